Context: an optimization exercise on an open-source flow, tuned for a short achievable clock period and few clock cycles. The choices shown serve that exercise and are no tape-out recipe.
Where RTL was checked, it was by simulation tests only, not by an equivalence proof against the original.
Order is by start time. A run may have started before the one above it ended, and the first run may already hold edits.
Some runs may be left out. An edit can pass the tests and still lose a function that they never use.
No functional check of the RTL was part of run 2.
No driver is modelled on the clock port, so clocking that relies on it looks cheaper here than on a real chip.
Power figures rest on the tool's default switching activity, not on a simulated workload.

--- flow/run.sh ---
#!/bin/bash
# synth_recipe.tcl (not shown) runs the flow's synth.tcl, then flattens the netlist and writes it again
# the make line also repeats each setting of config.mk as NAME=value (left out here)
make -C /OpenROAD-flow-scripts/flow DESIGN_CONFIG=/design/flow/config.mk WORK_HOME=/design/flow/orfs CLKGATE_MAP_FILE= SYNTH_SCRIPT=/design/flow/synth_recipe.tcl finish
--- flow/config.mk ---
export PLATFORM = sky130hd
export DESIGN_NAME = rv_core_top
export DESIGN_NICKNAME = rv_core_top
export VERILOG_FILES = /design/flow/design.v
export SDC_FILE = /design/flow/constraint.sdc
export NUM_CORES = 8
export LEC_CHECK = 0
export CAP_MARGIN = 20
export CORE_MARGIN = 2
export CORE_UTILIZATION = 30
export SLEW_MARGIN = 20
--- flow/constraint.sdc ---
create_clock -name core_clock -period 13.0 [get_ports {clk_i}]
set_input_delay 2.6000 -clock core_clock [delete_from_list [all_inputs] [get_ports {clk_i}]]
set_output_delay 2.6000 -clock core_clock [all_outputs]
set_load 0.01 [all_outputs]
--- flow/design.v ---
`default_nettype none
package rv_pkg;
    localparam int XLEN       = 32;
    localparam int REG_ADDR_W = 5;
    localparam logic [6:0] OPC_OP_IMM = 7'b0010011;
    localparam logic [6:0] OPC_STORE  = 7'b0100011;
    localparam logic [6:0] OPC_LOAD   = 7'b0000011;
    localparam logic [6:0] OPC_LUI    = 7'b0110111;
    localparam logic [6:0] OPC_AUIPC  = 7'b0010111;
    localparam logic [6:0] OPC_JAL    = 7'b1101111;
    localparam logic [6:0] OPC_JALR   = 7'b1100111;
    localparam logic [2:0] F3_ADDI = 3'b000;
    localparam logic [2:0] F3_SW   = 3'b010;
    localparam logic [2:0] F3_LW   = 3'b010;
    localparam logic [2:0] F3_JALR = 3'b000;
    localparam logic [7:0] WMASK_WORD = 8'b0000_1111;
    typedef enum logic [2:0] {
        SRC_RS1_IMMI  = 3'd0,
        SRC_RS1_IMMS  = 3'd1,
        SRC_ZERO_UIMM = 3'd2,
        SRC_PC_UIMM   = 3'd3,
        SRC_PC_4      = 3'd4
    } alu_src_e;
    typedef enum logic [1:0] {
        WB_NONE = 2'd0,
        WB_ALU  = 2'd1,
        WB_MEM  = 2'd2
    } wb_sel_e;
endpackage
`default_nettype wire
`timescale 1ns/1ps
`default_nettype none
import rv_pkg::*;
module rv_pc_reg
#(
    parameter logic [XLEN-1:0] RESET_PC = '0
) (
    input  wire logic            clk_i,
    input  wire logic            rst_n_i,
    input  wire logic            jump_en_i,
    input  wire logic [XLEN-1:0] jump_addr_i,
    output logic      [XLEN-1:0] pc_o,
    output logic                 run_o
);
    logic [XLEN-1:0] pc_next;
    assign pc_next = jump_en_i ? jump_addr_i : pc_o + XLEN'(4);
    always_ff @(posedge clk_i or negedge rst_n_i) begin
        if (!rst_n_i) begin
            pc_o  <= RESET_PC;
            run_o <= 1'b0;
        end else begin
            run_o <= 1'b1;
            if (run_o) begin
                pc_o <= pc_next;
            end
        end
    end
endmodule
`default_nettype wire
`timescale 1ns/1ps
`default_nettype none
import rv_pkg::*;
module rv_idu
(
    input  wire logic [XLEN-1:0]       inst_i,
    input  wire logic [XLEN-1:0]       pc_i,
    input  wire logic                  run_i,
    input  wire logic [XLEN-1:0]       rs1_data_i,
    input  wire logic [XLEN-1:0]       rs2_data_i,
    output logic      [REG_ADDR_W-1:0] rs1_addr_o,
    output logic      [REG_ADDR_W-1:0] rs2_addr_o,
    output logic      [XLEN-1:0]       op1_o,
    output logic      [XLEN-1:0]       op2_o,
    output logic      [XLEN-1:0]       jop1_o,
    output logic      [XLEN-1:0]       jop2_o,
    output logic      [XLEN-1:0]       store_data_o,
    output logic      [REG_ADDR_W-1:0] rd_o,
    output logic                       reg_wen_o,
    output logic                       mem_wen_o,
    output logic                       mem_ren_o,
    output logic                       jump_o,
    output logic                       jalr_o
);
    logic [6:0]      opcode;
    logic [2:0]      funct3;
    logic [XLEN-1:0] imm_i;
    logic [XLEN-1:0] imm_s;
    logic [XLEN-1:0] imm_u;
    logic [XLEN-1:0] imm_j;
    rv_pkg::alu_src_e alu_src;
    logic            dec_reg_wen;
    logic            dec_mem_wen;
    logic            dec_mem_ren;
    logic            dec_jump;
    logic            dec_jalr;
    assign opcode = inst_i[6:0];
    assign funct3 = inst_i[14:12];
    assign rs1_addr_o = inst_i[19:15];
    assign rs2_addr_o = inst_i[24:20];
    assign rd_o       = inst_i[11:7];
    assign imm_i = {{(XLEN-12){inst_i[31]}}, inst_i[31:20]};
    assign imm_s = {{(XLEN-12){inst_i[31]}}, inst_i[31:25], inst_i[11:7]};
    assign imm_u = {inst_i[31:12], 12'b0};
    assign imm_j = {{(XLEN-20){inst_i[31]}}, inst_i[19:12], inst_i[20],
                    inst_i[30:21], 1'b0};
    always_comb begin
        alu_src     = SRC_RS1_IMMI;
        dec_reg_wen = 1'b0;
        dec_mem_wen = 1'b0;
        dec_mem_ren = 1'b0;
        dec_jump    = 1'b0;
        dec_jalr    = 1'b0;
        case (opcode)
            OPC_OP_IMM: begin
                dec_reg_wen = (funct3 == F3_ADDI);
            end
            OPC_LOAD: begin
                dec_reg_wen = (funct3 == F3_LW);
                dec_mem_ren = (funct3 == F3_LW);
            end
            OPC_STORE: begin
                alu_src     = SRC_RS1_IMMS;
                dec_mem_wen = (funct3 == F3_SW);
            end
            OPC_LUI: begin
                alu_src     = SRC_ZERO_UIMM;
                dec_reg_wen = 1'b1;
            end
            OPC_AUIPC: begin
                alu_src     = SRC_PC_UIMM;
                dec_reg_wen = 1'b1;
            end
            OPC_JAL: begin
                alu_src     = SRC_PC_4;
                dec_reg_wen = 1'b1;
                dec_jump    = 1'b1;
            end
            OPC_JALR: begin
                alu_src     = SRC_PC_4;
                dec_reg_wen = (funct3 == F3_JALR);
                dec_jump    = (funct3 == F3_JALR);
                dec_jalr    = (funct3 == F3_JALR);
            end
            default: ;
        endcase
    end
    always_comb begin
        case (alu_src)
            SRC_RS1_IMMS: begin
                op1_o = rs1_data_i;
                op2_o = imm_s;
            end
            SRC_ZERO_UIMM: begin
                op1_o = '0;
                op2_o = imm_u;
            end
            SRC_PC_UIMM: begin
                op1_o = pc_i;
                op2_o = imm_u;
            end
            SRC_PC_4: begin
                op1_o = pc_i;
                op2_o = XLEN'(4);
            end
            default: begin
                op1_o = rs1_data_i;
                op2_o = imm_i;
            end
        endcase
    end
    assign jop1_o = dec_jalr ? rs1_data_i : pc_i;
    assign jop2_o = dec_jalr ? imm_i : imm_j;
    assign store_data_o = rs2_data_i;
    assign reg_wen_o = run_i & dec_reg_wen;
    assign mem_wen_o = run_i & dec_mem_wen;
    assign mem_ren_o = run_i & dec_mem_ren;
    assign jump_o    = run_i & dec_jump;
    assign jalr_o    = run_i & dec_jalr;
endmodule
`default_nettype wire
`timescale 1ns/1ps
`default_nettype none
import rv_pkg::*;
module rv_regfile
(
    input  wire logic                  clk_i,
    input  wire logic                  rst_n_i,
    input  wire logic [REG_ADDR_W-1:0] raddr1_i,
    input  wire logic [REG_ADDR_W-1:0] raddr2_i,
    output logic      [XLEN-1:0]       rdata1_o,
    output logic      [XLEN-1:0]       rdata2_o,
    input  wire logic                  wen_i,
    input  wire logic [REG_ADDR_W-1:0] waddr_i,
    input  wire logic [XLEN-1:0]       wdata_i
);
    localparam int NUM_REGS = 2 ** REG_ADDR_W;
    logic [XLEN-1:0] regs [NUM_REGS];
    always_ff @(posedge clk_i or negedge rst_n_i) begin
        if (!rst_n_i) begin
            for (int i = 0; i < NUM_REGS; i++) begin
                regs[i] <= '0;
            end
        end else if (wen_i && (waddr_i != '0)) begin
            regs[waddr_i] <= wdata_i;
        end
    end
    assign rdata1_o = regs[raddr1_i];
    assign rdata2_o = regs[raddr2_i];
endmodule
`default_nettype wire
`timescale 1ns/1ps
`default_nettype none
import rv_pkg::*;
module rv_exu
(
    input  wire logic [XLEN-1:0]       op1_i,
    input  wire logic [XLEN-1:0]       op2_i,
    input  wire logic [XLEN-1:0]       jop1_i,
    input  wire logic [XLEN-1:0]       jop2_i,
    input  wire logic [XLEN-1:0]       store_data_i,
    input  wire logic [REG_ADDR_W-1:0] rd_i,
    input  wire logic                  reg_wen_i,
    input  wire logic                  mem_wen_i,
    input  wire logic                  mem_ren_i,
    input  wire logic                  jump_i,
    input  wire logic                  jalr_i,
    input  wire logic [XLEN-1:0]       mem_rdata_i,
    output logic                       jump_en_o,
    output logic      [XLEN-1:0]       jump_addr_o,
    output logic                       mem_wen_o,
    output logic      [XLEN-1:0]       mem_waddr_o,
    output logic      [XLEN-1:0]       mem_wdata_o,
    output logic      [7:0]            mem_wmask_o,
    output logic      [XLEN-1:0]       mem_raddr_o,
    output logic      [REG_ADDR_W-1:0] waddr_o,
    output logic      [XLEN-1:0]       wdata_o,
    output logic                       reg_wen_o
);
    logic [XLEN-1:0] alu_res;
    logic [XLEN-1:0] jump_sum;
    rv_pkg::wb_sel_e wb_sel;
    assign alu_res  = op1_i + op2_i;
    assign jump_sum = jop1_i + jop2_i;
    assign jump_en_o = jump_i;
    always_comb begin
        jump_addr_o = '0;
        if (jump_i) begin
            jump_addr_o = jalr_i ? (jump_sum & {{(XLEN-1){1'b1}}, 1'b0}) : jump_sum;
        end
    end
    assign mem_wen_o   = mem_wen_i;
    assign mem_waddr_o = mem_wen_i ? alu_res : '0;
    assign mem_wdata_o = mem_wen_i ? store_data_i : '0;
    assign mem_wmask_o = mem_wen_i ? WMASK_WORD : 8'b0;
    assign mem_raddr_o = mem_ren_i ? alu_res : '0;
    always_comb begin
        if (!reg_wen_i) begin
            wb_sel = WB_NONE;
        end else if (mem_ren_i) begin
            wb_sel = WB_MEM;
        end else begin
            wb_sel = WB_ALU;
        end
    end
    always_comb begin
        case (wb_sel)
            WB_ALU:  wdata_o = alu_res;
            WB_MEM:  wdata_o = mem_rdata_i;
            default: wdata_o = '0;
        endcase
    end
    assign waddr_o   = rd_i;
    assign reg_wen_o = reg_wen_i;
endmodule
`default_nettype wire
`timescale 1ns/1ps
`default_nettype none
import rv_pkg::*;
module rv_core_top
#(
    parameter logic [XLEN-1:0] RESET_PC = '0
) (
    input  wire logic            clk_i,
    input  wire logic            rst_n_i,
    output logic      [XLEN-1:0] inst_addr_o,
    input  wire logic [XLEN-1:0] inst_i,
    output logic                 mem_wen_o,
    output logic      [XLEN-1:0] mem_waddr_o,
    output logic      [XLEN-1:0] mem_wdata_o,
    output logic      [7:0]      mem_wmask_o,
    output logic      [XLEN-1:0] mem_raddr_o,
    input  wire logic [XLEN-1:0] mem_rdata_i
);
    logic [XLEN-1:0]       pc;
    logic                  run;
    logic                  jump_en;
    logic [XLEN-1:0]       jump_addr;
    logic [REG_ADDR_W-1:0] rs1_addr;
    logic [REG_ADDR_W-1:0] rs2_addr;
    logic [XLEN-1:0]       rs1_data;
    logic [XLEN-1:0]       rs2_data;
    logic [XLEN-1:0]       op1;
    logic [XLEN-1:0]       op2;
    logic [XLEN-1:0]       jop1;
    logic [XLEN-1:0]       jop2;
    logic [XLEN-1:0]       store_data;
    logic [REG_ADDR_W-1:0] rd;
    logic                  dec_reg_wen;
    logic                  dec_mem_wen;
    logic                  dec_mem_ren;
    logic                  dec_jump;
    logic                  dec_jalr;
    logic [REG_ADDR_W-1:0] wb_addr;
    logic [XLEN-1:0]       wb_data;
    logic                  wb_wen;
    assign inst_addr_o = pc;
    rv_pc_reg #(
        .RESET_PC (RESET_PC)
    ) i_rv_pc_reg (
        .clk_i       (clk_i),
        .rst_n_i     (rst_n_i),
        .jump_en_i   (jump_en),
        .jump_addr_i (jump_addr),
        .pc_o        (pc),
        .run_o       (run)
    );
    rv_idu i_rv_idu (
        .inst_i       (inst_i),
        .pc_i         (pc),
        .run_i        (run),
        .rs1_data_i   (rs1_data),
        .rs2_data_i   (rs2_data),
        .rs1_addr_o   (rs1_addr),
        .rs2_addr_o   (rs2_addr),
        .op1_o        (op1),
        .op2_o        (op2),
        .jop1_o       (jop1),
        .jop2_o       (jop2),
        .store_data_o (store_data),
        .rd_o         (rd),
        .reg_wen_o    (dec_reg_wen),
        .mem_wen_o    (dec_mem_wen),
        .mem_ren_o    (dec_mem_ren),
        .jump_o       (dec_jump),
        .jalr_o       (dec_jalr)
    );
    rv_regfile i_rv_regfile (
        .clk_i    (clk_i),
        .rst_n_i  (rst_n_i),
        .raddr1_i (rs1_addr),
        .raddr2_i (rs2_addr),
        .rdata1_o (rs1_data),
        .rdata2_o (rs2_data),
        .wen_i    (wb_wen),
        .waddr_i  (wb_addr),
        .wdata_i  (wb_data)
    );
    rv_exu i_rv_exu (
        .op1_i        (op1),
        .op2_i        (op2),
        .jop1_i       (jop1),
        .jop2_i       (jop2),
        .store_data_i (store_data),
        .rd_i         (rd),
        .reg_wen_i    (dec_reg_wen),
        .mem_wen_i    (dec_mem_wen),
        .mem_ren_i    (dec_mem_ren),
        .jump_i       (dec_jump),
        .jalr_i       (dec_jalr),
        .mem_rdata_i  (mem_rdata_i),
        .jump_en_o    (jump_en),
        .jump_addr_o  (jump_addr),
        .mem_wen_o    (mem_wen_o),
        .mem_waddr_o  (mem_waddr_o),
        .mem_wdata_o  (mem_wdata_o),
        .mem_wmask_o  (mem_wmask_o),
        .mem_raddr_o  (mem_raddr_o),
        .waddr_o      (wb_addr),
        .wdata_o      (wb_data),
        .reg_wen_o    (wb_wen)
    );
endmodule
`default_nettype wire
==> impl_metrics.csv, run 1 <==
group,metric,value,unit
worst_setup_path,crit_required,10.40,ns
job,maxCapViolations,0,
pwr,seqPwrFrac,45.2,%
placement,io_buffers,198,
finish,drive_gt1_share,10.4,%
clocking,cts_tree,"built",
synth,synth.most_common_cell,"dfrtp_1",
drt,vias,57400,
pwr,powerDensity,119,nW/µm²
worst_setup_path,critPathSlowestCell,"nor2_4",
synth,seq_area_frac_synth,48.5,%
placement,placement.cell_area,60100,µm²
drt,drtPass1Iterations,22,
clocking,path_clk_slew,0.06,ns
worst_setup_path,path_buf_inv,4,
worst_setup_path,critPathArrivalTime,9.80,ns
synth,synth_top_area_share,48.5,%
floorplan,pin_count,203,
floorplan,coreArea,181000,µm²
clocking,ctsRootBufferMaster,"clkbuf_16",
global_routing,grt_pass1_wl,429000,µm
pwr,switching_power,2.12,mW
synth,ys_ff_latch,1057,
floorplan,die-width,431,µm
timing,hold_viol_final,0,
synth,synthFlopType,"dfrtp_1",
timing,rsz0062_at_grt,"no",
pwr,intPower,5.49,mW
synth,synth_common_cells,"1,057 x dfrtp_1, 835 x nand2_1, 715 x o21ai_0",
clocking,cts_inserted_buffers,113,
drt,vias_per_cell,6.64,
global_routing,grt_use_total,32.7,%
synth,ys_top_cells_by_area,"dfrtp_1 48%, o21ai_0 6.6%, a22oi_1 6.4%",
timing,max_freq,80.6,MHz
worst_setup_path,max_stage_delay,1.12,ns
drt,drc_errors,0,
finish,final_cell_area,64000,µm²
pwr,peakVddDrop,0.000101,V
worst_setup_path,endpoint_kind,"primary output",
pwr,p_sw_share,27.9,%
timing,relSlewSlack,12.3,%
synth,synth_edf_count,0,
drt,ant_nets,0,
pwr,clkPwrFrac,44.9,%
finish,num-nets-final,6290,
synth,synthesis.area,54600,µm²
synth,syn_inst,6201,
finish,n_fill_cell,18400,
placement,dp_hpwl,195000,µm
outcome,outcome,"timing/DRC/antenna clean",
pwr,p_leak,26.8,nW
timing,finalMaxSlewViolations,0,
global_routing,first_global_vias,53500,
global_routing,overflow,0,
synth,async_flop_share,100,%
timing,finalSetupViolCount,0,
clocking,post_cts_resized,0,
drt,wl_per_cell,36.1,µm
clocking,clk-insertion-delay-late,0.80,ns
clocking,ctsHoldBuffers,0,
worst_setup_path,cp_max_fo,18,
drt,drt_iter0_markers,11200,
min_path,worstHoldPathType,"flip-flop to flip-flop",
synth,ys.warnings.count,5,
clocking,post-cts-setup-buffers,0,
worst_setup_path,crit_path_start_kind,"input port",
floorplan,start_util,30.2,%
timing,period_needed,12.40,ns
global_routing,grt_max_degree,158,
timing,fin_skew,0.0411,ns
finish,synthToLayoutAreaGrowth,17.3,%
worst_setup_path,path_cells,"clkdlybuf4s50_1, buf_4, nand3b_1, nor2_4, buf_4, a22o_1, a221oi_1, nand3_1, nor4_1, nor2_1, a22o_1, ha_1, and4_1, nand3_1, nor3_1, or2_1, a211o_1, a21oi_1, xor2_1, nor2_1, clkdlybuf4s50_1",
synth,syn_area_per_cell,8.80,µm²
floorplan,dieArea,185000,µm²
placement,gp_congestion,1.01,
synth,synth_top_cell_by_area,"dfrtp_1",
clocking,htreeDepth,3,
worst_setup_path,path_class,"input port to primary output",
worst_setup_path,cp_top_family,"simple AND/OR/NAND/NOR gates",
clocking,cts.path.max_buffers,3,
drt,totalWireLength,312000,µm
clocking,clock-sinks,1057,
floorplan,rows,156,
synth,yosysUniqueCellTypes,80,
pwr,share_comb_of_total_power,9.9,%
timing,worst_pin_slew,1.32,ns
pwr,p_total,7.61,mW
floorplan,die_h,431,µm
timing,fin_setup_tns,0,ns
global_routing,grt_antenna_before_repair,21,
timing,fin_crit_sh,95.4,%
## layout make-up
cell class              count  area [µm²]  area share (%)
multi-input cells        4518       26600            41.5
flip-flops and latches   1057       26500            41.3
repair buffers            444        4040            6.32
clock buffers             150        3190            4.98
well taps                2370        2970            4.63
clock inverters            59         626           0.977
inverters                  25        93.8           0.147
diodes                     25        62.6          0.0977
## layout by cell type, fill, tap and decap left out, types with 63 or more instances in the layout
master	instances
a21oi_1	486
a221oi_1	247
a22o_1	271
a22oi_1	461
buf_4	229
clkbuf_16	116
clkdlybuf4s50_1	197
dfrtp_1	1057
ha_1	63
nand2_1	812
nand3_1	128
nand4_1	140
nor2_1	583
nor2_4	77
o21ai_0	714
## kinds of logic after synthesis
logic type	after synthesis	share of synthesized area [%]
other	2	0.0138
adders and majority gates	65	1.52
xor gates and xnor gates	68	1.09
muxes	12	0.250
buffers and inverters	629	4.49
and+or+nand+nor	1969	15.4
AOI/OAI and AO/OA	2399	28.8
DFF	1057	48.5
## registers in the layout, indices dropped and copies added (netlist names)
| signal | count |
|---|---|
| i_rv_pc_reg.pc_o | 32 |
| i_rv_regfile.regs | 1024 |
| i_rv_pc_reg.run_o | 1 |
## worst paths after layout
check / end / startpoint / slack [ns] / cells past startpoint
setup / recovery: mem_raddr_o[24] / inst_i[15] / 0.60 / 21
max in group asynchronous: i_rv_regfile.regs[21][26] / rst_n_i / 8.60 / 3
min in group asynchronous: i_rv_regfile.regs[3][8] / rst_n_i / 1.87 / 1
hold / removal: i_rv_regfile.regs[0][29] / i_rv_regfile.regs[0][29] / 0.40 / 0
setup reg to reg: i_rv_regfile.regs[17][17] / i_rv_regfile.regs[14][4] / 7.12 / 16
hold reg to reg: i_rv_regfile.regs[0][29] / i_rv_regfile.regs[0][29] / 0.40 / 0
## per-layer routing
metal | global-route usage (%) | vias to the layer above | routed length, µm
met5 | 0.859 | - | 361
met4 | 22.1 | 18 | 27700
met3 | 15.3 | 1796 | 50000
met2 | 45.0 | 5440 | 122000
met1 | 40.3 | 27600 | 112000
li1 | - | 22600 | -
## power groups by stage
| stage | Clock (mW) | Sequential, mW | Combinational, mW |
|---|---|---|---|
| 2_1_floorplan | 0 | 3.46 | 0.361 |
| 3_3_place_gp | 0 | 3.49 | 0.713 |
| 3_5_place_dp | 0 | 3.49 | 0.719 |
| 4_1_cts | 3.41 | 3.43 | 0.723 |
| 5_1_grt | 3.55 | 3.44 | 0.794 |
| 6_report | 3.42 | 3.44 | 0.754 |
## per-stage QoR
| step | worst slack [ns] | std cells | hold WS, ns | util [%] |
|---|---|---|---|---|
| detailed placement | 0.981 | 8413 | 0.388 | 33.3 |
| floorplan | 3.65 | 6204 | 0.439 | - |
| finish | 0.597 | 8648 | 0.402 | 35.4 |
| global placement | 1.02 | 8411 | 0.382 | 33.2 |
| global route | 0.570 | 8627 | 0.412 | 35.4 |
| CTS | 0.966 | 8622 | 0.402 | 35.4 |
Testbench counts, summed over its fixed seeds: cycles 38,383.
==> run 2, diff against run 1 <==
==> flow/design.v (replaced) <==
`default_nettype none
package rv_pkg;
    localparam int XLEN       = 32;
    localparam int REG_ADDR_W = 5;
    localparam int NUM_REGS   = 32;
    localparam logic [6:0] OPC_OP_IMM = 7'b0010011;
    localparam logic [6:0] OPC_STORE  = 7'b0100011;
    localparam logic [6:0] OPC_LOAD   = 7'b0000011;
    localparam logic [6:0] OPC_LUI    = 7'b0110111;
    localparam logic [6:0] OPC_AUIPC  = 7'b0010111;
    localparam logic [6:0] OPC_JAL    = 7'b1101111;
    localparam logic [6:0] OPC_JALR   = 7'b1100111;
    localparam logic [2:0] F3_ADDI = 3'b000;
    localparam logic [2:0] F3_SW   = 3'b010;
    localparam logic [2:0] F3_LW   = 3'b010;
    localparam logic [2:0] F3_JALR = 3'b000;
    localparam logic [7:0] WMASK_WORD = 8'b0000_1111;
endpackage
`default_nettype wire
`timescale 1ns/1ps
`default_nettype none
import rv_pkg::*;
module rv_pc_reg
#(
    parameter logic [XLEN-1:0] RESET_PC = '0
) (
    input  wire logic            clk_i,
    input  wire logic            rst_n_i,
    input  wire logic [XLEN-1:0] inst_i,
    input  wire logic            jal_i,        
    input  wire logic            stall_i,      
    input  wire logic            redirect_i,   
    input  wire logic [XLEN-1:0] redirect_addr_i,
    output logic      [XLEN-1:0] pc_o,
    output logic      [XLEN-1:0] pc4_o
);
    logic [XLEN-1:0] imm_j;
    logic [XLEN-1:0] jal_target;
    assign imm_j = {{(XLEN-20){inst_i[31]}}, inst_i[19:12], inst_i[20],
                    inst_i[30:21], 1'b0};
    assign jal_target = pc_o + imm_j;
    assign pc4_o      = pc_o + XLEN'(4);
    always_ff @(posedge clk_i or negedge rst_n_i) begin
        if (!rst_n_i) begin
            pc_o <= RESET_PC;
        end else if (redirect_i) begin
            pc_o <= redirect_addr_i;
        end else if (!stall_i) begin
            pc_o <= jal_i ? jal_target : pc4_o;
        end
    end
endmodule
`default_nettype wire
`timescale 1ns/1ps
`default_nettype none
import rv_pkg::*;
module rv_idu
(
    input  wire logic [XLEN-1:0]     inst_i,
    output logic                     addi_o,
    output logic                     lui_o,
    output logic                     auipc_o,
    output logic                     jal_o,
    output logic                     jalr_o,
    output logic                     lw_o,
    output logic                     sw_o,
    output logic                     wrx_o,      
    output logic [NUM_REGS-1:0]      rs1_oh_o,
    output logic [NUM_REGS-1:0]      rs2_oh_o,
    output logic [NUM_REGS-1:0]      rd_oh_o,
    output logic [XLEN-1:0]          imm_a_o     
);
    logic [6:0] opcode;
    logic [2:0] funct3;
    logic [4:0] rs1, rs2, rd;
    logic       use_rs1;
    assign opcode = inst_i[6:0];
    assign funct3 = inst_i[14:12];
    assign rs1    = inst_i[19:15];
    assign rs2    = inst_i[24:20];
    assign rd     = inst_i[11:7];
    assign addi_o  = (opcode == OPC_OP_IMM) && (funct3 == F3_ADDI);
    assign lui_o   = (opcode == OPC_LUI);
    assign auipc_o = (opcode == OPC_AUIPC);
    assign jal_o   = (opcode == OPC_JAL);
    assign jalr_o  = (opcode == OPC_JALR) && (funct3 == F3_JALR);
    assign lw_o    = (opcode == OPC_LOAD) && (funct3 == F3_LW);
    assign sw_o    = (opcode == OPC_STORE) && (funct3 == F3_SW);
    assign wrx_o   = addi_o | lui_o | auipc_o | jal_o | jalr_o;
    assign use_rs1 = addi_o | jalr_o | lw_o | sw_o;
    always_comb begin
        rs1_oh_o = '0;
        rs2_oh_o = '0;
        rd_oh_o  = '0;
        for (int i = 1; i < NUM_REGS; i++) begin
            rs1_oh_o[i] = use_rs1 && (rs1 == REG_ADDR_W'(i));
            rs2_oh_o[i] = sw_o && (rs2 == REG_ADDR_W'(i));
            rd_oh_o[i]  = (wrx_o || lw_o) && (rd == REG_ADDR_W'(i));
        end
    end
    assign imm_a_o = {{(XLEN-12){inst_i[31]}}, inst_i[31:25],
                      sw_o ? inst_i[11:7] : inst_i[24:20]};
endmodule
`default_nettype wire
`timescale 1ns/1ps
`default_nettype none
import rv_pkg::*;
module rv_regfile
(
    input  wire logic                  clk_i,
    input  wire logic                  rst_n_i,
    input  wire logic [NUM_REGS-1:0]   rsel1_i,
    input  wire logic [NUM_REGS-1:0]   rsel2_i,
    output logic      [XLEN-1:0]       rdata1_o,
    output logic      [XLEN-1:0]       rdata2_o,
    input  wire logic [NUM_REGS-1:0]   wsel_x_i,
    input  wire logic [XLEN-1:0]       wdata_x_i,
    input  wire logic [NUM_REGS-1:0]   wsel_m_i,
    input  wire logic [XLEN-1:0]       wdata_m_i
);
    logic [XLEN-1:0]     regs [1:NUM_REGS-1];
    logic [NUM_REGS-1:0] valid;
    always_ff @(posedge clk_i or negedge rst_n_i) begin
        if (!rst_n_i) begin
            valid <= '0;
        end else begin
            valid <= valid | ((wsel_x_i | wsel_m_i) & ~NUM_REGS'(1));
        end
    end
    for (genvar i = 1; i < NUM_REGS; i++) begin : g_reg
        always_ff @(posedge clk_i) begin
            if (wsel_x_i[i]) begin
                regs[i] <= wdata_x_i;
            end else if (wsel_m_i[i]) begin
                regs[i] <= wdata_m_i;
            end
        end
    end
    always_comb begin
        rdata1_o = '0;
        rdata2_o = '0;
        for (int i = 1; i < NUM_REGS; i++) begin
            rdata1_o = rdata1_o | (regs[i] & {XLEN{rsel1_i[i] & valid[i]}});
            rdata2_o = rdata2_o | (regs[i] & {XLEN{rsel2_i[i] & valid[i]}});
        end
    end
endmodule
`default_nettype wire
`timescale 1ns/1ps
`default_nettype none
import rv_pkg::*;
module rv_exu
(
    input  wire logic [XLEN-1:0] rs1_data_i,
    input  wire logic [XLEN-1:0] imm_a_i,
    input  wire logic [XLEN-1:0] inst_i,
    input  wire logic [XLEN-1:0] pc_i,
    input  wire logic [XLEN-1:0] pc4_i,
    input  wire logic            addi_i,
    input  wire logic            lui_i,
    input  wire logic            auipc_i,
    output logic      [XLEN-1:0] sum_o,
    output logic      [XLEN-1:0] jump_addr_o,
    output logic      [XLEN-1:0] wdata_o
);
    logic [XLEN-1:0] imm_u;
    logic [XLEN-1:0] alt;
    assign sum_o       = rs1_data_i + imm_a_i;
    assign jump_addr_o = {sum_o[XLEN-1:1], 1'b0};
    assign imm_u = {inst_i[31:12], 12'b0};
    always_comb begin
        if (lui_i) begin
            alt = imm_u;
        end else if (auipc_i) begin
            alt = pc_i + imm_u;
        end else begin
            alt = pc4_i;
        end
    end
    assign wdata_o = addi_i ? sum_o : alt;
endmodule
`default_nettype wire
`timescale 1ns/1ps
`default_nettype none
import rv_pkg::*;
module rv_core_top
#(
    parameter logic [XLEN-1:0] RESET_PC = '0
) (
    input  wire logic            clk_i,
    input  wire logic            rst_n_i,
    output logic      [XLEN-1:0] inst_addr_o,
    input  wire logic [XLEN-1:0] inst_i,
    output logic                 mem_wen_o,
    output logic      [XLEN-1:0] mem_waddr_o,
    output logic      [XLEN-1:0] mem_wdata_o,
    output logic      [7:0]      mem_wmask_o,
    output logic      [XLEN-1:0] mem_raddr_o,
    input  wire logic [XLEN-1:0] mem_rdata_i
);
    logic [XLEN-1:0]     pc;
    logic [XLEN-1:0]     pc4;
    logic                f_addi, f_lui, f_auipc, f_jal, f_jalr, f_lw, f_sw, f_wrx;
    logic [NUM_REGS-1:0] f_rs1_oh, f_rs2_oh, f_rd_oh;
    logic [XLEN-1:0]     f_imm_a;
    logic                x_valid;
    logic [XLEN-1:0]     x_inst;
    logic [XLEN-1:0]     x_pc;
    logic [XLEN-1:0]     x_pc4;
    logic                x_addi, x_lui, x_auipc, x_jalr, x_lw, x_sw, x_wrx;
    logic [NUM_REGS-1:0] x_rs1_oh, x_rs2_oh, x_rd_oh;
    logic [XLEN-1:0]     x_imm_a;
    logic [XLEN-1:0]     rs1_data;
    logic [XLEN-1:0]     rs2_data;
    logic [XLEN-1:0]     x_sum;
    logic [XLEN-1:0]     x_jump_addr;
    logic [XLEN-1:0]     x_wdata;
    logic                stall;
    logic                x_go;
    logic                redirect;
    logic                m_load;
    logic [NUM_REGS-1:0] m_rd_oh;
    logic [XLEN-1:0]     m_raddr;
    logic                m_store;
    logic [XLEN-1:0]     m_waddr;
    logic [XLEN-1:0]     m_wdata;
    assign inst_addr_o = pc;
    rv_idu i_rv_idu (
        .inst_i   (inst_i),
        .addi_o   (f_addi),
        .lui_o    (f_lui),
        .auipc_o  (f_auipc),
        .jal_o    (f_jal),
        .jalr_o   (f_jalr),
        .lw_o     (f_lw),
        .sw_o     (f_sw),
        .wrx_o    (f_wrx),
        .rs1_oh_o (f_rs1_oh),
        .rs2_oh_o (f_rs2_oh),
        .rd_oh_o  (f_rd_oh),
        .imm_a_o  (f_imm_a)
    );
    rv_pc_reg #(
        .RESET_PC (RESET_PC)
    ) i_rv_pc_reg (
        .clk_i           (clk_i),
        .rst_n_i         (rst_n_i),
        .inst_i          (inst_i),
        .jal_i           (f_jal),
        .stall_i         (stall),
        .redirect_i      (redirect),
        .redirect_addr_i (x_jump_addr),
        .pc_o            (pc),
        .pc4_o           (pc4)
    );
    always_ff @(posedge clk_i or negedge rst_n_i) begin
        if (!rst_n_i) begin
            x_valid <= 1'b0;
        end else if (redirect) begin
            x_valid <= 1'b0;
        end else if (!stall) begin
            x_valid <= 1'b1;
        end
    end
    always_ff @(posedge clk_i) begin
        if (!stall) begin
            x_inst   <= inst_i;
            x_pc     <= pc;
            x_pc4    <= pc4;
            x_addi   <= f_addi;
            x_lui    <= f_lui;
            x_auipc  <= f_auipc;
            x_jalr   <= f_jalr;
            x_lw     <= f_lw;
            x_sw     <= f_sw;
            x_wrx    <= f_wrx;
            x_rs1_oh <= f_rs1_oh;
            x_rs2_oh <= f_rs2_oh;
            x_rd_oh  <= f_rd_oh;
            x_imm_a  <= f_imm_a;
        end
    end
    assign stall    = m_load && (|((x_rs1_oh | x_rs2_oh) & m_rd_oh));
    assign x_go     = x_valid && !stall;
    assign redirect = x_go && x_jalr;
    rv_regfile i_rv_regfile (
        .clk_i     (clk_i),
        .rst_n_i   (rst_n_i),
        .rsel1_i   (x_rs1_oh),
        .rsel2_i   (x_rs2_oh),
        .rdata1_o  (rs1_data),
        .rdata2_o  (rs2_data),
        .wsel_x_i  (x_rd_oh & {NUM_REGS{x_go && x_wrx}}),
        .wdata_x_i (x_wdata),
        .wsel_m_i  (m_rd_oh & {NUM_REGS{m_load}}),
        .wdata_m_i (mem_rdata_i)
    );
    rv_exu i_rv_exu (
        .rs1_data_i  (rs1_data),
        .imm_a_i     (x_imm_a),
        .inst_i      (x_inst),
        .pc_i        (x_pc),
        .pc4_i       (x_pc4),
        .addi_i      (x_addi),
        .lui_i       (x_lui),
        .auipc_i     (x_auipc),
        .sum_o       (x_sum),
        .jump_addr_o (x_jump_addr),
        .wdata_o     (x_wdata)
    );
    always_ff @(posedge clk_i or negedge rst_n_i) begin
        if (!rst_n_i) begin
            m_load  <= 1'b0;
            m_store <= 1'b0;
        end else begin
            m_load  <= x_go && x_lw;
            m_store <= x_go && x_sw;
        end
    end
    always_ff @(posedge clk_i) begin
        m_rd_oh <= x_rd_oh;
        m_raddr <= x_sum;
        m_waddr <= x_sum;
        m_wdata <= rs2_data;
    end
    assign mem_raddr_o = m_raddr;
    assign mem_wen_o   = m_store;
    assign mem_waddr_o = m_waddr;
    assign mem_wdata_o = m_wdata;
    assign mem_wmask_o = m_store ? WMASK_WORD : 8'b0;
endmodule
`default_nettype wire
--- a/flow/config.mk
+++ b/flow/config.mk
@@ -6,6 +6,9 @@
 export NUM_CORES = 8
 export LEC_CHECK = 0
+export ABC_CLOCK_PERIOD_IN_PS = 3500
 export CAP_MARGIN = 20
 export CORE_MARGIN = 2
 export CORE_UTILIZATION = 30
+export SETUP_SLACK_MARGIN = 5
 export SLEW_MARGIN = 20
+export TNS_END_PERCENT = 100
==> impl_metrics.csv, run 2 <==
group,metric,value,unit
outcome,outcome,"timing/DRC/antenna clean",
finish,drive_gt1_share,5.63,%
synth,synth_top_area_share,33.5,%
synth,synth_edf_count,108,
pwr,powerDensity,157,nW/µm²
floorplan,dieArea,33700,µm²
global_routing,grt_use_total,15.2,%
worst_setup_path,ff2ff_setup_slack,9.13,ns
synth,seq_area_frac_synth,51.2,%
clocking,post_cts_resized,0,
synth,yosysUniqueCellTypes,77,
drt,drc_errors,0,
worst_setup_path,critPathArrivalTime,5.81,ns
global_routing,first_global_vias,6781,
worst_setup_path,timing.rr.end,"i_rv_pc_reg.pc_o[28]",
placement,dp_hpwl,18200,µm
worst_setup_path,crit_path_start_kind,"input port",
timing,finalMaxSlewViolations,0,
placement,io_buffers,133,
placement,gp_congestion,0.858,
synth,synth_common_cells,"144 x nor2_1, 108 x edfxtp_1, 94 x buf_4",
drt,totalWireLength,25500,µm
clocking,clock-sinks,185,
synth,synthFlopType,"edfxtp_1",
drt,wl_per_cell,17.6,µm
job,maxCapViolations,0,
timing,finalSetupViolCount,0,
finish,final_cell_area,11600,µm²
floorplan,start_util,30.6,%
finish,final_cell_mix,"144 x nor2_1, 132 x clkdlybuf4s50_1, 108 x edfxtp_1",
floorplan,die_h,184,µm
clocking,cts_tree,"built",
global_routing,grt_antenna_before_repair,6,
timing,fin_crit_sh,42.2,%
timing,worst_pin_slew,1.11,ns
worst_setup_path,path_class,"input port to flip-flop",
synth,synth.most_common_cell,"nor2_1",
worst_setup_path,startpoint,"inst_i[21]",
min_path,hold_end,"m_rd_oh[11]",
clocking,ctsHoldBuffers,0,
clocking,cts.path.max_buffers,2,
worst_setup_path,worst_r2r_path_depth,10,
timing,rsz0062_at_grt,"no",
min_path,worstHoldPathType,"flip-flop to flip-flop",
clocking,post-cts-setup-buffers,0,
timing,fin_setup_tns,0,ns
synth,syn_inst,956,
clocking,cts_inserted_buffers,17,
placement,placement.cell_area,10900,µm²
synth,ys.warnings.count,6,
global_routing,overflow,0,
timing,max_freq,182,MHz
drt,drt_iter0_markers,651,
drt,vias_per_cell,5.01,
timing,fin_skew,0.0152,ns
finish,layout_commonest_cell,"nor2_1",
floorplan,pin_count,203,
finish,layout.cells.non_filler,1453,
finish,n_fill_cell,3142,
min_path,hold_start,"x_rd_oh[11]",
pwr,p_leak,4.56,nW
floorplan,die-width,184,µm
timing,period_needed,5.49,ns
min_path,hold_depth,0,
clocking,htreeDepth,4,
synth,syn_area_per_cell,10.1,µm²
finish,synthToLayoutAreaGrowth,19.4,%
finish,num-nets-final,1133,
finish,final_util,36.5,%
synth,ys_top_cells_by_area,"edfxtp_1 33%, dfxtp_1 8.9%, dfrtp_1 8.8%",
global_routing,grt_pass1_wl,39000,µm
synth,async_flop_share,18.4,%
synth,synth_top_cell_by_area,"edfxtp_1",
global_routing,grt_max_degree,90,
worst_setup_path,endpoint_kind,"flip-flop",
worst_setup_path,crit_required,13.33,ns
clocking,clk-insertion-delay-late,0.45,ns
worst_setup_path,reg2reg_from,"x_rs2_oh[21]",
clocking,ctsRootBufferMaster,"clkbuf_16",
placement,dp.cells,1418,
worst_setup_path,cp_max_fo,6,
drt,vias,7281,
drt,drtPass1Iterations,5,
pwr,peakVddDrop,0.0000855,V
synth,synthesis.area,9690,µm²
clocking,path_clk_slew,0.09,ns
timing,relSlewSlack,25.7,%
pwr,p_total,1.82,mW
synth,ys_ff_latch,185,
timing,hold_viol_final,0,
drt,ant_nets,0,
floorplan,rows,65,
floorplan,coreArea,31600,µm²
## run 2: cell families after synthesis
kind of cell | share of synthesized area, %
fa+ha+maj | 4.21
buf+inv | 8.86
xor+xnor | 3.80
mux | 0.555
other cells | 0.0387
simple gates | 16.9
flops | 51.2
compound gates | 14.5
## run 2: layer usage
layer | vias up | part of all wire (%) | global-route usage (%) | wire, µm
li1 | 3494 | - | - | -
met1 | 3504 | 45 | 20.0 | 11400
met2 | 236 | 46 | 24.0 | 11700
met3 | 41 | 7.0 | 4.06 | 1800
met4 | 6 | 2.2 | 5.25 | 558
met5 | - | 0.16 | 0 | 41
## run 2: worst max path at each step
stage,endpoint,cells past startpoint,slack [ns]
after detailed placement,i_rv_pc_reg.pc_o[31],13,7.14
after floorplan,x_imm_a[0],5,7.95
after CTS,i_rv_pc_reg.pc_o[31],13,7.57
after global placement,i_rv_pc_reg.pc_o[31],13,7.11
final,i_rv_pc_reg.pc_o[31],13,7.51
after global routing,i_rv_pc_reg.pc_o[31],13,7.33
## run 2: per-stage QoR
| step | hold WS [ns] | setup WS, ns |
|---|---|---|
| floorplan | 0.323 | 7.95 |
| finish | 0.338 | 7.51 |
| CTS | 0.342 | 7.57 |
| global placement | 0.324 | 7.11 |
| detailed placement | 0.327 | 7.14 |
| global route | 0.344 | 7.33 |
## run 2: power by group
group          internal [mW]  total [mW]  switching, mW
clock network          0.272       0.551          0.279
registers              0.650       0.715         0.0656
logic                  0.265       0.550          0.285
total                   1.19        1.82          0.629
## run 2: cell type report
cell class	count	area (µm²)	area share, %
Tap cell	402	503	4.35
Clock buffer	17	425	3.68
Inverter	16	60.1	0.519
Multi-Input combinational cell	676	4020	34.7
Antenna cell	3	7.51	0.0649
Timing Repair Buffer	139	1370	11.9
Sequential cell	185	4960	42.9
Clock inverter	15	223	1.93
## run 2: critical path: stages
cell and delay [ns]:
clkdlybuf4s50_1 0.57, ha_1 0.25, inv_1 0.07, fa_1 0.42, nor2b_4 0.17, o31a_1 0.24, o31ai_4 0.11, a2111oi_0 0.51
o2111ai_1 0.22, nand4_1 0.10, nor3b_1 0.26, mux2i_1 0.22, nand2_1 0.07
==> run 3, diff against run 2 <==
--- a/flow/design.v
+++ b/flow/design.v
@@ -29,7 +29,7 @@
     input  wire logic [XLEN-1:0] inst_i,
     input  wire logic            jal_i,        
-    input  wire logic            stall_i,      
-    input  wire logic            redirect_i,   
-    input  wire logic [XLEN-1:0] redirect_addr_i,
+    input  wire logic            hold_i,       
+    input  wire logic            take_sum_i,   
+    input  wire logic [XLEN-1:0] sum_i,
     output logic      [XLEN-1:0] pc_o,
     output logic      [XLEN-1:0] pc4_o
@@ -37,15 +37,27 @@
     logic [XLEN-1:0] imm_j;
     logic [XLEN-1:0] jal_target;
+    logic [XLEN-1:0] pc_early;
     assign imm_j = {{(XLEN-20){inst_i[31]}}, inst_i[19:12], inst_i[20],
                     inst_i[30:21], 1'b0};
-    assign jal_target = pc_o + imm_j;
-    assign pc4_o      = pc_o + XLEN'(4);
+    rv_add32 i_add (
+        .a_i (pc_o),
+        .b_i (imm_j),
+        .s_o (jal_target)
+    );
+    assign pc4_o = pc_o + 32'd4;
+    always_comb begin
+        if (take_sum_i) begin
+            pc_early = {sum_i[XLEN-1:1], 1'b0};
+        end else if (hold_i) begin
+            pc_early = pc_o;
+        end else begin
+            pc_early = pc4_o;
+        end
+    end
     always_ff @(posedge clk_i or negedge rst_n_i) begin
         if (!rst_n_i) begin
             pc_o <= RESET_PC;
-        end else if (redirect_i) begin
-            pc_o <= redirect_addr_i;
-        end else if (!stall_i) begin
-            pc_o <= jal_i ? jal_target : pc4_o;
+        end else begin
+            pc_o <= jal_i ? jal_target : pc_early;
         end
     end
@@ -66,4 +78,6 @@
     output logic                     sw_o,
     output logic                     wrx_o,      
+    output logic                     use1_o,     
+    output logic                     imm0_o,     
     output logic [NUM_REGS-1:0]      rs1_oh_o,
     output logic [NUM_REGS-1:0]      rs2_oh_o,
@@ -74,5 +88,4 @@
     logic [2:0] funct3;
     logic [4:0] rs1, rs2, rd;
-    logic       use_rs1;
     assign opcode = inst_i[6:0];
     assign funct3 = inst_i[14:12];
@@ -88,5 +101,6 @@
     assign sw_o    = (opcode == OPC_STORE) && (funct3 == F3_SW);
     assign wrx_o   = addi_o | lui_o | auipc_o | jal_o | jalr_o;
-    assign use_rs1 = addi_o | jalr_o | lw_o | sw_o;
+    assign use1_o  = addi_o | jalr_o | lw_o | sw_o;
+    assign imm0_o  = (inst_i[31:20] == 12'd0);
     always_comb begin
         rs1_oh_o = '0;
@@ -94,7 +108,7 @@
         rd_oh_o  = '0;
         for (int i = 1; i < NUM_REGS; i++) begin
-            rs1_oh_o[i] = use_rs1 && (rs1 == REG_ADDR_W'(i));
-            rs2_oh_o[i] = sw_o && (rs2 == REG_ADDR_W'(i));
-            rd_oh_o[i]  = (wrx_o || lw_o) && (rd == REG_ADDR_W'(i));
+            rs1_oh_o[i] = (rs1 == i);
+            rs2_oh_o[i] = (rs2 == i);
+            rd_oh_o[i]  = (rd == i);
         end
     end
@@ -114,8 +128,7 @@
     output logic      [XLEN-1:0]       rdata1_o,
     output logic      [XLEN-1:0]       rdata2_o,
-    input  wire logic [NUM_REGS-1:0]   wsel_x_i,
-    input  wire logic [XLEN-1:0]       wdata_x_i,
-    input  wire logic [NUM_REGS-1:0]   wsel_m_i,
-    input  wire logic [XLEN-1:0]       wdata_m_i
+    output logic      [NUM_REGS-1:0]   valid_o,
+    input  wire logic [NUM_REGS-1:0]   wsel_i,
+    input  wire logic [XLEN-1:0]       wdata_i
 );
     logic [XLEN-1:0]     regs [1:NUM_REGS-1];
@@ -125,13 +138,12 @@
             valid <= '0;
         end else begin
-            valid <= valid | ((wsel_x_i | wsel_m_i) & ~NUM_REGS'(1));
+            valid <= valid | wsel_i;
         end
     end
+    assign valid_o = valid;
     for (genvar i = 1; i < NUM_REGS; i++) begin : g_reg
         always_ff @(posedge clk_i) begin
-            if (wsel_x_i[i]) begin
-                regs[i] <= wdata_x_i;
-            end else if (wsel_m_i[i]) begin
-                regs[i] <= wdata_m_i;
+            if (wsel_i[i]) begin
+                regs[i] <= wdata_i;
             end
         end
@@ -141,6 +153,6 @@
         rdata2_o = '0;
         for (int i = 1; i < NUM_REGS; i++) begin
-            rdata1_o = rdata1_o | (regs[i] & {XLEN{rsel1_i[i] & valid[i]}});
-            rdata2_o = rdata2_o | (regs[i] & {XLEN{rsel2_i[i] & valid[i]}});
+            rdata1_o = rdata1_o | (regs[i] & {XLEN{rsel1_i[i]}});
+            rdata2_o = rdata2_o | (regs[i] & {XLEN{rsel2_i[i]}});
         end
     end
@@ -150,4 +162,12 @@
 `default_nettype none
 import rv_pkg::*;
+module rv_add32
+(
+    input  wire logic [XLEN-1:0] a_i,
+    input  wire logic [XLEN-1:0] b_i,
+    output logic      [XLEN-1:0] s_o
+);
+    assign s_o = a_i + b_i;
+endmodule
 module rv_exu
 (
@@ -161,11 +181,13 @@
     input  wire logic            auipc_i,
     output logic      [XLEN-1:0] sum_o,
-    output logic      [XLEN-1:0] jump_addr_o,
     output logic      [XLEN-1:0] wdata_o
 );
     logic [XLEN-1:0] imm_u;
     logic [XLEN-1:0] alt;
-    assign sum_o       = rs1_data_i + imm_a_i;
-    assign jump_addr_o = {sum_o[XLEN-1:1], 1'b0};
+    rv_add32 i_add (
+        .a_i (rs1_data_i),
+        .b_i (imm_a_i),
+        .s_o (sum_o)
+    );
     assign imm_u = {inst_i[31:12], 12'b0};
     always_comb begin
@@ -202,6 +224,11 @@
     logic [XLEN-1:0]     pc4;
     logic                f_addi, f_lui, f_auipc, f_jal, f_jalr, f_lw, f_sw, f_wrx;
+    logic                f_use1, f_imm0;
     logic [NUM_REGS-1:0] f_rs1_oh, f_rs2_oh, f_rd_oh;
     logic [XLEN-1:0]     f_imm_a;
+    logic [4:0]          f_rs1, f_rs2;
+    logic                hazard;
+    logic                f_jalr_now;
+    logic                take_sum;
     logic                x_valid;
     logic [XLEN-1:0]     x_inst;
@@ -209,21 +236,32 @@
     logic [XLEN-1:0]     x_pc4;
     logic                x_addi, x_lui, x_auipc, x_jalr, x_lw, x_sw, x_wrx;
-    logic [NUM_REGS-1:0] x_rs1_oh, x_rs2_oh, x_rd_oh;
+    logic [NUM_REGS-1:0] x_rd_oh;
+    logic [4:0]          x_rd;
+    logic [NUM_REGS-1:0] x_rsel1, x_rsel2;
+    logic                x_byp1, x_byp2;
     logic [XLEN-1:0]     x_imm_a;
+    logic [XLEN-1:0]     x_rdata1, x_rdata2;
     logic [XLEN-1:0]     rs1_data;
     logic [XLEN-1:0]     rs2_data;
     logic [XLEN-1:0]     x_sum;
-    logic [XLEN-1:0]     x_jump_addr;
     logic [XLEN-1:0]     x_wdata;
-    logic                stall;
-    logic                x_go;
+    logic                x_wr;
     logic                redirect;
+    logic                w_wen;
+    logic [XLEN-1:0]     w_data;
+    logic [NUM_REGS-1:0] w_rd_oh;
     logic                m_load;
-    logic [NUM_REGS-1:0] m_rd_oh;
     logic [XLEN-1:0]     m_raddr;
     logic                m_store;
     logic [XLEN-1:0]     m_waddr;
     logic [XLEN-1:0]     m_wdata;
+    logic [NUM_REGS-1:0] s2_wsel;
+    logic [XLEN-1:0]     s2_wdata;
+    logic [NUM_REGS-1:0] valid;
+    logic [NUM_REGS-1:0] valid_next;
+    logic [NUM_REGS-1:0] n_wtgt;
     assign inst_addr_o = pc;
+    assign f_rs1       = inst_i[19:15];
+    assign f_rs2       = inst_i[24:20];
     rv_idu i_rv_idu (
         .inst_i   (inst_i),
@@ -236,4 +274,6 @@
         .sw_o     (f_sw),
         .wrx_o    (f_wrx),
+        .use1_o   (f_use1),
+        .imm0_o   (f_imm0),
         .rs1_oh_o (f_rs1_oh),
         .rs2_oh_o (f_rs2_oh),
@@ -241,83 +281,95 @@
         .imm_a_o  (f_imm_a)
     );
+    assign hazard = x_valid && x_lw && (x_rd != 5'd0) &&
+                    ((f_use1 && (f_rs1 == x_rd)) || (f_sw && (f_rs2 == x_rd)));
+    assign f_jalr_now = f_jalr && f_imm0 && x_valid && x_addi &&
+                        (f_rs1 == x_rd) && (x_rd != 5'd0);
+    assign take_sum   = redirect || f_jalr_now;
     rv_pc_reg #(
         .RESET_PC (RESET_PC)
     ) i_rv_pc_reg (
-        .clk_i           (clk_i),
-        .rst_n_i         (rst_n_i),
-        .inst_i          (inst_i),
-        .jal_i           (f_jal),
-        .stall_i         (stall),
-        .redirect_i      (redirect),
-        .redirect_addr_i (x_jump_addr),
-        .pc_o            (pc),
-        .pc4_o           (pc4)
+        .clk_i      (clk_i),
+        .rst_n_i    (rst_n_i),
+        .inst_i     (inst_i),
+        .jal_i      (f_jal && !redirect && !hazard),
+        .hold_i     (hazard),
+        .take_sum_i (take_sum),
+        .sum_i      (x_sum),
+        .pc_o       (pc),
+        .pc4_o      (pc4)
     );
     always_ff @(posedge clk_i or negedge rst_n_i) begin
         if (!rst_n_i) begin
             x_valid <= 1'b0;
-        end else if (redirect) begin
-            x_valid <= 1'b0;
-        end else if (!stall) begin
-            x_valid <= 1'b1;
+        end else begin
+            x_valid <= !redirect && !hazard;
         end
     end
     always_ff @(posedge clk_i) begin
-        if (!stall) begin
-            x_inst   <= inst_i;
-            x_pc     <= pc;
-            x_pc4    <= pc4;
-            x_addi   <= f_addi;
-            x_lui    <= f_lui;
-            x_auipc  <= f_auipc;
-            x_jalr   <= f_jalr;
-            x_lw     <= f_lw;
-            x_sw     <= f_sw;
-            x_wrx    <= f_wrx;
-            x_rs1_oh <= f_rs1_oh;
-            x_rs2_oh <= f_rs2_oh;
-            x_rd_oh  <= f_rd_oh;
-            x_imm_a  <= f_imm_a;
-        end
+        x_inst  <= inst_i;
+        x_pc    <= pc;
+        x_pc4   <= pc4;
+        x_addi  <= f_addi;
+        x_lui   <= f_lui;
+        x_auipc <= f_auipc;
+        x_jalr  <= f_jalr && !f_jalr_now;
+        x_lw    <= f_lw;
+        x_sw    <= f_sw;
+        x_wrx   <= f_wrx;
+        x_rd_oh <= f_rd_oh;
+        x_rd    <= inst_i[11:7];
+        x_imm_a <= f_imm_a;
+    end
+    assign x_wr   = x_valid && x_wrx;
+    assign n_wtgt = x_wr ? x_rd_oh : '0;
+    always_ff @(posedge clk_i) begin
+        x_rsel1 <= f_rs1_oh & valid_next & ~n_wtgt;
+        x_rsel2 <= f_rs2_oh & valid_next & ~n_wtgt;
+        x_byp1  <= x_wr && (x_rd != 5'd0) && (f_rs1 == x_rd);
+        x_byp2  <= x_wr && (x_rd != 5'd0) && (f_rs2 == x_rd);
     end
-    assign stall    = m_load && (|((x_rs1_oh | x_rs2_oh) & m_rd_oh));
-    assign x_go     = x_valid && !stall;
-    assign redirect = x_go && x_jalr;
+    assign redirect = x_valid && x_jalr;
+    assign s2_wsel    = w_rd_oh & {NUM_REGS{w_wen || m_load}};
+    assign s2_wdata   = m_load ? mem_rdata_i : w_data;
+    assign valid_next = valid | s2_wsel;
     rv_regfile i_rv_regfile (
-        .clk_i     (clk_i),
-        .rst_n_i   (rst_n_i),
-        .rsel1_i   (x_rs1_oh),
-        .rsel2_i   (x_rs2_oh),
-        .rdata1_o  (rs1_data),
-        .rdata2_o  (rs2_data),
-        .wsel_x_i  (x_rd_oh & {NUM_REGS{x_go && x_wrx}}),
-        .wdata_x_i (x_wdata),
-        .wsel_m_i  (m_rd_oh & {NUM_REGS{m_load}}),
-        .wdata_m_i (mem_rdata_i)
+        .clk_i    (clk_i),
+        .rst_n_i  (rst_n_i),
+        .rsel1_i  (x_rsel1),
+        .rsel2_i  (x_rsel2),
+        .rdata1_o (x_rdata1),
+        .rdata2_o (x_rdata2),
+        .valid_o  (valid),
+        .wsel_i   (s2_wsel),
+        .wdata_i  (s2_wdata)
     );
+    assign rs1_data = x_rdata1 | (x_byp1 ? w_data : '0);
+    assign rs2_data = x_rdata2 | (x_byp2 ? w_data : '0);
     rv_exu i_rv_exu (
-        .rs1_data_i  (rs1_data),
-        .imm_a_i     (x_imm_a),
-        .inst_i      (x_inst),
-        .pc_i        (x_pc),
-        .pc4_i       (x_pc4),
-        .addi_i      (x_addi),
-        .lui_i       (x_lui),
-        .auipc_i     (x_auipc),
-        .sum_o       (x_sum),
-        .jump_addr_o (x_jump_addr),
-        .wdata_o     (x_wdata)
+        .rs1_data_i (rs1_data),
+        .imm_a_i    (x_imm_a),
+        .inst_i     (x_inst),
+        .pc_i       (x_pc),
+        .pc4_i      (x_pc4),
+        .addi_i     (x_addi),
+        .lui_i      (x_lui),
+        .auipc_i    (x_auipc),
+        .sum_o      (x_sum),
+        .wdata_o    (x_wdata)
     );
     always_ff @(posedge clk_i or negedge rst_n_i) begin
         if (!rst_n_i) begin
+            w_wen   <= 1'b0;
             m_load  <= 1'b0;
             m_store <= 1'b0;
         end else begin
-            m_load  <= x_go && x_lw;
-            m_store <= x_go && x_sw;
+            w_wen   <= x_wr;
+            m_load  <= x_valid && x_lw;
+            m_store <= x_valid && x_sw;
         end
     end
     always_ff @(posedge clk_i) begin
-        m_rd_oh <= x_rd_oh;
+        w_data  <= x_wdata;
+        w_rd_oh <= x_rd_oh;
         m_raddr <= x_sum;
         m_waddr <= x_sum;
==> flow/flow/run.sh (new file) <==
#!/bin/bash
# Own layout flow: the standard ORFS flow (standard.sh), with
#  - the standard synthesis, unchanged;
#  - port buffers of a plain buffer cell (buf_4) that repair may resize.
# The SDC, clock period, I/O delays and loads are the standard flow's, unchanged.
# Each make run writes its full output to a log file here; ORFS's per-step
# logs are under orfs/logs.
set -euo pipefail
KNOBS=(
  SETUP_SLACK_MARGIN=9.2
  TNS_END_PERCENT=20
  MATCH_CELL_FOOTPRINT=0
  "BUFFER_PORTS_ARGS=-buffer_cell sky130_fd_sc_hd__buf_4"
)
bash standard.sh synth > std_synth.log 2>&1
bash standard.sh "${KNOBS[@]}" finish > std_finish.log 2>&1
==> flow/standard.sh (new file) <==
#!/bin/bash
# synth_recipe.tcl (not shown) runs the flow's synth.tcl, then flattens the netlist and writes it again
# the make line also repeats each setting of config.mk as NAME=value (left out here)
make -C /OpenROAD-flow-scripts/flow DESIGN_CONFIG=/design/flow/config.mk WORK_HOME=/design/flow/orfs CLKGATE_MAP_FILE= SYNTH_SCRIPT=/design/flow/synth_recipe.tcl "${@:-finish}"
--- a/flow/config.mk
+++ b/flow/config.mk
@@ -9,6 +9,4 @@
 export CAP_MARGIN = 20
 export CORE_MARGIN = 2
-export CORE_UTILIZATION = 30
-export SETUP_SLACK_MARGIN = 5
+export CORE_UTILIZATION = 25
 export SLEW_MARGIN = 20
-export TNS_END_PERCENT = 100
removed: flow/run.sh
==> impl_metrics.csv, run 3 <==
group,metric,value,unit
placement,dp_hpwl,143000,µm
timing,rsz0062_at_grt,"yes",
worst_setup_path,path_class,"flip-flop to flip-flop",
finish,num-nets-final,4826,
finish,layout_commonest_cell,"edfxtp_1",
finish,n_fill_cell,22300,
finish,multi_input_area,19400,µm²
synth,synth_top_cell_by_area,"edfxtp_1",
drt,drtPass1Iterations,12,
drt,vias_per_cell,6.35,
floorplan,start_util,25.1,%
clocking,path_clk_slew,0.07,ns
pwr,powerDensity,150,nW/µm²
global_routing,grt_antenna_before_repair,25,
worst_setup_path,cp_max_fo,32,
timing,worst_pin_slew,1.26,ns
finish,seq_area,38000,µm²
synth,yosysUniqueCellTypes,77,
synth,syn_area_per_cell,13.4,µm²
synth,synth-simple-area-share,8.70,%
finish,largest_reg_flops,992,
drt,drt_iter0_markers,10800,
synth,async_flop_share,4.79,%
timing,finalSetupViolCount,0,
worst_setup_path,endpoint_kind,"flip-flop",
drt,ant_nets,0,
clocking,clock-sinks,1378,
timing,fin_crit_sh,34.7,%
synth,synth_comb_area_leader,"compound AO/OA/AOI/OAI gates",
finish,final_cell_mix,"992 x edfxtp_1, 771 x a22oi_1, 442 x buf_4",
worst_setup_path,crit_required,13.70,ns
floorplan,rows,175,
floorplan,dieArea,232000,µm²
synth,synth_top_area_share,52.1,%
timing,fin_setup_tns,0,ns
synth,synthesis.area,57200,µm²
timing,max_freq,222,MHz
floorplan,pin_count,203,
synth,ys_ff_latch,1378,
timing,relSlewSlack,16.3,%
synth,synth_common_cells,"992 x edfxtp_1, 778 x a22oi_1, 320 x dfxtp_1",
clocking,ctsRootBufferMaster,"clkbuf_16",
synth,synth.most_common_cell,"edfxtp_1",
synth,muxShareOfSynthArea,1.30,%
outcome,outcome,"timing/DRC/antenna clean",
pwr,p_leak,24.7,nW
min_path,worstHoldPathType,"flip-flop to flip-flop",
global_routing,grt_pass1_wl,381000,µm
synth,yosys.area_share.adder,1.92,%
synth,syn_inst,4270,
clocking,cts_inserted_buffers,138,
placement,gp_congestion,0.941,
floorplan,die_h,482,µm
synth,synth_edf_count,992,
worst_setup_path,critPathArrivalTime,5.21,ns
timing,period_needed,4.51,ns
global_routing,overflow,0,
synth,ys.warnings.count,6,
drt,vias,49600,
finish,synthToLayoutAreaGrowth,24.9,%
finish,largest-register,"i_rv_regfile.regs",
drt,wl_per_cell,37.0,µm
clocking,htreeDepth,4,
synth,synth_xor_area_share,1.61,%
timing,hold_ws,0.322,ns
timing,hold_viol_final,0,
synth,synthFlopType,"edfxtp_1",
drt,drc_errors,0,
global_routing,grt_max_degree,66,
clocking,cts.path.max_buffers,3,
pwr,peakVddDrop,0.0000965,V
finish,drive_gt1_share,24.3,%
synth,seq_area_frac_synth,66.2,%
timing,finalMaxSlewViolations,0,
placement,io_buffers,197,
global_routing,grt_use_total,23.7,%
synth,synth-compound-area-share,17.8,%
clocking,clk-insertion-delay-late,0.82,ns
synth,ys_top_cells_by_area,"edfxtp_1 52%, dfxtp_1 11%, a22oi_1 10%",
floorplan,coreArea,227000,µm²
floorplan,die-width,482,µm
job,maxCapViolations,0,
drt,totalWireLength,289000,µm
timing,fin_skew,0.0449,ns
clocking,cts_tree,"built",
worst_setup_path,crit_path_start_kind,"flip-flop",
global_routing,first_global_vias,45200,
==> run 3: changes by cell type after synthesis, sizes merged, moves of 65 or more <==
cell,before,now
or4,2,67
clkbuf,18,207
edfxtp,108,992
nand2,67,179
a221oi,5,129
nand4,12,143
a22o,0,130
nand3,32,164
a22oi,0,778
dfxtp,43,320
nor3,19,86
==> run 3: metal layers <==
| layer | share of wire, % | global-route usage, % | up-vias |
|---|---|---|---|
| li1 | - | - | 18100 |
| met1 | 33 | 28.6 | 24000 |
| met2 | 38 | 31.9 | 5784 |
| met3 | 20 | 13.9 | 1745 |
| met4 | 8.9 | 14.7 | 31 |
| met5 | 0.21 | 0.633 | - |
==> run 3: kinds of logic (layout without fill, tap and decap cells) <==
family | Yosys count | after routing
buffers and inverters | 328 | 838
AOI/OAI and AO/OA | 1363 | 1365
muxes | 69 | 69
xor gates and xnor gates | 105 | 105
DFF | 1378 | 1378
other | 1 | 23
adders and majority gates | 86 | 86
and+or+nand+nor | 940 | 941
==> run 3: stage by stage <==
| step | power [mW] | area [µm²] | utilization [%] | std cells | setup WS [ns] |
|---|---|---|---|---|---|
| final | 10.7 | 71400 | 31.4 | 7814 | 8.49 |
| after global routing | 11.0 | 71300 | 31.4 | 7799 | 8.44 |
| after CTS | 10.6 | 70600 | 31.1 | 7751 | 8.66 |
| after detailed placement | 6.41 | 62200 | 27.4 | 7286 | 7.17 |
| after global placement | 6.39 | 62200 | 27.4 | 7286 | 7.16 |
| after floorplan | 5.94 | 57300 | - | 4274 | 8.17 |
==> run 3: repair_timing <==
item                                    in CTS  in global routing
resized for setup                          345                102
hold buffers                                 0                  0
endpoints found under the setup margin     221                211
pin swaps                                   89                 65
gates cloned                                18                  0
setup buffers                              194                 45
==> run 3: worst max-delay path: stages (launching register included) <==
cell and delay, ns:
dfxtp_2 0.33, buf_12 0.20, a22o_1 0.30, a221oi_1 0.23
nand3_1 0.14, or4_1 0.78, ha_1 0.53, nand4_1 0.13
or4_1 0.46, o22ai_2 0.17, o31a_1 0.33, nor2_1 0.09
a21oi_1 0.14, o2111ai_1 0.11, or3_1 0.38
==> run 3: final timing paths <==
| kind | startpoint | end | slack [ns] | depth (start not counted) |
|---|---|---|---|---|
| min reg2reg | x_rd_oh[20] | w_rd_oh[20] | 0.32 | 0 |
| max in group asynchronous | rst_n_i | m_load | 10.18 | 2 |
| min in group asynchronous | rst_n_i | m_store | 1.60 | 1 |
| max reg2reg | x_rsel1[30] | i_rv_pc_reg.pc_o[30] | 8.49 | 14 |
| max | x_rsel1[30] | i_rv_pc_reg.pc_o[30] | 8.49 | 14 |
| min | x_rd_oh[20] | w_rd_oh[20] | 0.32 | 0 |
==> run 3: cell type report <==
class / count / share of cell area (%)
sequential: 1378 / 53.3
multi-input combinational: 2571 / 27.2
timing repair buffer: 553 / 7.53
clock buffer: 192 / 5.55
tap: 3009 / 5.27
clock inverter: 61 / 0.980
inverter: 32 / 0.174
antenna: 18 / 0.0631
==> run 3: report_power, final <==
part	internal (mW)	switching, mW
clock	2.40	1.81
sequential	5.08	0.228
combinational	0.481	0.746
Testbench counts for the RTL of run 3, summed over its fixed seeds: cycles 39,815.
==> run 4, diff against run 3 <==
--- a/flow/design.v
+++ b/flow/design.v
@@ -21,4 +21,80 @@
 `default_nettype none
 import rv_pkg::*;
+module rv_pc_hi
+(
+    input  wire logic [XLEN-1:0] pc_i,
+    output logic      [XLEN-1:0] pc4_o,
+    output logic      [19:0]     inc_o,
+    output logic      [19:0]     dec_o
+);
+    assign pc4_o = pc_i + 32'd4;
+    assign inc_o = pc_i[31:12] + 20'd1;
+    assign dec_o = pc_i[31:12] - 20'd1;
+endmodule
+module rv_jal
+(
+    input  wire logic [XLEN-1:0] inst_i,
+    input  wire logic [XLEN-1:0] pc_i,
+    input  wire logic [19:0]     hi_inc_i,
+    input  wire logic [19:0]     hi_dec_i,
+    output logic      [XLEN-1:0] target_o
+);
+    logic [12:0] lo_sum;
+    logic [19:0] hi;
+    assign lo_sum = {1'b0, pc_i[11:0]} + {1'b0, inst_i[20], inst_i[30:21], 1'b0};
+    always_comb begin
+        case ({inst_i[31], lo_sum[12]})
+            2'b00:   hi = pc_i[31:12];
+            2'b01:   hi = hi_inc_i;
+            2'b10:   hi = hi_dec_i;
+            default: hi = pc_i[31:12];
+        endcase
+    end
+    assign target_o = {hi, lo_sum[11:0]};
+endmodule
+module rv_fsel
+(
+    input  wire logic [XLEN-1:0] inst_i,
+    input  wire logic            x_valid_i,
+    input  wire logic            x_addi_i,
+    input  wire logic            x_lw_i,
+    input  wire logic            x_jalr_i,    
+    input  wire logic            x_jlong_i,   
+    input  wire logic [4:0]      x_rd_i,
+    output logic                 jal_go_o,    
+    output logic                 take_sum_o,  
+    output logic                 take_jt_o,   
+    output logic                 hold_o,      
+    output logic                 seq_o,       
+    output logic                 jalr_now_o,  
+    output logic                 jal_short_o,
+    output logic                 redirect_o   
+);
+    logic [6:0] opcode;
+    logic [2:0] funct3;
+    logic [4:0] rs1, rs2;
+    logic       jal, jalr, use1, sw;
+    logic       x_rd_nz;
+    assign opcode  = inst_i[6:0];
+    assign funct3  = inst_i[14:12];
+    assign rs1     = inst_i[19:15];
+    assign rs2     = inst_i[24:20];
+    assign x_rd_nz = (x_rd_i != 5'd0);
+    assign jal  = (opcode == OPC_JAL);
+    assign jalr = (opcode == OPC_JALR) && (funct3 == F3_JALR);
+    assign sw   = (opcode == OPC_STORE) && (funct3 == F3_SW);
+    assign use1 = ((opcode == OPC_OP_IMM) && (funct3 == F3_ADDI)) || jalr ||
+                  ((opcode == OPC_LOAD) && (funct3 == F3_LW)) || sw;
+    assign jal_short_o = (inst_i[19:12] == {8{inst_i[31]}}) && (inst_i[20] == inst_i[31]);
+    assign redirect_o = x_valid_i && (x_jalr_i || x_jlong_i);
+    assign hold_o     = x_valid_i && x_lw_i && x_rd_nz &&
+                        ((use1 && (rs1 == x_rd_i)) || (sw && (rs2 == x_rd_i)));
+    assign jalr_now_o = jalr && (inst_i[31:20] == 12'd0) && x_valid_i && x_addi_i &&
+                        x_rd_nz && (rs1 == x_rd_i);
+    assign take_sum_o = (x_valid_i && x_jalr_i) || jalr_now_o;
+    assign take_jt_o  = x_valid_i && x_jlong_i;
+    assign jal_go_o   = jal && jal_short_o && !redirect_o && !hold_o;
+    assign seq_o      = !jal_go_o && !take_sum_o && !take_jt_o && !hold_o;
+endmodule
 module rv_pc_reg
 #(
@@ -27,37 +103,43 @@
     input  wire logic            clk_i,
     input  wire logic            rst_n_i,
-    input  wire logic [XLEN-1:0] inst_i,
-    input  wire logic            jal_i,        
-    input  wire logic            hold_i,       
-    input  wire logic            take_sum_i,   
+    input  wire logic            jal_go_i,
+    input  wire logic [XLEN-1:0] jal_target_i,
+    input  wire logic            take_sum_i,
     input  wire logic [XLEN-1:0] sum_i,
-    output logic      [XLEN-1:0] pc_o,
-    output logic      [XLEN-1:0] pc4_o
+    input  wire logic            take_jt_i,
+    input  wire logic [XLEN-1:0] jt_i,
+    input  wire logic            hold_i,
+    input  wire logic            seq_i,
+    input  wire logic [XLEN-1:0] pc4_i,
+    output logic      [XLEN-1:0] pc_next_o,
+    output logic      [XLEN-1:0] pc_o
 );
-    logic [XLEN-1:0] imm_j;
-    logic [XLEN-1:0] jal_target;
-    logic [XLEN-1:0] pc_early;
-    assign imm_j = {{(XLEN-20){inst_i[31]}}, inst_i[19:12], inst_i[20],
-                    inst_i[30:21], 1'b0};
-    rv_add32 i_add (
-        .a_i (pc_o),
-        .b_i (imm_j),
-        .s_o (jal_target)
-    );
-    assign pc4_o = pc_o + 32'd4;
-    always_comb begin
-        if (take_sum_i) begin
-            pc_early = {sum_i[XLEN-1:1], 1'b0};
-        end else if (hold_i) begin
-            pc_early = pc_o;
+    assign pc_next_o = ({XLEN{jal_go_i}}   & jal_target_i) |
+                       ({XLEN{take_sum_i}} & {sum_i[XLEN-1:1], 1'b0}) |
+                       ({XLEN{take_jt_i}}  & jt_i) |
+                       ({XLEN{hold_i}}     & pc_o) |
+                       ({XLEN{seq_i}}      & pc4_i);
+    always_ff @(posedge clk_i or negedge rst_n_i) begin
+        if (!rst_n_i) begin
+            pc_o <= RESET_PC;
         end else begin
-            pc_early = pc4_o;
+            pc_o <= pc_next_o;
         end
     end
+endmodule
+module rv_pc_out
+#(
+    parameter logic [XLEN-1:0] RESET_PC = '0
+) (
+    input  wire logic            clk_i,
+    input  wire logic            rst_n_i,
+    input  wire logic [XLEN-1:0] pc_next_i,
+    output logic      [XLEN-1:0] inst_addr_o
+);
     always_ff @(posedge clk_i or negedge rst_n_i) begin
         if (!rst_n_i) begin
-            pc_o <= RESET_PC;
+            inst_addr_o <= RESET_PC;
         end else begin
-            pc_o <= jal_i ? jal_target : pc_early;
+            inst_addr_o <= pc_next_i;
         end
     end
@@ -203,4 +285,31 @@
 endmodule
 `default_nettype wire
+`default_nettype none
+module rv_mport
+(
+    input  wire logic            clk_i,
+    input  wire logic            rst_n_i,
+    input  wire logic            store_i,
+    input  wire logic [XLEN-1:0] addr_i,
+    input  wire logic [XLEN-1:0] data_i,
+    output logic                 mem_wen_o,
+    output logic      [XLEN-1:0] mem_waddr_o,
+    output logic      [XLEN-1:0] mem_wdata_o,
+    output logic      [7:0]      mem_wmask_o
+);
+    always_ff @(posedge clk_i or negedge rst_n_i) begin
+        if (!rst_n_i) begin
+            mem_wen_o <= 1'b0;
+        end else begin
+            mem_wen_o <= store_i;
+        end
+    end
+    always_ff @(posedge clk_i) begin
+        mem_waddr_o <= addr_i;
+        mem_wdata_o <= data_i;
+    end
+    assign mem_wmask_o = mem_wen_o ? WMASK_WORD : 8'b0;
+endmodule
+`default_nettype wire
 `timescale 1ns/1ps
 `default_nettype none
@@ -231,4 +340,13 @@
     logic                f_jalr_now;
     logic                take_sum;
+    logic                take_jt;
+    logic                jal_go;
+    logic [19:0]         hi_inc, hi_dec;
+    logic [XLEN-1:0]     jal_target;
+    logic [XLEN-1:0]     pc_next;
+    logic                f_seq;
+    logic                f_jal_short;
+    logic [NUM_REGS-1:0] f_mask;
+    logic [XLEN-1:0]     f_rdata1, f_rdata2;
     logic                x_valid;
     logic [XLEN-1:0]     x_inst;
@@ -238,8 +356,10 @@
     logic [NUM_REGS-1:0] x_rd_oh;
     logic [4:0]          x_rd;
-    logic [NUM_REGS-1:0] x_rsel1, x_rsel2;
+    logic [XLEN-1:0]     x_rv1, x_rv2;
     logic                x_byp1, x_byp2;
+    logic                x_bq1, x_bq2;
+    logic                x_jlong;
+    logic [XLEN-1:0]     x_jt;
     logic [XLEN-1:0]     x_imm_a;
-    logic [XLEN-1:0]     x_rdata1, x_rdata2;
     logic [XLEN-1:0]     rs1_data;
     logic [XLEN-1:0]     rs2_data;
@@ -253,13 +373,10 @@
     logic                m_load;
     logic [XLEN-1:0]     m_raddr;
-    logic                m_store;
-    logic [XLEN-1:0]     m_waddr;
-    logic [XLEN-1:0]     m_wdata;
     logic [NUM_REGS-1:0] s2_wsel;
     logic [XLEN-1:0]     s2_wdata;
     logic [NUM_REGS-1:0] valid;
-    logic [NUM_REGS-1:0] valid_next;
-    logic [NUM_REGS-1:0] n_wtgt;
-    assign inst_addr_o = pc;
+    logic [4:0]          w_rd;
+    logic                s2_wr;
+    logic [XLEN-1:0]     w2_data;
     assign f_rs1       = inst_i[19:15];
     assign f_rs2       = inst_i[24:20];
@@ -281,21 +398,58 @@
         .imm_a_o  (f_imm_a)
     );
-    assign hazard = x_valid && x_lw && (x_rd != 5'd0) &&
-                    ((f_use1 && (f_rs1 == x_rd)) || (f_sw && (f_rs2 == x_rd)));
-    assign f_jalr_now = f_jalr && f_imm0 && x_valid && x_addi &&
-                        (f_rs1 == x_rd) && (x_rd != 5'd0);
-    assign take_sum   = redirect || f_jalr_now;
+    rv_fsel i_rv_fsel (
+        .inst_i      (inst_i),
+        .x_valid_i   (x_valid),
+        .x_addi_i    (x_addi),
+        .x_lw_i      (x_lw),
+        .x_jalr_i    (x_jalr),
+        .x_jlong_i   (x_jlong),
+        .x_rd_i      (x_rd),
+        .jal_go_o    (jal_go),
+        .take_sum_o  (take_sum),
+        .take_jt_o   (take_jt),
+        .hold_o      (hazard),
+        .seq_o       (f_seq),
+        .jalr_now_o  (f_jalr_now),
+        .jal_short_o (f_jal_short),
+        .redirect_o  (redirect)
+    );
+    rv_pc_hi i_rv_pc_hi (
+        .pc_i  (pc),
+        .pc4_o (pc4),
+        .inc_o (hi_inc),
+        .dec_o (hi_dec)
+    );
+    rv_jal i_rv_jal (
+        .inst_i   (inst_i),
+        .pc_i     (pc),
+        .hi_inc_i (hi_inc),
+        .hi_dec_i (hi_dec),
+        .target_o (jal_target)
+    );
     rv_pc_reg #(
         .RESET_PC (RESET_PC)
     ) i_rv_pc_reg (
-        .clk_i      (clk_i),
-        .rst_n_i    (rst_n_i),
-        .inst_i     (inst_i),
-        .jal_i      (f_jal && !redirect && !hazard),
-        .hold_i     (hazard),
-        .take_sum_i (take_sum),
-        .sum_i      (x_sum),
-        .pc_o       (pc),
-        .pc4_o      (pc4)
+        .clk_i        (clk_i),
+        .rst_n_i      (rst_n_i),
+        .jal_go_i     (jal_go),
+        .jal_target_i (jal_target),
+        .take_sum_i   (take_sum),
+        .sum_i        (x_sum),
+        .take_jt_i    (take_jt),
+        .jt_i         (x_jt),
+        .hold_i       (hazard),
+        .seq_i        (f_seq),
+        .pc4_i        (pc4),
+        .pc_next_o    (pc_next),
+        .pc_o         (pc)
+    );
+    rv_pc_out #(
+        .RESET_PC (RESET_PC)
+    ) i_rv_pc_out (
+        .clk_i       (clk_i),
+        .rst_n_i     (rst_n_i),
+        .pc_next_i   (pc_next),
+        .inst_addr_o (inst_addr_o)
     );
     always_ff @(posedge clk_i or negedge rst_n_i) begin
@@ -320,30 +474,37 @@
         x_rd    <= inst_i[11:7];
         x_imm_a <= f_imm_a;
+        x_jlong <= f_jal && !f_jal_short;
     end
     assign x_wr   = x_valid && x_wrx;
-    assign n_wtgt = x_wr ? x_rd_oh : '0;
+    assign s2_wr  = w_wen || m_load;
+    assign f_mask = valid & ~s2_wsel & ~(x_wr ? x_rd_oh : '0);
     always_ff @(posedge clk_i) begin
-        x_rsel1 <= f_rs1_oh & valid_next & ~n_wtgt;
-        x_rsel2 <= f_rs2_oh & valid_next & ~n_wtgt;
+        x_rv1   <= f_rdata1;
+        x_rv2   <= f_rdata2;
         x_byp1  <= x_wr && (x_rd != 5'd0) && (f_rs1 == x_rd);
         x_byp2  <= x_wr && (x_rd != 5'd0) && (f_rs2 == x_rd);
-    end
-    assign redirect = x_valid && x_jalr;
-    assign s2_wsel    = w_rd_oh & {NUM_REGS{w_wen || m_load}};
+        x_bq1   <= s2_wr && (w_rd != 5'd0) && (f_rs1 == w_rd) &&
+                   !(x_wr && (f_rs1 == x_rd));
+        x_bq2   <= s2_wr && (w_rd != 5'd0) && (f_rs2 == w_rd) &&
+                   !(x_wr && (f_rs2 == x_rd));
+        w2_data <= s2_wdata;
+    end
+    assign x_jt = x_pc + {{(XLEN-20){x_inst[31]}}, x_inst[19:12], x_inst[20],
+                          x_inst[30:21], 1'b0};
+    assign s2_wsel    = w_rd_oh & {NUM_REGS{s2_wr}};
     assign s2_wdata   = m_load ? mem_rdata_i : w_data;
-    assign valid_next = valid | s2_wsel;
     rv_regfile i_rv_regfile (
         .clk_i    (clk_i),
         .rst_n_i  (rst_n_i),
-        .rsel1_i  (x_rsel1),
-        .rsel2_i  (x_rsel2),
-        .rdata1_o (x_rdata1),
-        .rdata2_o (x_rdata2),
+        .rsel1_i  (f_rs1_oh & f_mask),
+        .rsel2_i  (f_rs2_oh & f_mask),
+        .rdata1_o (f_rdata1),
+        .rdata2_o (f_rdata2),
         .valid_o  (valid),
         .wsel_i   (s2_wsel),
         .wdata_i  (s2_wdata)
     );
-    assign rs1_data = x_rdata1 | (x_byp1 ? w_data : '0);
-    assign rs2_data = x_rdata2 | (x_byp2 ? w_data : '0);
+    assign rs1_data = x_rv1 | (x_byp1 ? w_data : '0) | (x_bq1 ? w2_data : '0);
+    assign rs2_data = x_rv2 | (x_byp2 ? w_data : '0) | (x_bq2 ? w2_data : '0);
     rv_exu i_rv_exu (
         .rs1_data_i (rs1_data),
@@ -362,9 +523,7 @@
             w_wen   <= 1'b0;
             m_load  <= 1'b0;
-            m_store <= 1'b0;
         end else begin
             w_wen   <= x_wr;
             m_load  <= x_valid && x_lw;
-            m_store <= x_valid && x_sw;
         end
     end
@@ -372,13 +531,19 @@
         w_data  <= x_wdata;
         w_rd_oh <= x_rd_oh;
+        w_rd    <= x_rd;
         m_raddr <= x_sum;
-        m_waddr <= x_sum;
-        m_wdata <= rs2_data;
     end
     assign mem_raddr_o = m_raddr;
-    assign mem_wen_o   = m_store;
-    assign mem_waddr_o = m_waddr;
-    assign mem_wdata_o = m_wdata;
-    assign mem_wmask_o = m_store ? WMASK_WORD : 8'b0;
+    rv_mport i_rv_mport (
+        .clk_i       (clk_i),
+        .rst_n_i     (rst_n_i),
+        .store_i     (x_valid && x_sw),
+        .addr_i      (x_sum),
+        .data_i      (rs2_data),
+        .mem_wen_o   (mem_wen_o),
+        .mem_waddr_o (mem_waddr_o),
+        .mem_wdata_o (mem_wdata_o),
+        .mem_wmask_o (mem_wmask_o)
+    );
 endmodule
 `default_nettype wire
--- a/flow/flow/run.sh
+++ b/flow/flow/run.sh
@@ -8,6 +8,6 @@
 set -euo pipefail
 KNOBS=(
-  SETUP_SLACK_MARGIN=9.2
-  TNS_END_PERCENT=20
+  SETUP_SLACK_MARGIN=9.3
+  TNS_END_PERCENT=100
   MATCH_CELL_FOOTPRINT=0
   "BUFFER_PORTS_ARGS=-buffer_cell sky130_fd_sc_hd__buf_4"
--- a/flow/config.mk
+++ b/flow/config.mk
@@ -11,2 +11,3 @@
 export CORE_UTILIZATION = 25
 export SLEW_MARGIN = 20
+export SYNTH_HIERARCHICAL = 1
==> impl_metrics.csv, run 4 <==
group,metric,value,unit
outcome,outcome,"timing/DRC/antenna clean",
timing,hold_viol_final,0,
job,maxCapViolations,0,
drt,vias,52400,
finish,layout.cells.non_filler,8741,
finish,largest_reg_flops,992,
worst_setup_path,path_class,"input port to flip-flop",
drt,ant_nets,0,
synth,synthesis.area,64000,µm²
timing,worst_pin_slew,1.34,ns
worst_setup_path,worst_r2r_path_depth,10,
drt,totalWireLength,294000,µm
placement,gp_congestion,0.892,
timing,fin_crit_sh,34.2,%
pwr,powerDensity,152,nW/µm²
finish,final_cell_mix,"992 x edfxtp_1, 717 x a22oi_1, 325 x dfxtp_1",
floorplan,coreArea,254000,µm²
clocking,cts.path.max_buffers,3,
drt,drtPass1Iterations,17,
min_path,hold_start,"x_rd_oh[3]",
timing,relSlewSlack,10.9,%
pwr,p_leak,28.1,nW
synth,syn_inst,4863,
floorplan,die_h,510,µm
global_routing,overflow,0,
drt,vias_per_cell,6.00,
finish,largest-register,"i_rv_regfile.regs",
worst_setup_path,ff2ff_setup_slack,9.04,ns
worst_setup_path,crit_required,13.70,ns
global_routing,grt_max_degree,68,
min_path,worstHoldPathType,"flip-flop to flip-flop",
drt,drc_errors,0,
timing,rsz0062_at_grt,"yes",
floorplan,pin_count,203,
drt,wl_per_cell,33.6,µm
finish,layout_commonest_cell,"edfxtp_1",
clocking,clock-sinks,1515,
timing,fin_skew,0.0385,ns
global_routing,first_global_vias,48600,
min_path,hold_end,"w_rd_oh[3]",
clocking,clk-insertion-delay-late,0.84,ns
synth,ys.warnings.count,15,
worst_setup_path,reg2reg_from,"m_load",
clocking,htreeDepth,4,
timing,fin_setup_tns,0,ns
floorplan,start_util,25.2,%
worst_setup_path,endpoint_kind,"flip-flop",
worst_setup_path,cp_max_fo,32,
worst_setup_path,max_stage_delay,0.55,ns
min_path,hold_depth,0,
clocking,ctsRootBufferMaster,"clkbuf_16",
finish,drive_gt1_share,26.2,%
timing,finalSetupViolCount,0,
global_routing,grt_use_total,20.6,%
clocking,cts_tree,"built",
worst_setup_path,critPathArrivalTime,5.15,ns
clocking,cts_inserted_buffers,159,
pwr,peakVddDrop,0.000144,V
placement,dp_hpwl,146000,µm
worst_setup_path,timing.rr.end,"x_rv1[11]",
floorplan,dieArea,260000,µm²
finish,synthToLayoutAreaGrowth,26.1,%
global_routing,grt_pass1_wl,377000,µm
clocking,ctsHoldBuffers,0,
timing,finalMaxSlewViolations,0,
drt,drt_iter0_markers,9901,
finish,num-nets-final,5391,
global_routing,grt_antenna_before_repair,25,
timing,period_needed,4.45,ns
worst_setup_path,critPathSlowestCell,"or4_1",
clocking,path_clk_slew,0.07,ns
worst_setup_path,crit_path_start_kind,"input port",
timing,fin_ws,8.55,ns
synth,syn_area_per_cell,13.2,µm²
placement,dp.cells,8173,
floorplan,die-width,510,µm
timing,max_freq,225,MHz
worst_setup_path,path_cells,"buf_16, buf_4, buf_12, nand3b_1, buf_4, nor2_1, and3_1, buf_8, a22oi_1, nand4_1, or4_1",
placement,dp_slack,7.53,ns
placement,io_buffers,198,
worst_setup_path,cpMostUsedCell,"buf_4",
floorplan,rows,185,
## run 4: how the worst max path moves through the flow
| stage | startpoint | to | slack [ns] | cells past startpoint |
|---|---|---|---|---|
| 2_1_floorplan | inst_i[12] | i_rv_pc_out.inst_addr_o[12] | 8.27 | 8 |
| 3_3_place_gp | inst_i[22] | i_rv_pc_out.inst_addr_o[17] | 7.49 | 11 |
| 3_5_place_dp | inst_i[22] | i_rv_pc_reg.pc_o[20] | 7.53 | 11 |
| 4_1_cts | inst_i[22] | i_rv_pc_out.inst_addr_o[27] | 8.80 | 11 |
| 5_1_grt | inst_i[22] | i_rv_pc_reg.pc_o[31] | 8.65 | 11 |
| 6_report | inst_i[22] | x_rv2[22] | 8.55 | 11 |
## run 4: through the flow
stage / area [µm²] / hold WS (ns) / utilization [%] / total power, mW
global placement: 69100 / 0.336 / 27.1 / 7.30
global route: 80700 / 0.350 / 31.7 / 12.5
CTS: 78500 / 0.349 / 30.9 / 12.1
detailed placement: 69100 / 0.338 / 27.2 / 7.31
floorplan: 64600 / 0.331 / - / 6.75
finish: 80700 / 0.351 / 31.7 / 12.2
## run 4: where the power goes
group | internal [mW] | switching, mW
sequential | 5.56 | 0.281
combinational | 0.633 | 1.03
clock | 2.72 | 2.02
total | 8.91 | 3.33
## run 4: per-layer routing
layer	global-route usage, %	part of all wire [%]
met5	0.274	0.084
met4	14.5	8.7
met3	8.07	16
met2	30.4	41
met1	24.4	34
## run 4: repair_timing
| action | in CTS | in global routing |
|---|---|---|
| setup endpoints to repair | 302 | 283 |
| cloned | 47 | 23 |
| pin swaps | 155 | 164 |
| setup buffers | 103 | 84 |
| resized for setup | 632 | 232 |
## run 4: layout make-up
type / count / area [µm²]
fillers: 24700 / 174000
flip-flops and latches: 1515 / 40900
multi-input cells: 2987 / 23600
repair buffers: 516 / 6440
clock buffers: 219 / 4490
well taps: 3366 / 4210
clock inverters: 76 / 870
inverters: 46 / 173
diodes: 16 / 40.0
## run 4: worst max-delay path: cells and delay by family
family | cells | cell delay [ns]
AO/OA/AOI/OAI | 1 | 0.42
buffers and inverters | 5 | 0.72
AND/OR/NAND/NOR | 5 | 1.23
Testbench counts for the RTL of run 4, summed over its fixed seeds: cycles 39,815.
==> run 5, diff against run 4 <==
--- a/flow/design.v
+++ b/flow/design.v
@@ -25,10 +25,21 @@
     input  wire logic [XLEN-1:0] pc_i,
     output logic      [XLEN-1:0] pc4_o,
-    output logic      [19:0]     inc_o,
-    output logic      [19:0]     dec_o
+    output logic      [24:0]     inc_o,
+    output logic      [24:0]     dec_o
 );
     assign pc4_o = pc_i + 32'd4;
-    assign inc_o = pc_i[31:12] + 20'd1;
-    assign dec_o = pc_i[31:12] - 20'd1;
+    assign inc_o = pc_i[31:7] + 25'd1;
+    assign dec_o = pc_i[31:7] - 25'd1;
+endmodule
+module rv_addc
+#(
+    parameter int W = 6
+) (
+    input  wire logic [W-1:0] a_i,
+    input  wire logic [W-1:0] b_i,
+    input  wire logic         cin_i,
+    output logic      [W:0]   s_o
+);
+    assign s_o = {1'b0, a_i} + {1'b0, b_i} + {{W{1'b0}}, cin_i};
 endmodule
 module rv_jal
@@ -36,20 +47,30 @@
     input  wire logic [XLEN-1:0] inst_i,
     input  wire logic [XLEN-1:0] pc_i,
-    input  wire logic [19:0]     hi_inc_i,
-    input  wire logic [19:0]     hi_dec_i,
-    output logic      [XLEN-1:0] target_o
-);
-    logic [12:0] lo_sum;
-    logic [19:0] hi;
-    assign lo_sum = {1'b0, pc_i[11:0]} + {1'b0, inst_i[20], inst_i[30:21], 1'b0};
-    always_comb begin
-        case ({inst_i[31], lo_sum[12]})
-            2'b00:   hi = pc_i[31:12];
-            2'b01:   hi = hi_inc_i;
-            2'b10:   hi = hi_dec_i;
-            default: hi = pc_i[31:12];
-        endcase
-    end
-    assign target_o = {hi, lo_sum[11:0]};
+    output logic      [6:0]      lo_o,
+    output logic                 c7_o       
+);
+    logic [3:0] s_a;
+    logic [3:0] s_b0;
+    logic [3:0] s_b1;
+    rv_addc #(.W(3)) i_a (
+        .a_i   (pc_i[3:1]),
+        .b_i   (inst_i[23:21]),
+        .cin_i (1'b0),
+        .s_o   (s_a)
+    );
+    rv_addc #(.W(3)) i_b0 (
+        .a_i   (pc_i[6:4]),
+        .b_i   (inst_i[26:24]),
+        .cin_i (1'b0),
+        .s_o   (s_b0)
+    );
+    rv_addc #(.W(3)) i_b1 (
+        .a_i   (pc_i[6:4]),
+        .b_i   (inst_i[26:24]),
+        .cin_i (1'b1),
+        .s_o   (s_b1)
+    );
+    assign lo_o = {(s_a[3] ? s_b1[2:0] : s_b0[2:0]), s_a[2:0], pc_i[0]};
+    assign c7_o = s_a[3] ? s_b1[3] : s_b0[3];
 endmodule
 module rv_fsel
@@ -58,4 +79,7 @@
     input  wire logic            x_valid_i,
     input  wire logic            x_addi_i,
+    input  wire logic            x_wrx_i,     
+    input  wire logic            lc_valid_i,  
+    input  wire logic [4:0]      lc_rd_i,
     input  wire logic            x_lw_i,
     input  wire logic            x_jalr_i,    
@@ -68,4 +92,5 @@
     output logic                 seq_o,       
     output logic                 jalr_now_o,  
+    output logic                 take_rf_o,   
     output logic                 jal_short_o,
     output logic                 redirect_o   
@@ -76,4 +101,6 @@
     logic       jal, jalr, use1, sw;
     logic       x_rd_nz;
+    logic       xw_rs1;
+    logic       imm0;
     assign opcode  = inst_i[6:0];
     assign funct3  = inst_i[14:12];
@@ -86,14 +113,21 @@
     assign use1 = ((opcode == OPC_OP_IMM) && (funct3 == F3_ADDI)) || jalr ||
                   ((opcode == OPC_LOAD) && (funct3 == F3_LW)) || sw;
-    assign jal_short_o = (inst_i[19:12] == {8{inst_i[31]}}) && (inst_i[20] == inst_i[31]);
+    assign jal_short_o = (inst_i[19:12] == {8{inst_i[31]}}) && (inst_i[20] == inst_i[31]) &&
+                         (inst_i[30:26] == {5{inst_i[31]}});
+    assign xw_rs1 = x_valid_i && x_rd_nz && (rs1 == x_rd_i);
+    assign imm0   = (inst_i[31:20] == 12'd0);
     assign redirect_o = x_valid_i && (x_jalr_i || x_jlong_i);
     assign hold_o     = x_valid_i && x_lw_i && x_rd_nz &&
                         ((use1 && (rs1 == x_rd_i)) || (sw && (rs2 == x_rd_i)));
-    assign jalr_now_o = jalr && (inst_i[31:20] == 12'd0) && x_valid_i && x_addi_i &&
-                        x_rd_nz && (rs1 == x_rd_i);
+    assign jalr_now_o = jalr && imm0 && xw_rs1 && x_addi_i;
+    assign take_rf_o  = jalr && imm0 && !redirect_o && lc_valid_i && (rs1 == lc_rd_i) &&
+                        !(xw_rs1 && (x_wrx_i || x_lw_i));
     assign take_sum_o = (x_valid_i && x_jalr_i) || jalr_now_o;
     assign take_jt_o  = x_valid_i && x_jlong_i;
-    assign jal_go_o   = jal && jal_short_o && !redirect_o && !hold_o;
-    assign seq_o      = !jal_go_o && !take_sum_o && !take_jt_o && !hold_o;
+    assign jal_go_o   = jal && jal_short_o && !redirect_o;
+    assign seq_o      = !redirect_o && !(jal && jal_short_o) && !hold_o &&
+                        !(jalr && imm0 && ((xw_rs1 && x_addi_i) ||
+                                           (lc_valid_i && (rs1 == lc_rd_i) &&
+                                            !(xw_rs1 && (x_wrx_i || x_lw_i)))));
 endmodule
 module rv_pc_reg
@@ -104,9 +138,15 @@
     input  wire logic            rst_n_i,
     input  wire logic            jal_go_i,
-    input  wire logic [XLEN-1:0] jal_target_i,
+    input  wire logic [6:0]      jal_lo_i,
+    input  wire logic            jal_c7_i,
+    input  wire logic            jal_neg_i,   
+    input  wire logic [24:0]     hi_inc_i,
+    input  wire logic [24:0]     hi_dec_i,
     input  wire logic            take_sum_i,
     input  wire logic [XLEN-1:0] sum_i,
     input  wire logic            take_jt_i,
     input  wire logic [XLEN-1:0] jt_i,
+    input  wire logic            take_rf_i,
+    input  wire logic [XLEN-1:0] rf_i,
     input  wire logic            hold_i,
     input  wire logic            seq_i,
@@ -115,9 +155,22 @@
     output logic      [XLEN-1:0] pc_o
 );
-    assign pc_next_o = ({XLEN{jal_go_i}}   & jal_target_i) |
-                       ({XLEN{take_sum_i}} & {sum_i[XLEN-1:1], 1'b0}) |
-                       ({XLEN{take_jt_i}}  & jt_i) |
-                       ({XLEN{hold_i}}     & pc_o) |
-                       ({XLEN{seq_i}}      & pc4_i);
+    logic [XLEN-1:0] other;
+    logic [24:0]     hi_c1;
+    logic [24:0]     hi_c0;
+    logic [24:0]     hi;
+    assign other = ({XLEN{take_sum_i}} & {sum_i[XLEN-1:1], 1'b0}) |
+                   ({XLEN{take_jt_i}}  & jt_i) |
+                   ({XLEN{take_rf_i}}  & {rf_i[XLEN-1:1], 1'b0}) |
+                   ({XLEN{hold_i}}     & pc_o) |
+                   ({XLEN{seq_i}}      & pc4_i);
+    assign hi_c1 = !jal_go_i ? other[31:7] : (jal_neg_i ? pc_o[31:7] : hi_inc_i);
+    assign hi_c0 = !jal_go_i ? other[31:7] : (jal_neg_i ? hi_dec_i : pc_o[31:7]);
+    rv_mux2 #(.W(25)) i_hi (
+        .a_i     (hi_c1),
+        .b_i     (hi_c0),
+        .sel_a_i (jal_c7_i),
+        .y_o     (hi)
+    );
+    assign pc_next_o = {hi, jal_go_i ? jal_lo_i : other[6:0]};
     always_ff @(posedge clk_i or negedge rst_n_i) begin
         if (!rst_n_i) begin
@@ -128,4 +181,15 @@
     end
 endmodule
+module rv_mux2
+#(
+    parameter int W = 32
+) (
+    input  wire logic [W-1:0] a_i,
+    input  wire logic [W-1:0] b_i,
+    input  wire logic         sel_a_i,
+    output logic      [W-1:0] y_o
+);
+    assign y_o = sel_a_i ? a_i : b_i;
+endmodule
 module rv_pc_out
 #(
@@ -208,23 +272,15 @@
     input  wire logic [NUM_REGS-1:0]   rsel1_i,
     input  wire logic [NUM_REGS-1:0]   rsel2_i,
-    output logic      [XLEN-1:0]       rdata1_o,
-    output logic      [XLEN-1:0]       rdata2_o,
-    output logic      [NUM_REGS-1:0]   valid_o,
+    output logic      [4*XLEN-1:0]     rpart1_o,
+    output logic      [4*XLEN-1:0]     rpart2_o,
     input  wire logic [NUM_REGS-1:0]   wsel_i,
     input  wire logic [XLEN-1:0]       wdata_i
 );
-    logic [XLEN-1:0]     regs [1:NUM_REGS-1];
-    logic [NUM_REGS-1:0] valid;
-    always_ff @(posedge clk_i or negedge rst_n_i) begin
-        if (!rst_n_i) begin
-            valid <= '0;
-        end else begin
-            valid <= valid | wsel_i;
-        end
-    end
-    assign valid_o = valid;
+    logic [XLEN-1:0] regs [1:NUM_REGS-1];
     for (genvar i = 1; i < NUM_REGS; i++) begin : g_reg
-        always_ff @(posedge clk_i) begin
-            if (wsel_i[i]) begin
+        always_ff @(posedge clk_i or negedge rst_n_i) begin
+            if (!rst_n_i) begin
+                regs[i] <= '0;
+            end else if (wsel_i[i]) begin
                 regs[i] <= wdata_i;
             end
@@ -232,9 +288,11 @@
     end
     always_comb begin
-        rdata1_o = '0;
-        rdata2_o = '0;
+        rpart1_o = '0;
+        rpart2_o = '0;
         for (int i = 1; i < NUM_REGS; i++) begin
-            rdata1_o = rdata1_o | (regs[i] & {XLEN{rsel1_i[i]}});
-            rdata2_o = rdata2_o | (regs[i] & {XLEN{rsel2_i[i]}});
+            rpart1_o[(i/8)*XLEN +: XLEN] = rpart1_o[(i/8)*XLEN +: XLEN] |
+                                           (regs[i] & {XLEN{rsel1_i[i]}});
+            rpart2_o[(i/8)*XLEN +: XLEN] = rpart2_o[(i/8)*XLEN +: XLEN] |
+                                           (regs[i] & {XLEN{rsel2_i[i]}});
         end
     end
@@ -309,5 +367,31 @@
         mem_wdata_o <= data_i;
     end
-    assign mem_wmask_o = mem_wen_o ? WMASK_WORD : 8'b0;
+    for (genvar b = 0; b < 8; b++) begin : g_mask
+        if (WMASK_WORD[b]) begin : g_on
+            rv_mask_bit i_bit (
+                .clk_i   (clk_i),
+                .rst_n_i (rst_n_i),
+                .d_i     (store_i),
+                .q_o     (mem_wmask_o[b])
+            );
+        end else begin : g_off
+            assign mem_wmask_o[b] = 1'b0;
+        end
+    end
+endmodule
+module rv_mask_bit
+(
+    input  wire logic clk_i,
+    input  wire logic rst_n_i,
+    input  wire logic d_i,
+    output logic      q_o
+);
+    always_ff @(posedge clk_i or negedge rst_n_i) begin
+        if (!rst_n_i) begin
+            q_o <= 1'b0;
+        end else begin
+            q_o <= d_i;
+        end
+    end
 endmodule
 `default_nettype wire
@@ -342,11 +426,17 @@
     logic                take_jt;
     logic                jal_go;
-    logic [19:0]         hi_inc, hi_dec;
-    logic [XLEN-1:0]     jal_target;
+    logic [24:0]         hi_inc, hi_dec;
+    logic [6:0]          jal_lo;
+    logic                jal_c7;
     logic [XLEN-1:0]     pc_next;
     logic                f_seq;
+    logic                take_rf;
     logic                f_jal_short;
     logic [NUM_REGS-1:0] f_mask;
-    logic [XLEN-1:0]     f_rdata1, f_rdata2;
+    logic                lc_valid;
+    logic [4:0]          lc_rd;
+    logic [XLEN-1:0]     lc_val;
+    logic                x_link;
+    logic [4*XLEN-1:0]   f_rpart1, f_rpart2;
     logic                x_valid;
     logic [XLEN-1:0]     x_inst;
@@ -356,7 +446,7 @@
     logic [NUM_REGS-1:0] x_rd_oh;
     logic [4:0]          x_rd;
-    logic [XLEN-1:0]     x_rv1, x_rv2;
-    logic                x_byp1, x_byp2;
-    logic                x_bq1, x_bq2;
+    logic [4*XLEN-1:0]   x_rp1, x_rp2;
+    logic [XLEN-1:0]     x_xb1, x_xb2, x_sb1, x_sb2;
+    logic                f_hx1, f_hx2, f_hs1, f_hs2;
     logic                x_jlong;
     logic [XLEN-1:0]     x_jt;
@@ -375,8 +465,6 @@
     logic [NUM_REGS-1:0] s2_wsel;
     logic [XLEN-1:0]     s2_wdata;
-    logic [NUM_REGS-1:0] valid;
     logic [4:0]          w_rd;
     logic                s2_wr;
-    logic [XLEN-1:0]     w2_data;
     assign f_rs1       = inst_i[19:15];
     assign f_rs2       = inst_i[24:20];
@@ -402,4 +490,7 @@
         .x_valid_i   (x_valid),
         .x_addi_i    (x_addi),
+        .x_wrx_i     (x_wrx),
+        .lc_valid_i  (lc_valid),
+        .lc_rd_i     (lc_rd),
         .x_lw_i      (x_lw),
         .x_jalr_i    (x_jalr),
@@ -412,4 +503,5 @@
         .seq_o       (f_seq),
         .jalr_now_o  (f_jalr_now),
+        .take_rf_o   (take_rf),
         .jal_short_o (f_jal_short),
         .redirect_o  (redirect)
@@ -424,7 +516,6 @@
         .inst_i   (inst_i),
         .pc_i     (pc),
-        .hi_inc_i (hi_inc),
-        .hi_dec_i (hi_dec),
-        .target_o (jal_target)
+        .lo_o     (jal_lo),
+        .c7_o     (jal_c7)
     );
     rv_pc_reg #(
@@ -434,9 +525,15 @@
         .rst_n_i      (rst_n_i),
         .jal_go_i     (jal_go),
-        .jal_target_i (jal_target),
+        .jal_lo_i     (jal_lo),
+        .jal_c7_i     (jal_c7),
+        .jal_neg_i    (inst_i[31]),
+        .hi_inc_i     (hi_inc),
+        .hi_dec_i     (hi_dec),
         .take_sum_i   (take_sum),
         .sum_i        (x_sum),
         .take_jt_i    (take_jt),
         .jt_i         (x_jt),
+        .take_rf_i    (take_rf),
+        .rf_i         (lc_val),
         .hold_i       (hazard),
         .seq_i        (f_seq),
@@ -467,5 +564,6 @@
         x_lui   <= f_lui;
         x_auipc <= f_auipc;
-        x_jalr  <= f_jalr && !f_jalr_now;
+        x_jalr  <= f_jalr && !f_jalr_now && !take_rf;
+        x_link  <= f_jal || f_jalr;
         x_lw    <= f_lw;
         x_sw    <= f_sw;
@@ -478,15 +576,33 @@
     assign x_wr   = x_valid && x_wrx;
     assign s2_wr  = w_wen || m_load;
-    assign f_mask = valid & ~s2_wsel & ~(x_wr ? x_rd_oh : '0);
+    assign f_hx1  = x_wr && (x_rd != 5'd0) && (f_rs1 == x_rd);
+    assign f_hx2  = x_wr && (x_rd != 5'd0) && (f_rs2 == x_rd);
+    assign f_hs1  = s2_wr && (w_rd != 5'd0) && (f_rs1 == w_rd) &&
+                    !(x_wr && (x_rd != 5'd0) && (f_rs1 == x_rd));
+    assign f_hs2  = s2_wr && (w_rd != 5'd0) && (f_rs2 == w_rd) &&
+                    !(x_wr && (x_rd != 5'd0) && (f_rs2 == x_rd));
+    assign f_mask = ~s2_wsel & ~(x_wr ? x_rd_oh : '0);
     always_ff @(posedge clk_i) begin
-        x_rv1   <= f_rdata1;
-        x_rv2   <= f_rdata2;
-        x_byp1  <= x_wr && (x_rd != 5'd0) && (f_rs1 == x_rd);
-        x_byp2  <= x_wr && (x_rd != 5'd0) && (f_rs2 == x_rd);
-        x_bq1   <= s2_wr && (w_rd != 5'd0) && (f_rs1 == w_rd) &&
-                   !(x_wr && (f_rs1 == x_rd));
-        x_bq2   <= s2_wr && (w_rd != 5'd0) && (f_rs2 == w_rd) &&
-                   !(x_wr && (f_rs2 == x_rd));
-        w2_data <= s2_wdata;
+        x_rp1 <= f_rpart1;
+        x_rp2 <= f_rpart2;
+        x_xb1 <= x_wdata & {XLEN{f_hx1}};
+        x_xb2 <= x_wdata & {XLEN{f_hx2}};
+        x_sb1 <= s2_wdata & {XLEN{f_hs1}};
+        x_sb2 <= s2_wdata & {XLEN{f_hs2}};
+    end
+    always_ff @(posedge clk_i or negedge rst_n_i) begin
+        if (!rst_n_i) begin
+            lc_valid <= 1'b0;
+        end else if (x_wr && (x_rd != 5'd0) && x_link) begin
+            lc_valid <= 1'b1;
+        end else if (x_valid && (x_wrx || x_lw) && (x_rd == lc_rd)) begin
+            lc_valid <= 1'b0;
+        end
+    end
+    always_ff @(posedge clk_i) begin
+        if (x_wr && (x_rd != 5'd0) && x_link) begin
+            lc_rd  <= x_rd;
+            lc_val <= x_pc4;
+        end
     end
     assign x_jt = x_pc + {{(XLEN-20){x_inst[31]}}, x_inst[19:12], x_inst[20],
@@ -499,12 +615,13 @@
         .rsel1_i  (f_rs1_oh & f_mask),
         .rsel2_i  (f_rs2_oh & f_mask),
-        .rdata1_o (f_rdata1),
-        .rdata2_o (f_rdata2),
-        .valid_o  (valid),
+        .rpart1_o (f_rpart1),
+        .rpart2_o (f_rpart2),
         .wsel_i   (s2_wsel),
         .wdata_i  (s2_wdata)
     );
-    assign rs1_data = x_rv1 | (x_byp1 ? w_data : '0) | (x_bq1 ? w2_data : '0);
-    assign rs2_data = x_rv2 | (x_byp2 ? w_data : '0) | (x_bq2 ? w2_data : '0);
+    assign rs1_data = x_rp1[0 +: XLEN] | x_rp1[XLEN +: XLEN] | x_rp1[2*XLEN +: XLEN] |
+                      x_rp1[3*XLEN +: XLEN] | x_xb1 | x_sb1;
+    assign rs2_data = x_rp2[0 +: XLEN] | x_rp2[XLEN +: XLEN] | x_rp2[2*XLEN +: XLEN] |
+                      x_rp2[3*XLEN +: XLEN] | x_xb2 | x_sb2;
     rv_exu i_rv_exu (
         .rs1_data_i (rs1_data),
==> flow/flow/run.sh (replaced) <==
#!/bin/bash
# Own layout flow: the standard ORFS flow (standard.sh), with
#  - the platform's don't-use cells plus the 4-input OR/NOR cells
#    (dont_use.txt), which are slow on long wires; the registers that
#    synthesis makes are unchanged;
#  - port buffers of a plain buffer cell (buf_4) that repair may resize.
# The SDC, clock period, I/O delays and loads are the standard flow's, unchanged.
# Each make run writes its full output to a log file here; ORFS's per-step
# logs are under orfs/logs.
set -euo pipefail
DONT_USE="DONT_USE_CELLS=$(cat flow/dont_use.txt)"
KNOBS=(
  SETUP_SLACK_MARGIN=9.3
  TNS_END_PERCENT=100
  MATCH_CELL_FOOTPRINT=0
  "BUFFER_PORTS_ARGS=-buffer_cell sky130_fd_sc_hd__buf_4"
)
bash standard.sh "$DONT_USE" synth > std_synth.log 2>&1
bash standard.sh "$DONT_USE" "${KNOBS[@]}" finish > std_finish.log 2>&1
==> flow/flow/dont_use.txt (new file) <==
sky130_fd_sc_hd__probe_p_8 sky130_fd_sc_hd__probec_p_8 sky130_fd_sc_hd__lpflow_bleeder_1 sky130_fd_sc_hd__lpflow_clkbufkapwr_1 sky130_fd_sc_hd__lpflow_clkbufkapwr_16 sky130_fd_sc_hd__lpflow_clkbufkapwr_2 sky130_fd_sc_hd__lpflow_clkbufkapwr_4 sky130_fd_sc_hd__lpflow_clkbufkapwr_8 sky130_fd_sc_hd__lpflow_clkinvkapwr_1 sky130_fd_sc_hd__lpflow_clkinvkapwr_16 sky130_fd_sc_hd__lpflow_clkinvkapwr_2 sky130_fd_sc_hd__lpflow_clkinvkapwr_4 sky130_fd_sc_hd__lpflow_clkinvkapwr_8 sky130_fd_sc_hd__lpflow_decapkapwr_12 sky130_fd_sc_hd__lpflow_decapkapwr_3 sky130_fd_sc_hd__lpflow_decapkapwr_4 sky130_fd_sc_hd__lpflow_decapkapwr_6 sky130_fd_sc_hd__lpflow_decapkapwr_8 sky130_fd_sc_hd__lpflow_inputiso0n_1 sky130_fd_sc_hd__lpflow_inputiso0p_1 sky130_fd_sc_hd__lpflow_inputiso1n_1 sky130_fd_sc_hd__lpflow_inputiso1p_1 sky130_fd_sc_hd__lpflow_inputisolatch_1 sky130_fd_sc_hd__lpflow_isobufsrc_1 sky130_fd_sc_hd__lpflow_isobufsrc_16 sky130_fd_sc_hd__lpflow_isobufsrc_2 sky130_fd_sc_hd__lpflow_isobufsrc_4 sky130_fd_sc_hd__lpflow_isobufsrc_8 sky130_fd_sc_hd__lpflow_isobufsrckapwr_16 sky130_fd_sc_hd__lpflow_lsbuf_lh_hl_isowell_tap_1 sky130_fd_sc_hd__lpflow_lsbuf_lh_hl_isowell_tap_2 sky130_fd_sc_hd__lpflow_lsbuf_lh_hl_isowell_tap_4 sky130_fd_sc_hd__lpflow_lsbuf_lh_isowell_4 sky130_fd_sc_hd__lpflow_lsbuf_lh_isowell_tap_1 sky130_fd_sc_hd__lpflow_lsbuf_lh_isowell_tap_2 sky130_fd_sc_hd__lpflow_lsbuf_lh_isowell_tap_4 sky130_fd_sc_hd__or4_1 sky130_fd_sc_hd__or4_2 sky130_fd_sc_hd__or4_4 sky130_fd_sc_hd__or4b_1 sky130_fd_sc_hd__or4b_2 sky130_fd_sc_hd__or4b_4 sky130_fd_sc_hd__or4bb_1 sky130_fd_sc_hd__or4bb_2 sky130_fd_sc_hd__or4bb_4 sky130_fd_sc_hd__nor4_1 sky130_fd_sc_hd__nor4_2 sky130_fd_sc_hd__nor4_4 sky130_fd_sc_hd__nor4b_1 sky130_fd_sc_hd__nor4b_2 sky130_fd_sc_hd__nor4b_4 sky130_fd_sc_hd__nor4bb_1 sky130_fd_sc_hd__nor4bb_2 sky130_fd_sc_hd__nor4bb_4
--- a/flow/config.mk
+++ b/flow/config.mk
@@ -9,5 +9,5 @@
 export CAP_MARGIN = 20
 export CORE_MARGIN = 2
-export CORE_UTILIZATION = 25
+export CORE_UTILIZATION = 40
 export SLEW_MARGIN = 20
 export SYNTH_HIERARCHICAL = 1
==> impl_metrics.csv, run 5 <==
group,metric,value,unit
pwr,p_total,14.2,mW
placement,gp_congestion,0.926,
timing,fin_crit_sh,32.1,%
global_routing,overflow,0,
drt,drt_iter0_markers,6305,
global_routing,grt_antenna_before_repair,17,
floorplan,die_h,450,µm
clocking,clk-insertion-delay-late,0.85,ns
timing,fin_ws,8.83,ns
pwr,switching_power,4.30,mW
floorplan,coreArea,197000,µm²
floorplan,die-width,450,µm
clocking,path_clk_slew,0.06,ns
timing,period_needed,4.17,ns
timing,hold_viol_final,0,
timing,fin_setup_tns,0,ns
drt,vias,59100,
floorplan,start_util,40.3,%
pwr,powerDensity,155,nW/µm²
drt,vias_per_cell,6.18,
drt,drc_errors,0,
timing,finalSetupViolCount,0,
finish,synthToLayoutAreaGrowth,14.9,%
worst_setup_path,endpoint_kind,"flip-flop",
clocking,ctsHoldBuffers,0,
global_routing,grt_max_degree,127,
worst_setup_path,critPathArrivalTime,4.89,ns
finish,final_cell_mix,"1,063 x dfrtp_1, 926 x a22oi_1, 924 x mux2_2",
worst_setup_path,path_class,"input port to flip-flop",
global_routing,grt_use_total,27.5,%
drt,ant_nets,0,
pwr,peakVddDrop,0.000114,V
clocking,ctsRootBufferMaster,"clkbuf_16",
finish,drive_gt1_share,29.8,%
timing,relSlewSlack,18.5,%
worst_setup_path,worst_r2r_path_depth,14,
pwr,share_comb_of_total_power,18.1,%
timing,fin_skew,0.0284,ns
pwr,clkPwrFrac,37.9,%
timing,worst_pin_slew,1.21,ns
min_path,hold_depth,0,
global_routing,grt_pass1_wl,410000,µm
clocking,cts_tree,"built",
finish,layout.cells.non_filler,9573,
clocking,clock-sinks,1810,
job,maxCapViolations,0,
placement,io_buffers,198,
worst_setup_path,crit_path_start_kind,"input port",
floorplan,pin_count,203,
placement,dp_hpwl,172000,µm
finish,reg_top3,"i_rv_regfile.regs (992), x_rp1 (128), x_rp2 (128)",
pwr,intPower,9.88,mW
timing,finalMaxSlewViolations,0,
synth,ys.warnings.count,15,
finish,layout_commonest_cell,"dfrtp_1",
worst_setup_path,crit_required,13.72,ns
clocking,cts.path.max_buffers,3,
timing,rsz0062_at_grt,"yes",
finish,largest-register,"i_rv_regfile.regs",
placement,dp_slack,7.79,ns
drt,wl_per_cell,30.1,µm
synth,syn_area_per_cell,11.7,µm²
outcome,outcome,"timing/DRC/antenna clean",
clocking,htreeDepth,4,
pwr,p_sw_share,30.3,%
synth,syn_inst,6767,
finish,num-nets-final,6931,
floorplan,rows,163,
pwr,p_leak,40.1,nW
drt,totalWireLength,288000,µm
drt,drtPass1Iterations,9,
worst_setup_path,cp_max_fo,12,
clocking,cts_inserted_buffers,183,
placement,dp.cells,9139,
synth,synthesis.area,79500,µm²
finish,largest_reg_flops,992,
floorplan,dieArea,202000,µm²
finish,n_fill_cell,18000,
timing,max_freq,240,MHz
pwr,seqPwrFrac,43.9,%
min_path,worstHoldPathType,"flip-flop to flip-flop",
global_routing,first_global_vias,58100,
[run 5: metal layers]
metal,GRT usage (%),vias to the layer above,wire (µm)
met5,0,-,39
met1,35.4,30100,115000
met2,42.1,3178,128000
met3,6.40,902,26400
met4,16.3,6,19000
li1,-,25000,-
[run 5: timing repair]
item / in CTS / in global routing
setup buffers: 36 / 24
cloned: 10 / 6
endpoints found under the setup margin: 1102 / 1049
resized for setup: 417 / 236
pin swaps: 76 / 47
[run 5: power groups by stage]
stage	logic, mW	registers, mW	clock network (mW)
finish	2.57	6.23	5.38
global route	2.72	6.26	5.67
CTS	2.40	6.22	5.44
detailed placement	2.28	6.31	0
global placement	2.25	6.31	0
floorplan	1.58	6.16	0
[run 5: layout make-up]
cell class,count,area (µm²),share of cell area [%]
repair inverters,1,7.51,0.00822
flip-flops and latches,1810,42000,46.0
clock buffers,288,5500,6.02
clock inverters,59,652,0.714
well taps,2640,3300,3.62
repair buffers,388,4370,4.78
diodes,5,12.5,0.0137
inverters,82,338,0.370
multi-input cells,4300,35100,38.5
[run 5: metrics by stage]
stage          cell area, µm²  hold WS (ns)  util, %
6_report                91400         0.351     46.3
5_1_grt                 91400         0.355     46.3
4_1_cts                 89900         0.352     45.5
3_5_place_dp            81700         0.338     41.4
3_3_place_gp            81700         0.337     41.4
2_1_floorplan           79800         0.331        -
[run 5: worst paths after layout]
check                                  from                    endpoint  slack (ns)
worst min register to register  x_rd_oh[27]                 w_rd_oh[27]        0.35
min in group asynchronous           rst_n_i   i_rv_regfile.regs[14][15]        1.80
max in group asynchronous           rst_n_i    i_rv_regfile.regs[2][25]        9.54
worst min-delay path            x_rd_oh[27]                 w_rd_oh[27]        0.35
worst max-delay path             inst_i[13]  i_rv_pc_out.inst_addr_o[8]        8.83
worst max register to register    x_xb1[26]        i_rv_pc_reg.pc_o[30]        9.23
[run 5: critical path, stage by stage]
cell     delay (ns)
buf_4          0.17
nor2_2         0.10
nand4_1        0.30
nor3_4         0.33
buf_6          0.14
nand3_4        0.17
and4_4         0.35
a22oi_2        0.18
and3_4         0.21
a21oi_2        0.03
mux2_4         0.29
Testbench counts for the RTL of run 5, summed over its fixed seeds: cycles 39,094.
==> run 6, diff against run 5 <==
--- a/flow/design.v
+++ b/flow/design.v
@@ -133,5 +133,7 @@
 module rv_pc_reg
 #(
-    parameter logic [XLEN-1:0] RESET_PC = '0
+    parameter logic [XLEN-1:0] RESET_PC = '0,
+    parameter int              LSB      = 0,
+    parameter int              W        = 8
 ) (
     input  wire logic            clk_i,
@@ -152,28 +154,34 @@
     input  wire logic            seq_i,
     input  wire logic [XLEN-1:0] pc4_i,
-    output logic      [XLEN-1:0] pc_next_o,
-    output logic      [XLEN-1:0] pc_o
+    output logic      [W-1:0]    pc_next_o,
+    output logic      [W-1:0]    pc_o
 );
-    logic [XLEN-1:0] other;
-    logic [24:0]     hi_c1;
-    logic [24:0]     hi_c0;
-    logic [24:0]     hi;
-    assign other = ({XLEN{take_sum_i}} & {sum_i[XLEN-1:1], 1'b0}) |
-                   ({XLEN{take_jt_i}}  & jt_i) |
-                   ({XLEN{take_rf_i}}  & {rf_i[XLEN-1:1], 1'b0}) |
-                   ({XLEN{hold_i}}     & pc_o) |
-                   ({XLEN{seq_i}}      & pc4_i);
-    assign hi_c1 = !jal_go_i ? other[31:7] : (jal_neg_i ? pc_o[31:7] : hi_inc_i);
-    assign hi_c0 = !jal_go_i ? other[31:7] : (jal_neg_i ? hi_dec_i : pc_o[31:7]);
-    rv_mux2 #(.W(25)) i_hi (
-        .a_i     (hi_c1),
-        .b_i     (hi_c0),
+    logic [W-1:0] c1;
+    logic [W-1:0] c0;
+    for (genvar k = 0; k < W; k++) begin : g_bit
+        localparam int B = LSB + k;
+        logic other;
+        assign other = (take_sum_i && (B != 0) && sum_i[B]) ||
+                       (take_jt_i  && jt_i[B]) ||
+                       (take_rf_i  && (B != 0) && rf_i[B]) ||
+                       (hold_i     && pc_o[k]) ||
+                       (seq_i      && pc4_i[B]);
+        if (B < 7) begin : g_lo
+            assign c1[k] = jal_go_i ? jal_lo_i[B] : other;
+            assign c0[k] = c1[k];
+        end else begin : g_hi
+            assign c1[k] = !jal_go_i ? other : (jal_neg_i ? pc_o[k] : hi_inc_i[B-7]);
+            assign c0[k] = !jal_go_i ? other : (jal_neg_i ? hi_dec_i[B-7] : pc_o[k]);
+        end
+    end
+    rv_mux2 #(.W(W)) i_c7 (
+        .a_i     (c1),
+        .b_i     (c0),
         .sel_a_i (jal_c7_i),
-        .y_o     (hi)
+        .y_o     (pc_next_o)
     );
-    assign pc_next_o = {hi, jal_go_i ? jal_lo_i : other[6:0]};
     always_ff @(posedge clk_i or negedge rst_n_i) begin
         if (!rst_n_i) begin
-            pc_o <= RESET_PC;
+            pc_o <= RESET_PC[LSB +: W];
         end else begin
             pc_o <= pc_next_o;
@@ -519,27 +527,53 @@
         .c7_o     (jal_c7)
     );
-    rv_pc_reg #(
-        .RESET_PC (RESET_PC)
-    ) i_rv_pc_reg (
-        .clk_i        (clk_i),
-        .rst_n_i      (rst_n_i),
-        .jal_go_i     (jal_go),
-        .jal_lo_i     (jal_lo),
-        .jal_c7_i     (jal_c7),
-        .jal_neg_i    (inst_i[31]),
-        .hi_inc_i     (hi_inc),
-        .hi_dec_i     (hi_dec),
-        .take_sum_i   (take_sum),
-        .sum_i        (x_sum),
-        .take_jt_i    (take_jt),
-        .jt_i         (x_jt),
-        .take_rf_i    (take_rf),
-        .rf_i         (lc_val),
-        .hold_i       (hazard),
-        .seq_i        (f_seq),
-        .pc4_i        (pc4),
-        .pc_next_o    (pc_next),
-        .pc_o         (pc)
-    );
+    for (genvar g = 0; g < 4; g++) begin : g_pc
+        logic s_jal_go, s_take_sum, s_take_jt, s_hold, s_seq, s_take_rf;
+        rv_fsel i_rv_fsel (
+            .inst_i      (inst_i),
+            .x_valid_i   (x_valid),
+            .x_addi_i    (x_addi),
+            .x_wrx_i     (x_wrx),
+            .lc_valid_i  (lc_valid),
+            .lc_rd_i     (lc_rd),
+            .x_lw_i      (x_lw),
+            .x_jalr_i    (x_jalr),
+            .x_jlong_i   (x_jlong),
+            .x_rd_i      (x_rd),
+            .jal_go_o    (s_jal_go),
+            .take_sum_o  (s_take_sum),
+            .take_jt_o   (s_take_jt),
+            .hold_o      (s_hold),
+            .seq_o       (s_seq),
+            .jalr_now_o  (),
+            .take_rf_o   (s_take_rf),
+            .jal_short_o (),
+            .redirect_o  ()
+        );
+        rv_pc_reg #(
+            .RESET_PC (RESET_PC),
+            .LSB      (8 * g),
+            .W        (8)
+        ) i_rv_pc_reg (
+            .clk_i        (clk_i),
+            .rst_n_i      (rst_n_i),
+            .jal_go_i     (s_jal_go),
+            .jal_lo_i     (jal_lo),
+            .jal_c7_i     (jal_c7),
+            .jal_neg_i    (inst_i[31]),
+            .hi_inc_i     (hi_inc),
+            .hi_dec_i     (hi_dec),
+            .take_sum_i   (s_take_sum),
+            .sum_i        (x_sum),
+            .take_jt_i    (s_take_jt),
+            .jt_i         (x_jt),
+            .take_rf_i    (s_take_rf),
+            .rf_i         (lc_val),
+            .hold_i       (s_hold),
+            .seq_i        (s_seq),
+            .pc4_i        (pc4),
+            .pc_next_o    (pc_next[8*g +: 8]),
+            .pc_o         (pc[8*g +: 8])
+        );
+    end
     rv_pc_out #(
         .RESET_PC (RESET_PC)
--- a/flow/config.mk
+++ b/flow/config.mk
@@ -9,5 +9,5 @@
 export CAP_MARGIN = 20
 export CORE_MARGIN = 2
-export CORE_UTILIZATION = 40
+export CORE_UTILIZATION = 55
 export SLEW_MARGIN = 20
 export SYNTH_HIERARCHICAL = 1
==> impl_metrics.csv, run 6 <==
group,metric,value,unit
finish,reg_top3,"i_rv_regfile.regs (992), x_rp1 (128), x_rp2 (128)",
placement,dp.cells,8752,
worst_setup_path,critPathArrivalTime,4.86,ns
synth,ys.warnings.count,18,
clocking,path_clk_slew,0.06,ns
worst_setup_path,endpoint_kind,"flip-flop",
drt,drc_errors,0,
pwr,share_comb_of_total_power,18.2,%
worst_setup_path,crit_path_start_kind,"input port",
global_routing,overflow,0,
floorplan,coreArea,147000,µm²
floorplan,start_util,55.3,%
worst_setup_path,path_class,"input port to flip-flop",
min_path,worstHoldPathType,"flip-flop to flip-flop",
timing,finalMaxSlewViolations,0,
finish,final_cell_area,94000,µm²
timing,relSlewSlack,22.3,%
pwr,clkPwrFrac,38.8,%
placement,dp_hpwl,179000,µm
pwr,seqPwrFrac,43.0,%
timing,max_freq,239,MHz
timing,period_needed,4.19,ns
pwr,peakVddDrop,0.000143,V
finish,synthToLayoutAreaGrowth,15.2,%
placement,placement.cell_area,83100,µm²
global_routing,first_global_vias,60200,
timing,hold_ws,0.350,ns
timing,fin_crit_sh,32.2,%
floorplan,dieArea,151000,µm²
drt,drtPass1Iterations,9,
floorplan,die_h,389,µm
finish,largest-register,"i_rv_regfile.regs",
clocking,ctsHoldBuffers,0,
placement,io_buffers,198,
global_routing,grt_use_total,38.6,%
clocking,htreeDepth,4,
clocking,cts_tree,"built",
pwr,powerDensity,155,nW/µm²
drt,totalWireLength,301000,µm
clocking,cts_inserted_buffers,185,
pwr,p_leak,41.3,nW
finish,num-nets-final,7307,
drt,vias,62400,
pwr,switching_power,4.30,mW
drt,wl_per_cell,32.6,µm
worst_setup_path,crit_required,13.67,ns
clocking,cts.path.max_buffers,3,
global_routing,grt_pass1_wl,424000,µm
global_routing,grt_max_degree,163,
clocking,clk-insertion-delay-late,0.85,ns
floorplan,pin_count,203,
finish,drive_gt1_share,30.5,%
timing,finalSetupViolCount,0,
job,maxCapViolations,0,
timing,fin_setup_tns,0,ns
finish,layout.cells.non_filler,9234,
finish,n_fill_cell,11700,
floorplan,rows,141,
timing,worst_pin_slew,1.16,ns
clocking,ctsRootBufferMaster,"clkbuf_16",
finish,final_cell_mix,"1,056 x dfrtp_1, 927 x a22oi_1, 925 x mux2_2",
timing,fin_skew,0.0710,ns
drt,drt_iter0_markers,6567,
finish,largest_reg_flops,992,
placement,gp_congestion,0.942,
timing,rsz0062_at_grt,"yes",
clocking,clock-sinks,1810,
drt,vias_per_cell,6.75,
outcome,outcome,"timing/DRC/antenna clean",
pwr,p_sw_share,29.6,%
synth,syn_inst,7090,
synth,synthesis.area,81600,µm²
pwr,intPower,10.2,mW
drt,ant_nets,0,
floorplan,die-width,389,µm
finish,layout_commonest_cell,"dfrtp_1",
synth,syn_area_per_cell,11.5,µm²
global_routing,grt_antenna_before_repair,9,
worst_setup_path,cp_max_fo,7,
timing,hold_viol_final,0,
[run 6: what timing repair did]
action | in CTS | in global routing
resized for setup | 504 | 213
setup buffers | 45 | 49
pin swaps | 82 | 81
setup endpoints to repair | 935 | 910
gates cloned | 13 | 11
[run 6: area by class of cell]
class / count / area (µm²) / area share (%)
well taps: 1930 / 2410 / 2.57
flip-flops and latches: 1810 / 42100 / 44.8
clock buffers: 271 / 5410 / 5.76
repair buffers: 437 / 4930 / 5.24
inverters: 95 / 383 / 0.407
multi-input cells: 4609 / 37700 / 40.1
clock inverters: 78 / 1090 / 1.16
diodes: 4 / 10.0 / 0.0107
[run 6: worst paths after layout]
path	cells after the start	from	end	slack, ns
min	0	x_rd_oh[11]	w_rd_oh[11]	0.35
min in group asynchronous	1	rst_n_i	i_rv_regfile.regs[10][12]	1.61
max	10	inst_i[4]	g_pc[0].i_rv_pc_reg.pc_o[6]	8.81
max reg2reg	14	x_rp1[68]	g_pc[3].i_rv_pc_reg.pc_o[7]	9.18
max in group asynchronous	4	rst_n_i	i_rv_regfile.regs[19][7]	9.66
min reg2reg	0	x_rd_oh[11]	w_rd_oh[11]	0.35
[run 6: per-layer routing]
metal | GRT usage [%] | routed length [µm]
met5 | 0.0319 | 61
met4 | 20.3 | 18800
met3 | 10.1 | 30200
met2 | 57.4 | 131000
met1 | 51.8 | 121000
[run 6: critical path, stage by stage]
cell and delay (ns):
buf_12 0.11, buf_12 0.12, nand4b_4 0.16, or2_4 0.25
a2111oi_4 0.37, o21bai_1 0.13, and4_4 0.24, a222oi_1 0.42
a21oi_1 0.15, mux2_4 0.30
[run 6: metrics by stage]
stage	total power [mW]	utilization (%)	setup WS, ns
2_1_floorplan	7.77	-	8.50
3_3_place_gp	8.62	56.3	7.65
3_5_place_dp	8.64	56.3	7.57
4_1_cts	14.4	62.5	8.93
5_1_grt	15.0	63.7	8.79
6_report	14.5	63.7	8.81
[run 6: power groups by stage]
stage                     registers [mW]  logic, mW  clock network, mW
after global routing                6.27       2.80               5.93
final                               6.24       2.64               5.64
after global placement              6.32       2.30                  0
after floorplan                     6.17       1.60                  0
after detailed placement            6.32       2.32                  0
after CTS                           6.23       2.45               5.69
Testbench counts for the RTL of run 6, summed over its fixed seeds: cycles 39,094.
==> run 7, diff against run 6 <==
--- a/flow/design.v
+++ b/flow/design.v
@@ -47,10 +47,14 @@
     input  wire logic [XLEN-1:0] inst_i,
     input  wire logic [XLEN-1:0] pc_i,
-    output logic      [6:0]      lo_o,
-    output logic                 c7_o       
+    input  wire logic [24:0]     hi_inc_i,
+    input  wire logic [24:0]     hi_dec_i,
+    output logic      [XLEN-1:0] target_o
 );
-    logic [3:0] s_a;
-    logic [3:0] s_b0;
-    logic [3:0] s_b1;
+    logic [3:0]  s_a;
+    logic [3:0]  s_b0;
+    logic [3:0]  s_b1;
+    logic        c7;
+    logic [24:0] hi_c1;
+    logic [24:0] hi_c0;
     rv_addc #(.W(3)) i_a (
         .a_i   (pc_i[3:1]),
@@ -71,6 +75,9 @@
         .s_o   (s_b1)
     );
-    assign lo_o = {(s_a[3] ? s_b1[2:0] : s_b0[2:0]), s_a[2:0], pc_i[0]};
-    assign c7_o = s_a[3] ? s_b1[3] : s_b0[3];
+    assign c7 = s_a[3] ? s_b1[3] : s_b0[3];
+    assign hi_c1 = inst_i[31] ? pc_i[31:7] : hi_inc_i;
+    assign hi_c0 = inst_i[31] ? hi_dec_i : pc_i[31:7];
+    assign target_o = {(c7 ? hi_c1 : hi_c0),
+                       (s_a[3] ? s_b1[2:0] : s_b0[2:0]), s_a[2:0], pc_i[0]};
 endmodule
 module rv_fsel
@@ -140,9 +147,5 @@
     input  wire logic            rst_n_i,
     input  wire logic            jal_go_i,
-    input  wire logic [6:0]      jal_lo_i,
-    input  wire logic            jal_c7_i,
-    input  wire logic            jal_neg_i,   
-    input  wire logic [24:0]     hi_inc_i,
-    input  wire logic [24:0]     hi_dec_i,
+    input  wire logic [XLEN-1:0] jal_i,
     input  wire logic            take_sum_i,
     input  wire logic [XLEN-1:0] sum_i,
@@ -157,28 +160,13 @@
     output logic      [W-1:0]    pc_o
 );
-    logic [W-1:0] c1;
-    logic [W-1:0] c0;
     for (genvar k = 0; k < W; k++) begin : g_bit
         localparam int B = LSB + k;
-        logic other;
-        assign other = (take_sum_i && (B != 0) && sum_i[B]) ||
-                       (take_jt_i  && jt_i[B]) ||
-                       (take_rf_i  && (B != 0) && rf_i[B]) ||
-                       (hold_i     && pc_o[k]) ||
-                       (seq_i      && pc4_i[B]);
-        if (B < 7) begin : g_lo
-            assign c1[k] = jal_go_i ? jal_lo_i[B] : other;
-            assign c0[k] = c1[k];
-        end else begin : g_hi
-            assign c1[k] = !jal_go_i ? other : (jal_neg_i ? pc_o[k] : hi_inc_i[B-7]);
-            assign c0[k] = !jal_go_i ? other : (jal_neg_i ? hi_dec_i[B-7] : pc_o[k]);
-        end
+        assign pc_next_o[k] = (jal_go_i   && jal_i[B]) ||
+                              (take_sum_i && (B != 0) && sum_i[B]) ||
+                              (take_jt_i  && jt_i[B]) ||
+                              (take_rf_i  && (B != 0) && rf_i[B]) ||
+                              (hold_i     && pc_o[k]) ||
+                              (seq_i      && pc4_i[B]);
     end
-    rv_mux2 #(.W(W)) i_c7 (
-        .a_i     (c1),
-        .b_i     (c0),
-        .sel_a_i (jal_c7_i),
-        .y_o     (pc_next_o)
-    );
     always_ff @(posedge clk_i or negedge rst_n_i) begin
         if (!rst_n_i) begin
@@ -435,6 +423,5 @@
     logic                jal_go;
     logic [24:0]         hi_inc, hi_dec;
-    logic [6:0]          jal_lo;
-    logic                jal_c7;
+    logic [XLEN-1:0]     jal_target;
     logic [XLEN-1:0]     pc_next;
     logic                f_seq;
@@ -524,6 +511,7 @@
         .inst_i   (inst_i),
         .pc_i     (pc),
-        .lo_o     (jal_lo),
-        .c7_o     (jal_c7)
+        .hi_inc_i (hi_inc),
+        .hi_dec_i (hi_dec),
+        .target_o (jal_target)
     );
     for (genvar g = 0; g < 4; g++) begin : g_pc
@@ -558,9 +546,5 @@
             .rst_n_i      (rst_n_i),
             .jal_go_i     (s_jal_go),
-            .jal_lo_i     (jal_lo),
-            .jal_c7_i     (jal_c7),
-            .jal_neg_i    (inst_i[31]),
-            .hi_inc_i     (hi_inc),
-            .hi_dec_i     (hi_dec),
+            .jal_i        (jal_target),
             .take_sum_i   (s_take_sum),
             .sum_i        (x_sum),
==> impl_metrics.csv, run 7 <==
group,metric,value,unit
outcome,outcome,"timing/DRC/antenna clean",
timing,rsz0062_at_grt,"yes",
timing,finalSetupViolCount,0,
pwr,switching_power,4.03,mW
pwr,p_total,14.0,mW
worst_setup_path,critPathArrivalTime,4.71,ns
global_routing,grt_use_total,38.4,%
floorplan,pin_count,203,
finish,final_util,63.3,%
floorplan,die-width,388,µm
timing,finalMaxSlewViolations,0,
clocking,cts_tree,"built",
drt,vias_per_cell,6.74,
clocking,path_clk_slew,0.06,ns
global_routing,grt_antenna_before_repair,21,
global_routing,grt_pass1_wl,423000,µm
clocking,cts_inserted_buffers,187,
clocking,ctsRootBufferMaster,"clkbuf_16",
clocking,clock-sinks,1810,
finish,largest_reg_flops,992,
pwr,share_comb_of_total_power,16.6,%
timing,worst_pin_slew,1.20,ns
timing,fin_skew,0.0494,ns
pwr,powerDensity,151,nW/µm²
floorplan,coreArea,146000,µm²
pwr,p_leak,40.9,nW
placement,dp_hpwl,176000,µm
drt,drt_iter0_markers,7041,
placement,dp.cells,8695,
pwr,intPower,9.95,mW
pwr,p_sw_share,28.8,%
timing,hold_ws,0.353,ns
drt,totalWireLength,302000,µm
drt,drc_errors,0,
synth,syn_area_per_cell,11.5,µm²
drt,wl_per_cell,33.0,µm
floorplan,dieArea,151000,µm²
timing,relSlewSlack,20.1,%
finish,num-nets-final,7230,
timing,hold_viol_final,0,
finish,reg_top3,"i_rv_regfile.regs (992), x_rp1 (128), x_rp2 (128)",
clocking,clk-insertion-delay-late,0.83,ns
worst_setup_path,path_class,"input port to flip-flop",
worst_setup_path,crit_required,13.66,ns
floorplan,start_util,55.6,%
min_path,worstHoldPathType,"flip-flop to flip-flop",
global_routing,grt_max_degree,112,
timing,fin_setup_tns,0,ns
drt,drtPass1Iterations,9,
finish,layout.cells.non_filler,9154,
clocking,cts.path.max_buffers,3,
drt,ant_nets,0,
finish,multi_input_area,36600,µm²
timing,max_freq,247,MHz
pwr,peakVddDrop,0.000122,V
timing,fin_crit_sh,31.2,%
clocking,htreeDepth,4,
placement,gp_congestion,0.963,
placement,io_buffers,198,
job,maxCapViolations,0,
global_routing,overflow,0,
finish,drive_gt1_share,28.6,%
finish,seq_area,42100,µm²
worst_setup_path,cp_max_fo,12,
synth,synthesis.area,81200,µm²
floorplan,rows,140,
finish,layout_commonest_cell,"dfrtp_1",
pwr,seqPwrFrac,43.3,%
timing,period_needed,4.05,ns
synth,ys.warnings.count,18,
pwr,clkPwrFrac,40.1,%
floorplan,die_h,388,µm
finish,final_cell_mix,"1,057 x dfrtp_1, 978 x a22oi_1, 922 x mux2_2",
finish,synthToLayoutAreaGrowth,14.0,%
synth,syn_inst,7039,
worst_setup_path,endpoint_kind,"flip-flop",
global_routing,first_global_vias,59400,
worst_setup_path,crit_path_start_kind,"input port",
finish,n_fill_cell,11700,
finish,largest-register,"i_rv_regfile.regs",
drt,vias,61700,
## run 7: layout make-up
| type | instances | area share [%] |
|---|---|---|
| inverter | 96 | 0.418 |
| timing repair inverter | 2 | 0.0162 |
| tap | 1917 | 2.59 |
| clock buffer | 289 | 6.08 |
| multi-input combinational | 4555 | 39.5 |
| sequential | 1810 | 45.5 |
| clock inverter | 66 | 0.937 |
| antenna | 10 | 0.0271 |
| timing repair buffer | 409 | 4.92 |
## run 7: power by group through the flow
stage	registers [mW]	clock network [mW]	logic (mW)
after floorplan	6.05	0	1.23
after global placement	6.14	0	1.85
after detailed placement	6.14	0	1.88
after CTS	6.04	5.65	2.13
after global routing	6.07	5.89	2.45
final	6.05	5.60	2.32
## run 7: per-layer routing
metal | part of all wire [%] | global-route usage [%] | vias up
met5 | 0.017 | 0 | -
met4 | 5.7 | 18.0 | 8
met3 | 10 | 9.71 | 914
met2 | 44 | 57.9 | 3475
met1 | 40 | 52.0 | 31300
li1 | - | - | 26000
## run 7: worst paths after layout
path                            slack (ns)  startpoint                          end  cells after the start
max in group asynchronous             9.52     rst_n_i    i_rv_regfile.regs[31][28]                      4
worst max register to register        9.33   x_rp1[67]                    x_xb1[31]                     13
worst max-delay path                  8.95  inst_i[23]  i_rv_pc_out.inst_addr_o[20]                     12
worst min-delay path                  0.35  x_rd_oh[2]                   w_rd_oh[2]                      0
min in group asynchronous             1.68     rst_n_i    i_rv_regfile.regs[15][13]                      1
worst min register to register        0.35  x_rd_oh[2]                   w_rd_oh[2]                      0
## run 7: per-stage QoR
step	setup slack, ns	instance area, µm²
2_1_floorplan	8.59	81500
5_1_grt	8.92	92500
4_1_cts	8.96	91000
3_3_place_gp	7.39	82600
6_report	8.95	92500
3_5_place_dp	7.40	82700
## run 7: critical path, cell delays in order
cell,delay (ns)
buf_16,0.13
ha_4,0.30
nand2_4,0.06
o21ai_4,0.22
mux2i_4,0.29
buf_12,0.16
buf_12,0.11
clkbuf_16,0.14
mux2i_1,0.17
mux2i_1,0.10
a22oi_1,0.25
nand3_1,0.15
## run 7: what timing repair did
action | 4_1_cts | 5_1_grt
resized for setup | 411 | 202
setup buffers | 15 | 50
pin swaps | 18 | 57
gates cloned | 10 | 14
hold buffers | 0 | 0
endpoints found under the setup margin | 1194 | 889
Testbench counts for the RTL of run 7, summed over its fixed seeds: cycles 39,094.
==> run 8, diff against run 7 <==
--- a/flow/design.v
+++ b/flow/design.v
@@ -423,5 +423,4 @@
     logic                jal_go;
     logic [24:0]         hi_inc, hi_dec;
-    logic [XLEN-1:0]     jal_target;
     logic [XLEN-1:0]     pc_next;
     logic                f_seq;
@@ -508,13 +507,14 @@
         .dec_o (hi_dec)
     );
-    rv_jal i_rv_jal (
-        .inst_i   (inst_i),
-        .pc_i     (pc),
-        .hi_inc_i (hi_inc),
-        .hi_dec_i (hi_dec),
-        .target_o (jal_target)
-    );
     for (genvar g = 0; g < 4; g++) begin : g_pc
         logic s_jal_go, s_take_sum, s_take_jt, s_hold, s_seq, s_take_rf;
+        logic [XLEN-1:0] s_jal_target;
+        rv_jal i_rv_jal (
+            .inst_i   (inst_i),
+            .pc_i     (pc),
+            .hi_inc_i (hi_inc),
+            .hi_dec_i (hi_dec),
+            .target_o (s_jal_target)
+        );
         rv_fsel i_rv_fsel (
             .inst_i      (inst_i),
@@ -546,5 +546,5 @@
             .rst_n_i      (rst_n_i),
             .jal_go_i     (s_jal_go),
-            .jal_i        (jal_target),
+            .jal_i        (s_jal_target),
             .take_sum_i   (s_take_sum),
             .sum_i        (x_sum),
==> impl_metrics.csv, run 8 <==
group,metric,value,unit
finish,drive_gt1_share,28.0,%
clocking,path_clk_slew,0.06,ns
finish,n_fill_cell,11800,
global_routing,grt_antenna_before_repair,17,
placement,dp_slack,7.72,ns
worst_setup_path,cp_max_fo,1,
timing,relSlewSlack,21.0,%
drt,ant_nets,0,
drt,totalWireLength,298000,µm
timing,fin_skew,0.0376,ns
finish,layout.cells.non_filler,9229,
floorplan,coreArea,148000,µm²
worst_setup_path,max_stage_delay,0.47,ns
finish,largest_reg_flops,992,
floorplan,rows,141,
timing,finalMaxSlewViolations,0,
finish,layout_commonest_cell,"dfrtp_1",
pwr,powerDensity,151,nW/µm²
worst_setup_path,path_buf_inv,1,
clocking,cts_inserted_buffers,189,
worst_setup_path,critPathArrivalTime,1.45,ns
placement,dp.cells,8790,
clocking,ctsHoldBuffers,0,
clocking,ctsRootBufferMaster,"clkbuf_16",
outcome,outcome,"timing/DRC/antenna clean",
timing,max_freq,247,MHz
drt,vias_per_cell,6.73,
pwr,p_leak,41.2,nW
floorplan,die-width,390,µm
worst_setup_path,path_class,"flip-flop to primary output",
worst_setup_path,critPathSlowestCell,"dfrtp_2",
min_path,worstHoldPathType,"flip-flop to flip-flop",
finish,final_cell_mix,"1,057 x dfrtp_1, 979 x a22oi_1, 923 x mux2_2",
timing,finalSetupViolCount,0,
synth,ys.warnings.count,18,
timing,fin_setup_tns,0,ns
synth,syn_inst,7141,
pwr,intPower,9.99,mW
job,maxCapViolations,0,
placement,dp_hpwl,178000,µm
floorplan,die_h,390,µm
global_routing,first_global_vias,60000,
timing,rsz0062_at_grt,"yes",
worst_setup_path,endpoint_kind,"primary output",
drt,drt_iter0_markers,6974,
synth,synthesis.area,82000,µm²
drt,drtPass1Iterations,10,
synth,syn_area_per_cell,11.5,µm²
pwr,share_comb_of_total_power,15.8,%
worst_setup_path,crit_path_start_kind,"flip-flop",
drt,wl_per_cell,32.3,µm
drt,vias,62100,
clocking,htreeDepth,4,
clocking,cts_tree,"built",
pwr,peakVddDrop,0.000137,V
finish,reg_top3,"i_rv_regfile.regs (992), x_rp1 (128), x_rp2 (128)",
pwr,switching_power,4.02,mW
clocking,cts.path.max_buffers,3,
global_routing,grt_max_degree,179,
worst_setup_path,cp_top_family,"flip-flops",
clocking,clk-insertion-delay-late,0.85,ns
drt,drc_errors,0,
timing,worst_pin_slew,1.18,ns
pwr,clkPwrFrac,40.8,%
worst_setup_path,path_cells,"buf_6",
floorplan,pin_count,203,
placement,io_buffers,198,
global_routing,overflow,0,
worst_setup_path,crit_required,10.40,ns
finish,num-nets-final,7322,
pwr,p_sw_share,28.7,%
global_routing,grt_pass1_wl,425000,µm
timing,period_needed,4.05,ns
finish,largest-register,"i_rv_regfile.regs",
placement,gp_congestion,0.960,
timing,fin_ws,8.95,ns
finish,synthToLayoutAreaGrowth,13.6,%
timing,fin_crit_sh,31.1,%
clocking,clock-sinks,1810,
floorplan,dieArea,152000,µm²
global_routing,grt_use_total,38.4,%
pwr,seqPwrFrac,43.3,%
floorplan,start_util,55.5,%
timing,hold_viol_final,0,
run 8: changes by cell type in the layout (fill, tap and decap cells not counted), sizes merged, moves of 9 or more:
cell    before  now
a21oi      139  148
buf        393  373
clkbuf     305  294
conb         7   16
fa           9   18
ha          94  112
inv         91  119
nand2      158  167
o21ai       73   82
run 8: repair_timing:
item	4_1_cts	5_1_grt
setup endpoints to repair	978	992
setup buffers	31	18
resized for setup	386	155
gates cloned	12	4
pin swaps	17	32
run 8: final timing paths:
path	cells after the start	end	startpoint	slack, ns
max reg2reg	14	x_xb2[30]	x_rp1[121]	9.29
max in group asynchronous	3	i_rv_regfile.regs[23][3]	rst_n_i	9.61
min reg2reg	0	w_rd_oh[2]	x_rd_oh[2]	0.35
min	0	w_rd_oh[2]	x_rd_oh[2]	0.35
max	1	inst_addr_o[4]	i_rv_pc_out.inst_addr_o[4]	8.95
min in group asynchronous	1	i_rv_regfile.regs[3][9]	rst_n_i	1.75
run 8: per-layer routing:
metal	part of all wire [%]	track usage [%]	vias to the layer above
met1	41	51.9	31500
met2	43	56.8	3449
met3	10	9.96	884
li1	-	-	26200
met4	6.1	20.1	12
met5	0.026	0.128	-
run 8: power by group through the flow:
stage	Combinational [mW]	Clock, mW	Sequential (mW)
floorplan	1.36	0	6.06
global placement	1.91	0	6.15
detailed placement	1.95	0	6.15
CTS	2.11	5.77	6.06
global route	2.37	6.02	6.08
finish	2.22	5.72	6.07
run 8: stage by stage:
step	hold WS (ns)	util [%]	cell area [µm²]	power [mW]
3_3_place_gp	0.335	56.4	83400	8.06
2_1_floorplan	0.331	-	82400	7.42
6_report	0.351	63.0	93100	14.0
3_5_place_dp	0.337	56.5	83500	8.10
5_1_grt	0.359	63.0	93100	14.5
4_1_cts	0.350	62.3	92100	13.9
run 8: final cells by class:
class / count / area, µm² / area share (%)
repair buffers: 383 / 4330 / 4.65
flip-flops and latches: 1810 / 42100 / 45.2
diodes: 7 / 17.5 / 0.0188
clock inverters: 73 / 1040 / 1.12
inverters: 123 / 518 / 0.556
well taps: 1930 / 2410 / 2.59
multi-input cells: 4619 / 37200 / 39.9
clock buffers: 284 / 5590 / 6.00
Testbench counts for the RTL of run 8, summed over its fixed seeds: cycles 39,094.
==> run 9, diff against run 8 <==
--- a/flow/flow/run.sh
+++ b/flow/flow/run.sh
@@ -4,4 +4,8 @@
 #    (dont_use.txt), which are slow on long wires; the registers that
 #    synthesis makes are unchanged;
+#  - the clock pin at the middle of the left edge (io_pre.tcl, run before
+#    the I/O placer);
+#  - port buffers moved, before clock tree synthesis, to where they drive
+#    (pre_cts.tcl), then legalized;
 #  - port buffers of a plain buffer cell (buf_4) that repair may resize.
 # The SDC, clock period, I/O delays and loads are the standard flow's, unchanged.
@@ -9,4 +13,5 @@
 # logs are under orfs/logs.
 set -euo pipefail
+HERE=$(pwd)
 DONT_USE="DONT_USE_CELLS=$(cat flow/dont_use.txt)"
 KNOBS=(
@@ -15,4 +20,6 @@
   MATCH_CELL_FOOTPRINT=0
   "BUFFER_PORTS_ARGS=-buffer_cell sky130_fd_sc_hd__buf_4"
+  "PRE_IO_PLACEMENT_TCL=$HERE/flow/io_pre.tcl"
+  "PRE_CTS_TCL=$HERE/flow/pre_cts.tcl"
 )
 bash standard.sh "$DONT_USE" synth > std_synth.log 2>&1
==> flow/flow/io_pre.tcl (new file) <==
# Pin constraints before the I/O placer: the clock pin at the middle of the
# left edge, so that the clock tree's root is close to its sinks.
set block [ord::get_db_block]
set die [$block getDieArea]
set dbu [$block getDbUnitsPerMicron]
set h [expr {double([$die dy]) / $dbu}]
set_io_pin_constraint -pin_names {clk_i} -region left:[expr {int($h/2) - 3}]-[expr {int($h/2) + 3}]
==> flow/flow/pre_cts.tcl (new file) <==
# Before clock tree synthesis, move the port buffers to where they drive:
#  - each output port's buffer next to the register that drives it, so that
#    the register drives a short wire and the buffer drives the wire to the
#    pin;
#  - each input port's buffer to the middle of its loads, so that the long
#    wire from the pin is the port's and the buffer drives short wires.
# Then legalize the placement.
set block [ord::get_db_block]

proc net_driver_inst {net} {
  foreach it [$net getITerms] {
    if {[$it isOutputSignal]} { return [$it getInst] }
  }
  return ""
}

set moved_out 0
set moved_in 0
foreach bt [$block getBTerms] {
  set net [$bt getNet]
  if {$net eq "NULL"} { continue }
  if {[$net getSigType] ne "SIGNAL"} { continue }
  if {[$bt getIoType] eq "OUTPUT"} {
    set buf [net_driver_inst $net]
    if {$buf eq ""} { continue }
    set in_net ""
    foreach it [$buf getITerms] {
      if {[$it isInputSignal]} { set in_net [$it getNet] }
    }
    if {$in_net eq "" || $in_net eq "NULL"} { continue }
    set ff [net_driver_inst $in_net]
    if {$ff eq "" || ![[$ff getMaster] isSequential]} { continue }
    set loc [$ff getLocation]
    $buf setLocation [lindex $loc 0] [lindex $loc 1]
    incr moved_out
  } elseif {[$bt getIoType] eq "INPUT"} {
    set loads [$net getITerms]
    if {[llength $loads] != 1} { continue }
    set buf [[lindex $loads 0] getInst]
    if {![string match "*buf*" [[$buf getMaster] getName]]} { continue }
    set out_net ""
    foreach it [$buf getITerms] {
      if {[$it isOutputSignal]} { set out_net [$it getNet] }
    }
    if {$out_net eq "" || $out_net eq "NULL"} { continue }
    set sx 0; set sy 0; set n 0
    foreach it [$out_net getITerms] {
      if {[$it isInputSignal]} {
        set loc [[$it getInst] getLocation]
        set sx [expr {$sx + [lindex $loc 0]}]
        set sy [expr {$sy + [lindex $loc 1]}]
        incr n
      }
    }
    if {$n == 0} { continue }
    $buf setLocation [expr {$sx / $n}] [expr {$sy / $n}]
    incr moved_in
  }
}
puts "pre_cts: moved $moved_out output and $moved_in input port buffers"
detailed_placement
==> impl_metrics.csv, run 9 <==
group,metric,value,unit
synth,syn_area_per_cell,11.5,µm²
drt,drtPass1Iterations,8,
placement,dp_hpwl,179000,µm
worst_setup_path,path_cells,"buf_6",
clocking,clk-insertion-delay-late,0.83,ns
floorplan,die-width,390,µm
clocking,clock-sinks,1810,
clocking,cts_tree,"built",
worst_setup_path,crit_required,10.40,ns
job,maxCapViolations,0,
finish,final_cell_mix,"1,064 x dfrtp_1, 975 x a22oi_1, 923 x mux2_2",
finish,largest_reg_flops,992,
finish,layout_commonest_cell,"dfrtp_1",
clocking,cts_inserted_buffers,187,
worst_setup_path,path_buf_inv,1,
global_routing,grt_antenna_before_repair,19,
timing,finalSetupViolCount,0,
pwr,p_total,13.7,mW
finish,reg_top3,"i_rv_regfile.regs (992), x_rp1 (128), x_rp2 (128)",
placement,io_buffers,198,
floorplan,start_util,55.5,%
timing,fin_skew,0.0394,ns
drt,vias_per_cell,6.76,
drt,drc_errors,0,
drt,ant_nets,0,
timing,finalMaxSlewViolations,0,
timing,period_needed,3.94,ns
worst_setup_path,max_stage_delay,0.39,ns
worst_setup_path,cp_top_family,"flip-flops",
timing,fin_setup_tns,0,ns
floorplan,rows,141,
finish,synthToLayoutAreaGrowth,12.9,%
synth,synthesis.area,82000,µm²
floorplan,pin_count,203,
timing,max_freq,254,MHz
floorplan,dieArea,152000,µm²
finish,drive_gt1_share,27.7,%
pwr,powerDensity,148,nW/µm²
timing,fin_crit_sh,30.3,%
drt,drt_iter0_markers,7082,
clocking,path_clk_slew,0.06,ns
global_routing,grt_use_total,38.7,%
worst_setup_path,critPathArrivalTime,1.34,ns
floorplan,die_h,390,µm
synth,syn_inst,7141,
global_routing,overflow,0,
min_path,worstHoldPathType,"flip-flop to flip-flop",
timing,fin_ws,9.06,ns
placement,gp_congestion,0.969,
outcome,outcome,"timing/DRC/antenna clean",
global_routing,first_global_vias,60500,
pwr,peakVddDrop,0.000156,V
timing,relSlewSlack,20.3,%
worst_setup_path,path_class,"flip-flop to primary output",
finish,final_util,62.6,%
timing,rsz0062_at_grt,"yes",
worst_setup_path,cp_max_fo,1,
timing,hold_ws,0.350,ns
timing,hold_viol_final,0,
worst_setup_path,endpoint_kind,"primary output",
finish,largest-register,"i_rv_regfile.regs",
worst_setup_path,critPathSlowestCell,"dfrtp_1",
drt,vias,62200,
synth,ys.warnings.count,18,
floorplan,coreArea,148000,µm²
placement,dp_slack,7.50,ns
worst_setup_path,crit_path_start_kind,"flip-flop",
pwr,p_leak,40.9,nW
global_routing,grt_max_degree,160,
timing,worst_pin_slew,1.20,ns
global_routing,grt_pass1_wl,429000,µm
finish,num-nets-final,7299,
drt,totalWireLength,301000,µm
drt,wl_per_cell,32.7,µm
run 9: cell types whose count changed in the layout (fill, tap and decap cells not counted), sizes merged:
cell,change
clkbuf,+16
buf,-18
bufinv,-13
inv,-3
diode,+1
clkinvlp,+4
clkinv,-8
and2,-4
run 9: per-stage QoR:
step,instance area [µm²],instances
2_1_floorplan,82400,7148
3_3_place_gp,83400,8785
3_5_place_dp,83400,8789
4_1_cts,91600,9173
5_1_grt,92600,9201
6_report,92600,9204
run 9: what timing repair did:
item	4_1_cts	5_1_grt
hold endpoints to repair	0	0
cloned	10	2
setup buffers	22	13
hold buffers	0	0
pin swaps	16	28
gates resized for setup	426	134
endpoints found under the setup margin	986	1047
run 9: cell type report:
class,count,area [µm²]
diodes,8,20.0
clock buffers,299,5690
clock inverters,53,537
fillers,11900,55200
inverters,123,522
multi-input cells,4615,37300
flip-flops and latches,1810,42100
well taps,1930,2410
repair buffers,366,4110
run 9: metal layers:
| layer | global-route usage (%) | wire, µm |
|---|---|---|
| met2 | 57.9 | 130000 |
| met3 | 10.3 | 31400 |
| met4 | 19.9 | 18000 |
| met1 | 51.6 | 121000 |
| met5 | 0 | 63 |
run 9: worst paths after layout:
path	cells past startpoint	start	end	slack, ns
min	0	x_rd_oh[5]	w_rd_oh[5]	0.35
max in group asynchronous	4	rst_n_i	i_rv_regfile.regs[23][1]	9.55
min reg2reg	0	x_rd_oh[5]	w_rd_oh[5]	0.35
min in group asynchronous	1	rst_n_i	i_rv_regfile.regs[10][7]	1.77
max reg2reg	13	x_rp1[102]	x_xb1[31]	9.31
max	1	i_rv_pc_out.inst_addr_o[20]	inst_addr_o[20]	9.06
run 9: power by group:
group	internal, mW	switching (mW)
registers	5.82	0.232
logic	0.818	1.42
clock network	3.11	2.29

## port drivers added, routing unchanged
In the flow no input, the clock included, has a driving cell. The finished layouts below were timed again as built, in two steps.
Step 1 assumes that a clkbuf_16 drives the clock port and a buf_2 every other input.
Step 2 times the ports against the registers' clock, not the clock port: input delays grow and output delays shrink by t, the midpoint of the rising clock arrivals with the driver on.
a / b / c = ideal ports / drivers / drivers and shift; a / b = the first two.
run | t (ns) | slack for setup (ns) | worst setup path after step 2
run 1 | 0.859 | 0.597 / 0.497 / 0.497 | input to output
run 2 | 0.487 | 7.514 / 7.510 / 7.023 | input to register
run 3 | 0.887 | 8.487 / 8.487 / 7.672 | input to register
run 4 | 0.913 | 8.555 / 8.588 / 7.675 | input to register
run 5 | 0.923 | 8.833 / 8.832 / 7.953 | input to register
run 6 | 0.908 | 8.812 / 8.749 / 7.840 | input to register
run 7 | 0.887 | 8.948 / 8.889 / 8.002 | input to register
run 8 | 0.913 | 8.952 / 8.870 / 8.168 | input to register
run 9 | 0.873 | 9.063 / 9.000 / 8.174 | input to register
After both steps every run listed still meets setup and hold. The setup slack of run 6, which loses most, moves by -0.063 ns with the drivers and by -0.972 ns with both steps.
